Background: an optimization exercise with open tools, aiming at small area, a short achievable clock period and few clock cycles per item. Do not read the settings as production practice.
RTL that was checked went through simulation tests only; none was proved equivalent to the original.
Runs are listed by start time; runs that overlapped did not see each other's results, and the first one shown may already differ from the original design.
Not every run is shown, and edits may drop behaviour that the tests do not exercise.
For runs 2, 5, 11, 14, 15 and 23, only the layout was checked, not whether the RTL still works.
Power and IR drop assume default switching activity.

`config.mk`:
```
export PLATFORM = sky130hd
export DESIGN_NAME = md_block_padder
export DESIGN_NICKNAME = md_block_padder
export VERILOG_FILES = /design/flow/design.v
export SDC_FILE = /design/flow/constraint.sdc
export NUM_CORES = 4
export LEC_CHECK = 0
export CAP_MARGIN = 20
export CORE_MARGIN = 2
export CORE_UTILIZATION = 40
export SLEW_MARGIN = 20
```
`run.sh`:
```
#!/bin/bash
# synth_recipe.tcl (not shown) runs the flow's synth.tcl, then flattens the netlist and writes it again
# the make line also repeats each setting of config.mk as NAME=value (left out here)
make -C /OpenROAD-flow-scripts/flow DESIGN_CONFIG=/design/flow/config.mk WORK_HOME=/design/flow/orfs CLKGATE_MAP_FILE= SYNTH_SCRIPT=/design/flow/synth_recipe.tcl finish
```
`constraint.sdc`:
```
create_clock -name core_clock -period 5.0 [get_ports {clk}]
set_input_delay 1.0000 -clock core_clock [delete_from_list [all_inputs] [get_ports {clk}]]
set_output_delay 1.0000 -clock core_clock [all_outputs]
set_load 0.01 [all_outputs]
```
`design.v`:
```
`default_nettype none
package mdbp_pkg;
  localparam int BLOCK_BYTES     = 64;
  localparam int DATA_W          = 8;
  localparam int LANES           = 4;
  localparam int LANE_W          = 2;
  localparam int WORDS_PER_BLOCK = BLOCK_BYTES / LANES;
  localparam int WORD_IDX_W      = 4;
  localparam int FILL_W          = 6;
  localparam int COUNT_W         = 61;
  localparam int LEN_AT          = BLOCK_BYTES - 8;
  localparam int WORD_W          = DATA_W * LANES;
  localparam int OUT_TDATA_W     = 40;
  localparam logic [DATA_W-1:0]     PAD_MARK  = 8'h80;
  localparam logic [WORD_IDX_W-1:0] LAST_WORD = WORD_IDX_W'(WORDS_PER_BLOCK - 1);
  localparam logic [FILL_W-1:0]     LAST_BYTE = FILL_W'(BLOCK_BYTES - 1);
  typedef enum logic [1:0] {
    BLK_DATA,   
    BLK_PAD,    
    BLK_MARK,   
    BLK_LEN     
  } blk_t;
  typedef struct packed {
    logic                  wr;
    logic [WORD_IDX_W-1:0] rd_addr;
    logic                  load;
    logic [WORD_IDX_W-1:0] word_idx;
    blk_t                  blk;
    logic                  last;
    logic                  finish;
  } cmd_t;
  typedef struct packed {
    logic [FILL_W-1:0] fill;
  } sts_t;
endpackage
`default_nettype wire
`default_nettype none
module mdbp_ram #(
  parameter int WIDTH = 8,
  parameter int DEPTH = 16,
  localparam int AW = $clog2(DEPTH)
) (
  input  wire logic             clk,
  input  wire logic             we,
  input  wire logic [AW-1:0]    waddr,
  input  wire logic [WIDTH-1:0] wdata,
  input  wire logic [AW-1:0]    raddr,
  output logic      [WIDTH-1:0] rdata
);
  logic [WIDTH-1:0] mem [DEPTH];
  logic [WIDTH-1:0] rdata_r;
  always_ff @(posedge clk) begin
    if (we) begin
      mem[waddr] <= wdata;
    end
    rdata_r <= mem[raddr];
  end
  assign rdata = rdata_r;
endmodule
`default_nettype wire
`default_nettype none
module mdbp_dp (
  input  wire logic                             clk,
  input  wire logic                             rst_n,
  input  wire logic [mdbp_pkg::DATA_W-1:0]      in_byte,
  input  wire logic                             cfg_wr,
  input  wire logic                             cfg_bit,
  input  wire mdbp_pkg::cmd_t                   cmd,
  output mdbp_pkg::sts_t                        sts,
  output logic [mdbp_pkg::WORD_W-1:0]           word,
  output logic [mdbp_pkg::WORD_IDX_W-1:0]       word_idx,
  output logic                                  final_blk,
  output logic                                  last
);
  logic [mdbp_pkg::FILL_W-1:0]     fill_r;
  logic [mdbp_pkg::COUNT_W-1:0]    cnt_r;
  logic                            len_be_r;
  logic [mdbp_pkg::WORD_W-1:0]     word_r;
  logic [mdbp_pkg::WORD_IDX_W-1:0] idx_r;
  logic                            final_r;
  logic                            last_r;
  logic [mdbp_pkg::DATA_W-1:0]     lane_q [mdbp_pkg::LANES];
  logic [mdbp_pkg::WORD_W-1:0]     word_nxt;
  logic [mdbp_pkg::FILL_W:0]       lim;
  logic                            mark_en;
  logic                            len_en;
  logic [63:0]                     bits;
  for (genvar l = 0; l < mdbp_pkg::LANES; l++) begin : g_lane
    mdbp_ram #(
      .WIDTH(mdbp_pkg::DATA_W),
      .DEPTH(mdbp_pkg::WORDS_PER_BLOCK)
    ) u_ram (
      .clk  (clk),
      .we   (cmd.wr && (fill_r[mdbp_pkg::LANE_W-1:0] == mdbp_pkg::LANE_W'(l))),
      .waddr(fill_r[mdbp_pkg::FILL_W-1:mdbp_pkg::LANE_W]),
      .wdata(in_byte),
      .raddr(cmd.rd_addr),
      .rdata(lane_q[l])
    );
  end
  always_comb begin
    case (cmd.blk)
      mdbp_pkg::BLK_DATA: begin
        lim = (mdbp_pkg::FILL_W+1)'(mdbp_pkg::BLOCK_BYTES);
        mark_en = 1'b0;
        len_en = 1'b0;
      end
      mdbp_pkg::BLK_PAD: begin
        lim = {1'b0, fill_r};
        mark_en = 1'b1;
        len_en = 1'b1;
      end
      mdbp_pkg::BLK_MARK: begin
        lim = {1'b0, fill_r};
        mark_en = 1'b1;
        len_en = 1'b0;
      end
      default: begin
        lim = '0;
        mark_en = 1'b0;
        len_en = 1'b1;
      end
    endcase
  end
  assign bits = {cnt_r, 3'b000};
  always_comb begin
    logic [mdbp_pkg::FILL_W:0] pos;
    logic [2:0]                sel;
    for (int l = 0; l < mdbp_pkg::LANES; l++) begin
      pos = {1'b0, cmd.word_idx, mdbp_pkg::LANE_W'(l)};
      sel = {cmd.word_idx[0], mdbp_pkg::LANE_W'(l)};
      if (len_be_r) begin
        sel = ~sel;
      end
      if (pos < lim) begin
        word_nxt[l*mdbp_pkg::DATA_W +: mdbp_pkg::DATA_W] = lane_q[l];
      end else if (mark_en && (pos == lim)) begin
        word_nxt[l*mdbp_pkg::DATA_W +: mdbp_pkg::DATA_W] = mdbp_pkg::PAD_MARK;
      end else if (len_en && (pos >= (mdbp_pkg::FILL_W+1)'(mdbp_pkg::LEN_AT))) begin
        word_nxt[l*mdbp_pkg::DATA_W +: mdbp_pkg::DATA_W] = bits[{sel, 3'b000} +: 8];
      end else begin
        word_nxt[l*mdbp_pkg::DATA_W +: mdbp_pkg::DATA_W] = '0;
      end
    end
  end
  always_ff @(posedge clk) begin
    if (!rst_n) begin
      fill_r   <= '0;
      cnt_r    <= '0;
      len_be_r <= 1'b0;
    end else begin
      if (cfg_wr) begin
        len_be_r <= cfg_bit;
      end
      if (cmd.finish) begin
        fill_r <= '0;
        cnt_r  <= '0;
      end else if (cmd.wr) begin
        fill_r <= fill_r + 1'b1;
        cnt_r  <= cnt_r + 1'b1;
      end
    end
  end
  always_ff @(posedge clk) begin
    if (cmd.load) begin
      word_r  <= word_nxt;
      idx_r   <= cmd.word_idx;
      final_r <= len_en;
      last_r  <= cmd.last;
    end
  end
  assign sts.fill  = fill_r;
  assign word      = word_r;
  assign word_idx  = idx_r;
  assign final_blk = final_r;
  assign last      = last_r;
endmodule
`default_nettype wire
`default_nettype none
module mdbp_ctrl (
  input  wire logic           clk,
  input  wire logic           rst_n,
  input  wire logic           in_tvalid,
  input  wire logic           in_byte_valid,
  input  wire logic           in_eom,
  output logic                in_tready,
  output logic                out_tvalid,
  input  wire logic           out_tready,
  input  wire mdbp_pkg::sts_t sts,
  output mdbp_pkg::cmd_t      cmd
);
  typedef enum logic [1:0] {S_IDLE, S_READ, S_LOAD, S_SHOW} state_t;
  state_t                          st_r;
  logic [mdbp_pkg::WORD_IDX_W-1:0] w_r;
  mdbp_pkg::blk_t                  blk_r;
  logic                            eom_pend_r;
  logic                            accept;
  logic                            out_xfer;
  logic                            item_done;
  logic [mdbp_pkg::FILL_W:0]       fill_after;
  assign in_tready  = (st_r == S_IDLE);
  assign out_tvalid = (st_r == S_SHOW);
  assign accept     = in_tvalid && in_tready;
  assign out_xfer   = out_tvalid && out_tready;
  assign fill_after = {1'b0, sts.fill} + (mdbp_pkg::FILL_W+1)'(in_byte_valid);
  assign item_done = (blk_r == mdbp_pkg::BLK_PAD) || (blk_r == mdbp_pkg::BLK_LEN);
  assign cmd.wr       = accept && in_byte_valid;
  assign cmd.rd_addr  = (st_r == S_SHOW) ? w_r + 1'b1 : w_r;
  assign cmd.load     = (st_r == S_LOAD);
  assign cmd.word_idx = w_r;
  assign cmd.blk      = blk_r;
  assign cmd.last     = (w_r == mdbp_pkg::LAST_WORD) &&
                        (item_done || ((blk_r == mdbp_pkg::BLK_DATA) && !eom_pend_r));
  assign cmd.finish   = out_xfer && (w_r == mdbp_pkg::LAST_WORD) && item_done;
  always_ff @(posedge clk) begin
    if (!rst_n) begin
      st_r       <= S_IDLE;
      w_r        <= '0;
      blk_r      <= mdbp_pkg::BLK_DATA;
      eom_pend_r <= 1'b0;
    end else begin
      case (st_r)
        S_IDLE: begin
          w_r <= '0;
          if (accept) begin
            if (in_byte_valid && (sts.fill == mdbp_pkg::LAST_BYTE)) begin
              blk_r      <= mdbp_pkg::BLK_DATA;
              eom_pend_r <= in_eom;
              st_r       <= S_READ;
            end else if (in_eom) begin
              blk_r      <= (fill_after >= (mdbp_pkg::FILL_W+1)'(mdbp_pkg::LEN_AT)) ?
                            mdbp_pkg::BLK_MARK : mdbp_pkg::BLK_PAD;
              eom_pend_r <= 1'b0;
              st_r       <= S_READ;
            end
          end
        end
        S_READ: begin
          st_r <= S_LOAD;
        end
        S_LOAD: begin
          st_r <= S_SHOW;
        end
        S_SHOW: begin
          if (out_tready) begin
            w_r <= w_r + 1'b1;
            if (w_r != mdbp_pkg::LAST_WORD) begin
              st_r <= S_LOAD;
            end else begin
              case (blk_r)
                mdbp_pkg::BLK_DATA: begin
                  if (eom_pend_r) begin
                    blk_r      <= mdbp_pkg::BLK_PAD;
                    eom_pend_r <= 1'b0;
                    st_r       <= S_LOAD;
                  end else begin
                    st_r <= S_IDLE;
                  end
                end
                mdbp_pkg::BLK_MARK: begin
                  blk_r <= mdbp_pkg::BLK_LEN;
                  st_r  <= S_LOAD;
                end
                default: begin
                  st_r <= S_IDLE;
                end
              endcase
            end
          end
        end
        default: begin
          st_r <= S_IDLE;
        end
      endcase
    end
  end
endmodule
`default_nettype wire
`default_nettype none
module md_block_padder (
  input  wire logic        clk,
  input  wire logic        rst_n,
  input  wire logic        in_tvalid,
  output logic             in_tready,
  input  wire logic [7:0]  in_tdata,    
  input  wire logic [0:0]  in_tuser,    
  input  wire logic        in_tlast,    
  output logic             out_tvalid,
  input  wire logic        out_tready,
  output logic [39:0]      out_tdata,   
  output logic [0:0]       out_tuser,   
  output logic             out_tlast,   
  input  wire logic        cfg_valid,
  output logic             cfg_ready,
  input  wire logic [0:0]  cfg_data     
);
  mdbp_pkg::cmd_t                  cmd;
  mdbp_pkg::sts_t                  sts;
  logic [mdbp_pkg::WORD_W-1:0]     word;
  logic [mdbp_pkg::WORD_IDX_W-1:0] word_idx;
  logic                            final_blk;
  logic                            last;
  assign cfg_ready = 1'b1;
  mdbp_ctrl u_ctrl (
    .clk          (clk),
    .rst_n        (rst_n),
    .in_tvalid    (in_tvalid),
    .in_byte_valid(in_tuser[0]),
    .in_eom       (in_tlast),
    .in_tready    (in_tready),
    .out_tvalid   (out_tvalid),
    .out_tready   (out_tready),
    .sts          (sts),
    .cmd          (cmd)
  );
  mdbp_dp u_dp (
    .clk      (clk),
    .rst_n    (rst_n),
    .in_byte  (in_tdata),
    .cfg_wr   (cfg_valid && cfg_ready),
    .cfg_bit  (cfg_data[0]),
    .cmd      (cmd),
    .sts      (sts),
    .word     (word),
    .word_idx (word_idx),
    .final_blk(final_blk),
    .last     (last)
  );
  assign out_tdata = {(mdbp_pkg::OUT_TDATA_W - mdbp_pkg::WORD_W - mdbp_pkg::WORD_IDX_W)'(0),
                      word_idx, word};
  assign out_tuser = final_blk;
  assign out_tlast = last;
endmodule
`default_nettype wire
```
==> results of run 1 <==
## metrics by stage
step                 util  hold WS [ns]  cells  worst slack (ns)
floorplan               -         0.435   1602              1.31
global placement    0.427         0.495   2450             0.998
detailed placement  0.427         0.506   2450             0.975
CTS                 0.460         0.515   2574              1.46
global route        0.460         0.529   2574              1.13
finish              0.460         0.507   2574              1.38
## sequential cells by signal, indices dropped and copies added, names as in the netlist, 4 cells and up
name / cells
u_ctrl.w_r: 4
u_dp.cnt_r: 61
u_dp.fill_r: 6
u_dp.g_lane.u_ram.mem: 512
u_dp.g_lane.u_ram.rdata_r: 32
u_dp.idx_r: 4
u_dp.word_r: 32
## cell type report
type                       instances  area [um2]  area share
clock buffer                      86        1820      0.0600
clock inverter                    38         305      0.0101
inverter                          18        67.6     0.00223
multi-input combinational        831        7600       0.251
sequential                       659       18700       0.617
tap                              864        1080      0.0357
timing repair buffer              78         741      0.0244
## worst min path at each step
| stage | startpoint | to | slack (ns) | cells after the start |
|---|---|---|---|---|
| global route | u_dp.cnt_r[52] | u_dp.cnt_r[52] | 0.53 | 2 |
| finish | u_dp.cnt_r[60] | u_dp.cnt_r[60] | 0.51 | 2 |
| floorplan | u_ctrl.w_r[2] | u_dp.idx_r[2] | 0.43 | 0 |
| CTS | u_dp.cnt_r[60] | u_dp.cnt_r[60] | 0.51 | 2 |
| global placement | u_dp.cnt_r[60] | u_dp.cnt_r[60] | 0.50 | 2 |
| detailed placement | u_dp.cnt_r[60] | u_dp.cnt_r[60] | 0.51 | 2 |
## logic make-up (layout without fill, tap and decap cells)
kind of cell / Yosys count / count (layout) / synth area share
buf+inv: 112 / 220 / 0.0181
fa+ha+maj: 23 / 23 / 0.0108
compound gates: 187 / 187 / 0.0457
simple gates: 402 / 402 / 0.0740
mux: 173 / 173 / 0.138
flops: 659 / 659 / 0.700
xor+xnor: 41 / 41 / 0.0134
other cells: 2 / 5 / 0.000281
## power by group through the flow
stage	Combinational, uW	Sequential [uW]	Clock [uW]
floorplan	865	6310	0
global placement	1420	6320	0
detailed placement	1430	6330	0
CTS	1430	6210	4970
global route	1530	6220	5190
finish	1430	6210	4860
## synthesized netlist by cell type (all sizes together) (27+ instances only)
master,count
or3,27
a21oi,43
dfxtp,109
xnor2,27
nor2,130
buf,31
o21ai,42
clkbuf,60
edfxtp,550
nand3,43
a22oi,64
mux4,154
nand2,93
## metal layers
layer	wire [um]	up-vias
met5	0	-
met4	1650	0
met3	5350	77
met2	31400	597
met1	28000	7706
li1	-	6447
## placed cells by master, fill, tap and decap left out, types with 9 or more instances in the layout
cell type,n
clkdlybuf4s50_1,47
nor2b_1,9
nor3_1,15
clkbuf_16,69
a22o_1,14
mux2_2,12
and3_1,12
nand4_1,20
xor2_1,14
a21oi_1,42
clkinv_1,9
xnor2_1,27
edfxtp_1,550
dfxtp_1,107
or3_1,26
o21ai_0,42
nand2_1,93
mux4_2,154
inv_1,18
clkinv_2,14
ha_1,21
buf_4,28
nand3_1,43
a22oi_1,64
nor2_1,126
nor4_1,9
clkbuf_1,14
## worst max-delay path: cells and delay by family (launching register included)
kind | cells | cell delay (ns)
AO/OA/AOI/OAI | 1 | 0.28
adder cells (fa/ha/maj) | 2 | 0.65
buffers and inverters | 1 | 0.10
flip-flops | 1 | 0.42
AND/OR/NAND/NOR | 6 | 1.96
==> summary.txt, run 1 <==
- Status: complete, no violations
- Critical Path End: u_dp.word_r[18]
- Worst-path maximum fanout: 16
- Die X: 262 um
- Detailed-route DRC error count: 0
- Iteration-0 DRC Markers: 1,477
- Fraction of layout cells with a size suffix above 1: 0.189
- Crit end category: flop
- Slowest cell on crit path: nand3_1
- Fmax: 0.277 GHz
- GR Util met1: 0.266
- Max cap viols: 0
- Worst r2r src: u_ctrl.blk_r[0]
- R2R cell count: 10
- DP Wirelength: 41,100 um
- Via count: 14.8k
- Psw: 3010 uW
- Syn avg cell area: 16.7 um2
- VDD IR max: 0.234 mV
- Met2 GRT Util: 0.307
- Worst path cell trace: inv_1 > ha_1 > nor2b_1 > nand2_1 > ha_1 > and4b_1 > and3_1 > nand3_1 > and2_0 > o21ai_0
- Detailed-route wire length per cell: 25.8 um
- Hold Violations, Final: 0
- Pint: 9490 uW
- Number of CTS-inserted buffers: 68
- Synth top area cells: edfxtp_1, mux4_2, dfxtp_1
- Antenna viol nets, final: 0
- Final instance area: 0.0303 mm2
- Crit. Startpoint: u_ctrl.blk_r[0]
- Effective utilization at floorplan: 0.405
- Sequential Power Share: 0.497
- Via density per instance: 5.76
- Final-report max-slew violation count: 0
- Met3 usage: 0.0421
- Pre-Repair DR Iteration Count: 5
- Die area: 0.0688 mm2
- Post_cts resized: 0
- Final worst path period need: 3.62 ns
- Async S/R FF share, synth: 0
- # diodes: 0
- Ys Warns: 4
- Most used routing layer: met2
- Core area: 0.0660 mm2
- Die Ht: 262 um
- CTS Buffer Depth: 3
- Sequential share of the synthesized area: 0.700
- RSZ-0062 raised after global routing: no
- H-Tree Depth: 3
- Layout area overhead: 13.5%
- Critical Path RT: 5.41 ns
- Worst-path clk slew: 0.06 ns
- Leak Pwr: 0.00954 uW
- Vias in the first global route: 14.6k
- Clock network fraction of total power: 0.389
- Total negative slack: 0 ns
- Initial antenna violation count: 1
- Startpoint types: flop
- Flops & latches, synth: 659
- Final Total Pwr: 12,500 uW
- CTS tree: done
- CTS Sinks: 659
- Setup bufs post-CTS: 0
- Final nets: 1,695
- Worst-margin pin slew: 1.00 ns
- CTS root buf: clkbuf_16
- Switch share: 0.241
- Share of the synthesized area in the top cell type: 0.618
- CP Class: reg -> reg
- FF-to-FF setup slack: 1.38 ns
- Cell type with the largest total area after synthesis: edfxtp_1
- Crit-path max cell delay: 0.51 ns
- Fin crit share: 0.723
- Worst flop-to-flop path endpoint: u_dp.word_r[18]
- Post-synth EDFFs: 550
- Filler instances: 5,547
- Cell mode on critical path: ha_1
- Worst Path Arrival: 4.03 ns
- Row cnt: 94
- Count of cell types in the netlist: 64
- Mapped Area: 0.0267 mm2
- First-pass GRT wire length: 98,600 um
- Total gr overflow: 0
- Pwr Density: 412 mW/mm2
- Synthesized instance count: 1,599
- Setup Skew: 0.0299 ns
- Num ports: 61
- Combinational Power Share: 0.114
- Pin count of the biggest net entering global routing: 65
- Detailed Route WL: 66,400 um
- Port Buf Inserts: 55
- Slew HR: 0.325
- Global placement routability congestion: 0.828
- Clock Latency Late Sink: 0.61 ns
- Post-synth top flop: edfxtp_1
- Setup Viol. Count Final: 0
- CTS Hold Bufs: 0
- GRT Overall Usage: 0.193
- Placed cell area: 0.0282 mm2
- Worst min-delay path class: reg -> reg
Testbench counts, summed over its fixed seeds: cycles 58,030, bytes 33,373.
==> run 2: changes to the inputs <==
==> design.v (replaced) <==
`default_nettype none
module md_block_padder (
  input  wire logic        clk,
  input  wire logic        rst_n,
  input  wire logic        in_tvalid,
  output logic             in_tready,
  input  wire logic [7:0]  in_tdata,    
  input  wire logic [0:0]  in_tuser,    
  input  wire logic        in_tlast,    
  output logic             out_tvalid,
  input  wire logic        out_tready,
  output logic [39:0]      out_tdata,   
  output logic [0:0]       out_tuser,   
  output logic             out_tlast,   
  input  wire logic        cfg_valid,
  output logic             cfg_ready,
  input  wire logic [0:0]  cfg_data     
);
  localparam logic [1:0] BLK_DATA = 2'd0;   
  localparam logic [1:0] BLK_PAD  = 2'd1;   
  localparam logic [1:0] BLK_MARK = 2'd2;   
  localparam logic [1:0] BLK_LEN  = 2'd3;   
  logic [7:0]  mem [64];
  logic [5:0]  fill_r;      
  logic [54:0] blk_r;       
  logic        pend_r;      
  logic        job_r;       
  logic [1:0]  jt_r;        
  logic [5:0]  lim_r;       
  logic        jlast_r;     
  logic        jfol_r;      
  logic        jdat_r;      
  logic [3:0]  rp_r;        
  logic        len_be_r;
  logic        ov_r;
  logic [31:0] od_r;
  logic [3:0]  oi_r;
  logic        ou_r;
  logic        ol_r;
  logic        acc, wr, complete, tl, avail, load;
  logic [5:0]  fill_n, n_end;
  logic [31:0] word_nxt;
  logic [63:0] bits;
  assign cfg_ready  = 1'b1;
  assign in_tready  = !pend_r &&
                      !(job_r && ((jdat_r && ((rp_r < fill_r[5:2]) ||
                                              ((rp_r == fill_r[5:2]) && ov_r))) ||
                                  (fill_r == 6'd63)));
  assign acc        = in_tvalid && in_tready;
  assign wr         = acc && in_tuser[0];
  assign tl         = acc && in_tlast;
  assign fill_n     = fill_r + 6'd1;
  assign complete   = wr && (fill_r == 6'd63);
  assign n_end      = wr ? fill_n : fill_r;
  assign avail = job_r;
  assign load  = avail && (!ov_r || out_tready);
  assign bits = {blk_r, lim_r, 3'b000};
  always_comb begin
    logic [5:0] pos;
    logic [2:0] k;
    logic [1:0] t;
    t = jt_r;
    for (int l = 0; l < 4; l++) begin
      pos = {rp_r, 2'(l)};
      k   = pos[2:0];
      if (len_be_r) k = ~k;
      if ((t == BLK_DATA) || ((t != BLK_LEN) && (pos < lim_r))) begin
        word_nxt[8*l +: 8] = mem[pos];
      end else if ((t != BLK_LEN) && (pos == lim_r)) begin
        word_nxt[8*l +: 8] = 8'h80;
      end else if ((t != BLK_MARK) && (pos[5:3] == 3'd7)) begin
        word_nxt[8*l +: 8] = bits[{k, 3'b000} +: 8];
      end else begin
        word_nxt[8*l +: 8] = 8'h00;
      end
    end
  end
  always_ff @(posedge clk) begin
    if (wr) mem[fill_r] <= in_tdata;
  end
  always_ff @(posedge clk) begin
    if (load) begin
      od_r <= word_nxt;
      oi_r <= rp_r;
      ou_r <= (jt_r == BLK_PAD) || (jt_r == BLK_LEN);
      ol_r <= jlast_r && (rp_r == 4'd15);
    end
  end
  always_ff @(posedge clk) begin
    if (!rst_n) begin
      ov_r     <= 1'b0;
      fill_r   <= '0;
      blk_r    <= '0;
      pend_r   <= 1'b0;
      job_r    <= 1'b0;
      jt_r     <= BLK_DATA;
      lim_r    <= '0;
      jlast_r  <= 1'b0;
      jfol_r   <= 1'b0;
      jdat_r   <= 1'b0;
      rp_r     <= '0;
      len_be_r <= 1'b0;
    end else begin
      if (cfg_valid) len_be_r <= cfg_data[0];
      if (load) ov_r <= 1'b1;
      else if (out_tready) ov_r <= 1'b0;
      if (load) begin
        rp_r <= rp_r + 4'd1;
        if (job_r && (rp_r == 4'd15)) begin
          if (jfol_r) begin
            jt_r    <= (jt_r == BLK_DATA) ? BLK_PAD : BLK_LEN;
            if (jt_r == BLK_DATA) lim_r <= '0;
            jlast_r <= 1'b1;
            jfol_r  <= 1'b0;
            jdat_r  <= 1'b0;
          end else begin
            job_r <= 1'b0;
            if ((jt_r == BLK_PAD) || (jt_r == BLK_LEN)) blk_r <= '0;
          end
        end
      end
      if (wr) fill_r <= fill_n;
      if (complete) begin
        blk_r   <= blk_r + 55'd1;
        job_r   <= 1'b1;
        jt_r    <= BLK_DATA;
        jlast_r <= !in_tlast;
        jfol_r  <= in_tlast;
        jdat_r  <= 1'b1;
      end else if (tl) begin
        if (job_r) begin
          pend_r <= 1'b1;
        end else begin
          job_r   <= 1'b1;
          jt_r    <= (n_end[5:3] == 3'd7) ? BLK_MARK : BLK_PAD;
          lim_r   <= n_end;
          jlast_r <= (n_end[5:3] != 3'd7);
          jfol_r  <= (n_end[5:3] == 3'd7);
          jdat_r  <= (n_end != 6'd0);
          fill_r  <= '0;
        end
      end
      if (pend_r && !job_r) begin
        pend_r  <= 1'b0;
        job_r   <= 1'b1;
        jt_r    <= (fill_r[5:3] == 3'd7) ? BLK_MARK : BLK_PAD;
        lim_r   <= fill_r;
        jlast_r <= (fill_r[5:3] != 3'd7);
        jfol_r  <= (fill_r[5:3] == 3'd7);
        jdat_r  <= (fill_r != 6'd0);
        fill_r  <= '0;
      end
    end
  end
  assign out_tvalid = ov_r;
  assign out_tdata  = {4'h0, oi_r, od_r};
  assign out_tuser  = ou_r;
  assign out_tlast  = ol_r;
endmodule
`default_nettype wire
==> run 2 against run 1 <==
- still clean
- worst setup slack worse by 0.40 ns
- maximum frequency down 10%
- via count decreased by 3.3%
- wire length down 5.9%
- synthesized area shrank 1.4%
- largest cell class unchanged
- highest routed layer unchanged
==> summary.txt, run 2 <==
- Pin count of the biggest net entering global routing: 65 (unchanged)
- Hold_ws: 0.522 ns (+0.0150 ns)
- Slowest cell on crit path: clkdlybuf4s50_1
- Final-report max-slew violation count: 0 (unchanged)
- DP Wirelength: 40,100 um (-2.2%)
- Via density per instance: 5.68 (-1.5%)
- Setup Skew: 0.0208 ns (-0.00909 ns)
- Syn avg cell area: 17.2 um2 (+2.9%)
- Port Buf Inserts: 55 (unchanged)
- Final Total Pwr: 11,400 uW (-9.1%)
- Final nets: 1,638 (-3.4%)
- Most frequent cells in the layout: edfxtp_1, mux4_2, nor2_1, dfxtp_1, nand2_1
- Status: complete, no violations
- Die area: 0.0679 mm2 (-1.3%)
- Sequential share of the synthesized area: 0.691 (-0.00929)
- Row cnt: 94 (unchanged)
- CTS tree: done
- CTS root buf: clkbuf_16
- Total gr overflow: 0 (unchanged)
- Worst-margin pin slew: 1.09 ns (+0.0866 ns)
- Most numerous cell in the Yosys netlist: edfxtp_1
- Fmax: 0.249 GHz (-10%)
- Effective utilization at floorplan: 0.402 (-0.00267)
- Post-synth EDFFs: 550 (unchanged)
- Worst Path Arrival: 3.02 ns (-1.01 ns)
- Crit-path max cell delay: 0.59 ns (+0.08 ns)
- Ys Warns: 1 (-3)
- Synthesized instance count: 1,533 (-4.1%)
- CTS Buffer Depth: 3 (unchanged)
- Setup bufs post-CTS: 0 (unchanged)
- Largest Register: mem
- Top Registers: mem (512), blk_r (55), od_r (32)
- Die Ht: 261 um (-0.68%)
- CTS Sinks: 634 (-3.8%)
- Worst-path clk slew: 0.06 ns (about the same)
- Core area: 0.0655 mm2 (-0.71%)
- Die X: 261 um (-0.68%)
- Crit end category: primary output
- Vias in the first global route: 14.4k (-1.6%)
- Startpoint types: flop
- Detailed-route wire length per cell: 24.8 um (-4.1%)
- Worst path cell trace: inv_1 > ha_1 > a21oi_1 > and3_1 > a32oi_1 > and2_1 > clkdlybuf4s50_1
- Async S/R FF share, synth: 0 (unchanged)
- Critical Path RT: 4.00 ns (-1.41 ns)
- Number of CTS-inserted buffers: 68 (unchanged)
- Pwr Density: 376 mW/mm2 (-8.7%)
- H-Tree Depth: 3 (unchanged)
- Commonest non-fill, non-tap cell in the layout: edfxtp_1
- Flops & latches, synth: 634 (-3.8%)
- Hold Violations, Final: 0 (unchanged)
- Synth top cells by count: edfxtp_1, mux4_2, nor2_1
- Max reg flops: 512 (unchanged)
- Total negative slack: 0 ns (unchanged)
- Initial antenna violation count: 1 (unchanged)
- Cell type with the largest total area after synthesis: edfxtp_1
- Pre-Repair DR Iteration Count: 6 (+1)
- Leak Pwr: 0.00926 uW (-3.0%)
- Count of cell types in the netlist: 69 (+7.8%)
- Synth top area cells: edfxtp_1, mux4_2, dfxtp_1
- First-pass GRT wire length: 94,100 um (-4.5%)
- Fraction of layout cells with a size suffix above 1: 0.224 (+0.0344)
- Iteration-0 DRC Markers: 1,498 (+1.4%)
- Post_cts resized: 0 (unchanged)
- Detailed Route WL: 62,500 um (-5.9%)
- Setup Viol. Count Final: 0 (unchanged)
- # diodes: 0 (unchanged)
- Max cap viols: 0 (unchanged)
- Mapped Area: 0.0263 mm2 (-1.4%)
- Global placement routability congestion: 0.835 (+0.85%)
- Num ports: 61 (unchanged)
- Share of the synthesized area in the top cell type: 0.627 (+0.00858)
- Worst-path maximum fanout: 11 (-5)
- VDD IR max: 0.223 mV (-4.5%)
- Detailed-route DRC error count: 0 (unchanged)
- Layout area overhead: 14.6%
- Slew HR: 0.273 (-0.0525)
- CP Class: reg -> out
- Via count: 14.3k (-3.3%)
- Final worst path period need: 4.02 ns (+0.402 ns)
- Fin crit share: 0.804 (+0.0805)
- RSZ-0062 raised after global routing: no
- Worst min-delay path class: reg -> reg
- Antenna viol nets, final: 0 (unchanged)
- GRT Overall Usage: 0.188 (-0.00511)
- CTS Hold Bufs: 0 (unchanged)
- Post-synth top flop: edfxtp_1
- Clock Latency Late Sink: 0.61 ns (about the same)
[run 2: cells by family (layout without fill, tap and decap cells)]
logic type	after synthesis	in the layout	share of synthesized area
AOI/OAI and AO/OA	143	143	0.0360
xor gates and xnor gates	15	15	0.00499
adders and majority gates	16	16	0.00732
buffers and inverters	145	271	0.0220
DFF	634	634	0.691
muxes	212	212	0.170
other	2	5	0.000285
and+or+nand+nor	366	366	0.0690
[run 2: final timing paths]
path / from / end / slack, ns / cells past startpoint
setup / recovery: fill_r[5] / in_tready / 0.98 / 7
hold / removal: blk_r[37] / blk_r[37] / 0.52 / 2
setup reg to reg: fill_r[5] / mem[13][5] / 1.36 / 8
hold reg to reg: blk_r[37] / blk_r[37] / 0.52 / 2
[run 2: area by class of cell]
| class | count | area, um2 |
|---|---|---|
| well taps | 864 | 1080 |
| clock inverters | 35 | 352 |
| inverters | 53 | 199 |
| multi-input cells | 757 | 7660 |
| repair buffers | 95 | 856 |
| flip-flops and latches | 634 | 18200 |
| clock buffers | 88 | 1820 |
| fillers | 5489 | 35300 |
[run 2: per-layer routing]
layer / track usage / wire (um) / vias to the layer above
met5: 0 / 0 / -
met4: 0.0571 / 1650 / 0
met3: 0.0355 / 3710 / 83
met2: 0.295 / 29700 / 447
met1: 0.269 / 27500 / 7507
li1: - / - / 6302
[run 2: metrics by stage]
step	std cells	setup slack (ns)	cell area [um2]	utilization
after floorplan	1536	1.03	26400	-
after global placement	2403	1.14	28000	0.427
after detailed placement	2403	1.13	28000	0.427
after CTS	2526	0.972	30200	0.460
after global routing	2526	0.771	30200	0.461
final	2526	0.982	30200	0.461
[run 2: worst max-delay path, delay by kind of cell, from the launching register on]
family / cells / cell delay (ns)
flip-flops: 1 / 0.49
buffers and inverters: 2 / 0.73
adder cells (fa/ha/maj): 1 / 0.33
AND/OR/NAND/NOR: 2 / 0.51
AO/OA/AOI/OAI: 2 / 0.35
[run 2: where the power goes]
group | switching, uW | leakage, uW | internal, uW
combinational | 354 | 0.00257 | 287
clock | 2070 | 0.00105 | 2810
sequential | 54.5 | 0.00564 | 5790
total | 2480 | 0.00926 | 8880
==> run 3: changes to the inputs <==
==> design.v (replaced) <==
`default_nettype none
module md_block_padder (
  input  wire logic        clk,
  input  wire logic        rst_n,
  input  wire logic        in_tvalid,
  output logic             in_tready,
  input  wire logic [7:0]  in_tdata,    
  input  wire logic [0:0]  in_tuser,    
  input  wire logic        in_tlast,    
  output logic             out_tvalid,
  input  wire logic        out_tready,
  output logic [39:0]      out_tdata,   
  output logic [0:0]       out_tuser,   
  output logic             out_tlast,   
  input  wire logic        cfg_valid,
  output logic             cfg_ready,
  input  wire logic [0:0]  cfg_data     
);
  localparam logic [1:0] BLK_DATA = 2'd0;   
  localparam logic [1:0] BLK_PAD  = 2'd1;   
  localparam logic [1:0] BLK_MARK = 2'd2;   
  localparam logic [1:0] BLK_LEN  = 2'd3;   
  logic [7:0]  mem [64];
  logic [5:0]  fill_r;      
  logic [54:0] blk_r;       
  logic        pend_r;      
  logic        job_r;       
  logic [1:0]  jt_r;        
  logic [5:0]  lim_r;       
  logic        jlast_r;     
  logic        jfol_r;      
  logic        jdat_r;      
  logic [3:0]  rp_r;        
  logic        len_be_r;
  logic        ov_r;
  logic [31:0] od_r;
  logic [3:0]  oi_r;
  logic        ou_r;
  logic        ol_r;
  logic        rdy_r;       
  logic        acc, wr, complete, tl, load;
  logic [5:0]  fill_n1, n_end;
  logic [31:0] word_nxt;
  logic [63:0] bits;
  logic        ov_n, pend_n, job_n, jlast_n, jfol_n, jdat_n, rdy_n, blk_clr, blk_inc;
  logic [1:0]  jt_n;
  logic [5:0]  fill_n, lim_n;
  logic [3:0]  rp_n;
  assign cfg_ready = 1'b1;
  assign in_tready = rdy_r;
  assign acc       = in_tvalid && rdy_r;
  assign wr        = acc && in_tuser[0];
  assign tl        = acc && in_tlast;
  assign fill_n1   = fill_r + 6'd1;
  assign complete  = wr && (fill_r == 6'd63);
  assign n_end     = wr ? fill_n1 : fill_r;
  assign load      = job_r && (!ov_r || out_tready);
  assign bits = {blk_r, lim_r, 3'b000};
  always_comb begin
    logic [5:0] pos;
    logic [2:0] k;
    for (int l = 0; l < 4; l++) begin
      pos = {rp_r, 2'(l)};
      k   = pos[2:0];
      if (len_be_r) k = ~k;
      if ((jt_r == BLK_DATA) || ((jt_r != BLK_LEN) && (pos < lim_r))) begin
        word_nxt[8*l +: 8] = mem[pos];
      end else if ((jt_r != BLK_LEN) && (pos == lim_r)) begin
        word_nxt[8*l +: 8] = 8'h80;
      end else if ((jt_r != BLK_MARK) && (pos[5:3] == 3'd7)) begin
        word_nxt[8*l +: 8] = bits[{k, 3'b000} +: 8];
      end else begin
        word_nxt[8*l +: 8] = 8'h00;
      end
    end
  end
  always_comb begin
    ov_n    = load || (ov_r && !out_tready);
    pend_n  = pend_r;
    job_n   = job_r;
    jt_n    = jt_r;
    lim_n   = lim_r;
    jlast_n = jlast_r;
    jfol_n  = jfol_r;
    jdat_n  = jdat_r;
    rp_n    = rp_r;
    fill_n  = fill_r;
    blk_clr = 1'b0;
    blk_inc = 1'b0;
    if (load) begin
      rp_n = rp_r + 4'd1;
      if (rp_r == 4'd15) begin
        if (jfol_r) begin
          jt_n    = (jt_r == BLK_DATA) ? BLK_PAD : BLK_LEN;
          if (jt_r == BLK_DATA) lim_n = '0;
          jlast_n = 1'b1;
          jfol_n  = 1'b0;
          jdat_n  = 1'b0;
        end else begin
          job_n = 1'b0;
          if ((jt_r == BLK_PAD) || (jt_r == BLK_LEN)) blk_clr = 1'b1;
        end
      end
    end
    if (wr) fill_n = fill_n1;
    if (complete) begin
      blk_inc = 1'b1;
      job_n   = 1'b1;
      jt_n    = BLK_DATA;
      jlast_n = !in_tlast;
      jfol_n  = in_tlast;
      jdat_n  = 1'b1;
    end else if (tl) begin
      if (job_r) begin
        pend_n = 1'b1;
      end else begin
        job_n   = 1'b1;
        jt_n    = (n_end[5:3] == 3'd7) ? BLK_MARK : BLK_PAD;
        lim_n   = n_end;
        jlast_n = (n_end[5:3] != 3'd7);
        jfol_n  = (n_end[5:3] == 3'd7);
        jdat_n  = (n_end != 6'd0);
        fill_n  = '0;
      end
    end
    if (pend_r && !job_r) begin
      pend_n  = 1'b0;
      job_n   = 1'b1;
      jt_n    = (fill_r[5:3] == 3'd7) ? BLK_MARK : BLK_PAD;
      lim_n   = fill_r;
      jlast_n = (fill_r[5:3] != 3'd7);
      jfol_n  = (fill_r[5:3] == 3'd7);
      jdat_n  = (fill_r != 6'd0);
      fill_n  = '0;
    end
    rdy_n = !pend_n &&
            !(job_n && ((jdat_n && ((rp_n < fill_n[5:2]) || ((rp_n == fill_n[5:2]) && ov_n))) ||
                        (fill_n == 6'd63)));
  end
  always_ff @(posedge clk) begin
    if (wr) mem[fill_r] <= in_tdata;
  end
  always_ff @(posedge clk) begin
    if (load) begin
      od_r <= word_nxt;
      oi_r <= rp_r;
      ou_r <= (jt_r == BLK_PAD) || (jt_r == BLK_LEN);
      ol_r <= jlast_r && (rp_r == 4'd15);
    end
  end
  always_ff @(posedge clk) begin
    if (!rst_n) begin
      ov_r     <= 1'b0;
      fill_r   <= '0;
      blk_r    <= '0;
      pend_r   <= 1'b0;
      job_r    <= 1'b0;
      jt_r     <= BLK_DATA;
      lim_r    <= '0;
      jlast_r  <= 1'b0;
      jfol_r   <= 1'b0;
      jdat_r   <= 1'b0;
      rp_r     <= '0;
      rdy_r    <= 1'b0;
      len_be_r <= 1'b0;
    end else begin
      if (cfg_valid) len_be_r <= cfg_data[0];
      ov_r    <= ov_n;
      fill_r  <= fill_n;
      pend_r  <= pend_n;
      job_r   <= job_n;
      jt_r    <= jt_n;
      lim_r   <= lim_n;
      jlast_r <= jlast_n;
      jfol_r  <= jfol_n;
      jdat_r  <= jdat_n;
      rp_r    <= rp_n;
      rdy_r   <= rdy_n;
      if (blk_clr) blk_r <= '0;
      else if (blk_inc) blk_r <= blk_r + 55'd1;
    end
  end
  assign out_tvalid = ov_r;
  assign out_tdata  = {4'h0, oi_r, od_r};
  assign out_tuser  = ou_r;
  assign out_tlast  = ol_r;
endmodule
`default_nettype wire
==> run 3 against run 2 <==
- final cell count down 0.44%
- clock power rose by 1%
- maximum frequency up 21%
- clock skew fell by 0.0045 ns
- combinational power is 28% lower
- non-clock buffer count shrank 16
- global-route usage down 0.21 points
==> summary.txt, run 3 <==
- Setup Skew: 0.0163 ns (-0.00449 ns)
- Crit end category: flop
- FF-to-FF setup slack: 1.75 ns (+0.39 ns)
- R2R cell count: 8 (unchanged)
- Flops & latches, synth: 631 (-0.47%)
- Most numerous cell in the Yosys netlist: edfxtp_1
- CTS root buf: clkbuf_16
- Worst path cell trace: clkdlybuf4s50_1 > and3_1 > nand4_1 > nor2_1
- Hold path endpoint: blk_r[1]
- # diodes: 0 (unchanged)
- Filler instances: 5,520 (+0.56%)
- Detailed-route DRC error count: 0 (unchanged)
- Worst-path maximum fanout: 13 (+2)
- Ys Warns: 1 (unchanged)
- Detailed Route WL: 62,100 um (-0.71%)
- Antenna viol nets, final: 0 (unchanged)
- Fin crit share: 0.665 (-0.139)
- Slew HR: 0.321 (+0.0487)
- First-pass GRT wire length: 92,300 um (-1.9%)
- Setup bufs post-CTS: 0 (unchanged)
- Port Buf Inserts: 55 (unchanged)
- Worst-margin pin slew: 1.02 ns (-0.0715 ns)
- Worst Hold Path Cells: 2 (unchanged)
- Setup Viol. Count Final: 0 (unchanged)
- Leak Pwr: 0.00906 uW (-2.2%)
- Via count: 14.1k (-1.9%)
- Synth top area cells: edfxtp_1, mux4_2, dfxtp_1
- Final nets: 1,627 (-0.67%)
- VDD IR max: 0.190 mV (-15%)
- Final-report max-slew violation count: 0 (unchanged)
- Pin count of the biggest net entering global routing: 65 (unchanged)
- CTS tree: done
- Max cap viols: 0 (unchanged)
- Share of the synthesized area in the top cell type: 0.627 (unchanged)
- Core area: 0.0655 mm2 (unchanged)
- Fmax: 0.301 GHz (+21%)
- Die Ht: 261 um (unchanged)
- CTS Buffer Depth: 3 (unchanged)
- Sequential share of the synthesized area: 0.689 (-0.00228)
- Die X: 261 um (unchanged)
- Post-synth top flop: edfxtp_1
- Startpoint types: input pin
- Pre-Repair DR Iteration Count: 5 (-1)
- Crit-path max cell delay: 0.80 ns (+0.21 ns)
- Via density per instance: 5.59 (-1.5%)
- DP Wirelength: 39,500 um (-1.6%)
- Syn avg cell area: 17.1 um2 (-0.39%)
- Vias in the first global route: 13.9k (-3.1%)
- Synthesized instance count: 1,539 (+0.39%)
- Largest Register: mem
- Count of cell types in the netlist: 57 (-17%)
- Top Registers: mem (512), blk_r (55), od_r (32)
- Buf/Inv on CP: 1 (-1)
- Critical Path RT: 5.24 ns (+1.24 ns)
- Final core utilization: 0.457 (-0.00393)
- Num ports: 61 (unchanged)
- RSZ-0062 raised after global routing: no
- Post-synth EDFFs: 550 (unchanged)
- Commonest non-fill, non-tap cell in the layout: edfxtp_1
- Initial antenna violation count: 1 (unchanged)
- Fraction of layout cells with a size suffix above 1: 0.211 (-0.0130)
- GRT Overall Usage: 0.186 (-0.00210)
- H-Tree Depth: 3 (unchanged)
- Status: complete, no violations
- Detailed-route wire length per cell: 24.7 um (-0.28%)
- Worst Path Arrival: 3.57 ns (+0.55 ns)
- Pwr Density: 373 mW/mm2 (-0.86%)
- Post_cts resized: 0 (unchanged)
- Min-Delay Startpoint: blk_r[1]
- CP Class: in -> reg
- Synth top cells by count: edfxtp_1, mux4_2, nor2_1
- Worst-path clk slew: 0.06 ns (about the same)
- Mapped Area: 0.0263 mm2 (unchanged)
- Layout area overhead: 13.6%
- Worst flop-to-flop path endpoint: od_r[13]
- Hold Violations, Final: 0 (unchanged)
- Largest delay contributor family on the critical path: simple AND/OR/NAND/NOR gates
- Max reg flops: 512 (unchanged)
- Slowest cell on crit path: nor2_1
- Iteration-0 DRC Markers: 1,508 (+0.67%)
- Clock Latency Late Sink: 0.61 ns (about the same)
- Most frequent cells in the layout: edfxtp_1, mux4_2, nor2_1, dfxtp_1, clkbuf_16
- Final worst path period need: 3.33 ns (-0.693 ns)
- Async S/R FF share, synth: 0 (unchanged)
- Die area: 0.0679 mm2 (unchanged)
- Effective utilization at floorplan: 0.402 (unchanged)
- Cell type with the largest total area after synthesis: edfxtp_1
- CTS Hold Bufs: 0 (unchanged)
- Number of CTS-inserted buffers: 67 (-1.5%)
- Global placement routability congestion: 0.856 (+2.5%)
- Worst min-delay path class: reg -> reg
- Total negative slack: 0 ns (unchanged)
- Total gr overflow: 0 (unchanged)
- CTS Sinks: 631 (-0.47%)
- Row cnt: 94 (unchanged)
- Worst r2r src: rp_r[0]
==> run 3: cell count changes in the layout (fill, tap and decap cells not counted), moves of 8 or more <==
| cell | delta |
|---|---|
| nor2_1 | +71 |
| xnor2_1 | +44 |
| nand3_1 | -34 |
| nand2_1 | -21 |
| buf_4 | -19 |
| o31ai_1 | -13 |
| nor3_2 | +11 |
| a21oi_1 | -9 |
| mux2_2 | -8 |
| nor4_2 | -8 |
| o21ai_0 | -8 |
| o2bb2ai_1 | +8 |
==> run 3: power breakdown <==
part / switching, uW / internal, uW
Sequential: 40.2 / 5750
Clock: 2030 / 2890
Combinational: 264 / 200
Total: 2330 / 8830
==> run 3: through the flow <==
stage	total power, uW	instance area [um2]	hold slack (ns)	cells	worst slack, ns
2_1_floorplan	6160	26400	0.435	1542	1.18
3_3_place_gp	6360	27800	0.531	2393	1.13
3_5_place_dp	6370	27800	0.544	2393	1.04
4_1_cts	11300	29900	0.554	2515	1.69
5_1_grt	11500	29900	0.589	2515	1.51
6_report	11200	29900	0.550	2515	1.67
==> run 3: worst register-to-register path, cell delays in order (launching register included) <==
cell,delay (ns)
dfxtp_4,0.85
inv_1,0.33
ha_1,0.38
and4_1,0.27
nand2b_1,0.11
nand2_1,0.11
a21oi_1,0.07
nor3_1,0.77
o2bb2ai_1,0.22
==> run 3: worst max-delay path by stage <==
stage,end,startpoint,slack [ns],cells after the start
global route,rdy_r,in_tvalid,1.51,12
detailed placement,mem[13][4],in_tvalid,1.04,4
CTS,od_r[21],rp_r[0],1.69,5
floorplan,rdy_r,out_tready,1.18,11
global placement,mem[13][2],in_tvalid,1.13,4
finish,mem[13][3],in_tvalid,1.67,4
==> run 3: cells by family after synthesis <==
group,count (synthesis),share of synthesized area
AOI/OAI and AO/OA,104,0.0260
other,2,0.000285
DFF,631,0.689
xor gates and xnor gates,61,0.0203
buffers and inverters,151,0.0245
adders and majority gates,17,0.00770
muxes,195,0.162
and+or+nand+nor,378,0.0705
==> run 3: layout make-up <==
class / count / area, um2 / share of cell area
tap: 864 / 1080 / 0.0361
clock buffer: 87 / 1810 / 0.0606
sequential: 631 / 18100 / 0.606
timing repair buffer: 79 / 728 / 0.0243
clock inverter: 35 / 353 / 0.0118
multi-input combinational: 760 / 7580 / 0.253
inverter: 59 / 221 / 0.00740
==> run 3: per-layer routing <==
| metal | track usage | share of wire | vias up |
|---|---|---|---|
| li1 | - | - | 6159 |
| met1 | 0.266 | 0.44 | 7325 |
| met2 | 0.287 | 0.47 | 493 |
| met3 | 0.0376 | 0.069 | 86 |
| met4 | 0.0611 | 0.024 | 2 |
| met5 | 0 | 0.00013 | - |
Testbench counts for the RTL of run 3, summed over its fixed seeds: cycles 36,349, bytes 33,373.
==> run 4: changes to the inputs <==
--- a/config.mk
+++ b/config.mk
@@ -8,4 +8,5 @@
 export CAP_MARGIN = 20
 export CORE_MARGIN = 2
 export CORE_UTILIZATION = 40
+export SETUP_SLACK_MARGIN = 2.8
 export SLEW_MARGIN = 20
==> run 4 against run 3 <==
- power increased by 1.6%
- wire length increased by 8.6%
- first-iteration DRC count decreased by 7.7%
- worst hold slack got worse by 0.0031 ns
- core utilization increased by 4.4 points
- global-route usage increased by 1.3 points
- worst setup slack improved by 0.84 ns
- synthesized area unchanged
- combinational power increased by 47%
==> summary.txt, run 4 <==
- GRT Overall Usage: 0.199 (+0.0128)
- Post-synth top flop: edfxtp_1
- RSZ-0062 raised after global routing: yes
- Synth top cells by count: edfxtp_1, mux4_2, nor2_1
- Fin crit share: 0.498 (-0.167)
- Fmax: 0.402 GHz (+34%)
- Worst-path clk slew: 0.06 ns (about the same)
- Pre-Repair DR Iteration Count: 6 (+1)
- CTS Sinks: 631 (unchanged)
- DP Wirelength: 38,700 um (-2.0%)
- Number of placed cells counting well taps: 2,396 (+0.13%)
- Crit end category: flop
- Leak Pwr: 0.0105 uW (+16%)
- Syn avg cell area: 17.1 um2 (unchanged)
- Setup Viol. Count Final: 0 (unchanged)
- Top Registers: mem (512), blk_r (55), od_r (32)
- CTS tree: done
- Row cnt: 94 (unchanged)
- Final core utilization: 0.501 (+0.0439)
- Critical Path RT: 5.34 ns (+0.10 ns)
- Iteration-0 DRC Markers: 1,392 (-7.7%)
- Share of the synthesized area in the top cell type: 0.627 (unchanged)
- Die area: 0.0679 mm2 (unchanged)
- Global placement routability congestion: 0.850 (-0.72%)
- Max cap viols: 0 (unchanged)
- Via density per instance: 5.61 (+0.25%)
- First-pass GRT wire length: 98,600 um (+6.8%)
- Post-synth EDFFs: 550 (unchanged)
- Die X: 261 um (unchanged)
- DP Worst Slack: 1.20 ns (+0.152 ns)
- Effective utilization at floorplan: 0.402 (unchanged)
- Die Ht: 261 um (unchanged)
- Worst-margin pin slew: 1.01 ns (-0.00769 ns)
- Final Total Pwr: 11,400 uW (+1.6%)
- Detailed Route WL: 67,400 um (+8.6%)
- Final worst path period need: 2.49 ns (-0.835 ns)
- Total negative slack: 0 ns (unchanged)
- H-Tree Depth: 3 (unchanged)
- Count of cell types in the netlist: 57 (unchanged)
- Final nets: 1,753 (+7.7%)
- Cell type with the largest total area after synthesis: edfxtp_1
- Initial antenna violation count: 0 (-1)
- Pwr Density: 346 mW/mm2 (-7.3%)
- Largest Register: mem
- Fraction of layout cells with a size suffix above 1: 0.406 (+0.196)
- Vias in the first global route: 14.7k (+5.2%)
- Most numerous cell in the Yosys netlist: edfxtp_1
- CTS root buf: clkbuf_16
- Total gr overflow: 0 (unchanged)
- Commonest non-fill, non-tap cell in the layout: edfxtp_1
- Via count: 14.8k (+5.3%)
- Core area: 0.0655 mm2 (unchanged)
- Layout area overhead: 24.5%
- Max reg flops: 512 (unchanged)
- Final-report max-slew violation count: 0 (unchanged)
- Status: complete, no violations
- FF-to-FF setup slack: 2.51 ns (+0.76 ns)
- Clock Latency Late Sink: 0.60 ns (about the same)
- Non-Filler Instances: 2,641 (+5.0%)
- Mapped Area: 0.0263 mm2 (unchanged)
- Ys Warns: 1 (unchanged)
- Pin count of the biggest net entering global routing: 65 (unchanged)
- Worst Path Arrival: 2.83 ns (-0.74 ns)
- Flops & latches, synth: 631 (unchanged)
- Hold Violations, Final: 0 (unchanged)
- Port Buf Inserts: 55 (unchanged)
- Worst-path maximum fanout: 6 (-7)
- Slew HR: 0.326 (+0.00512)
- Synth top area cells: edfxtp_1, mux4_2, dfxtp_1
- CP Class: reg -> reg
- CTS Hold Bufs: 0 (unchanged)
- Sequential share of the synthesized area: 0.689 (unchanged)
- Most frequent cells in the layout: edfxtp_1, mux4_2, nor2_1, buf_4, clkbuf_16
- # diodes: 0 (unchanged)
- Num ports: 61 (unchanged)
- Startpoint types: flop
- Async S/R FF share, synth: 0 (unchanged)
- Detailed-route wire length per cell: 25.5 um (+3.5%)
- VDD IR max: 0.185 mV (-2.3%)
- Antenna viol nets, final: 0 (unchanged)
- Synthesized instance count: 1,539 (unchanged)
- CTS Buffer Depth: 3 (unchanged)
- Worst setup margin: 2.51 ns (+0.835 ns)
- Worst min-delay path class: reg -> reg
- Detailed-route DRC error count: 0 (unchanged)
- Number of CTS-inserted buffers: 68 (+1.5%)
- Setup Skew: 0.0256 ns (+0.00926 ns)
==> run 4: cell counts after synthesis <==
Identical to the previous run, type by type.
==> run 4: where the power goes <==
group,switching (uW),internal (uW),total [uW]
logic,357,326,683
clock network,2040,2870,4910
registers,21.6,5740,5760
total,2420,8930,11400
==> run 4: stage by stage <==
step           instance area (um2)  hold slack (ns)
3_3_place_gp                 28500            0.524
5_1_grt                      32800            0.590
4_1_cts                      32100            0.546
6_report                     32800            0.547
3_5_place_dp                 28500            0.536
2_1_floorplan                27200            0.435
==> run 4: cells by family after synthesis <==
family,after synthesis,synth area share
AOI/OAI and AO/OA,104,0.0260
DFF,631,0.689
and+or+nand+nor,378,0.0705
other,2,0.000285
buffers and inverters,151,0.0245
xor gates and xnor gates,61,0.0203
adders and majority gates,17,0.00770
muxes,195,0.162
==> run 4: worst max-delay path, stage by stage (launching register included) <==
cell and delay [ns]:
dfxtp_4 0.44, buf_12 0.17, buf_12 0.13, mux4_2 0.54, mux4_2 0.55, nor2b_4 0.15
a41o_1 0.23
==> run 4: timing repair <==
item,4_1_cts,5_1_grt
cloned,17,5
gates resized for setup,332,79
setup endpoints to repair,659,190
pin swaps,35,31
hold endpoints to repair,0,0
setup buffers,64,36
==> run 4: worst paths after layout <==
path / endpoint / from / cells past startpoint
worst min-delay path: blk_r[1] / blk_r[1] / 2
worst min register to register: blk_r[1] / blk_r[1] / 2
worst max-delay path: od_r[21] / rp_r[0] / 6
worst max register to register: od_r[21] / rp_r[0] / 6
==> run 4: final cells by class <==
type / instances / area [um2]
Multi-Input combinational cell: 767 / 8990
Clock buffer: 87 / 1840
Sequential cell: 631 / 18200
Clock inverter: 36 / 327
Timing Repair Buffer: 197 / 2140
Fill cell: 5242 / 32700
Inverter: 59 / 241
Tap cell: 864 / 1080
==> run 4: layer usage <==
| metal | GRT usage | share of wire | vias to the layer above |
|---|---|---|---|
| li1 | - | - | 6474 |
| met5 | 0 | 0 | - |
| met2 | 0.332 | 0.50 | 510 |
| met1 | 0.276 | 0.43 | 7747 |
| met3 | 0.0311 | 0.056 | 76 |
| met4 | 0.0481 | 0.018 | 0 |
==> run 5: changes to the inputs <==
--- a/design.v
+++ b/design.v
@@ -31,50 +31,64 @@
   logic        jfol_r;      
   logic        jdat_r;      
   logic [3:0]  rp_r;        
+  logic [15:0] rh_r;        
   logic        len_be_r;
+  logic        rdy_r;       
   logic        ov_r;
   logic [31:0] od_r;
   logic [3:0]  oi_r;
   logic        ou_r;
   logic        ol_r;
-  logic        rdy_r;       
-  logic        acc, wr, complete, tl, load;
+  logic        acc, wr, tl, load;
   logic [5:0]  fill_n1, n_end;
   logic [31:0] word_nxt;
   logic [63:0] bits;
-  logic        ov_n, pend_n, job_n, jlast_n, jfol_n, jdat_n, rdy_n, blk_clr, blk_inc;
+  logic [31:0] len_lo, len_hi;
+  logic [63:0] dsel;
+  logic        ov_n, pend_n, job_n, jlast_n, jfol_n, jdat_n, blk_clr, blk_inc;
   logic [1:0]  jt_n;
   logic [5:0]  fill_n, lim_n;
   logic [3:0]  rp_n;
+  logic [15:0] rh_n;
+  logic [3:0]  rdy_c;       
   assign cfg_ready = 1'b1;
   assign in_tready = rdy_r;
   assign acc       = in_tvalid && rdy_r;
   assign wr        = acc && in_tuser[0];
   assign tl        = acc && in_tlast;
   assign fill_n1   = fill_r + 6'd1;
-  assign complete  = wr && (fill_r == 6'd63);
   assign n_end     = wr ? fill_n1 : fill_r;
   assign load      = job_r && (!ov_r || out_tready);
   assign bits = {blk_r, lim_r, 3'b000};
   always_comb begin
-    logic [5:0] pos;
-    logic [2:0] k;
-    for (int l = 0; l < 4; l++) begin
-      pos = {rp_r, 2'(l)};
-      k   = pos[2:0];
-      if (len_be_r) k = ~k;
-      if ((jt_r == BLK_DATA) || ((jt_r != BLK_LEN) && (pos < lim_r))) begin
-        word_nxt[8*l +: 8] = mem[pos];
-      end else if ((jt_r != BLK_LEN) && (pos == lim_r)) begin
-        word_nxt[8*l +: 8] = 8'h80;
-      end else if ((jt_r != BLK_MARK) && (pos[5:3] == 3'd7)) begin
-        word_nxt[8*l +: 8] = bits[{k, 3'b000} +: 8];
-      end else begin
-        word_nxt[8*l +: 8] = 8'h00;
-      end
-    end
-  end
-  always_comb begin
+    for (int b = 0; b < 4; b++) begin
+      len_lo[8*b +: 8] = len_be_r ? bits[8*(7-b) +: 8] : bits[8*b +: 8];
+      len_hi[8*b +: 8] = len_be_r ? bits[8*(3-b) +: 8] : bits[8*(4+b) +: 8];
+    end
+  end
+  always_comb begin
+    for (int p = 0; p < 64; p++) begin
+      dsel[p] = rh_r[p/4] && ((jt_r == BLK_DATA) || ((jt_r != BLK_LEN) && (6'(p) < lim_r)));
+    end
+  end
+  always_comb begin
+    word_nxt = '0;
+    for (int p = 0; p < 64; p++) begin
+      word_nxt[8*(p%4) +: 8] = word_nxt[8*(p%4) +: 8] | (mem[p] & {8{dsel[p]}});
+    end
+    if ((jt_r == BLK_PAD) || (jt_r == BLK_MARK)) begin
+      for (int l = 0; l < 4; l++) begin
+        word_nxt[8*l+7] = word_nxt[8*l+7] | ((rp_r == lim_r[5:2]) && (lim_r[1:0] == 2'(l)));
+      end
+    end
+    if ((jt_r == BLK_PAD) || (jt_r == BLK_LEN)) begin
+      word_nxt = word_nxt | (len_lo & {32{rh_r[14]}}) | (len_hi & {32{rh_r[15]}});
+    end
+  end
+  always_comb begin
+    logic [5:0] f;
+    logic       j, d, p;
+    logic [1:0] t;
     ov_n    = load || (ov_r && !out_tready);
     pend_n  = pend_r;
     job_n   = job_r;
@@ -84,11 +98,13 @@
     jfol_n  = jfol_r;
     jdat_n  = jdat_r;
     rp_n    = rp_r;
+    rh_n    = rh_r;
     fill_n  = fill_r;
     blk_clr = 1'b0;
     blk_inc = 1'b0;
     if (load) begin
       rp_n = rp_r + 4'd1;
+      rh_n = {rh_r[14:0], rh_r[15]};
       if (rp_r == 4'd15) begin
         if (jfol_r) begin
           jt_n    = (jt_r == BLK_DATA) ? BLK_PAD : BLK_LEN;
@@ -102,27 +118,6 @@
         end
       end
     end
-    if (wr) fill_n = fill_n1;
-    if (complete) begin
-      blk_inc = 1'b1;
-      job_n   = 1'b1;
-      jt_n    = BLK_DATA;
-      jlast_n = !in_tlast;
-      jfol_n  = in_tlast;
-      jdat_n  = 1'b1;
-    end else if (tl) begin
-      if (job_r) begin
-        pend_n = 1'b1;
-      end else begin
-        job_n   = 1'b1;
-        jt_n    = (n_end[5:3] == 3'd7) ? BLK_MARK : BLK_PAD;
-        lim_n   = n_end;
-        jlast_n = (n_end[5:3] != 3'd7);
-        jfol_n  = (n_end[5:3] == 3'd7);
-        jdat_n  = (n_end != 6'd0);
-        fill_n  = '0;
-      end
-    end
     if (pend_r && !job_r) begin
       pend_n  = 1'b0;
       job_n   = 1'b1;
@@ -133,9 +128,51 @@
       jdat_n  = (fill_r != 6'd0);
       fill_n  = '0;
     end
-    rdy_n = !pend_n &&
-            !(job_n && ((jdat_n && ((rp_n < fill_n[5:2]) || ((rp_n == fill_n[5:2]) && ov_n))) ||
-                        (fill_n == 6'd63)));
+    for (int c = 0; c < 4; c++) begin
+      f = fill_n;
+      j = job_n;
+      d = jdat_n;
+      p = pend_n;
+      if (c[1]) f = fill_n1;                  
+      if (c[1] && (fill_r == 6'd63)) begin    
+        j = 1'b1;
+        d = 1'b1;
+      end else if (c[0]) begin                
+        if (job_r) begin
+          p = 1'b1;
+        end else begin
+          j = 1'b1;
+          d = (f != 6'd0);
+          f = '0;
+        end
+      end
+      rdy_c[c] = !p &&
+                 !(j && ((d && ((rp_n < f[5:2]) || ((rp_n == f[5:2]) && ov_n))) ||
+                         (f == 6'd63)));
+    end
+    if (acc) begin
+      if (wr) fill_n = fill_n1;
+      if (wr && (fill_r == 6'd63)) begin
+        blk_inc = 1'b1;
+        job_n   = 1'b1;
+        jt_n    = BLK_DATA;
+        jlast_n = !in_tlast;
+        jfol_n  = in_tlast;
+        jdat_n  = 1'b1;
+      end else if (tl) begin
+        if (job_r) begin
+          pend_n = 1'b1;
+        end else begin
+          job_n   = 1'b1;
+          jt_n    = (n_end[5:3] == 3'd7) ? BLK_MARK : BLK_PAD;
+          lim_n   = n_end;
+          jlast_n = (n_end[5:3] != 3'd7);
+          jfol_n  = (n_end[5:3] == 3'd7);
+          jdat_n  = (n_end != 6'd0);
+          fill_n  = '0;
+        end
+      end
+    end
   end
   always_ff @(posedge clk) begin
     if (wr) mem[fill_r] <= in_tdata;
@@ -145,7 +182,7 @@
       od_r <= word_nxt;
       oi_r <= rp_r;
       ou_r <= (jt_r == BLK_PAD) || (jt_r == BLK_LEN);
-      ol_r <= jlast_r && (rp_r == 4'd15);
+      ol_r <= jlast_r && rh_r[15];
     end
   end
   always_ff @(posedge clk) begin
@@ -161,6 +198,7 @@
       jfol_r   <= 1'b0;
       jdat_r   <= 1'b0;
       rp_r     <= '0;
+      rh_r     <= 16'd1;
       rdy_r    <= 1'b0;
       len_be_r <= 1'b0;
     end else begin
@@ -175,7 +213,8 @@
       jfol_r  <= jfol_n;
       jdat_r  <= jdat_n;
       rp_r    <= rp_n;
-      rdy_r   <= rdy_n;
+      rh_r    <= rh_n;
+      rdy_r   <= acc ? rdy_c[{in_tuser[0], in_tlast}] : rdy_c[0];
       if (blk_clr) blk_r <= '0;
       else if (blk_inc) blk_r <= blk_r + 55'd1;
     end
==> run 5 against run 4 <==
- final area up 5.1%
- final cell count up 19%
- critical endpoint is now od_r[11]
- critical path type unchanged
- die area up 2.6%
- clock power up 4.3%
- clock skew up 0.0038 ns
- clock-buffer cell count down 1
- synthesized cell count up 28%
- via count up 26%
- first-iteration DRC count up 78%
==> summary.txt, run 5 <==
- Crit-path max cell delay: 0.39 ns (-0.16 ns)
- CTS root buf: clkbuf_16
- Synthesized instance count: 1,971 (+28%)
- Startpoint types: flop
- CTS Buffer Depth: 3 (unchanged)
- Die Ht: 264 um (+1.3%)
- Layout area overhead: 27.6%
- Worst-margin pin slew: 0.813 ns (-0.198 ns)
- DP Wirelength: 50,200 um (+30%)
- Top Registers: mem (512), blk_r (55), od_r (32)
- Worst path cell trace: inv_4 > ha_4 > buf_12 > buf_6 > and2_4 > a41oi_4 > a41oi_4 > buf_12 > a222oi_1 > nand4_1 > a211o_1
- Slew HR: 0.458 (+0.132)
- Total negative slack: 0 ns (unchanged)
- WL met2: 38,500 um (+14%)
- RSZ-0062 raised after global routing: yes
- H-Tree Depth: 3 (unchanged)
- Synth top area cells: edfxtp_1, dfxtp_1, a222oi_1
- Critical Path RT: 5.36 ns (+0.02 ns)
- Share of the synthesized area in the top cell type: 0.611 (-0.0161)
- Setup Viol. Count Final: 0 (unchanged)
- Most numerous cell in the Yosys netlist: edfxtp_1
- DP Worst Slack: 0.961 ns (-0.235 ns)
- Post-synth top flop: edfxtp_1
- CP Class: reg -> reg
- Num ports: 61 (unchanged)
- Iteration-0 DRC Markers: 2,479 (+78%)
- Initial antenna violation count: 1 (+1)
- Die area: 0.0697 mm2 (+2.6%)
- Via count: 18.7k (+26%)
- Detailed-route DRC error count: 0 (unchanged)
- Slowest cell on crit path: dfxtp_4
- Antenna viol nets, final: 0 (unchanged)
- Most frequent cells in the layout: edfxtp_1, buf_4, nand2_1, nor2_1, a222oi_1
- Global placement routability congestion: 0.881 (+3.6%)
- Via density per instance: 5.96 (+6.4%)
- Port Buf Inserts: 55 (unchanged)
- Pwr Density: 341 mW/mm2 (-1.3%)
- Worst-path clk slew: 0.06 ns (about the same)
- Detailed-route wire length per cell: 25.9 um (+1.6%)
- Pin count of the biggest net entering global routing: 65 (unchanged)
- Row cnt: 95 (+1.1%)
- Largest Register: mem
- Max cap viols: 0 (unchanged)
- Effective utilization at floorplan: 0.403 (+0.00121)
- Vias in the first global route: 18.3k (+25%)
- Status: complete, no violations
- Worst min-delay path class: reg -> reg
- Synth top cells by count: edfxtp_1, nor2_1, nand2_1
- Number of CTS-inserted buffers: 71 (+4.4%)
- FF-to-FF setup slack: 2.25 ns (-0.26 ns)
- M1 WL: 34,000 um (+18%)
- Flops & latches, synth: 647 (+2.5%)
- Syn avg cell area: 13.7 um2 (-20%)
- Crit end category: flop
- Worst-path maximum fanout: 5 (-1)
- Max reg flops: 512 (unchanged)
- Buf/Inv on CP: 4 (+2)
- Async S/R FF share, synth: 0 (unchanged)
- # diodes: 0 (unchanged)
- Clock Latency Late Sink: 0.63 ns (+0.03 ns)
- Leak Pwr: 0.0109 uW (+4.0%)
- Largest delay contributor family on the critical path: compound AO/OA/AOI/OAI gates
- Final worst path period need: 2.75 ns (+0.262 ns)
- Filler instances: 5,529 (+5.5%)
- Final nets: 2,253 (+29%)
- Worst setup margin: 2.25 ns (-0.262 ns)
- Pre-Repair DR Iteration Count: 7 (+1)
- Detailed Route WL: 81,300 um (+20%)
- Mapped Area: 0.0270 mm2 (+2.6%)
- Sequential share of the synthesized area: 0.683 (-0.00587)
- Hold Violations, Final: 0 (unchanged)
- Worst Path Arrival: 3.11 ns (+0.28 ns)
- GRT Overall Usage: 0.231 (+0.0318)
- Fin crit share: 0.551 (+0.0525)
- Cell type with the largest total area after synthesis: edfxtp_1
- Highest metal used: met5
- First-pass GRT wire length: 120,000 um (+22%)
- Setup Skew: 0.0293 ns (+0.00379 ns)
- Fmax: 0.363 GHz (-9.5%)
- Final-report max-slew violation count: 0 (unchanged)
- VDD IR max: 0.208 mV (+12%)
- Count of cell types in the netlist: 99 (+74%)
- Met3 wire length: 5730 um (+52%)
- Post-synth EDFFs: 550 (unchanged)
- Fraction of layout cells with a size suffix above 1: 0.317 (-0.0895)
- Commonest non-fill, non-tap cell in the layout: edfxtp_1
- Die X: 264 um (+1.3%)
- Final core utilization: 0.514 (+0.0138)
- CTS Sinks: 647 (+2.5%)
- CTS tree: done
- Ys Warns: 1 (unchanged)
- Total gr overflow: 0 (unchanged)
- Core area: 0.0670 mm2 (+2.3%)
## run 5: cell types whose count changed after synthesis, moves of 21 or more
cell,previous run,this run
a21oi_1,26,73
a222oi_1,0,78
a22oi_1,2,78
inv_1,59,26
mux2_2,4,27
mux2i_1,6,27
mux4_2,185,0
nand2_1,56,145
nand3_1,26,55
nand4_1,24,56
## run 5: through the flow
step	total power [uW]	instance area (um2)	std cells	hold WS, ns
2_1_floorplan	6330	28200	1974	0.445
3_3_place_gp	6560	29400	2835	0.486
3_5_place_dp	6560	29400	2835	0.492
4_1_cts	11800	33900	3089	0.504
5_1_grt	12100	34500	3133	0.533
6_report	11800	34500	3133	0.512
## run 5: layout make-up
type / instances / area, um2 / share of cell area
flip-flops and latches: 647 / 18500 / 0.537
multi-input cells: 1199 / 10100 / 0.294
repair buffers: 265 / 2360 / 0.0685
clock buffers: 86 / 1830 / 0.0531
well taps: 873 / 1090 / 0.0317
clock inverters: 35 / 425 / 0.0123
inverters: 28 / 124 / 0.00359
## run 5: power by group
group          internal, uW  total, uW  leakage [uW]  switching, uW
registers              5880       5920       0.00575           32.8
logic                   290        736       0.00407            446
clock network          2990       5120       0.00109           2130
## run 5: final timing paths
path | from | end | cells after the start
setup reg to reg | jt_r[0] | od_r[11] | 11
hold reg to reg | rh_r[8] | rh_r[8] | 2
setup / recovery | jt_r[0] | od_r[11] | 11
hold / removal | rh_r[8] | rh_r[8] | 2
## run 5: layer usage
metal / global-route usage / up-vias
met5: 0 / -
met4: 0.0832 / 2
met3: 0.0392 / 177
met2: 0.371 / 719
met1: 0.316 / 9467
li1: - / 8322
## run 5: cells by family after synthesis
| family | share of synthesized area |
|---|---|
| AO/OA/AOI/OAI | 0.133 |
| other | 0.000278 |
| XOR/XNOR | 0.0188 |
| multiplexers | 0.0212 |
| adder cells (fa/ha/maj) | 0.0116 |
| flip-flops | 0.683 |
| buffers and inverters | 0.0230 |
| AND/OR/NAND/NOR | 0.110 |
## run 5: worst min-delay path, stage by stage (launching register included)
cell     delay (ns)
dfxtp_1        0.34
nand2_1        0.07
a21oi_1        0.06
## run 5: what timing repair did
action	4_1_cts	5_1_grt
pin swaps	107	57
cloned	4	0
setup buffers	129	44
hold buffers	0	0
setup endpoints to repair	699	487
resized for setup	423	55
==> run 6: changes to the inputs <==
--- a/design.v
+++ b/design.v
@@ -23,6 +23,8 @@
   logic [7:0]  mem [64];
   logic [5:0]  fill_r;      
   logic [54:0] blk_r;       
+  logic        binc_r;      
+  logic [3:0]  bcy_r;       
   logic        pend_r;      
   logic        job_r;       
   logic [1:0]  jt_r;        
@@ -44,13 +46,14 @@
   logic [31:0] word_nxt;
   logic [63:0] bits;
   logic [31:0] len_lo, len_hi;
-  logic [63:0] dsel;
+  logic [31:0] mword;
+  logic [3:0]  den, mk;
   logic        ov_n, pend_n, job_n, jlast_n, jfol_n, jdat_n, blk_clr, blk_inc;
   logic [1:0]  jt_n;
   logic [5:0]  fill_n, lim_n;
   logic [3:0]  rp_n;
   logic [15:0] rh_n;
-  logic [3:0]  rdy_c;       
+  logic        rdy_n;
   assign cfg_ready = 1'b1;
   assign in_tready = rdy_r;
   assign acc       = in_tvalid && rdy_r;
@@ -67,28 +70,26 @@
     end
   end
   always_comb begin
+    logic [5:0] pos;
+    mword = '0;
     for (int p = 0; p < 64; p++) begin
-      dsel[p] = rh_r[p/4] && ((jt_r == BLK_DATA) || ((jt_r != BLK_LEN) && (6'(p) < lim_r)));
-    end
-  end
-  always_comb begin
-    word_nxt = '0;
-    for (int p = 0; p < 64; p++) begin
-      word_nxt[8*(p%4) +: 8] = word_nxt[8*(p%4) +: 8] | (mem[p] & {8{dsel[p]}});
-    end
-    if ((jt_r == BLK_PAD) || (jt_r == BLK_MARK)) begin
-      for (int l = 0; l < 4; l++) begin
-        word_nxt[8*l+7] = word_nxt[8*l+7] | ((rp_r == lim_r[5:2]) && (lim_r[1:0] == 2'(l)));
-      end
+      mword[8*(p%4) +: 8] = mword[8*(p%4) +: 8] | (mem[p] & {8{rh_r[p/4]}});
+    end
+    for (int l = 0; l < 4; l++) begin
+      pos    = {rp_r, 2'(l)};
+      den[l] = (jt_r == BLK_DATA) || ((jt_r != BLK_LEN) && (pos < lim_r));
+      mk[l]  = ((jt_r == BLK_PAD) || (jt_r == BLK_MARK)) && (pos == lim_r);
+    end
+  end
+  always_comb begin
+    for (int l = 0; l < 4; l++) begin
+      word_nxt[8*l +: 8] = (mword[8*l +: 8] & {8{den[l]}}) | {mk[l], 7'd0};
     end
     if ((jt_r == BLK_PAD) || (jt_r == BLK_LEN)) begin
       word_nxt = word_nxt | (len_lo & {32{rh_r[14]}}) | (len_hi & {32{rh_r[15]}});
     end
   end
   always_comb begin
-    logic [5:0] f;
-    logic       j, d, p;
-    logic [1:0] t;
     ov_n    = load || (ov_r && !out_tready);
     pend_n  = pend_r;
     job_n   = job_r;
@@ -128,28 +129,6 @@
       jdat_n  = (fill_r != 6'd0);
       fill_n  = '0;
     end
-    for (int c = 0; c < 4; c++) begin
-      f = fill_n;
-      j = job_n;
-      d = jdat_n;
-      p = pend_n;
-      if (c[1]) f = fill_n1;                  
-      if (c[1] && (fill_r == 6'd63)) begin    
-        j = 1'b1;
-        d = 1'b1;
-      end else if (c[0]) begin                
-        if (job_r) begin
-          p = 1'b1;
-        end else begin
-          j = 1'b1;
-          d = (f != 6'd0);
-          f = '0;
-        end
-      end
-      rdy_c[c] = !p &&
-                 !(j && ((d && ((rp_n < f[5:2]) || ((rp_n == f[5:2]) && ov_n))) ||
-                         (f == 6'd63)));
-    end
     if (acc) begin
       if (wr) fill_n = fill_n1;
       if (wr && (fill_r == 6'd63)) begin
@@ -174,6 +153,30 @@
       end
     end
   end
+  always_comb begin
+    logic x_lt, x_eq, x_m1, x_p1;   
+    logic ld, ov1, ws, nj, j1, d1, hz, full;
+    x_lt = rp_r < fill_r[5:2];
+    x_eq = rp_r == fill_r[5:2];
+    x_m1 = (rp_r + 4'd1) == fill_r[5:2];
+    x_p1 = rp_r == (fill_r[5:2] + 4'd1);
+    ld  = job_r && (!ov_r || out_tready);
+    ov1 = ld || (ov_r && !out_tready);
+    ws  = wr && (fill_r[1:0] == 2'd3);
+    nj  = (wr && (fill_r == 6'd63)) || ((tl || pend_r) && !job_r);
+    j1  = job_r && !(ld && (rp_r == 4'd15) && !jfol_r);
+    d1  = jdat_r && !(ld && (rp_r == 4'd15) && jfol_r);
+    case ({ld, ws})
+      2'b10:   hz = (x_lt && !x_m1) || (x_m1 && ov1);
+      2'b01:   hz = x_lt || x_eq || (x_p1 && ov1);
+      default: hz = x_lt || (x_eq && ov1);
+    endcase
+    full = wr ? (fill_r == 6'd62) : (fill_r == 6'd63);
+    if (nj)
+      rdy_n = !ov1;
+    else
+      rdy_n = !(pend_r || (tl && job_r)) && !(j1 && ((d1 && hz) || full));
+  end
   always_ff @(posedge clk) begin
     if (wr) mem[fill_r] <= in_tdata;
   end
@@ -190,6 +193,8 @@
       ov_r     <= 1'b0;
       fill_r   <= '0;
       blk_r    <= '0;
+      binc_r   <= 1'b0;
+      bcy_r    <= '0;
       pend_r   <= 1'b0;
       job_r    <= 1'b0;
       jt_r     <= BLK_DATA;
@@ -214,9 +219,19 @@
       jdat_r  <= jdat_n;
       rp_r    <= rp_n;
       rh_r    <= rh_n;
-      rdy_r   <= acc ? rdy_c[{in_tuser[0], in_tlast}] : rdy_c[0];
-      if (blk_clr) blk_r <= '0;
-      else if (blk_inc) blk_r <= blk_r + 55'd1;
+      rdy_r   <= rdy_n;
+      binc_r <= blk_inc;
+      if (blk_clr) begin
+        blk_r <= '0;
+        bcy_r <= '0;
+      end else begin
+        for (int k = 0; k < 5; k++) begin
+          if ((k == 0) ? binc_r : bcy_r[k-1]) blk_r[11*k +: 11] <= blk_r[11*k +: 11] + 11'd1;
+        end
+        for (int k = 0; k < 4; k++) begin
+          bcy_r[k] <= ((k == 0) ? binc_r : bcy_r[k-1]) && (&blk_r[11*k +: 11]);
+        end
+      end
     end
   end
   assign out_tvalid = ov_r;
==> flow/run.sh (new file) <==
#!/bin/bash
# The standard layout (standard.sh: the ORFS run, standard synthesis
# unchanged), with two changes: the port buffers are buf_4 cells instead of the
# delay cells buffer_ports picks by default, and the resizer may swap a cell
# for one of another footprint. make's full output goes to flow_make.log.
set -euo pipefail
bash standard.sh MATCH_CELL_FOOTPRINT=0 \
  'BUFFER_PORTS_ARGS=-buffer_cell sky130_fd_sc_hd__buf_4' \
  finish > flow_make.log 2>&1
test -f out/final.def
==> standard.sh (new file) <==
#!/bin/bash
# synth_recipe.tcl (not shown) runs the flow's synth.tcl, then flattens the netlist and writes it again
# the make line also repeats each setting of config.mk as NAME=value (left out here)
make -C /OpenROAD-flow-scripts/flow DESIGN_CONFIG=/design/flow/config.mk WORK_HOME=/design/flow/orfs CLKGATE_MAP_FILE= SYNTH_SCRIPT=/design/flow/synth_recipe.tcl "${@:-finish}"
removed: run.sh
==> run 6 against run 5 <==
- clock power grew 2%
- sequential power is essentially flat
- wire length down 7.4%
- critical path type is now reg -> out
- sequential cell count is 5 higher
- still clean
==> summary.txt, run 6 <==
- Via count: 16.6k (-11%)
- Die X: 258 um (-2.3%)
- Critical Path RT: 4.00 ns (-1.36 ns)
- Largest delay contributor family on the critical path: flip-flops
- Effective utilization at floorplan: 0.402 (-0.000811)
- Final instance area: 0.0306 mm2 (-11%)
- Share of the synthesized area in the top cell type: 0.640 (+0.0291)
- VDD IR max: 0.214 mV (+2.9%)
- Synth top cells by count: edfxtp_1, a22oi_1, nor2_1
- Layout area overhead: 18.5%
- Vias in the first global route: 16.1k (-12%)
- Setup Skew: 0.0180 ns (-0.0113 ns)
- Worst-path clk slew: 0.06 ns (about the same)
- CTS tree: done
- Startpoint types: flop
- Total negative slack: 0 ns (unchanged)
- First-pass GRT wire length: 109,000 um (-9.2%)
- Buf/Inv on CP: 1 (-3)
- Register area: 0.0186 mm2 (+0.37%)
- Num ports: 61 (unchanged)
- Cell type with the largest total area after synthesis: edfxtp_1
- Status: complete, no violations
- Die Ht: 258 um (-2.3%)
- Leak Pwr: 0.00964 uW (-12%)
- Worst path cell trace: buf_6
- Total gr overflow: 0 (unchanged)
- Max reg flops: 512 (unchanged)
- Sequential share of the synthesized area: 0.719 (+0.0365)
- Synthesized instance count: 1,815 (-7.9%)
- Fraction of layout cells with a size suffix above 1: 0.207 (-0.110)
- CTS Sinks: 652 (+0.77%)
- Final-report max-slew violation count: 0 (unchanged)
- Core area: 0.0641 mm2 (-4.4%)
- Post-synth top flop: edfxtp_1
- # diodes: 0 (unchanged)
- H-Tree Depth: 3 (unchanged)
- Max cap viols: 0 (unchanged)
- Slew HR: 0.427 (-0.0316)
- Pin count of the biggest net entering global routing: 65 (unchanged)
- Clock Latency Late Sink: 0.60 ns (-0.03 ns)
- Post-synth EDFFs: 550 (unchanged)
- Flops & latches, synth: 652 (+0.77%)
- R2R cell count: 5 (-6)
- Crit end category: primary output
- Critical Path End: out_tdata[7]
- CTS Buffer Depth: 3 (unchanged)
- Filler instances: 5,463 (-1.2%)
- Global placement routability congestion: 0.859 (-2.4%)
- Largest Register: mem
- Antenna viol nets, final: 0 (unchanged)
- Placed cell area: 0.0276 mm2 (-6.4%)
- Most frequent cells in the layout: edfxtp_1, a22oi_1, nor2_1, buf_4
- Syn avg cell area: 14.2 um2 (+3.6%)
- Count of cell types in the netlist: 61 (-38%)
- Initial antenna violation count: 1 (unchanged)
- DP Wirelength: 46,600 um (-7.3%)
- Detailed-route DRC error count: 0 (unchanged)
- FF-to-FF setup slack: 2.79 ns (+0.54 ns)
- Pwr Density: 376 mW/mm2 (+10%)
- Worst min-delay path class: reg -> reg
- Iteration-0 DRC Markers: 1,739 (-30%)
- Final nets: 1,929 (-14%)
- CTS root buf: clkbuf_16
- Area taken by multi-input logic gates: 0.00749 mm2 (-26%)
- Worst Hold Path Cells: 2 (unchanged)
- Row cnt: 93 (-2.1%)
- Worst flop-to-flop path endpoint: od_r[18]
- Detailed Route WL: 75,200 um (-7.4%)
- Number of CTS-inserted buffers: 68 (-4.2%)
- Commonest non-fill, non-tap cell in the layout: edfxtp_1
- Async S/R FF share, synth: 0 (unchanged)
- Final worst path period need: 2.22 ns (-0.534 ns)
- Ys Warns: 1 (unchanged)
- Top Registers: mem (512), blk_r (55), od_r (32)
- CP Class: reg -> out
- Detailed-route wire length per cell: 26.9 um (+3.7%)
- Via density per instance: 5.93 (-0.50%)
- Worst-margin pin slew: 0.858 ns (+0.0457 ns)
- Crit-path max cell delay: 0.46 ns (+0.07 ns)
- Most numerous cell in the Yosys netlist: edfxtp_1
- Die area: 0.0666 mm2 (-4.5%)
- Worst-path maximum fanout: 1 (-4)
- RSZ-0062 raised after global routing: yes
- Pre-Repair DR Iteration Count: 5 (-2)
- Worst Path Arrival: 1.22 ns (-1.89 ns)
- Mapped Area: 0.0258 mm2 (-4.6%)
- WP depth: 1 (-10)
- Port Buf Inserts: 55 (unchanged)
- Setup Viol. Count Final: 0 (unchanged)
- Fin crit share: 0.444 (-0.107)
- Worst r2r src: rh_r[2]
- Synth top area cells: edfxtp_1, dfxtp_1, a22oi_1
- Crit. Startpoint: od_r[7]
- GRT Overall Usage: 0.223 (-0.00789)
- Fmax: 0.451 GHz (+24%)
- Slowest cell on crit path: edfxtp_1
- Hold Violations, Final: 0 (unchanged)
==> run 6: cell count changes in the layout (fill, tap and decap cells not counted), moves of 40 or more <==
| cell | previous run | this run |
|---|---|---|
| a221oi_1 | 1 | 41 |
| a222oi_1 | 78 | 2 |
| a22oi_1 | 68 | 190 |
| buf_2 | 48 | 0 |
| buf_4 | 158 | 97 |
| nand2_1 | 131 | 87 |
==> run 6: cell type report <==
class / instances / share of cell area
clock inverter: 32 / 0.0126
timing repair buffer: 118 / 0.0349
sequential: 652 / 0.608
inverter: 24 / 0.00307
clock buffer: 91 / 0.0615
multi-input combinational: 1024 / 0.245
tap: 855 / 0.0350
==> run 6: worst min-delay path by stage <==
stage / start / endpoint / slack [ns]
3_5_place_dp: pend_r / pend_r / 0.48
6_report: pend_r / pend_r / 0.50
5_1_grt: pend_r / pend_r / 0.53
3_3_place_gp: pend_r / pend_r / 0.48
2_1_floorplan: pend_r / pend_r / 0.45
4_1_cts: pend_r / pend_r / 0.50
==> run 6: power by group <==
part,leakage (uW),switching (uW),internal [uW]
sequential,0.00578,21.4,5910
combinational,0.00276,266,105
clock,0.00109,2100,3110
==> run 6: cell families (layout without fill, tap and decap cells) <==
logic type / count (synthesis) / after routing / share of synthesized area
AO/OA/AOI/OAI: 420 / 420 / 0.121
XOR/XNOR: 62 / 62 / 0.0213
adder cells (fa/ha/maj): 25 / 25 / 0.0121
buffers and inverters: 142 / 265 / 0.0220
flip-flops: 652 / 652 / 0.719
multiplexers: 56 / 56 / 0.0240
other: 2 / 5 / 0.000291
AND/OR/NAND/NOR: 456 / 456 / 0.0796
==> run 6: layer usage <==
metal	share of wire	GRT usage
met1	0.41	0.299
met2	0.48	0.362
met3	0.089	0.0470
met4	0.029	0.0734
met5	0.00020	0
==> run 6: timing repair <==
action                                  in CTS  in global routing
pin swaps                                   14                  7
gates cloned                                 0                  0
endpoints found under the setup margin     564                269
gates resized for setup                     68                 46
hold buffers                                 0                  0
setup buffers                               22                  6
==> run 6: per-stage QoR <==
| stage | std cells | worst slack (ns) | total power [uW] | util | hold WS, ns |
|---|---|---|---|---|---|
| after floorplan | 1818 | 2.21 | 6210 | - | 0.455 |
| after detailed placement | 2645 | 0.909 | 6400 | 0.430 | 0.479 |
| after global placement | 2644 | 1.04 | 6390 | 0.430 | 0.485 |
| after CTS | 2790 | 2.73 | 11600 | 0.473 | 0.497 |
| after global routing | 2796 | 2.74 | 11800 | 0.477 | 0.531 |
| final | 2796 | 2.78 | 11500 | 0.477 | 0.496 |
Testbench counts for the RTL of run 6, summed over its fixed seeds: cycles 36,349, bytes 33,373.
==> run 7: changes to the inputs <==
==> run.sh (new file) <==
#!/bin/bash
# synth_recipe.tcl (not shown) runs the flow's synth.tcl, then flattens the netlist and writes it again
# the make line also repeats each setting of config.mk as NAME=value (left out here)
make -C /OpenROAD-flow-scripts/flow DESIGN_CONFIG=/design/flow/config.mk WORK_HOME=/design/flow/orfs CLKGATE_MAP_FILE= SYNTH_SCRIPT=/design/flow/synth_recipe.tcl finish
removed: flow/run.sh
removed: standard.sh
==> run 7 against run 6 <==
- still clean on timing, DRC and antenna
- power fell by 1.9%
- final area fell by 0.13%
- first-iteration DRC count rose by 18%
- worst setup slack improved by 0.036 ns
- synthesized cell count did not move
- worst hold slack got worse by 0.0062 ns
- clock power fell by 4.6%
- global-route usage rose by 0.66 points
- clock skew rose by 0.0087 ns
- sequential cell count did not move
- critical endpoint is now od_r[21]
==> summary.txt, run 7 <==
- Top Registers: mem (512), blk_r (55), od_r (32)
- Number of CTS-inserted buffers: 68 (unchanged)
- Final instance area: 0.0305 mm2 (-0.13%)
- # diodes: 0 (unchanged)
- Leak Pwr: 0.00964 uW (about the same)
- Via density per instance: 5.99 (+0.91%)
- DP Wirelength: 48,300 um (+3.7%)
- Worst min-delay path class: reg -> reg
- Post-synth EDFFs: 550 (unchanged)
- Max cap viols: 0 (unchanged)
- Flops & latches, synth: 652 (unchanged)
- Detailed-route DRC error count: 0 (unchanged)
- Setup Viol. Count Final: 0 (unchanged)
- Final-report max-slew violation count: 0 (unchanged)
- Count of cell types in the netlist: 61 (unchanged)
- Effective utilization at floorplan: 0.402 (unchanged)
- Mapped Area: 0.0258 mm2 (unchanged)
- Iteration-0 DRC Markers: 2,052 (+18%)
- Async S/R FF share, synth: 0 (unchanged)
- Commonest non-fill, non-tap cell in the layout: edfxtp_1
- Core area: 0.0641 mm2 (unchanged)
- Global placement routability congestion: 0.908 (+5.6%)
- Detailed Route WL: 76,800 um (+2.1%)
- CTS tree: done
- Fmax: 0.458 GHz (+1.7%)
- Pin count of the biggest net entering global routing: 69 (+6.2%)
- Share of the synthesized area in the top cell type: 0.640 (unchanged)
- Worst-path clk slew: 0.06 ns (about the same)
- Syn avg cell area: 14.2 um2 (unchanged)
- Post-synth top flop: edfxtp_1
- Antenna viol nets, final: 0 (unchanged)
- RSZ-0062 raised after global routing: yes
- Slew HR: 0.407 (-0.0199)
- Num ports: 61 (unchanged)
- Crit end category: flop
- Via count: 16.8k (+1.3%)
- Placed cell area: 0.0276 mm2 (+0.22%)
- Final worst path period need: 2.18 ns (-0.0363 ns)
- Die Ht: 258 um (unchanged)
- Die area: 0.0666 mm2 (unchanged)
- Layout area overhead: 18.4%
- Total negative slack: 0 ns (unchanged)
- Total gr overflow: 0 (unchanged)
- Pre-Repair DR Iteration Count: 9 (+4)
- Hold Violations, Final: 0 (unchanged)
- Setup Skew: 0.0268 ns (+0.00872 ns)
- Clock Latency Late Sink: 0.62 ns (+0.02 ns)
- Final core utilization: 0.476 (-0.000605)
- Worst-path maximum fanout: 34 (+33)
- CTS Buffer Depth: 3 (unchanged)
- Vias in the first global route: 16.4k (+1.9%)
- CTS Hold Bufs: 0 (unchanged)
- Status: complete, no violations
- Synth top cells by count: edfxtp_1, a22oi_1, nor2_1
- CP Class: reg -> reg
- Most numerous cell in the Yosys netlist: edfxtp_1
- CTS Sinks: 652 (unchanged)
- Synthesized instance count: 1,815 (unchanged)
- Max reg flops: 512 (unchanged)
- Sequential share of the synthesized area: 0.719 (unchanged)
- Row cnt: 93 (unchanged)
- Worst Path Arrival: 2.50 ns (+1.28 ns)
- Ys Warns: 1 (unchanged)
- Number of placed cells counting well taps: 2,654 (+0.34%)
- First-pass GRT wire length: 111,000 um (+1.9%)
- Final nets: 1,946 (+0.88%)
- Worst-margin pin slew: 0.888 ns (+0.0298 ns)
- Cell type with the largest total area after synthesis: edfxtp_1
- VDD IR max: 0.277 mV (+29%)
- CTS root buf: clkbuf_16
- Startpoint types: flop
- Filler instances: 5,532 (+1.3%)
- Detailed-route wire length per cell: 27.4 um (+1.8%)
- Most frequent cells in the layout: edfxtp_1, a22oi_1, nor2_1, nand2_1, dfxtp_1
- H-Tree Depth: 3 (unchanged)
- GRT Overall Usage: 0.229 (+0.00659)
- Non-Filler Instances: 2,806 (+0.36%)
- Fraction of layout cells with a size suffix above 1: 0.220 (+0.0133)
- Fin crit share: 0.437 (-0.00726)
- Pwr Density: 370 mW/mm2 (-1.8%)
- Synth top area cells: edfxtp_1, dfxtp_1, a22oi_1
- Hold_ws: 0.490 ns (-0.00616 ns)
- Largest Register: mem
- Critical Path RT: 5.32 ns (+1.32 ns)
- Die X: 258 um (unchanged)
- Port Buf Inserts: 55 (unchanged)
- Initial antenna violation count: 0 (-1)
-- run 7: per-layer routing --
metal | global-route usage | wire length, um | vias to the layer above
met5 | 0 | 0 | -
met4 | 0.0809 | 2630 | 0
met3 | 0.0627 | 7960 | 173
met2 | 0.367 | 36400 | 914
met1 | 0.302 | 29800 | 8445
li1 | - | - | 7272
-- run 7: logic make-up after synthesis --
logic type	after synthesis	synth area share
fa+ha+maj	25	0.0121
other cells	2	0.000291
simple gates	456	0.0796
mux	56	0.0240
buf+inv	142	0.0220
flops	652	0.719
xor+xnor	62	0.0213
compound gates	420	0.121
-- run 7: critical path: stages, from the launching register on --
cell and delay [ns]:
dfxtp_1 0.31, buf_4 0.31, a221oi_1 0.44, nand3_1 0.21, nor2_1 0.44, o22ai_1 0.16
-- run 7: power breakdown --
group          internal [uW]  total, uW  switching [uW]  leakage (uW)
logic                    114        393             279       0.00279
registers               5910       5930            17.0       0.00579
clock network           2890       4970            2080       0.00107
-- run 7: final timing paths --
path | startpoint | cells past startpoint | slack, ns | to
max reg2reg | rh_r[11] | 5 | 2.82 | od_r[21]
max | rh_r[11] | 5 | 2.82 | od_r[21]
min reg2reg | rh_r[9] | 2 | 0.49 | rh_r[10]
min | rh_r[9] | 2 | 0.49 | rh_r[10]
-- run 7: layout make-up --
cell class | count | area [um2] | share of cell area
inverters | 24 | 97.6 | 0.00320
multi-input cells | 1025 | 7540 | 0.247
flip-flops and latches | 652 | 18600 | 0.609
clock inverters | 34 | 354 | 0.0116
repair buffers | 134 | 1070 | 0.0349
well taps | 855 | 1070 | 0.0350
clock buffers | 82 | 1810 | 0.0591
-- run 7: timing repair --
item                       4_1_cts  5_1_grt
gates cloned                     3        0
gates resized for setup        282       39
setup endpoints to repair      718      392
pin swaps                       10       13
setup buffers                   15       18
-- run 7: metrics by stage --
step	setup slack, ns	total power [uW]
after floorplan	2.37	6210
after global placement	1.48	6400
after detailed placement	1.37	6410
after CTS	2.70	11300
after global routing	2.74	11600
final	2.82	11300
==> run 8: changes to the inputs <==
==> flow/run.sh (new file) <==
#!/bin/bash
# The standard layout (standard.sh: the ORFS run, standard synthesis
# unchanged), with two changes: the port buffers are buf_4 cells instead of the
# delay cells buffer_ports picks by default, and the resizer may swap a cell
# for one of another footprint. make's full output goes to flow_make.log.
set -euo pipefail
bash standard.sh MATCH_CELL_FOOTPRINT=0 \
  'BUFFER_PORTS_ARGS=-buffer_cell sky130_fd_sc_hd__buf_4' \
  finish > flow_make.log 2>&1
test -f out/final.def
==> standard.sh (new file) <==
#!/bin/bash
# synth_recipe.tcl (not shown) runs the flow's synth.tcl, then flattens the netlist and writes it again
# the make line also repeats each setting of config.mk as NAME=value (left out here)
make -C /OpenROAD-flow-scripts/flow DESIGN_CONFIG=/design/flow/config.mk WORK_HOME=/design/flow/orfs CLKGATE_MAP_FILE= SYNTH_SCRIPT=/design/flow/synth_recipe.tcl "${@:-finish}"
--- a/config.mk
+++ b/config.mk
@@ -8,5 +8,5 @@
 export CAP_MARGIN = 20
 export CORE_MARGIN = 2
 export CORE_UTILIZATION = 40
-export SETUP_SLACK_MARGIN = 2.8
+export SETUP_SLACK_MARGIN = 3.3
 export SLEW_MARGIN = 20
removed: run.sh
==> run 8 against run 7 <==
- still clean on timing, DRC and antenna
- core utilization rose by 6.9 points
- clock power fell by 2%
- sequential power barely moved
==> summary.txt, run 8 <==
- Flops & latches, synth: 652 (unchanged)
- Commonest non-fill, non-tap cell in the layout: edfxtp_1
- Synth top area cells: edfxtp_1, dfxtp_1, a22oi_1
- Die Ht: 258 um (unchanged)
- Synth top cells by count: edfxtp_1, a22oi_1, nor2_1
- Share of the synthesized area in the top cell type: 0.640 (unchanged)
- CP Class: reg -> out
- Number of CTS-inserted buffers: 67 (-1.5%)
- Detailed-route wire length per cell: 28.2 um (+3.1%)
- Worst-path maximum fanout: 1 (-97%)
- Sequential share of the synthesized area: 0.719 (unchanged)
- DP Wirelength: 45,900 um (-4.9%)
- Row cnt: 93 (unchanged)
- Post-synth EDFFs: 550 (unchanged)
- Synthesized instance count: 1,815 (unchanged)
- Simple-Gate Fraction of Synth Area: 0.0796 (unchanged)
- Crit-path max cell delay: 0.43 ns (about the same)
- Port Buf Inserts: 55 (unchanged)
- Final-report max-slew violation count: 0 (unchanged)
- Min-Delay Startpoint: rp_r[0]
- Compound-Gate Fraction of Synth Area: 0.121 (unchanged)
- Global placement routability congestion: 0.860 (-5.2%)
- Most numerous cell in the Yosys netlist: edfxtp_1
- Slowest cell on crit path: edfxtp_1
- Core area: 0.0641 mm2 (unchanged)
- Leak Pwr: 0.0114 uW (+18%)
- Max reg flops: 512 (unchanged)
- Worst r2r src: jt_r[0]
- Post-synth top flop: edfxtp_1
- Largest family of logic cells by synthesized area: compound AO/OA/AOI/OAI gates
- Total gr overflow: 0 (unchanged)
- Setup Viol. Count Final: 0 (unchanged)
- Effective utilization at floorplan: 0.402 (unchanged)
- Via count: 18.2k (+8.4%)
- Die area: 0.0666 mm2 (unchanged)
- # diodes: 0 (unchanged)
- Die X: 258 um (unchanged)
- Adder-Cell Fraction of Synth Area: 0.0121 (unchanged)
- Worst Path Arrival: 1.17 ns (-1.33 ns)
- Detailed-route DRC error count: 0 (unchanged)
- Worst-margin pin slew: 0.840 ns (-0.0480 ns)
- Worst min-delay path class: reg -> reg
- Startpoint types: flop
- CTS Sinks: 652 (unchanged)
- Vias in the first global route: 17.5k (+7.1%)
- Cell type with the largest total area after synthesis: edfxtp_1
- Worst-path clk slew: 0.06 ns (about the same)
- Crit end category: primary output
- Slew HR: 0.440 (+0.0332)
- Pre-Repair DR Iteration Count: 6 (-3)
- Fmax: 0.460 GHz (+0.38%)
- Most frequent cells in the layout: edfxtp_1, a22oi_1, buf_4, nor2_4, buf_6
- Mapped Area: 0.0258 mm2 (unchanged)
- Fin crit share: 0.435 (-0.00164)
- Final worst path period need: 2.17 ns (-0.00818 ns)
- Worst Hold Path Cells: 0 (-2)
- Hold path endpoint: oi_r[0]
- Max cap viols: 0 (unchanged)
- Status: complete, no violations
- Pwr Density: 325 mW/mm2 (-12%)
- Pin count of the biggest net entering global routing: 65 (-5.8%)
- H-Tree Depth: 3 (unchanged)
- Antenna viol nets, final: 0 (unchanged)
- Fraction of layout cells with a size suffix above 1: 0.386 (+0.166)
- Async S/R FF share, synth: 0 (unchanged)
- CTS root buf: clkbuf_16
- Total negative slack: 0 ns (unchanged)
- FF-to-FF setup slack: 2.99 ns (+0.17 ns)
- Num ports: 61 (unchanged)
- Iteration-0 DRC Markers: 2,315 (+13%)
- First-pass GRT wire length: 121,000 um (+9.0%)
- Worst path cell trace: buf_6
- Filler instances: 4,864 (-12%)
- Via density per instance: 6.04 (+0.90%)
- Worst flop-to-flop path endpoint: od_r[7]
- Hold Violations, Final: 0 (unchanged)
- CTS Buffer Depth: 3 (unchanged)
- Final nets: 2,146 (+10%)
- Mux contribution to synthesized area: 0.0240 (unchanged)
- Detailed Route WL: 85,100 um (+11%)
- RSZ-0062 raised after global routing: yes
- Top Registers: mem (512), blk_r (55), od_r (32)
- Ys Warns: 1 (unchanged)
- Layout area overhead: 35.6%
- Largest delay contributor family on the critical path: flip-flops
- CTS tree: done
- Count of cell types in the netlist: 61 (unchanged)
- Hold_ws: 0.493 ns (+0.00309 ns)
- Critical Path RT: 4.00 ns (-1.32 ns)
- Largest Register: mem
- VDD IR max: 0.211 mV (-24%)
- Clock Latency Late Sink: 0.61 ns (about the same)
- R2R cell count: 5 (unchanged)
- Initial antenna violation count: 0 (unchanged)
- Buf/Inv on CP: 1 (unchanged)
- GRT Overall Usage: 0.248 (+0.0186)
- Syn avg cell area: 14.2 um2 (unchanged)
- Setup Skew: 0.0140 ns (-0.0128 ns)
- XOR/XNOR share of the synthesized area: 0.0213 (unchanged)
run 8: report_power, final:
group	total, uW	switching, uW	internal, uW
clock	4880	2090	2790
sequential	5920	20.6	5900
combinational	571	347	224
total	11400	2450	8920
run 8: kinds of logic after synthesis:
family | count (synthesis)
mux | 56
simple gates | 456
fa+ha+maj | 25
flops | 652
other cells | 2
compound gates | 420
xor+xnor | 62
buf+inv | 142
run 8: how the worst max path moves through the flow:
stage / slack [ns] / from / cells after the start / endpoint
global placement: 1.47 / out_tready / 8 / blk_r[1]
CTS: 2.81 / od_r[23] / 1 / out_tdata[23]
finish: 2.83 / od_r[23] / 1 / out_tdata[23]
global route: 2.80 / od_r[8] / 1 / out_tdata[8]
detailed placement: 1.39 / out_tready / 8 / blk_r[8]
floorplan: 2.21 / in_tuser[0] / 5 / mem[48][0]
run 8: per-layer routing:
layer,share of wire,GRT usage,up-vias
met2,0.47,0.398,1098
met5,0,0,-
met4,0.039,0.0790,0
li1,-,-,7694
met3,0.094,0.0478,204
met1,0.40,0.342,9223
run 8: what timing repair did:
action                                  4_1_cts  5_1_grt
resized for setup                           402      139
gates cloned                                 20        1
endpoints found under the setup margin      723      667
pin swaps                                   136      121
setup buffers                               190       41
hold buffers                                  0        0
hold endpoints to repair                      0        0
run 8: final cells by class:
cell class	count	area [um2]	area share
Sequential cell	652	18700	0.534
Multi-Input combinational cell	1026	8980	0.257
Timing Repair Buffer	331	3980	0.114
Clock buffer	90	1830	0.0522
Tap cell	855	1070	0.0306
Clock inverter	34	298	0.00851
Inverter	24	134	0.00383
Timing Repair inverter	3	30.0	0.000858
run 8: per-stage QoR:
step / worst slack, ns / cell area (um2) / utilization / total power [uW] / cells
after floorplan: 2.21 / 26600 / - / 6220 / 1818
after global placement: 1.47 / 27700 / 0.433 / 6390 / 2639
after detailed placement: 1.39 / 27700 / 0.433 / 6400 / 2639
after CTS: 2.81 / 34000 / 0.530 / 11300 / 2973
after global routing: 2.80 / 35000 / 0.546 / 11600 / 3015
final: 2.83 / 35000 / 0.546 / 11400 / 3015
==> run 9: changes to the inputs <==
==> flow/run.sh (replaced) <==
#!/bin/bash
# The standard layout (standard.sh: the ORFS run, standard synthesis
# unchanged), with three changes: the port buffers are buf_4 cells instead of
# the delay cells buffer_ports picks by default, the resizer may swap a cell
# for one of another footprint, and clock tree synthesis adds no dummy loads.
# make's full output goes to flow_make.log.
set -euo pipefail
bash standard.sh MATCH_CELL_FOOTPRINT=0 \
  'BUFFER_PORTS_ARGS=-buffer_cell sky130_fd_sc_hd__buf_4' \
  'CTS_ARGS=-sink_clustering_enable -repair_clock_nets -dont_use_dummy_load' \
  finish > flow_make.log 2>&1
test -f out/final.def
--- a/config.mk
+++ b/config.mk
@@ -8,5 +8,5 @@
 export CAP_MARGIN = 20
 export CORE_MARGIN = 2
 export CORE_UTILIZATION = 40
-export SETUP_SLACK_MARGIN = 3.3
+export SETUP_SLACK_MARGIN = 2.8
 export SLEW_MARGIN = 20
==> run 9 against run 8 <==
- maximum frequency is 2.2% lower
- critical path type unchanged
- worst setup slack worse by 0.049 ns
- critical endpoint is now out_tdata[7]
- non-clock buffer count is 218 lower
- critical path depth stayed put
- first-iteration DRC count is 11% lower
- sequential share of layout area is 8.7 points higher
- worst hold slack better by 0.0027 ns
- largest cell class unchanged
- final area is 14% lower
==> summary.txt, run 9 <==
- Hold path endpoint: bcy_r[3]
- Combinational Power Share: 0.035 (-0.015)
- Die X: 258 um (unchanged)
- Global placement routability congestion: 0.859 (about the same)
- Psw: 2200 uW (-10%)
- H-Tree Depth: 3 (unchanged)
- Num ports: 61 (unchanged)
- RSZ-0062 raised after global routing: yes
- # diodes: 0 (unchanged)
- Syn avg cell area: 14.2 um2 (unchanged)
- Via density per instance: 5.95 (-1.5%)
- Iteration-0 DRC Markers: 2,070 (-11%)
- Simple-Gate Fraction of Synth Area: 0.0796 (unchanged)
- Worst Path Arrival: 1.22 ns (+0.05 ns)
- Sequential share of the synthesized area: 0.719 (unchanged)
- Compound-Gate Fraction of Synth Area: 0.121 (unchanged)
- Slew HR: 0.423 (-0.0169)
- Worst min-delay path class: reg -> reg
- Detailed Route WL: 75,000 um (-12%)
- Via count: 16.3k (-11%)
- Row cnt: 93 (unchanged)
- Fin crit share: 0.445 (+0.00975)
- Crit-path max cell delay: 0.45 ns (+0.02 ns)
- Worst flop-to-flop path endpoint: od_r[18]
- Synthesized instance count: 1,815 (unchanged)
- Worst path cell trace: buf_6
- Vias in the first global route: 15.9k (-9.4%)
- Mux contribution to synthesized area: 0.0240 (unchanged)
- Most frequent cells in the layout: edfxtp_1, a22oi_1, nor2_1, buf_4
- Cell type with the largest total area after synthesis: edfxtp_1
- Worst-path clk slew: 0.06 ns (about the same)
- Max cap viols: 0 (unchanged)
- Share of the synthesized area in the top cell type: 0.640 (unchanged)
- Clock Latency Late Sink: 0.61 ns (about the same)
- XOR/XNOR share of the synthesized area: 0.0213 (unchanged)
- R2R cell count: 5 (unchanged)
- Total negative slack: 0 ns (unchanged)
- Post-synth EDFFs: 550 (unchanged)
- Core area: 0.0641 mm2 (unchanged)
- Final-report max-slew violation count: 0 (unchanged)
- Count of cell types in the netlist: 61 (unchanged)
- Critical Path RT: 4.00 ns (about the same)
- Ys Warns: 1 (unchanged)
- DP Wirelength: 46,600 um (+1.5%)
- Leak Pwr: 0.00936 uW (-18%)
- Clock network fraction of total power: 0.406 (-0.023)
- CP Class: reg -> out
- Status: complete, no violations
- CTS Sinks: 652 (unchanged)
- Placed cell area: 0.0276 mm2 (-0.65%)
- CTS root buf: clkbuf_16
- Hold Violations, Final: 0 (unchanged)
- Final instance area: 0.0300 mm2 (-14%)
- Largest family of logic cells by synthesized area: compound AO/OA/AOI/OAI gates
- Pre-Repair DR Iteration Count: 6 (unchanged)
- Switch share: 0.208 (-0.00815)
- Pint: 8400 uW (-5.8%)
- Pwr Density: 354 mW/mm2 (+8.9%)
- Initial antenna violation count: 1 (+1)
- CTS Buffer Depth: 3 (unchanged)
- Die Ht: 258 um (unchanged)
- First-pass GRT wire length: 109,000 um (-11%)
- Max reg flops: 512 (unchanged)
- Effective utilization at floorplan: 0.402 (unchanged)
- Setup Viol. Count Final: 0 (unchanged)
- Post-synth top flop: edfxtp_1
- Largest delay contributor family on the critical path: flip-flops
- Min-Delay Startpoint: blk_r[43]
- Top Registers: mem (512), blk_r (55), od_r (32)
- Worst Hold Path Cells: 1 (+1)
- Flops & latches, synth: 652 (unchanged)
- Die area: 0.0666 mm2 (unchanged)
- Fmax: 0.450 GHz (-2.2%)
- Detailed-route DRC error count: 0 (unchanged)
- CTS tree: done
- Worst-path maximum fanout: 1 (unchanged)
- Fraction of layout cells with a size suffix above 1: 0.196 (-0.190)
- Worst r2r src: rh_r[2]
- Port Buf Inserts: 55 (unchanged)
- CTS Hold Bufs: 0 (unchanged)
- Buf/Inv on CP: 1 (unchanged)
- Antenna viol nets, final: 0 (unchanged)
- Synth top area cells: edfxtp_1, dfxtp_1, a22oi_1
- GRT Overall Usage: 0.222 (-0.0263)
- Crit end category: primary output
- Detailed-route wire length per cell: 27.4 um (-2.9%)
- Layout area overhead: 16.1%
- FF-to-FF setup slack: 2.80 ns (-0.19 ns)
- Sequential Power Share: 0.560 (+0.039)
- Pin count of the biggest net entering global routing: 65 (unchanged)
- Synth top cells by count: edfxtp_1, a22oi_1, nor2_1
- Adder-Cell Fraction of Synth Area: 0.0121 (unchanged)
- Filler instances: 5,505 (+13%)
- Commonest non-fill, non-tap cell in the layout: edfxtp_1
- Final nets: 1,924 (-10%)
- Setup Skew: 0.0368 ns (+0.0228 ns)
- Startpoint types: flop
- Most numerous cell in the Yosys netlist: edfxtp_1
- Mapped Area: 0.0258 mm2 (unchanged)
- Final worst path period need: 2.22 ns (+0.0487 ns)
- Total gr overflow: 0 (unchanged)
- Worst-margin pin slew: 0.864 ns (+0.0236 ns)
- Number of CTS-inserted buffers: 68 (+1.5%)
- VDD IR max: 0.213 mV (+0.93%)
- Largest Register: mem
- Slowest cell on crit path: edfxtp_1
- Async S/R FF share, synth: 0 (unchanged)
-- run 9: cell types whose count changed in the layout (fill, tap and decap cells not counted), moves of 24 or more --
cell	delta
nor2_1	+68
buf_12	-60
o22ai_1	+27
nor2_4	-34
buf_4	-60
a221oi_1	+29
nor2_2	-34
buf_6	-78
dfxtp_4	-24
-- run 9: layout make-up --
cell class	count	area (um2)	share of cell area
timing repair buffer	113	1030	0.0343
clock buffer	68	1700	0.0568
inverter	24	93.8	0.00313
multi-input combinational	1024	7480	0.250
sequential	652	18600	0.620
tap	855	1070	0.0357
-- run 9: worst max-delay path by stage --
stage                            from      endpoint  slack (ns)  cells past startpoint
after floorplan           in_tuser[0]    mem[48][0]        2.21                      5
after global placement      in_tvalid    mem[33][2]        1.04                      4
after detailed placement    in_tvalid    mem[33][6]        0.91                      4
after CTS                   fill_r[0]       jlast_r        2.72                      7
after global routing       out_tready         rdy_r        2.71                      8
final                         od_r[7]  out_tdata[7]        2.78                      1
-- run 9: repair_timing --
action,4_1_cts,5_1_grt
pin swaps,6,9
setup buffers,9,14
resized for setup,72,36
endpoints found under the hold margin,0,0
setup endpoints to repair,566,124
-- run 9: power groups by stage --
stage | Clock [uW] | Sequential [uW] | Combinational [uW]
floorplan | 0 | 6040 | 161
global placement | 0 | 6050 | 341
detailed placement | 0 | 6050 | 343
CTS | 4360 | 5940 | 355
global route | 4530 | 5940 | 393
finish | 4300 | 5940 | 368
-- run 9: logic make-up (layout without fill, tap and decap cells) --
group,Yosys count,count (layout)
flip-flops,652,652
AND/OR/NAND/NOR,456,456
adder cells (fa/ha/maj),25,25
buffers and inverters,142,205
AO/OA/AOI/OAI,420,420
other,2,5
multiplexers,56,56
XOR/XNOR,62,62
-- run 9: stage by stage --
step | setup WS [ns] | util | power, uW | hold WS (ns) | instances
6_report | 2.78 | 0.467 | 10600 | 0.496 | 2736
5_1_grt | 2.71 | 0.467 | 10900 | 0.526 | 2736
4_1_cts | 2.72 | 0.463 | 10700 | 0.497 | 2722
3_5_place_dp | 0.909 | 0.430 | 6400 | 0.479 | 2645
3_3_place_gp | 1.04 | 0.430 | 6390 | 0.485 | 2644
2_1_floorplan | 2.21 | - | 6210 | 0.455 | 1818
-- run 9: per-layer routing --
metal / track usage / part of all wire / vias up
li1: - / - / 7171
met1: 0.300 / 0.41 / 8192
met2: 0.358 / 0.47 / 786
met3: 0.0466 / 0.088 / 131
met4: 0.0716 / 0.027 / 2
met5: 0 / 0.00017 / -
==> run 10: changes to the inputs <==
==> run.sh (new file) <==
#!/bin/bash
# synth_recipe.tcl (not shown) runs the flow's synth.tcl, then flattens the netlist and writes it again
# the make line also repeats each setting of config.mk as NAME=value (left out here)
make -C /OpenROAD-flow-scripts/flow DESIGN_CONFIG=/design/flow/config.mk WORK_HOME=/design/flow/orfs CLKGATE_MAP_FILE= SYNTH_SCRIPT=/design/flow/synth_recipe.tcl finish
--- a/config.mk
+++ b/config.mk
@@ -7,6 +7,6 @@
 export LEC_CHECK = 0
 export CAP_MARGIN = 20
 export CORE_MARGIN = 2
-export CORE_UTILIZATION = 40
+export CORE_UTILIZATION = 55
 export SETUP_SLACK_MARGIN = 2.8
 export SLEW_MARGIN = 20
removed: flow/run.sh
removed: standard.sh
==> run 10 against run 9 <==
- still clean on timing, DRC and antenna
- global-route usage increased by 10 points
- sequential cell count unchanged
- synthesized cell count stayed put
- critical path type is now in -> reg
- largest cell class unchanged
==> summary.txt, run 10 <==
- Detailed Route WL: 77,100 um (+2.8%)
- Via count: 16.8k (+3.3%)
- Fmax: 0.452 GHz (+0.39%)
- Setup Skew: 0.0193 ns (-0.0176 ns)
- Largest Register: mem
- Max cap viols: 0 (unchanged)
- Post-synth EDFFs: 550 (unchanged)
- GRT Overall Usage: 0.322 (+0.101)
- Detailed-route wire length per cell: 29.8 um (+8.8%)
- Via density per instance: 6.51 (+9.4%)
- Antenna viol nets, final: 0 (unchanged)
- VDD IR max: 0.315 mV (+48%)
- Crit end category: flop
- Mapped Area: 0.0258 mm2 (unchanged)
- CP Class: in -> reg
- Share of the synthesized area in the top cell type: 0.640 (unchanged)
- Placed cell area: 0.0273 mm2 (-0.88%)
- Worst-margin pin slew: 1.06 ns (+0.193 ns)
- Slew HR: 0.296 (-0.127)
- Setup Viol. Count Final: 0 (unchanged)
- Vias in the first global route: 16.3k (+3.0%)
- Final worst path period need: 2.21 ns (-0.00857 ns)
- Final-report max-slew violation count: 0 (unchanged)
- Worst path cell trace: dlygate4sd2_1 > nand3_1 > or2_4 > xnor2_2 > a41oi_1 > nor3_1 > nor3_1
- Synthesized instance count: 1,815 (unchanged)
- Max reg flops: 512 (unchanged)
- RSZ-0062 raised after global routing: yes
- Commonest non-fill, non-tap cell in the layout: edfxtp_1
- Startpoint types: input pin
- Layout area overhead: 18.5%
- CTS tree: done
- Filler instances: 3,407 (-38%)
- Count of cell types in the netlist: 61 (unchanged)
- Slowest cell on crit path: or2_4
- Worst-path clk slew: 0.06 ns (about the same)
- Ys Warns: 1 (unchanged)
- Flops & latches, synth: 652 (unchanged)
- CTS root buf: clkbuf_16
- Most numerous cell in the Yosys netlist: edfxtp_1
- Die Ht: 221 um (-14%)
- Row cnt: 79 (-15%)
- Worst min-delay path class: reg -> reg
- CTS Buffer Depth: 3 (unchanged)
- Synth top cells by count: edfxtp_1, a22oi_1, nor2_1
- # diodes: 0 (unchanged)
- Post-synth top flop: edfxtp_1
- Final nets: 1,970 (+2.4%)
- DP Wirelength: 48,100 um (+3.3%)
- Syn avg cell area: 14.2 um2 (unchanged)
- Crit-path max cell delay: 0.45 ns (about the same)
- Number of CTS-inserted buffers: 67 (-1.5%)
- Fin crit share: 0.443 (-0.00171)
- Fraction of layout cells with a size suffix above 1: 0.225 (+0.0298)
- Sequential share of the synthesized area: 0.719 (unchanged)
- Iteration-0 DRC Markers: 1,887 (-8.8%)
- Effective utilization at floorplan: 0.555 (+0.153)
- Total negative slack: 0 ns (unchanged)
- Leak Pwr: 0.00982 uW (+4.9%)
- CTS Hold Bufs: 0 (unchanged)
- Num ports: 61 (unchanged)
- Cell mode on critical path: nor3_1
- First-pass GRT wire length: 111,000 um (+2.4%)
- Port Buf Inserts: 55 (unchanged)
- Async S/R FF share, synth: 0 (unchanged)
- Status: complete, no violations
- Cell type with the largest total area after synthesis: edfxtp_1
- Final instance area: 0.0306 mm2 (+2.0%)
- Pin count of the biggest net entering global routing: 59 (-9.2%)
- Worst Path Arrival: 2.68 ns (+1.46 ns)
- Critical Path RT: 5.46 ns (+1.46 ns)
- CTS Sinks: 652 (unchanged)
- Detailed-route DRC error count: 0 (unchanged)
- Worst-path maximum fanout: 11 (+10)
- H-Tree Depth: 3 (unchanged)
- Final core utilization: 0.658 (+0.191)
- Die area: 0.0487 mm2 (-27%)
- Clock Latency Late Sink: 0.61 ns (about the same)
- Top Registers: mem (512), blk_r (55), od_r (32)
- Pwr Density: 364 mW/mm2 (+2.9%)
- Global placement routability congestion: 0.888 (+3.3%)
- Initial antenna violation count: 2 (+1)
- Core area: 0.0465 mm2 (-28%)
- Synth top area cells: edfxtp_1, dfxtp_1, a22oi_1
- Hold Violations, Final: 0 (unchanged)
- Pre-Repair DR Iteration Count: 6 (unchanged)
- FF-to-FF setup slack: 2.82 ns (+0.02 ns)
- Die X: 221 um (-14%)
- Most frequent cells in the layout: edfxtp_1, a22oi_1, nor2_1, nand2_1, dfxtp_1
- Total gr overflow: 0 (unchanged)
==> run 10: final cells by class <==
| type | instances | area, um2 | share of cell area |
|---|---|---|---|
| multi-input cells | 1025 | 7550 | 0.247 |
| clock inverters | 30 | 230 | 0.00753 |
| flip-flops and latches | 652 | 18600 | 0.609 |
| clock buffers | 88 | 1870 | 0.0611 |
| repair buffers | 159 | 1450 | 0.0474 |
| inverters | 24 | 104 | 0.00340 |
| well taps | 607 | 759 | 0.0248 |
==> run 10: through the flow <==
| step | hold slack (ns) | cells | setup slack [ns] | power (uW) |
|---|---|---|---|---|
| finish | 0.463 | 2585 | 2.79 | 11100 |
| global route | 0.485 | 2585 | 2.73 | 11400 |
| CTS | 0.467 | 2550 | 2.78 | 11200 |
| detailed placement | 0.459 | 2406 | 1.16 | 6400 |
| global placement | 0.427 | 2406 | 1.27 | 6400 |
| floorplan | 0.455 | 1818 | 2.37 | 6210 |
==> run 10: critical path, delay by kind of cell <==
| family | cells | cell delay, ns |
|---|---|---|
| buffers and inverters | 1 | 0.28 |
| xor gates and xnor gates | 1 | 0.23 |
| and+or+nand+nor | 4 | 0.99 |
| AOI/OAI and AO/OA | 1 | 0.17 |
==> run 10: logic make-up after synthesis <==
| group | Yosys count | synth area share |
|---|---|---|
| other | 2 | 0.000291 |
| and+or+nand+nor | 456 | 0.0796 |
| DFF | 652 | 0.719 |
| muxes | 56 | 0.0240 |
| xor gates and xnor gates | 62 | 0.0213 |
| buffers and inverters | 142 | 0.0220 |
| adders and majority gates | 25 | 0.0121 |
| AOI/OAI and AO/OA | 420 | 0.121 |
==> run 10: power by group <==
group	internal (uW)	leakage (uW)	switching (uW)	total, uW
Combinational	118	0.00302	271	388
Clock	2750	0.00102	2070	4810
Sequential	5910	0.00579	23.4	5930
Total	8770	0.00982	2360	11100
==> run 10: path summary, 6_finish.rpt <==
| path | from | to | depth (start not counted) |
|---|---|---|---|
| worst max register to register | rh_r[2] | od_r[17] | 6 |
| worst min register to register | rh_r[13] | rh_r[14] | 2 |
| worst min-delay path | rh_r[13] | rh_r[14] | 2 |
| worst max-delay path | in_tuser[0] | jlast_r | 7 |
==> run 10: repair_timing <==
item                       CTS  global route
setup buffers               22            35
pin swaps                   12            34
cloned                       4             0
setup endpoints to repair  720           342
hold endpoints to repair     0             0
gates resized for setup    277            41
==> run 10: layer usage <==
metal / GRT usage / up-vias / part of all wire
met5: 0 / - / 0.00035
met4: 0.126 / 4 / 0.037
met3: 0.0577 / 166 / 0.083
met2: 0.518 / 828 / 0.48
met1: 0.441 / 8513 / 0.40
li1: - / 7315 / -
==> run 11: changes to the inputs <==
--- a/design.v
+++ b/design.v
@@ -34,6 +34,8 @@
   logic        jdat_r;      
   logic [3:0]  rp_r;        
   logic [15:0] rh_r;        
+  logic [3:0]  wl_r;        
+  logic [15:0] ww_r;        
   logic        len_be_r;
   logic        rdy_r;       
   logic        ov_r;
@@ -52,7 +54,8 @@
   logic [1:0]  jt_n;
   logic [5:0]  fill_n, lim_n;
   logic [3:0]  rp_n;
-  logic [15:0] rh_n;
+  logic [15:0] rh_n, ww_n;
+  logic [3:0]  wl_n;
   logic        rdy_n;
   assign cfg_ready = 1'b1;
   assign in_tready = rdy_r;
@@ -156,29 +159,47 @@
   always_comb begin
     logic x_lt, x_eq, x_m1, x_p1;   
     logic ld, ov1, ws, nj, j1, d1, hz, full;
+    logic [1:0] ro;                 
     x_lt = rp_r < fill_r[5:2];
     x_eq = rp_r == fill_r[5:2];
     x_m1 = (rp_r + 4'd1) == fill_r[5:2];
     x_p1 = rp_r == (fill_r[5:2] + 4'd1);
-    ld  = job_r && (!ov_r || out_tready);
-    ov1 = ld || (ov_r && !out_tready);
-    ws  = wr && (fill_r[1:0] == 2'd3);
-    nj  = (wr && (fill_r == 6'd63)) || ((tl || pend_r) && !job_r);
-    j1  = job_r && !(ld && (rp_r == 4'd15) && !jfol_r);
-    d1  = jdat_r && !(ld && (rp_r == 4'd15) && jfol_r);
-    case ({ld, ws})
-      2'b10:   hz = (x_lt && !x_m1) || (x_m1 && ov1);
-      2'b01:   hz = x_lt || x_eq || (x_p1 && ov1);
-      default: hz = x_lt || (x_eq && ov1);
-    endcase
+    ws   = wr && (fill_r[1:0] == 2'd3);
+    nj   = (wr && (fill_r == 6'd63)) || ((tl || pend_r) && !job_r);
     full = wr ? (fill_r == 6'd62) : (fill_r == 6'd63);
-    if (nj)
-      rdy_n = !ov1;
-    else
-      rdy_n = !(pend_r || (tl && job_r)) && !(j1 && ((d1 && hz) || full));
+    for (int o = 0; o < 2; o++) begin
+      ld  = job_r && (!ov_r || (o == 1));
+      ov1 = ld || (ov_r && (o == 0));
+      j1  = job_r && !(ld && (rp_r == 4'd15) && !jfol_r);
+      d1  = jdat_r && !(ld && (rp_r == 4'd15) && jfol_r);
+      case ({ld, ws})
+        2'b10:   hz = (x_lt && !x_m1) || (x_m1 && ov1);
+        2'b01:   hz = x_lt || x_eq || (x_p1 && ov1);
+        default: hz = x_lt || (x_eq && ov1);
+      endcase
+      if (nj)
+        ro[o] = !ov1;
+      else
+        ro[o] = !(pend_r || (tl && job_r)) && !(j1 && ((d1 && hz) || full));
+    end
+    rdy_n = out_tready ? ro[1] : ro[0];
+  end
+  always_comb begin
+    wl_n = wl_r;
+    ww_n = ww_r;
+    if (wr) begin
+      wl_n = {wl_r[2:0], wl_r[3]};
+      if (wl_r[3]) ww_n = {ww_r[14:0], ww_r[15]};
+    end
+    if ((pend_r || tl) && !job_r && !(wr && (fill_r == 6'd63))) begin
+      wl_n = 4'd1;
+      ww_n = 16'd1;
+    end
   end
   always_ff @(posedge clk) begin
-    if (wr) mem[fill_r] <= in_tdata;
+    for (int p = 0; p < 64; p++) begin
+      if (wr && (fill_r == 6'(p))) mem[p] <= in_tdata;
+    end
   end
   always_ff @(posedge clk) begin
     if (load) begin
@@ -204,6 +225,8 @@
       jdat_r   <= 1'b0;
       rp_r     <= '0;
       rh_r     <= 16'd1;
+      wl_r     <= 4'd1;
+      ww_r     <= 16'd1;
       rdy_r    <= 1'b0;
       len_be_r <= 1'b0;
     end else begin
@@ -219,6 +242,8 @@
       jdat_r  <= jdat_n;
       rp_r    <= rp_n;
       rh_r    <= rh_n;
+      wl_r    <= wl_n;
+      ww_r    <= ww_n;
       rdy_r   <= rdy_n;
       binc_r <= blk_inc;
       if (blk_clr) begin
==> flow/run.sh (new file) <==
#!/bin/bash
# The standard layout (standard.sh: the ORFS run, standard synthesis
# unchanged), with three changes: the port buffers are buf_4 cells instead of
# the delay cells buffer_ports picks by default, the resizer may swap a cell
# for one of another footprint, and clock tree synthesis adds no dummy loads.
# make's full output goes to flow_make.log.
set -euo pipefail
bash standard.sh MATCH_CELL_FOOTPRINT=0 \
  'BUFFER_PORTS_ARGS=-buffer_cell sky130_fd_sc_hd__buf_4' \
  'CTS_ARGS=-sink_clustering_enable -repair_clock_nets -dont_use_dummy_load' \
  finish > flow_make.log 2>&1
test -f out/final.def
==> standard.sh (new file) <==
#!/bin/bash
# synth_recipe.tcl (not shown) runs the flow's synth.tcl, then flattens the netlist and writes it again
# the make line also repeats each setting of config.mk as NAME=value (left out here)
make -C /OpenROAD-flow-scripts/flow DESIGN_CONFIG=/design/flow/config.mk WORK_HOME=/design/flow/orfs CLKGATE_MAP_FILE= SYNTH_SCRIPT=/design/flow/synth_recipe.tcl "${@:-finish}"
--- a/config.mk
+++ b/config.mk
@@ -7,6 +7,6 @@
 export LEC_CHECK = 0
 export CAP_MARGIN = 20
 export CORE_MARGIN = 2
-export CORE_UTILIZATION = 55
+export CORE_UTILIZATION = 40
 export SETUP_SLACK_MARGIN = 2.8
 export SLEW_MARGIN = 20
removed: run.sh
==> run 11 against run 10 <==
- clock skew up 0.048 ns
- register-to-register slack worse by 0.05 ns
- critical path depth down 2
- global-route usage down 10 points
- sequential cell count unchanged
- first-iteration DRC count up 1.2%
- via count down 2.1%
- combinational power up 12%
- sequential power about the same
- highest routed layer unchanged
- still clean
==> summary.txt, run 11 <==
- Sequential share of the synthesized area: 0.717 (-0.00177)
- Commonest non-fill, non-tap cell in the layout: edfxtp_1
- Synthesized instance count: 1,826 (+0.61%)
- DP Worst Slack: 1.85 ns (+0.690 ns)
- Worst Path Arrival: 2.56 ns (-0.12 ns)
- RSZ-0062 raised after global routing: yes
- Die area: 0.0667 mm2 (+37%)
- Synth top area cells: edfxtp_1, dfxtp_1, a22oi_1
- Total negative slack: 0 ns (unchanged)
- Effective utilization at floorplan: 0.403 (-0.153)
- Worst-margin pin slew: 0.856 ns (-0.201 ns)
- Via count: 16.5k (-2.1%)
- H-Tree Depth: 3 (unchanged)
- Final-report max-slew violation count: 0 (unchanged)
- Total gr overflow: 0 (unchanged)
- Final worst path period need: 2.23 ns (+0.0182 ns)
- Hold path endpoint: bcy_r[0]
- Hold Violations, Final: 0 (unchanged)
- Fmax: 0.448 GHz (-0.82%)
- Layout area overhead: 15.7%
- Setup Skew: 0.0675 ns (+0.0482 ns)
- Antenna viol nets, final: 0 (unchanged)
- FF-to-FF setup slack: 2.77 ns (-0.05 ns)
- Number of CTS-inserted buffers: 67 (unchanged)
- Global placement routability congestion: 0.891 (+0.37%)
- Die X: 258 um (+17%)
- Flops & latches, synth: 652 (unchanged)
- CTS tree: done
- Critical Path RT: 5.33 ns (-0.13 ns)
- Share of the synthesized area in the top cell type: 0.638 (-0.00158)
- Row cnt: 93 (+18%)
- CTS Sinks: 652 (unchanged)
- Detailed-route wire length per cell: 27.2 um (-8.7%)
- CTS Buffer Depth: 3 (unchanged)
- Port Buf Inserts: 55 (unchanged)
- Async S/R FF share, synth: 0 (unchanged)
- Syn avg cell area: 14.2 um2 (-0.36%)
- Crit end category: flop
- Startpoint types: flop
- Post-synth EDFFs: 550 (unchanged)
- Pin count of the biggest net entering global routing: 65 (+10%)
- DP Wirelength: 46,400 um (-3.5%)
- Worst flop-to-flop path endpoint: od_r[3]
- GRT Overall Usage: 0.219 (-0.103)
- Mapped Area: 0.0259 mm2 (+0.25%)
- Iteration-0 DRC Markers: 1,909 (+1.2%)
- Worst-path maximum fanout: 56 (+45)
- Leak Pwr: 0.00940 uW (-4.3%)
- Worst min-delay path class: reg -> reg
- Vias in the first global route: 15.9k (-2.7%)
- R2R cell count: 5 (-1)
- Core area: 0.0642 mm2 (+38%)
- Initial antenna violation count: 3 (+1)
- First-pass GRT wire length: 108,000 um (-2.8%)
- Most numerous cell in the Yosys netlist: edfxtp_1
- Most frequent cells in the layout: edfxtp_1, a22oi_1, nor2_1, nand2_1, buf_4
- Worst r2r src: rh_r[15]
- Pre-Repair DR Iteration Count: 6 (unchanged)
- Min-Delay Startpoint: blk_r[10]
- Slew HR: 0.429 (+0.134)
- Largest Register: mem
- Via density per instance: 6.03 (-7.4%)
- VDD IR max: 0.227 mV (-28%)
- Num ports: 61 (unchanged)
- Final core utilization: 0.466 (-0.192)
- Status: complete, no violations
- Clock Latency Late Sink: 0.62 ns (about the same)
- Hold_ws: 0.478 ns (+0.0156 ns)
- Cell type with the largest total area after synthesis: edfxtp_1
- Fraction of layout cells with a size suffix above 1: 0.200 (-0.0257)
- CP Class: reg -> reg
- Ys Warns: 2 (+1)
- Final nets: 1,925 (-2.3%)
- Max reg flops: 512 (unchanged)
- Worst setup margin: 2.77 ns (-0.0182 ns)
- Die Ht: 258 um (+17%)
- Post-synth top flop: edfxtp_1
- Synth top cells by count: edfxtp_1, nor2_1, a22oi_1
- Detailed-route DRC error count: 0 (unchanged)
- Top Registers: mem (512), blk_r (55), od_r (32)
- Worst Hold Path Cells: 2 (unchanged)
- Worst-path clk slew: 0.06 ns (about the same)
- Fin crit share: 0.447 (+0.00364)
- CTS root buf: clkbuf_16
- Pwr Density: 355 mW/mm2 (-2.6%)
- Setup Viol. Count Final: 0 (unchanged)
- Count of cell types in the netlist: 62 (+1.6%)
- Max cap viols: 0 (unchanged)
- Detailed Route WL: 74,400 um (-3.5%)
## run 11: changes by cell type after synthesis, sizes merged, moves of 4 or more
cell | previous run | this run
nand2 | 93 | 103
a21oi | 31 | 40
nor2 | 188 | 196
nand4 | 40 | 33
ha | 25 | 30
nand3 | 81 | 76
o21ai | 28 | 23
mux2 | 47 | 51
## run 11: area by class of cell
| cell class | count | area (um2) |
|---|---|---|
| diodes | 1 | 2.50 |
| clock buffers | 67 | 1680 |
| fillers | 5610 | 34300 |
| inverters | 24 | 95.1 |
| multi-input cells | 1035 | 7670 |
| flip-flops and latches | 652 | 18600 |
| well taps | 855 | 1070 |
| repair buffers | 99 | 811 |
## run 11: how the worst max path moves through the flow
stage                     start    endpoint  cells past startpoint
global route          fill_r[3]       rdy_r                      8
detailed placement   out_tready   blk_r[53]                      7
global placement      in_tvalid  mem[33][1]                      5
finish                 rh_r[15]     od_r[3]                      5
floorplan           in_tuser[0]       rdy_r                      8
CTS                    rh_r[12]    od_r[15]                      4
## run 11: cells by family after synthesis
family                   Yosys count  synth area share
AO/OA/AOI/OAI                    418             0.120
AND/OR/NAND/NOR                  459            0.0793
adder cells (fa/ha/maj)           30            0.0145
flip-flops                       652             0.717
other                              2          0.000290
buffers and inverters            143            0.0217
XOR/XNOR                          63            0.0216
multiplexers                      59            0.0253
## run 11: worst max-delay path, cell delays in order, from the launching register on
cell	delay, ns
dfxtp_2	0.46
buf_8	0.29
a221oi_1	0.49
nand3_1	0.12
nor2_1	0.39
o22ai_1	0.16
## run 11: power by group
part,switching (uW),internal [uW],total (uW)
Combinational,308,126,434
Sequential,26.4,5920,5950
Clock,1880,2350,4240
Total,2220,8400,10600
## run 11: per-stage QoR
stage                     cells  cell area, um2  total power (uW)
after global placement     2646           27600              6460
after floorplan            1829           26500              6250
after global routing       2733           29900             10900
after CTS                  2718           29600             10600
final                      2733           29900             10600
after detailed placement   2646           27600              6460
## run 11: per-layer routing
| metal | GRT usage | part of all wire | wire length (um) |
|---|---|---|---|
| met1 | 0.301 | 0.41 | 30600 |
| met2 | 0.347 | 0.47 | 34900 |
| met3 | 0.0512 | 0.090 | 6690 |
| met4 | 0.0681 | 0.029 | 2130 |
| met5 | 0 | 0.00017 | 13 |
## run 11: what timing repair did
| action | 4_1_cts | 5_1_grt |
|---|---|---|
| cloned | 0 | 1 |
| gates resized for setup | 77 | 34 |
| hold endpoints to repair | 0 | 0 |
| setup endpoints to repair | 544 | 84 |
| setup buffers | 5 | 13 |
| hold buffers | 0 | 0 |
| pin swaps | 7 | 8 |
==> run 12: changes to the inputs <==
--- a/design.v
+++ b/design.v
@@ -198,7 +198,7 @@
   end
   always_ff @(posedge clk) begin
     for (int p = 0; p < 64; p++) begin
-      if (wr && (fill_r == 6'(p))) mem[p] <= in_tdata;
+      if (wr && ww_r[p/4] && wl_r[p%4]) mem[p] <= in_tdata;
     end
   end
   always_ff @(posedge clk) begin
==> run 12 against run 11 <==
- non-clock buffer count is 4 lower
- worst hold slack better by 0.0044 ns
- final cell count rose by 2.4%
- combinational power is 11% higher
- synthesized area increased by 3.4%
- first-iteration DRC count grew 6.8%
- critical path depth increased by 1
- worst setup slack improved by 0.040 ns
- critical endpoint is now od_r[26]
- largest power group unchanged
==> summary.txt, run 12 <==
- Hold Violations, Final: 0 (unchanged)
- Antenna viol nets, final: 0 (unchanged)
- Worst path cell trace: buf_12 > a22o_1 > a221oi_1 > nand3_1 > nor2_4 > o22ai_1
- Filler instances: 5,731 (+2.2%)
- CTS tree: done
- Crit-path max cell delay: 0.46 ns (-0.03 ns)
- Setup Viol. Count Final: 0 (unchanged)
- Clock Latency Late Sink: 0.61 ns (about the same)
- Largest Register: mem
- Die Ht: 263 um (+1.7%)
- DP Worst Slack: 1.72 ns (-0.132 ns)
- Worst-path maximum fanout: 22 (-61%)
- Num ports: 61 (unchanged)
- CTS Hold Bufs: 0 (unchanged)
- Cell type with the largest total area after synthesis: edfxtp_1
- Number of CTS-inserted buffers: 71 (+6.0%)
- Worst Path Arrival: 2.49 ns (-0.07 ns)
- Die X: 263 um (+1.7%)
- FF-to-FF setup slack: 2.81 ns (+0.04 ns)
- Critical Path End: od_r[26]
- Global placement routability congestion: 0.853 (-4.2%)
- Compound-Gate Fraction of Synth Area: 0.121 (+0.00129)
- Largest delay contributor family on the critical path: compound AO/OA/AOI/OAI gates
- Worst-margin pin slew: 0.879 ns (+0.0229 ns)
- CP Class: reg -> reg
- Number of placed cells counting well taps: 2,711 (+2.5%)
- Via count: 17.0k (+2.9%)
- Top Registers: mem (512), blk_r (55), od_r (32)
- Post-synth top flop: edfxtp_1
- Synth top area cells: edfxtp_1, dfxtp_1, a22oi_1
- CTS Sinks: 672 (+3.1%)
- Max reg flops: 512 (unchanged)
- Pwr Density: 366 mW/mm2 (+3.2%)
- Most numerous cell in the Yosys netlist: edfxtp_1
- Mapped Area: 0.0268 mm2 (+3.4%)
- Iteration-0 DRC Markers: 2,038 (+6.8%)
- GRT Overall Usage: 0.220 (+0.000616)
- Status: complete, no violations
- Port Buf Inserts: 55 (unchanged)
- Most frequent cells in the layout: edfxtp_1, a22oi_1, nor2_1, nand2_1, dfxtp_1
- Buf/Inv on CP: 1 (unchanged)
- Largest family of logic cells by synthesized area: compound AO/OA/AOI/OAI gates
- Worst min-delay path class: reg -> reg
- Slowest cell on crit path: dfxtp_2
- Pre-Repair DR Iteration Count: 7 (+1)
- Ys Warns: 2 (unchanged)
- First-pass GRT wire length: 113,000 um (+4.1%)
- Via density per instance: 6.06 (+0.49%)
- Worst setup margin: 2.81 ns (+0.0403 ns)
- Pin count of the biggest net entering global routing: 65 (unchanged)
- CTS root buf: clkbuf_16
- Setup Skew: 0.0552 ns (-0.0123 ns)
- Non-Filler Instances: 2,799 (+2.4%)
- Vias in the first global route: 16.6k (+4.2%)
- R2R cell count: 6 (+1)
- Detailed Route WL: 77,200 um (+3.9%)
- Final nets: 1,977 (+2.7%)
- Detailed-route DRC error count: 0 (unchanged)
- Row cnt: 94 (+1.1%)
- RSZ-0062 raised after global routing: yes
- Fmax: 0.456 GHz (+1.8%)
- Synthesized instance count: 1,893 (+3.7%)
- Crit end category: flop
- Initial antenna violation count: 1 (-2)
- Crit. Startpoint: rh_r[0]
- Simple-Gate Fraction of Synth Area: 0.0838 (+0.00451)
- Mux contribution to synthesized area: 0.0236 (-0.00173)
- Startpoint types: flop
- Detailed-route wire length per cell: 27.6 um (+1.4%)
- Share of the synthesized area in the top cell type: 0.617 (-0.0213)
- Adder-Cell Fraction of Synth Area: 0.0126 (-0.00189)
- XOR/XNOR share of the synthesized area: 0.0231 (+0.00152)
- Worst r2r src: rh_r[0]
- Final worst path period need: 2.19 ns (-0.0403 ns)
- Total gr overflow: 0 (unchanged)
- Final-report max-slew violation count: 0 (unchanged)
- Fraction of layout cells with a size suffix above 1: 0.181 (-0.0186)
- Count of cell types in the netlist: 72 (+16%)
- Flops & latches, synth: 672 (+3.1%)
- Worst flop-to-flop path endpoint: od_r[26]
- Slew HR: 0.414 (-0.0153)
- DP Wirelength: 47,600 um (+2.4%)
- CTS Buffer Depth: 3 (unchanged)
- Commonest non-fill, non-tap cell in the layout: edfxtp_1
- H-Tree Depth: 3 (unchanged)
- Critical Path RT: 5.30 ns (-0.03 ns)
- Total negative slack: 0 ns (unchanged)
- Syn avg cell area: 14.1 um2 (-0.22%)
- Worst-path clk slew: 0.06 ns (about the same)
- Synth top cells by count: edfxtp_1, a22oi_1, nor2_1
- Async S/R FF share, synth: 0 (unchanged)
- Effective utilization at floorplan: 0.406 (+0.00283)
- Fin crit share: 0.439 (-0.00806)
- WP depth: 6 (+1)
- Post-synth EDFFs: 550 (unchanged)
- VDD IR max: 0.292 mV (+29%)
- Max cap viols: 0 (unchanged)
- Die area: 0.0690 mm2 (+3.4%)
- Leak Pwr: 0.00994 uW (+5.8%)
- Layout area overhead: 12.9%
- Sequential share of the synthesized area: 0.709 (-0.00892)
- Core area: 0.0660 mm2 (+2.7%)
-- run 12: cell types whose count changed after synthesis, sizes merged, moves of 9 or more --
| cell | delta |
|---|---|
| clkbuf | -12 |
| buf | +24 |
| dfxtp | +20 |
| inv | +15 |
| and3 | +53 |
| a21oi | +9 |
| nor2 | -66 |
-- run 12: power by group --
group,switching [uW],internal [uW]
sequential,51.3,6090
combinational,333,150
clock,1940,2490
-- run 12: stage by stage --
step	instance area, um2	hold slack [ns]	utilization	total power, uW
after floorplan	26800	0.454	-	6460
after global placement	28000	0.447	0.424	6700
after detailed placement	28000	0.442	0.424	6700
after CTS	30000	0.480	0.455	11100
after global routing	30200	0.508	0.458	11400
final	30200	0.483	0.458	11100
-- run 12: final cells by class --
cell class              instances  area [um2]  area share
diodes                          3        7.51    0.000249
multi-input cells            1055        7390       0.245
well taps                     864        1080      0.0358
flip-flops and latches        672       19000       0.629
inverters                      39         154     0.00510
repair buffers                 95         796      0.0263
clock buffers                  71        1780      0.0588
-- run 12: worst min path at each step --
stage / start / end / slack, ns / depth (start not counted)
6_report: rh_r[13] / rh_r[14] / 0.48 / 2
5_1_grt: rh_r[13] / rh_r[14] / 0.51 / 2
4_1_cts: rh_r[13] / rh_r[14] / 0.48 / 2
3_5_place_dp: rh_r[13] / rh_r[14] / 0.44 / 2
3_3_place_gp: rh_r[13] / rh_r[14] / 0.45 / 2
2_1_floorplan: wl_r[3] / wl_r[3] / 0.45 / 2
-- run 12: what timing repair did --
action | CTS | global route
endpoints found under the hold margin | 0 | 0
setup buffers | 10 | 3
cloned | 1 | 0
endpoints found under the setup margin | 555 | 202
pin swaps | 5 | 3
resized for setup | 57 | 37
-- run 12: cell families after synthesis --
kind of cell    after synthesis
other cells                   2
mux                          57
xor+xnor                     64
buf+inv                     170
simple gates                461
fa+ha+maj                    27
compound gates              440
flops                       672
-- run 12: worst register-to-register path: cells and delay by family (launching register included) --
family	cells	cell delay, ns
compound gates	3	0.77
buf+inv	1	0.24
flops	1	0.46
simple gates	2	0.43
-- run 12: layer usage --
layer | share of wire | wire length (um) | vias up | global-route usage
met5 | 0 | 0 | - | 0
li1 | - | - | 7395 | -
met4 | 0.033 | 2570 | 0 | 0.0733
met1 | 0.41 | 31700 | 8578 | 0.300
met2 | 0.47 | 36000 | 835 | 0.348
met3 | 0.090 | 6980 | 150 | 0.0503
Testbench counts for the RTL of run 12, summed over its fixed seeds: cycles 36,349, bytes 33,373.
==> run 13: changes to the inputs <==
--- a/config.mk
+++ b/config.mk
@@ -8,5 +8,5 @@
 export CAP_MARGIN = 20
 export CORE_MARGIN = 2
 export CORE_UTILIZATION = 40
-export SETUP_SLACK_MARGIN = 2.8
+export SETUP_SLACK_MARGIN = 3.2
 export SLEW_MARGIN = 20
==> run 13 against run 12 <==
- register-to-register slack improved by 0.14 ns
- final area rose by 9.3%
- critical endpoint is now out_tdata[25]
- sequential share of layout area shrank 5.1 points
- still clean on timing, DRC and antenna
- clock-buffer cell count is 4 lower
- synthesized cell count stayed put
- via count is 4.4% higher
- non-clock buffer count up 97
- wire length is 7.8% higher
- maximum frequency grew 1.9%
- die area unchanged
- sequential power about the same
- global-route usage rose by 1.1 points
==> summary.txt, run 13 <==
- Largest family of logic cells by synthesized area: compound AO/OA/AOI/OAI gates
- Filler instances: 5,411 (-5.6%)
- Max reg flops: 512 (unchanged)
- CTS root buf: clkbuf_16
- Fin crit share: 0.430 (-0.00836)
- Die area: 0.0690 mm2 (unchanged)
- Worst Path Arrival: 1.15 ns (-1.34 ns)
- First-pass GRT wire length: 117,000 um (+4.1%)
- Final worst path period need: 2.15 ns (-0.0418 ns)
- Max cap viols: 0 (unchanged)
- CP Class: reg -> out
- Crit end category: primary output
- Total gr overflow: 0 (unchanged)
- Async S/R FF share, synth: 0 (unchanged)
- Global placement routability congestion: 0.896 (+5.0%)
- Core area: 0.0660 mm2 (unchanged)
- Worst-path maximum fanout: 1 (-95%)
- GRT Overall Usage: 0.231 (+0.0115)
- Total negative slack: 0 ns (unchanged)
- XOR/XNOR share of the synthesized area: 0.0231 (unchanged)
- Via density per instance: 6.12 (+0.97%)
- Setup Viol. Count Final: 0 (unchanged)
- Hold_ws: 0.472 ns (-0.0109 ns)
- Die X: 263 um (unchanged)
- Iteration-0 DRC Markers: 2,266 (+11%)
- Worst-path clk slew: 0.06 ns (about the same)
- Clock Latency Late Sink: 0.61 ns (about the same)
- Leak Pwr: 0.0108 uW (+9.1%)
- Synth top cells by count: edfxtp_1, a22oi_1, nor2_1
- Buf/Inv on CP: 1 (unchanged)
- Via count: 17.7k (+4.4%)
- Layout area overhead: 23.4%
- Detailed-route DRC error count: 0 (unchanged)
- Final Total Pwr: 11,100 uW (+0.49%)
- CTS Sinks: 672 (unchanged)
- Largest delay contributor family on the critical path: flip-flops
- Detailed Route WL: 83,200 um (+7.8%)
- Largest Register: mem
- CTS Hold Bufs: 0 (unchanged)
- Synth top area cells: edfxtp_1, dfxtp_1, a22oi_1
- Final nets: 2,075 (+5.0%)
- Most frequent cells in the layout: edfxtp_1, a22oi_1, nand2_1, buf_4, nor2_1
- Setup Skew: 0.0608 ns (+0.00563 ns)
- VDD IR max: 0.248 mV (-15%)
- Final-report max-slew violation count: 0 (unchanged)
- Compound-Gate Fraction of Synth Area: 0.121 (unchanged)
- Commonest non-fill, non-tap cell in the layout: edfxtp_1
- H-Tree Depth: 3 (unchanged)
- Pwr Density: 337 mW/mm2 (-8.1%)
- Most numerous cell in the Yosys netlist: edfxtp_1
- Die Ht: 263 um (unchanged)
- Ys Warns: 2 (unchanged)
- Crit-path max cell delay: 0.42 ns (-0.04 ns)
- Hold Violations, Final: 0 (unchanged)
- Port Buf Inserts: 55 (unchanged)
- Number of CTS-inserted buffers: 67 (-5.6%)
- CTS Buffer Depth: 3 (unchanged)
- Slew HR: 0.461 (+0.0474)
- # diodes: 0 (-3)
- Fmax: 0.465 GHz (+1.9%)
- CTS tree: done
- Top Registers: mem (512), blk_r (55), od_r (32)
- Antenna viol nets, final: 0 (unchanged)
- DP Wirelength: 46,500 um (-2.2%)
- Pre-Repair DR Iteration Count: 5 (-2)
- Mux contribution to synthesized area: 0.0236 (unchanged)
- DP Worst Slack: 1.84 ns (+0.122 ns)
- Worst setup margin: 2.85 ns (+0.0418 ns)
- Share of the synthesized area in the top cell type: 0.617 (unchanged)
- Post-synth top flop: edfxtp_1
- Worst-margin pin slew: 0.808 ns (-0.0711 ns)
- Cell type with the largest total area after synthesis: edfxtp_1
- Count of cell types in the netlist: 72 (unchanged)
- Mapped Area: 0.0268 mm2 (unchanged)
- Flops & latches, synth: 672 (unchanged)
- Slowest cell on crit path: edfxtp_1
- Worst min-delay path class: reg -> reg
- Synthesized instance count: 1,893 (unchanged)
- Status: complete, no violations
- RSZ-0062 raised after global routing: yes
- Syn avg cell area: 14.1 um2 (unchanged)
- Critical Path RT: 4.00 ns (-1.30 ns)
- Pin count of the biggest net entering global routing: 65 (unchanged)
- Fraction of layout cells with a size suffix above 1: 0.307 (+0.126)
- Initial antenna violation count: 0 (-1)
- Row cnt: 94 (unchanged)
- Effective utilization at floorplan: 0.406 (unchanged)
- Post-synth EDFFs: 550 (unchanged)
- Vias in the first global route: 16.6k (+0.40%)
- Adder-Cell Fraction of Synth Area: 0.0126 (unchanged)
- Simple-Gate Fraction of Synth Area: 0.0838 (unchanged)
- Sequential share of the synthesized area: 0.709 (unchanged)
- Detailed-route wire length per cell: 28.8 um (+4.2%)
- Num ports: 61 (unchanged)
- Worst path cell trace: buf_6
- Startpoint types: flop
run 13: cell counts after synthesis:
Identical to the previous run, type by type.
run 13: per-layer routing:
layer	share of wire	global-route usage	wire length, um
met5	0	0	0
met1	0.42	0.330	34900
met3	0.088	0.0396	7320
met2	0.47	0.371	38900
met4	0.025	0.0522	2120
run 13: path summary, 6_finish.rpt:
check / slack [ns] / startpoint / to / depth (start not counted)
worst min register to register: 0.47 / rh_r[4] / rh_r[5] / 2
worst max-delay path: 2.85 / od_r[25] / out_tdata[25] / 1
worst max register to register: 2.95 / rh_r[0] / od_r[3] / 8
worst min-delay path: 0.47 / rh_r[4] / rh_r[5] / 2
run 13: through the flow:
| stage | std cells | util | area, um2 |
|---|---|---|---|
| after floorplan | 1896 | - | 27200 |
| after global placement | 2712 | 0.429 | 28300 |
| after detailed placement | 2712 | 0.429 | 28300 |
| after CTS | 2860 | 0.486 | 32000 |
| after global routing | 2894 | 0.500 | 33000 |
| final | 2894 | 0.500 | 33000 |
run 13: cells by family (layout without fill, tap and decap cells):
family                     Yosys count  in the layout
buffers and inverters              170            298
xor gates and xnor gates            64             64
other                                2              5
muxes                               57             57
AOI/OAI and AO/OA                  440            440
and+or+nand+nor                    461            467
adders and majority gates           27             27
DFF                                672            672
run 13: what timing repair did:
item,4_1_cts,5_1_grt
setup buffers,72,30
pin swaps,78,108
setup endpoints to repair,637,442
gates resized for setup,303,121
cloned,9,4
run 13: power by group:
part	leakage (uW)	total, uW	switching, uW	internal, uW
sequential	0.00596	6130	42.5	6080
clock	0.000826	4280	1930	2350
combinational	0.00405	705	426	279
total	0.0108	11100	2400	8720
run 13: final cells by class:
type                    count  area, um2  area share
flip-flops and latches    672      19100       0.577
multi-input cells        1060       8870       0.269
repair buffers            192       2140      0.0649
clock buffers              67       1680      0.0508
well taps                 864       1080      0.0327
inverters                  39        175     0.00531
==> run 14: changes to the inputs <==
--- a/design.v
+++ b/design.v
@@ -47,7 +47,7 @@
   logic [5:0]  fill_n1, n_end;
   logic [31:0] word_nxt;
   logic [63:0] bits;
-  logic [31:0] len_lo, len_hi;
+  logic [31:0] len_w;
   logic [31:0] mword;
   logic [3:0]  den, mk;
   logic        ov_n, pend_n, job_n, jlast_n, jfol_n, jdat_n, blk_clr, blk_inc;
@@ -67,9 +67,14 @@
   assign load      = job_r && (!ov_r || out_tready);
   assign bits = {blk_r, lim_r, 3'b000};
   always_comb begin
+    logic [3:0] ls;
+    logic       le;
+    le = (jt_r == BLK_PAD) || (jt_r == BLK_LEN);
+    ls = {rh_r[15] && len_be_r, rh_r[14] && len_be_r, rh_r[15] && !len_be_r, rh_r[14] && !len_be_r} &
+         {4{le}};
     for (int b = 0; b < 4; b++) begin
-      len_lo[8*b +: 8] = len_be_r ? bits[8*(7-b) +: 8] : bits[8*b +: 8];
-      len_hi[8*b +: 8] = len_be_r ? bits[8*(3-b) +: 8] : bits[8*(4+b) +: 8];
+      len_w[8*b +: 8] = (bits[8*b +: 8] & {8{ls[0]}}) | (bits[8*(4+b) +: 8] & {8{ls[1]}}) |
+                        (bits[8*(7-b) +: 8] & {8{ls[2]}}) | (bits[8*(3-b) +: 8] & {8{ls[3]}});
     end
   end
   always_comb begin
@@ -88,9 +93,7 @@
     for (int l = 0; l < 4; l++) begin
       word_nxt[8*l +: 8] = (mword[8*l +: 8] & {8{den[l]}}) | {mk[l], 7'd0};
     end
-    if ((jt_r == BLK_PAD) || (jt_r == BLK_LEN)) begin
-      word_nxt = word_nxt | (len_lo & {32{rh_r[14]}}) | (len_hi & {32{rh_r[15]}});
-    end
+    word_nxt = word_nxt | len_w;
   end
   always_comb begin
     ov_n    = load || (ov_r && !out_tready);
--- a/config.mk
+++ b/config.mk
@@ -8,5 +8,5 @@
 export CAP_MARGIN = 20
 export CORE_MARGIN = 2
 export CORE_UTILIZATION = 40
-export SETUP_SLACK_MARGIN = 3.2
+export SETUP_SLACK_MARGIN = 3.0
 export SLEW_MARGIN = 20
==> run 14 against run 13 <==
- synthesized cell count shrank 2.1%
- combinational power decreased by 17%
- sequential power about the same
- critical path type unchanged
- still clean
- synthesized area decreased by 1.9%
- worst setup slack lost 0.079 ns
- maximum frequency down 3.5%
- core utilization shrank 1.5 points
- clock power increased by 2%
- final cell count fell by 3.3%
- final area decreased by 4.9%
- largest power group unchanged
==> summary.txt, run 14 <==
- Synthesized instance count: 1,853 (-2.1%)
- Most numerous cell in the Yosys netlist: edfxtp_1
- Async S/R FF share, synth: 0 (unchanged)
- H-Tree Depth: 3 (unchanged)
- Setup Skew: 0.0357 ns (-0.0251 ns)
- Buf/Inv on CP: 1 (unchanged)
- Worst path cell trace: buf_6
- Pre-Repair DR Iteration Count: 5 (unchanged)
- Die Ht: 260 um (-0.94%)
- Syn avg cell area: 14.2 um2 (+0.22%)
- Psw: 2340 uW (-2.6%)
- Total negative slack: 0 ns (unchanged)
- Fraction of layout cells with a size suffix above 1: 0.231 (-0.0762)
- CTS Hold Bufs: 0 (unchanged)
- Worst-margin pin slew: 0.820 ns (+0.0127 ns)
- Total gr overflow: 0 (unchanged)
- Startpoint types: flop
- Most frequent cells in the layout: edfxtp_1, a22oi_1, dfxtp_1, nand2_1, nor2_1
- Worst-path maximum fanout: 1 (unchanged)
- Fmax: 0.448 GHz (-3.5%)
- Final worst path period need: 2.23 ns (+0.0791 ns)
- Global placement routability congestion: 0.875 (-2.4%)
- Worst Path Arrival: 1.23 ns (+0.08 ns)
- Clock network fraction of total power: 0.394 (+0.009)
- Slew HR: 0.453 (-0.00844)
- Detailed Route WL: 75,600 um (-9.2%)
- Num ports: 61 (unchanged)
- Sequential Power Share: 0.553 (+0.002)
- VDD IR max: 0.203 mV (-18%)
- Status: complete, no violations
- Initial antenna violation count: 2 (+2)
- Commonest non-fill, non-tap cell in the layout: edfxtp_1
- Switch share: 0.211 (-0.00519)
- Ys Warns: 2 (unchanged)
- CTS root buf: clkbuf_16
- Slowest cell on crit path: edfxtp_1
- Effective utilization at floorplan: 0.406 (about the same)
- CP Class: reg -> out
- Worst min-delay path class: reg -> reg
- DP Wirelength: 45,200 um (-2.8%)
- Post-synth top flop: edfxtp_1
- CTS Sinks: 672 (unchanged)
- Synth top area cells: edfxtp_1, dfxtp_1, a22oi_1
- Filler instances: 5,460 (+0.91%)
- Via count: 16.9k (-4.6%)
- Combinational Power Share: 0.053 (-0.010)
- Pint: 8760 uW (+0.51%)
- Top Registers: mem (512), blk_r (55), od_r (32)
- Number of CTS-inserted buffers: 70 (+4.5%)
- Crit end category: primary output
- Hold Violations, Final: 0 (unchanged)
- Port Buf Inserts: 55 (unchanged)
- Share of the synthesized area in the top cell type: 0.629 (+0.0119)
- Fin crit share: 0.446 (+0.0158)
- Die X: 260 um (-0.94%)
- Largest delay contributor family on the critical path: flip-flops
- Iteration-0 DRC Markers: 1,805 (-20%)
- Critical Path RT: 4.00 ns (about the same)
- Clock Latency Late Sink: 0.60 ns (about the same)
- GRT Overall Usage: 0.219 (-0.0121)
- Setup Viol. Count Final: 0 (unchanged)
- Max reg flops: 512 (unchanged)
- CTS tree: done
- Synth top cells by count: edfxtp_1, a22oi_1, dfxtp_1
- Final Total Pwr: 11,100 uW (-0.15%)
- Antenna viol nets, final: 0 (unchanged)
- Post-synth EDFFs: 550 (unchanged)
- Final nets: 1,987 (-4.2%)
- Count of cell types in the netlist: 57 (-21%)
- RSZ-0062 raised after global routing: yes
- First-pass GRT wire length: 109,000 um (-6.7%)
- Leak Pwr: 0.0103 uW (-5.0%)
- Die area: 0.0677 mm2 (-1.9%)
- Pin count of the biggest net entering global routing: 65 (unchanged)
- Max cap viols: 0 (unchanged)
- Largest Register: mem
- Vias in the first global route: 16.3k (-2.0%)
- Crit-path max cell delay: 0.47 ns (+0.05 ns)
- Flops & latches, synth: 672 (unchanged)
- Core area: 0.0647 mm2 (-1.9%)
- Final-report max-slew violation count: 0 (unchanged)
- CTS Buffer Depth: 3 (unchanged)
- Detailed-route wire length per cell: 27.0 um (-6.1%)
- Layout area overhead: 19.6%
- Via density per instance: 6.04 (-1.3%)
- Row cnt: 93 (-1.1%)
- Cell type with the largest total area after synthesis: edfxtp_1
- Detailed-route DRC error count: 0 (unchanged)
- Sequential share of the synthesized area: 0.722 (+0.0137)
- Worst-path clk slew: 0.06 ns (about the same)
- Mapped Area: 0.0263 mm2 (-1.9%)
- Pwr Density: 354 mW/mm2 (+5.0%)
[run 14: cell count changes after synthesis, sizes merged, moves of 22 or more]
cell / delta
mux2: -48
nor2: -34
o22ai: -28
a22oi: +26
buf: -24
a21boi: +22
[run 14: cell type report]
type / count / area, um2 / share of cell area
Clock buffer: 70 / 1750 / 0.0558
Tap cell: 855 / 1070 / 0.0341
Timing Repair Buffer: 137 / 1410 / 0.0450
Multi-Input combinational cell: 1028 / 7930 / 0.253
Inverter: 35 / 176 / 0.00562
Antenna cell: 1 / 2.50 / 0.0000797
Sequential cell: 672 / 19000 / 0.607
[run 14: cells by family after synthesis]
| group | count (synthesis) | share of synthesized area |
|---|---|---|
| other cells | 2 | 0.000286 |
| xor+xnor | 62 | 0.0210 |
| compound gates | 468 | 0.132 |
| mux | 8 | 0.00305 |
| buf+inv | 161 | 0.0242 |
| simple gates | 453 | 0.0840 |
| flops | 672 | 0.722 |
| fa+ha+maj | 27 | 0.0129 |
[run 14: layer usage]
layer,global-route usage,wire length [um],part of all wire,vias to the layer above
li1,-,-,-,7368
met1,0.309,32300,0.43,8656
met2,0.347,35400,0.47,762
met3,0.0471,6200,0.082,107
met4,0.0535,1680,0.022,4
met5,0,26,0.00034,-
[run 14: worst paths after layout]
| check | start | end | slack, ns | cells past startpoint |
|---|---|---|---|---|
| worst max-delay path | od_r[24] | out_tdata[24] | 2.77 | 1 |
| worst min-delay path | blk_r[21] | bcy_r[1] | 0.45 | 2 |
| worst max register to register | rp_r[2] | od_r[16] | 2.89 | 8 |
| worst min register to register | blk_r[21] | bcy_r[1] | 0.45 | 2 |
[run 14: metrics by stage]
step	hold slack (ns)	util	std cells	setup WS, ns	area (um2)
4_1_cts	0.451	0.473	2772	2.73	30600
5_1_grt	0.471	0.485	2797	2.74	31400
3_5_place_dp	0.475	0.432	2678	1.67	28000
6_report	0.455	0.485	2798	2.77	31400
2_1_floorplan	0.447	-	1856	2.63	26800
3_3_place_gp	0.467	0.432	2678	1.68	28000
[run 14: power by group through the flow]
| stage | registers [uW] | clock network (uW) | logic (uW) |
|---|---|---|---|
| floorplan | 6240 | 0 | 219 |
| global placement | 6250 | 0 | 438 |
| detailed placement | 6260 | 0 | 442 |
| CTS | 6130 | 4420 | 522 |
| global route | 6130 | 4630 | 621 |
| finish | 6130 | 4380 | 588 |
[run 14: repair_timing]
action,CTS,global route
setup buffers,22,18
setup endpoints to repair,620,220
endpoints found under the hold margin,0,0
pin swaps,24,35
cloned,2,7
gates resized for setup,188,115
==> run 15: changes to the inputs <==
==> flow/run.sh (replaced) <==
#!/bin/bash
# The standard layout (standard.sh: the ORFS run, standard synthesis
# unchanged), with these changes: the port buffers are buf_4 cells instead of
# the delay cells buffer_ports picks by default, the resizer may swap a cell
# for one of another footprint, and clock tree synthesis makes larger sink
# clusters (fewer clock buffers) and adds no dummy loads.
# make's full output goes to flow_make.log.
set -euo pipefail
bash standard.sh MATCH_CELL_FOOTPRINT=0 \
  'BUFFER_PORTS_ARGS=-buffer_cell sky130_fd_sc_hd__buf_4' \
  'CTS_ARGS=-sink_clustering_enable -repair_clock_nets -dont_use_dummy_load -sink_clustering_size 24 -sink_clustering_max_diameter 80' \
  finish > flow_make.log 2>&1
test -f out/final.def
==> run 15 against run 14 <==
- maximum frequency is 0.67% lower
- sequential cell count stayed put
- via count decreased by 0.85%
- critical path type unchanged
==> summary.txt, run 15 <==
- Core area: 0.0647 mm2 (unchanged)
- Worst flop-to-flop path endpoint: rdy_r
- Die Ht: 260 um (unchanged)
- Count of cell types in the netlist: 57 (unchanged)
- Detailed Route WL: 75,200 um (-0.50%)
- Crit-path max cell delay: 0.50 ns (+0.03 ns)
- Setup Skew: 0.0643 ns (+0.0287 ns)
- Pin count of the biggest net entering global routing: 65 (unchanged)
- Row cnt: 93 (unchanged)
- Final Total Pwr: 9670 uW (-13%)
- Number of CTS-inserted buffers: 36 (-49%)
- Share of the synthesized area in the top cell type: 0.629 (unchanged)
- Die area: 0.0677 mm2 (unchanged)
- Total gr overflow: 0 (unchanged)
- Worst-path clk slew: 0.09 ns (+0.03 ns)
- Critical Path End: out_tdata[24]
- Crit. Startpoint: od_r[24]
- CP Class: reg -> out
- Pwr Density: 318 mW/mm2 (-10%)
- Largest Register: mem
- RSZ-0062 raised after global routing: yes
- CTS Buffer Depth: 3 (unchanged)
- Port Buf Inserts: 55 (unchanged)
- Register area: 0.0190 mm2 (unchanged)
- Antenna viol nets, final: 0 (unchanged)
- VDD IR max: 0.194 mV (-4.8%)
- DP Wirelength: 45,200 um (unchanged)
- Most frequent cells in the layout: edfxtp_1, a22oi_1, dfxtp_1, nand2_1, nor2_1
- Buf/Inv on CP: 1 (unchanged)
- Detailed-route wire length per cell: 27.2 um (+0.58%)
- Worst setup margin: 2.76 ns (-0.0151 ns)
- DP Worst Slack: 1.67 ns (unchanged)
- CTS Sinks: 672 (unchanged)
- R2R cell count: 9 (+1)
- FF-to-FF setup slack: 2.94 ns (+0.05 ns)
- Fraction of layout cells with a size suffix above 1: 0.214 (-0.0176)
- Worst min-delay path class: reg -> reg
- Fmax: 0.445 GHz (-0.67%)
- Slowest cell on crit path: edfxtp_1
- Startpoint types: flop
- Fin crit share: 0.449 (+0.00301)
- Final nets: 1,955 (-1.6%)
- GRT Overall Usage: 0.217 (-0.00261)
- Filler instances: 5,560 (+1.8%)
- Final worst path period need: 2.24 ns (+0.0151 ns)
- CTS Hold Bufs: 0 (unchanged)
- Synth top area cells: edfxtp_1, dfxtp_1, a22oi_1
- Max cap viols: 0 (unchanged)
- Worst r2r src: rp_r[1]
- Largest delay contributor family on the critical path: flip-flops
- WP depth: 1 (unchanged)
- Setup Viol. Count Final: 0 (unchanged)
- CTS tree: done
- First-pass GRT wire length: 108,000 um (-0.95%)
- Total negative slack: 0 ns (unchanged)
- Crit end category: primary output
- Worst Path Arrival: 1.24 ns (about the same)
- Critical Path RT: 4.00 ns (about the same)
- Slew HR: 0.456 (+0.00342)
- Status: complete, no violations
- Hold_ws: 0.474 ns (+0.0190 ns)
- Top Registers: mem (512), blk_r (55), od_r (32)
- Post-synth top flop: edfxtp_1
- Worst-margin pin slew: 0.815 ns (-0.00512 ns)
- Cell type with the largest total area after synthesis: edfxtp_1
- Clock Latency Late Sink: 0.59 ns (about the same)
- Effective utilization at floorplan: 0.406 (unchanged)
- Vias in the first global route: 16.0k (-2.2%)
- Iteration-0 DRC Markers: 1,838 (+1.8%)
- CTS root buf: clkbuf_16
- Post-synth EDFFs: 550 (unchanged)
- Detailed-route DRC error count: 0 (unchanged)
- Area taken by multi-input logic gates: 0.00782 mm2 (-1.4%)
- Worst-path maximum fanout: 1 (unchanged)
- Mapped Area: 0.0263 mm2 (unchanged)
- Ys Warns: 2 (unchanged)
- Final-report max-slew violation count: 0 (unchanged)
- Synth top cells by count: edfxtp_1, a22oi_1, dfxtp_1
- Sequential share of the synthesized area: 0.722 (unchanged)
- Leak Pwr: 0.00986 uW (-4.2%)
- Die X: 260 um (unchanged)
- Num ports: 61 (unchanged)
- Max reg flops: 512 (unchanged)
- Initial antenna violation count: 3 (+1)
- Via density per instance: 6.05 (+0.23%)
- Global placement routability congestion: 0.875 (unchanged)
- H-Tree Depth: 2 (-1)
- Commonest non-fill, non-tap cell in the layout: edfxtp_1
- Hold Violations, Final: 0 (unchanged)
- Syn avg cell area: 14.2 um2 (unchanged)
- Async S/R FF share, synth: 0 (unchanged)
- Worst path cell trace: buf_6
- Pre-Repair DR Iteration Count: 6 (+1)
- Via count: 16.8k (-0.85%)
- Most numerous cell in the Yosys netlist: edfxtp_1
- Synthesized instance count: 1,853 (unchanged)
- Flops & latches, synth: 672 (unchanged)
- Layout area overhead: 16.0%
[run 15: cell count changes in the layout (fill, tap and decap cells not counted), moves of 3 or more]
cell	change
nand3_2	-3
clkbuf_16	-36
buf_12	+5
o21ai_4	-5
buf_6	-4
buf_4	+4
o21ai_2	+3
nand3_1	+4
[run 15: kinds of logic (layout without fill, tap and decap cells)]
family,Yosys count,after routing,synth area share
muxes,8,8,0.00305
AOI/OAI and AO/OA,468,468,0.132
xor gates and xnor gates,62,62,0.0210
other,2,8,0.000286
DFF,672,672,0.722
adders and majority gates,27,27,0.0129
and+or+nand+nor,453,458,0.0840
buffers and inverters,161,210,0.0242
[run 15: report_power, final]
part           internal, uW  total (uW)  switching [uW]
Combinational           203         568             365
Sequential             6080        6120            44.7
Clock                  1290        2980            1680
[run 15: repair_timing]
item | 4_1_cts | 5_1_grt
pin swaps | 23 | 42
setup endpoints to repair | 617 | 196
resized for setup | 175 | 111
hold endpoints to repair | 0 | 0
cloned | 2 | 5
setup buffers | 22 | 22
[run 15: per-layer routing]
| metal | wire length [um] | up-vias | global-route usage |
|---|---|---|---|
| met5 | 13 | - | 0 |
| met1 | 32300 | 8628 | 0.313 |
| met2 | 35300 | 717 | 0.345 |
| met3 | 5660 | 96 | 0.0308 |
| met4 | 1910 | 2 | 0.0540 |
| li1 | - | 7311 | - |
[run 15: worst min-delay path by stage]
stage	startpoint	endpoint	slack (ns)	depth (start not counted)
3_5_place_dp	blk_r[21]	bcy_r[1]	0.48	2
6_report	blk_r[21]	bcy_r[1]	0.47	2
3_3_place_gp	blk_r[21]	bcy_r[1]	0.47	2
2_1_floorplan	blk_r[10]	bcy_r[0]	0.45	2
4_1_cts	blk_r[21]	bcy_r[1]	0.48	2
5_1_grt	blk_r[21]	bcy_r[1]	0.50	2
[run 15: tightest hold or removal path: cells and delay by family (launching register included)]
kind / cells / cell delay [ns]
flops: 1 / 0.36
simple gates: 2 / 0.10
[run 15: metrics by stage]
stage	cell area (um2)	util	instances
2_1_floorplan	26800	-	1856
3_3_place_gp	28000	0.432	2678
3_5_place_dp	28000	0.432	2678
4_1_cts	29700	0.459	2738
5_1_grt	30400	0.470	2767
6_report	30400	0.470	2768
[run 15: area by class of cell]
class,instances,area share
well taps,855,0.0351
repair buffers,139,0.0466
inverters,35,0.00580
diodes,3,0.000247
multi-input cells,1028,0.257
flip-flops and latches,672,0.626
clock buffers,36,0.0296
==> run 16: changes to the inputs <==
--- a/design.v
+++ b/design.v
@@ -47,7 +47,7 @@
   logic [5:0]  fill_n1, n_end;
   logic [31:0] word_nxt;
   logic [63:0] bits;
-  logic [31:0] len_w;
+  logic [31:0] len_lo, len_hi;
   logic [31:0] mword;
   logic [3:0]  den, mk;
   logic        ov_n, pend_n, job_n, jlast_n, jfol_n, jdat_n, blk_clr, blk_inc;
@@ -67,14 +67,9 @@
   assign load      = job_r && (!ov_r || out_tready);
   assign bits = {blk_r, lim_r, 3'b000};
   always_comb begin
-    logic [3:0] ls;
-    logic       le;
-    le = (jt_r == BLK_PAD) || (jt_r == BLK_LEN);
-    ls = {rh_r[15] && len_be_r, rh_r[14] && len_be_r, rh_r[15] && !len_be_r, rh_r[14] && !len_be_r} &
-         {4{le}};
     for (int b = 0; b < 4; b++) begin
-      len_w[8*b +: 8] = (bits[8*b +: 8] & {8{ls[0]}}) | (bits[8*(4+b) +: 8] & {8{ls[1]}}) |
-                        (bits[8*(7-b) +: 8] & {8{ls[2]}}) | (bits[8*(3-b) +: 8] & {8{ls[3]}});
+      len_lo[8*b +: 8] = len_be_r ? bits[8*(7-b) +: 8] : bits[8*b +: 8];
+      len_hi[8*b +: 8] = len_be_r ? bits[8*(3-b) +: 8] : bits[8*(4+b) +: 8];
     end
   end
   always_comb begin
@@ -93,7 +88,9 @@
     for (int l = 0; l < 4; l++) begin
       word_nxt[8*l +: 8] = (mword[8*l +: 8] & {8{den[l]}}) | {mk[l], 7'd0};
     end
-    word_nxt = word_nxt | len_w;
+    if ((jt_r == BLK_PAD) || (jt_r == BLK_LEN)) begin
+      word_nxt = word_nxt | (len_lo & {32{rh_r[14]}}) | (len_hi & {32{rh_r[15]}});
+    end
   end
   always_comb begin
     ov_n    = load || (ov_r && !out_tready);
==> flow/run.sh (replaced) <==
#!/bin/bash
# The standard layout (standard.sh: the ORFS run, standard synthesis
# unchanged), with three changes: the port buffers are buf_4 cells instead of
# the delay cells buffer_ports picks by default, the resizer may swap a cell
# for one of another footprint, and clock tree synthesis adds no dummy loads.
# make's full output goes to flow_make.log.
set -euo pipefail
bash standard.sh MATCH_CELL_FOOTPRINT=0 \
  'BUFFER_PORTS_ARGS=-buffer_cell sky130_fd_sc_hd__buf_4' \
  'CTS_ARGS=-sink_clustering_enable -repair_clock_nets -dont_use_dummy_load' \
  finish > flow_make.log 2>&1
test -f out/final.def
==> run 16 against run 15 <==
- critical path type unchanged
- first-iteration DRC count up 18%
- highest routed layer is now met4
- largest power group unchanged
- final area rose by 2.8%
- sequential cell count unchanged
- synthesized cell count increased by 2.2%
- non-clock buffer count shrank 25
- clock power grew 45%
- synthesized area increased by 1.9%
- register-to-register slack gained 0.07 ns
- die area grew 1.9%
==> summary.txt, run 16 <==
- Cell type with the largest total area after synthesis: edfxtp_1
- Simple-Gate Fraction of Synth Area: 0.0838 (-0.000145)
- Row cnt: 94 (+1.1%)
- Mux contribution to synthesized area: 0.0236 (+0.0205)
- Flops & latches, synth: 672 (unchanged)
- CTS tree: done
- CTS Buffer Depth: 3 (unchanged)
- Share of the synthesized area in the top cell type: 0.617 (-0.0119)
- VDD IR max: 0.263 mV (+36%)
- Compound-Gate Fraction of Synth Area: 0.121 (-0.0113)
- Pin count of the biggest net entering global routing: 65 (unchanged)
- Setup Viol. Count Final: 0 (unchanged)
- Port Buf Inserts: 55 (unchanged)
- Commonest non-fill, non-tap cell in the layout: edfxtp_1
- Die area: 0.0690 mm2 (+1.9%)
- Pre-Repair DR Iteration Count: 7 (+1)
- Die X: 263 um (+0.95%)
- Critical Path RT: 4.00 ns (about the same)
- Final-report max-slew violation count: 0 (unchanged)
- Worst setup margin: 2.85 ns (+0.0949 ns)
- Layout area overhead: 16.9%
- Slew HR: 0.455 (-0.00176)
- Crit-path max cell delay: 0.42 ns (-0.08 ns)
- Max reg flops: 512 (unchanged)
- Async S/R FF share, synth: 0 (unchanged)
- Worst path cell trace: buf_6
- Adder-Cell Fraction of Synth Area: 0.0126 (-0.000244)
- H-Tree Depth: 3 (+1)
- Fraction of layout cells with a size suffix above 1: 0.231 (+0.0174)
- Final nets: 1,997 (+2.1%)
- Via count: 17.2k (+2.8%)
- Post-synth EDFFs: 550 (unchanged)
- Num ports: 61 (unchanged)
- Slowest cell on crit path: edfxtp_1
- DP Worst Slack: 1.75 ns (+0.0863 ns)
- Top Registers: mem (512), blk_r (55), od_r (32)
- Pwr Density: 352 mW/mm2 (+11%)
- Leak Pwr: 0.0102 uW (+3.0%)
- Syn avg cell area: 14.1 um2 (-0.22%)
- Worst-path maximum fanout: 1 (unchanged)
- Largest Register: mem
- Detailed-route wire length per cell: 28.0 um (+2.9%)
- Final Total Pwr: 11,000 uW (+14%)
- Most numerous cell in the Yosys netlist: edfxtp_1
- Synth top area cells: edfxtp_1, dfxtp_1, a22oi_1
- Worst Path Arrival: 1.15 ns (-0.09 ns)
- CTS root buf: clkbuf_16
- Max cap viols: 0 (unchanged)
- First-pass GRT wire length: 114,000 um (+5.0%)
- RSZ-0062 raised after global routing: yes
- Worst-path clk slew: 0.06 ns (-0.03 ns)
- Clock Latency Late Sink: 0.63 ns (+0.04 ns)
- Final worst path period need: 2.15 ns (-0.0949 ns)
- Setup Skew: 0.0534 ns (-0.0109 ns)
- Fin crit share: 0.430 (-0.0190)
- XOR/XNOR share of the synthesized area: 0.0231 (+0.00217)
- Total negative slack: 0 ns (unchanged)
- Detailed Route WL: 78,700 um (+4.6%)
- Synth top cells by count: edfxtp_1, a22oi_1, nor2_1
- Via density per instance: 6.12 (+1.1%)
- Die Ht: 263 um (+0.95%)
- Status: complete, no violations
- Worst min-delay path class: reg -> reg
- Buf/Inv on CP: 1 (unchanged)
- GRT Overall Usage: 0.223 (+0.00626)
- CTS Sinks: 672 (unchanged)
- Worst-margin pin slew: 0.818 ns (+0.00263 ns)
- DP Wirelength: 46,800 um (+3.4%)
- Sequential share of the synthesized area: 0.709 (-0.0137)
- Ys Warns: 2 (unchanged)
- Initial antenna violation count: 0 (-3)
- Synthesized instance count: 1,893 (+2.2%)
- Vias in the first global route: 16.6k (+3.9%)
- Effective utilization at floorplan: 0.406 (about the same)
- Total gr overflow: 0 (unchanged)
- Largest family of logic cells by synthesized area: compound AO/OA/AOI/OAI gates
- FF-to-FF setup slack: 3.01 ns (+0.07 ns)
- Hold Violations, Final: 0 (unchanged)
- # diodes: 0 (-3)
- Fmax: 0.465 GHz (+4.4%)
- Post-synth top flop: edfxtp_1
- Mapped Area: 0.0268 mm2 (+1.9%)
- Startpoint types: flop
- CP Class: reg -> out
- Antenna viol nets, final: 0 (unchanged)
- Core area: 0.0660 mm2 (+2.0%)
- Number of CTS-inserted buffers: 68 (+89%)
- Global placement routability congestion: 0.858 (-2.0%)
- CTS Hold Bufs: 0 (unchanged)
- Largest delay contributor family on the critical path: flip-flops
- Final core utilization: 0.474 (+0.00376)
- Iteration-0 DRC Markers: 2,171 (+18%)
- Crit end category: primary output
- Most frequent cells in the layout: edfxtp_1, a22oi_1, nand2_1, nor2_1, dfxtp_1
- Detailed-route DRC error count: 0 (unchanged)
- Count of cell types in the netlist: 72 (+26%)
[run 16: changes by cell type in the layout (fill, tap and decap cells not counted), moves of 20 or more]
| cell | change |
|---|---|
| a22oi_1 | -26 |
| buf_4 | -26 |
| clkbuf_16 | +31 |
| mux2_2 | +48 |
| o22ai_1 | +20 |
| a21boi_0 | -20 |
[run 16: worst paths after layout]
kind,startpoint,end,cells after the start
hold reg to reg,blk_r[21],bcy_r[1],1
hold / removal,blk_r[21],bcy_r[1],1
setup reg to reg,rh_r[10],od_r[3],6
setup / recovery,od_r[19],out_tdata[19],1
[run 16: final cells by class]
cell class / instances / area [um2]
Fill cell: 5635 / 34700
Sequential cell: 672 / 19000
Multi-Input combinational cell: 1059 / 8080
Clock buffer: 68 / 1700
Timing Repair Buffer: 114 / 1210
Tap cell: 864 / 1080
Inverter: 39 / 169
[run 16: where the power goes]
group / switching, uW / internal (uW) / leakage (uW)
Clock: 1930 / 2390 / 0.000838
Combinational: 384 / 195 / 0.00336
Sequential: 41.4 / 6090 / 0.00596
Total: 2350 / 8670 / 0.0102
[run 16: kinds of logic (layout without fill, tap and decap cells)]
logic type | count (synthesis) | in the layout
DFF | 672 | 672
AOI/OAI and AO/OA | 440 | 440
and+or+nand+nor | 461 | 466
adders and majority gates | 27 | 27
other | 2 | 5
buffers and inverters | 170 | 221
xor gates and xnor gates | 64 | 64
muxes | 57 | 57
[run 16: timing repair]
item,4_1_cts,5_1_grt
gates cloned,4,1
pin swaps,17,27
gates resized for setup,172,95
setup buffers,19,12
endpoints found under the setup margin,410,239
[run 16: per-layer routing]
metal / track usage / wire length [um]
met1: 0.314 / 33700
met2: 0.354 / 36800
met3: 0.0393 / 6200
met4: 0.0665 / 2020
met5: 0 / 0
[run 16: through the flow]
step                      hold WS, ns  cell area, um2  cells
after global placement          0.484           28200   2712
after CTS                       0.504           30700   2803
final                           0.514           31300   2816
after detailed placement        0.488           28200   2712
after floorplan                 0.458           27100   1896
after global routing            0.514           31300   2816
Testbench counts for the RTL of run 16, summed over its fixed seeds: cycles 36,349, bytes 33,373.
==> run 17: changes to the inputs <==
==> flow/run.sh (replaced) <==
#!/bin/bash
# The standard layout (standard.sh: the ORFS run, standard synthesis
# unchanged), with these changes: the port buffers are buf_4 cells instead of
# the delay cells buffer_ports picks by default, the resizer may swap a cell
# for one of another footprint, and clock tree synthesis makes larger sink
# clusters (fewer clock buffers) and adds no dummy loads.
# make's full output goes to flow_make.log.
set -euo pipefail
bash standard.sh MATCH_CELL_FOOTPRINT=0 \
  'BUFFER_PORTS_ARGS=-buffer_cell sky130_fd_sc_hd__buf_4' \
  'CTS_ARGS=-sink_clustering_enable -repair_clock_nets -dont_use_dummy_load -sink_clustering_size 24 -sink_clustering_max_diameter 80' \
  finish > flow_make.log 2>&1
test -f out/final.def
==> run 17 against run 16 <==
- register-to-register slack barely moved
- via count fell by 2.0%
- clock-buffer cell count fell by 32
- clock skew barely moved
- final cell count fell by 0.96%
- global-route usage fell by 0.34 points
- sequential cell count did not move
- core utilization fell by 1.3 points
- critical endpoint unchanged
- largest power group unchanged
==> summary.txt, run 17 <==
- Status: complete, no violations
- Post-synth top flop: edfxtp_1
- Number of placed cells counting well taps: 2,712 (unchanged)
- Filler instances: 5,729 (+1.7%)
- CTS Sinks: 672 (unchanged)
- Worst path cell trace: buf_6
- Detailed-route wire length per cell: 27.9 um (-0.30%)
- Async S/R FF share, synth: 0 (unchanged)
- Sequential share of the synthesized area: 0.709 (unchanged)
- Pin count of the biggest net entering global routing: 65 (unchanged)
- Most numerous cell in the Yosys netlist: edfxtp_1
- H-Tree Depth: 2 (-1)
- Effective utilization at floorplan: 0.406 (unchanged)
- Worst-margin pin slew: 0.784 ns (-0.0337 ns)
- Final nets: 1,970 (-1.4%)
- Final worst path period need: 2.16 ns (+0.0103 ns)
- Final Total Pwr: 9690 uW (-12%)
- Total negative slack: 0 ns (unchanged)
- Antenna viol nets, final: 0 (unchanged)
- Die Ht: 263 um (unchanged)
- Max reg flops: 512 (unchanged)
- Min-Delay Startpoint: rp_r[0]
- Global placement routability congestion: 0.858 (unchanged)
- CTS tree: done
- Ys Warns: 2 (unchanged)
- Setup Viol. Count Final: 0 (unchanged)
- Via density per instance: 6.05 (-1.1%)
- Non-Filler Instances: 2,789 (-0.96%)
- Initial antenna violation count: 0 (unchanged)
- Worst-path clk slew: 0.08 ns (+0.02 ns)
- Largest Register: mem
- Commonest non-fill, non-tap cell in the layout: edfxtp_1
- RSZ-0062 raised after global routing: yes
- Number of CTS-inserted buffers: 36 (-47%)
- Core area: 0.0660 mm2 (unchanged)
- CTS root buf: clkbuf_16
- Slowest cell on crit path: edfxtp_1
- FF-to-FF setup slack: 3.01 ns (about the same)
- Top Registers: mem (512), blk_r (55), od_r (32)
- Worst min-delay path class: reg -> reg
- Die X: 263 um (unchanged)
- Die area: 0.0690 mm2 (unchanged)
- Worst-path maximum fanout: 1 (unchanged)
- Syn avg cell area: 14.1 um2 (unchanged)
- Synth top area cells: edfxtp_1, dfxtp_1, a22oi_1
- Fraction of layout cells with a size suffix above 1: 0.217 (-0.0144)
- Count of cell types in the netlist: 72 (unchanged)
- VDD IR max: 0.240 mV (-8.7%)
- Num ports: 61 (unchanged)
- Hold Violations, Final: 0 (unchanged)
- Worst r2r src: rh_r[14]
- Setup Skew: 0.0538 ns (+0.000382 ns)
- Crit. Startpoint: od_r[19]
- Worst Path Arrival: 1.16 ns (about the same)
- Detailed-route DRC error count: 0 (unchanged)
- Startpoint types: flop
- Pre-Repair DR Iteration Count: 7 (unchanged)
- Clock Latency Late Sink: 0.60 ns (-0.03 ns)
- DP Wirelength: 46,800 um (unchanged)
- Via count: 16.9k (-2.0%)
- Mapped Area: 0.0268 mm2 (unchanged)
- Max cap viols: 0 (unchanged)
- Layout area overhead: 13.7%
- Fin crit share: 0.432 (+0.00206)
- CP Class: reg -> out
- Iteration-0 DRC Markers: 2,105 (-3.0%)
- Final-report max-slew violation count: 0 (unchanged)
- Total gr overflow: 0 (unchanged)
- Slew HR: 0.477 (+0.0225)
- Detailed Route WL: 77,700 um (-1.3%)
- GRT Overall Usage: 0.219 (-0.00338)
- Fmax: 0.463 GHz (-0.48%)
- # diodes: 0 (unchanged)
- Crit end category: primary output
- Critical Path RT: 4.00 ns (about the same)
- Row cnt: 94 (unchanged)
- Port Buf Inserts: 55 (unchanged)
- Most frequent cells in the layout: edfxtp_1, a22oi_1, nand2_1, nor2_1, dfxtp_1
- Leak Pwr: 0.00975 uW (-4.0%)
- Post-synth EDFFs: 550 (unchanged)
- Synth top cells by count: edfxtp_1, a22oi_1, nor2_1
- Flops & latches, synth: 672 (unchanged)
- Largest delay contributor family on the critical path: flip-flops
- Cell type with the largest total area after synthesis: edfxtp_1
- Synthesized instance count: 1,893 (unchanged)
- Share of the synthesized area in the top cell type: 0.617 (unchanged)
- Vias in the first global route: 16.3k (-1.7%)
- Buf/Inv on CP: 1 (unchanged)
- CTS Buffer Depth: 3 (unchanged)
- Crit-path max cell delay: 0.43 ns (about the same)
- Pwr Density: 318 mW/mm2 (-9.6%)
- First-pass GRT wire length: 112,000 um (-1.6%)
## run 17: changes by cell type in the layout (fill, tap and decap cells not counted), moves of 2 or more
cell and delta:
buf_12 -3, buf_4 +8, buf_8 +2, nor2_2 +4, inv_2 -3, o22ai_4 -2
inv_1 +2, clkbuf_16 -32, nor2_4 -4, buf_6 -2
## run 17: final timing paths
| path | end | cells after the start |
|---|---|---|
| min | oi_r[0] | 0 |
| min reg2reg | oi_r[0] | 0 |
| max | out_tdata[19] | 1 |
| max reg2reg | od_r[24] | 5 |
## run 17: repair_timing
item | CTS | global route
setup endpoints to repair | 415 | 265
setup buffers | 20 | 16
endpoints found under the hold margin | 0 | 0
hold buffers | 0 | 0
pin swaps | 16 | 27
gates resized for setup | 164 | 81
gates cloned | 4 | 1
## run 17: power by group
part | internal, uW | switching (uW)
Combinational | 190 | 375
Clock | 1290 | 1710
Sequential | 6080 | 39.5
## run 17: layout make-up
type / count / area (um2) / share of cell area
repair buffers: 119 / 1220 / 0.0400
flip-flops and latches: 672 / 19000 / 0.626
multi-input cells: 1059 / 8010 / 0.263
well taps: 864 / 1080 / 0.0355
clock buffers: 36 / 901 / 0.0296
inverters: 39 / 171 / 0.00563
## run 17: cells by family after synthesis
kind of cell,count (synthesis),synth area share
flip-flops,672,0.709
AND/OR/NAND/NOR,461,0.0838
AO/OA/AOI/OAI,440,0.121
buffers and inverters,170,0.0269
XOR/XNOR,64,0.0231
multiplexers,57,0.0236
adder cells (fa/ha/maj),27,0.0126
other,2,0.000281
## run 17: metrics by stage
| step | setup WS (ns) | cell area, um2 | utilization | hold slack [ns] |
|---|---|---|---|---|
| CTS | 2.81 | 29900 | 0.453 | 0.509 |
| finish | 2.84 | 30400 | 0.461 | 0.488 |
| detailed placement | 1.75 | 28200 | 0.427 | 0.488 |
| global route | 2.81 | 30400 | 0.461 | 0.494 |
| floorplan | 2.82 | 27100 | - | 0.458 |
| global placement | 1.76 | 28200 | 0.427 | 0.484 |
## run 17: per-layer routing
layer / part of all wire / vias up / GRT usage
li1: - / 7376 / -
met1: 0.42 / 8615 / 0.305
met2: 0.46 / 763 / 0.345
met3: 0.093 / 122 / 0.0478
met4: 0.028 / 0 / 0.0660
met5: 0 / - / 0
==> run 18: changes to the inputs <==
--- a/config.mk
+++ b/config.mk
@@ -7,6 +7,6 @@
 export LEC_CHECK = 0
 export CAP_MARGIN = 20
 export CORE_MARGIN = 2
-export CORE_UTILIZATION = 40
+export CORE_UTILIZATION = 55
 export SETUP_SLACK_MARGIN = 3.0
 export SLEW_MARGIN = 20
==> run 18 against run 17 <==
- still clean on timing, DRC and antenna
- worst setup slack got worse by 0.015 ns
- maximum frequency fell by 0.71%
- critical path type unchanged
- sequential power is essentially flat
- clock power hardly changed
- final area fell by 1.7%
- critical endpoint is now out_tdata[29]
- power grew 0.10%
- sequential cell count stayed put
- core utilization up 16 points
- non-clock buffer count down 4
- first-iteration DRC count down 0.67%
- die area shrank 27%
- wire length shrank 2.6%
==> summary.txt, run 18 <==
- Status: complete, no violations
- Vias in the first global route: 16.0k (-1.9%)
- Final worst path period need: 2.18 ns (+0.0154 ns)
- Critical Path RT: 4.00 ns (about the same)
- Cell type with the largest total area after synthesis: edfxtp_1
- Worst-path clk slew: 0.09 ns (about the same)
- DP Worst Slack: 1.70 ns (-0.0504 ns)
- Worst Path Arrival: 1.18 ns (+0.02 ns)
- Setup Skew: 0.0575 ns (+0.00373 ns)
- Clock Latency Late Sink: 0.60 ns (about the same)
- Die Ht: 225 um (-14%)
- Buf/Inv on CP: 1 (unchanged)
- CTS Sinks: 672 (unchanged)
- Sequential share of the synthesized area: 0.709 (unchanged)
- Final nets: 1,965 (-0.25%)
- Synth top cells by count: edfxtp_1, a22oi_1, nor2_1
- Slowest cell on crit path: edfxtp_1
- Setup Viol. Count Final: 0 (unchanged)
- Hold Violations, Final: 0 (unchanged)
- Pre-Repair DR Iteration Count: 5 (-2)
- CP Class: reg -> out
- Die X: 225 um (-14%)
- Flops & latches, synth: 672 (unchanged)
- GRT Overall Usage: 0.302 (+0.0822)
- Total negative slack: 0 ns (unchanged)
- Crit-path max cell delay: 0.44 ns (about the same)
- Largest delay contributor family on the critical path: flip-flops
- Most frequent cells in the layout: edfxtp_1, a22oi_1, nand2_1, nor2_1, dfxtp_1
- Max reg flops: 512 (unchanged)
- Pwr Density: 324 mW/mm2 (+1.8%)
- Number of CTS-inserted buffers: 37 (+2.8%)
- Worst-margin pin slew: 0.791 ns (+0.00692 ns)
- Via count: 16.8k (-0.25%)
- Layout area overhead: 11.8%
- Top Registers: mem (512), blk_r (55), od_r (32)
- Initial antenna violation count: 0 (unchanged)
- Leak Pwr: 0.00969 uW (-0.63%)
- Mapped Area: 0.0268 mm2 (unchanged)
- Worst min-delay path class: reg -> reg
- RSZ-0062 raised after global routing: yes
- Most numerous cell in the Yosys netlist: edfxtp_1
- Total gr overflow: 0 (unchanged)
- Detailed-route DRC error count: 0 (unchanged)
- Die area: 0.0504 mm2 (-27%)
- Fraction of layout cells with a size suffix above 1: 0.205 (-0.0119)
- Antenna viol nets, final: 0 (unchanged)
- Pin count of the biggest net entering global routing: 65 (unchanged)
- Worst setup margin: 2.82 ns (-0.0154 ns)
- Num ports: 61 (unchanged)
- Row cnt: 80 (-15%)
- Count of cell types in the netlist: 72 (unchanged)
- Largest Register: mem
- CTS tree: done
- CTS Hold Bufs: 0 (unchanged)
- Async S/R FF share, synth: 0 (unchanged)
- CTS root buf: clkbuf_16
- Detailed-route wire length per cell: 29.8 um (+7.1%)
- Max cap viols: 0 (unchanged)
- Iteration-0 DRC Markers: 2,091 (-0.67%)
- Via density per instance: 6.64 (+9.7%)
- Ys Warns: 2 (unchanged)
- Post-synth EDFFs: 550 (unchanged)
- Fin crit share: 0.435 (+0.00307)
- DP Wirelength: 45,500 um (-2.8%)
- VDD IR max: 0.356 mV (+48%)
- Effective utilization at floorplan: 0.559 (+0.154)
- Slew HR: 0.473 (-0.00461)
- # diodes: 0 (unchanged)
- Worst-path maximum fanout: 1 (unchanged)
- Final-report max-slew violation count: 0 (unchanged)
- Syn avg cell area: 14.1 um2 (unchanged)
- Crit end category: primary output
- First-pass GRT wire length: 110,000 um (-2.0%)
- Worst path cell trace: buf_6
- Global placement routability congestion: 0.887 (+3.5%)
- Detailed Route WL: 75,700 um (-2.6%)
- Synth top area cells: edfxtp_1, dfxtp_1, a22oi_1
- H-Tree Depth: 2 (unchanged)
- Share of the synthesized area in the top cell type: 0.617 (unchanged)
- Fmax: 0.460 GHz (-0.71%)
- Startpoint types: flop
- Post-synth top flop: edfxtp_1
- CTS Buffer Depth: 3 (unchanged)
- Synthesized instance count: 1,893 (unchanged)
- Core area: 0.0478 mm2 (-27%)
- Port Buf Inserts: 55 (unchanged)
- Commonest non-fill, non-tap cell in the layout: edfxtp_1
==> run 18: area by class of cell <==
| cell class | count | area (um2) |
|---|---|---|
| clock buffer | 37 | 926 |
| fill | 3612 | 17900 |
| inverter | 39 | 165 |
| multi-input combinational | 1057 | 7870 |
| sequential | 672 | 19000 |
| tap | 615 | 769 |
| timing repair buffer | 115 | 1160 |
==> run 18: worst paths after layout <==
path | start | cells past startpoint | to | slack [ns]
worst max-delay path | od_r[29] | 1 | out_tdata[29] | 2.82
worst min-delay path | rh_r[12] | 2 | rh_r[13] | 0.47
worst max register to register | rh_r[14] | 5 | od_r[30] | 3.01
worst min register to register | rh_r[12] | 2 | rh_r[13] | 0.47
==> run 18: metal layers <==
layer  part of all wire  global-route usage  vias up
met2               0.48               0.491      765
met3              0.082              0.0469      111
li1                   -                   -     7370
met4              0.025              0.0788        0
met1               0.41               0.429     8587
met5                  0                   0        -
==> run 18: repair_timing <==
action	4_1_cts	5_1_grt
pin swaps	9	25
endpoints found under the hold margin	0	0
setup endpoints to repair	356	211
gates resized for setup	137	81
setup buffers	12	21
cloned	3	0
==> run 18: cells by family (layout without fill, tap and decap cells) <==
| logic type | count (synthesis) | in the layout | synth area share |
|---|---|---|---|
| DFF | 672 | 672 | 0.709 |
| muxes | 57 | 57 | 0.0236 |
| xor gates and xnor gates | 64 | 64 | 0.0231 |
| and+or+nand+nor | 461 | 464 | 0.0838 |
| buffers and inverters | 170 | 191 | 0.0269 |
| adders and majority gates | 27 | 27 | 0.0126 |
| AOI/OAI and AO/OA | 440 | 440 | 0.121 |
| other | 2 | 5 | 0.000281 |
==> run 18: per-stage QoR <==
stage / util / hold WS, ns / power (uW) / instance area [um2] / cells
after floorplan: - / 0.458 / 6470 / 27100 / 1896
final: 0.625 / 0.472 / 9700 / 29900 / 2535
after global routing: 0.625 / 0.492 / 9940 / 29900 / 2535
after global placement: 0.581 / 0.463 / 6680 / 27800 / 2461
after CTS: 0.615 / 0.478 / 9680 / 29400 / 2514
after detailed placement: 0.582 / 0.468 / 6690 / 27800 / 2462
==> run 18: report_power, final <==
part	internal (uW)	total (uW)	switching [uW]
Combinational	185	542	357
Sequential	6080	6130	47.6
Clock	1330	3030	1700
==> run 19: changes to the inputs <==
--- a/config.mk
+++ b/config.mk
@@ -7,6 +7,6 @@
 export LEC_CHECK = 0
 export CAP_MARGIN = 20
 export CORE_MARGIN = 2
-export CORE_UTILIZATION = 55
-export SETUP_SLACK_MARGIN = 3.0
+export CORE_UTILIZATION = 40
+export SETUP_SLACK_MARGIN = 3.1
 export SLEW_MARGIN = 20
==> run 19 against run 18 <==
- global-route usage is 8.0 points lower
- combinational power up 17%
- worst setup slack better by 0.0011 ns
- largest cell class unchanged
- highest routed layer unchanged
==> summary.txt, run 19 <==
- Initial antenna violation count: 0 (unchanged)
- Port Buf Inserts: 55 (unchanged)
- Fmax: 0.460 GHz (about the same)
- RSZ-0062 raised after global routing: yes
- Fraction of layout cells with a size suffix above 1: 0.254 (+0.0497)
- Most used routing layer: met2
- # diodes: 0 (unchanged)
- Clock Latency Late Sink: 0.58 ns (-0.02 ns)
- Commonest non-fill, non-tap cell in the layout: edfxtp_1
- Largest Register: mem
- Syn avg cell area: 14.1 um2 (unchanged)
- Pin count of the biggest net entering global routing: 65 (unchanged)
- Cell type with the largest total area after synthesis: edfxtp_1
- Layout area overhead: 16.7%
- Fin crit share: 0.435 (about the same)
- Worst-margin pin slew: 0.803 ns (+0.0116 ns)
- Hold Violations, Final: 0 (unchanged)
- Worst min-delay path class: reg -> reg
- CTS tree: done
- CP Class: reg -> out
- First-pass GRT wire length: 113,000 um (+3.1%)
- Iteration-0 DRC Markers: 2,010 (-3.9%)
- Total gr overflow: 0 (unchanged)
- Synthesized instance count: 1,893 (unchanged)
- Most frequent cells in the layout: edfxtp_1, a22oi_1, nor2_1, nand2_1, dfxtp_1
- Detailed-route DRC error count: 0 (unchanged)
- Worst setup margin: 2.83 ns (+0.00107 ns)
- Num ports: 61 (unchanged)
- Total negative slack: 0 ns (unchanged)
- Critical Path RT: 4.00 ns (about the same)
- VDD IR max: 0.232 mV (-35%)
- Crit end category: primary output
- Top Registers: mem (512), blk_r (55), od_r (32)
- GR Util met1: 0.320 (-0.110)
- Row cnt: 94 (+18%)
- Flops & latches, synth: 672 (unchanged)
- Async S/R FF share, synth: 0 (unchanged)
- DP Wirelength: 46,800 um (+3.0%)
- Mapped Area: 0.0268 mm2 (unchanged)
- DP Worst Slack: 1.57 ns (-0.134 ns)
- Leak Pwr: 0.0101 uW (+4.2%)
- Crit-path max cell delay: 0.45 ns (about the same)
- Non-Filler Instances: 2,837 (+12%)
- Startpoint types: flop
- Pre-Repair DR Iteration Count: 5 (unchanged)
- GRT Overall Usage: 0.222 (-0.0800)
- Count of cell types in the netlist: 72 (unchanged)
- Final instance area: 0.0312 mm2 (+4.3%)
- Status: complete, no violations
- Die X: 263 um (+17%)
- Met3 usage: 0.0399 (-0.00698)
- Via count: 17.4k (+3.3%)
- Die area: 0.0690 mm2 (+37%)
- Die Ht: 263 um (+17%)
- Slowest cell on crit path: edfxtp_1
- Final-report max-slew violation count: 0 (unchanged)
- Antenna viol nets, final: 0 (unchanged)
- Final nets: 2,018 (+2.7%)
- Ys Warns: 2 (unchanged)
- Detailed-route wire length per cell: 28.2 um (-5.5%)
- Worst-path maximum fanout: 1 (unchanged)
- Most numerous cell in the Yosys netlist: edfxtp_1
- CTS Hold Bufs: 0 (unchanged)
- CTS Sinks: 672 (unchanged)
- Min-Delay Startpoint: rp_r[2]
- Buf/Inv on CP: 1 (unchanged)
- Final Total Pwr: 9700 uW (about the same)
- Final worst path period need: 2.17 ns (-0.00107 ns)
- Max reg flops: 512 (unchanged)
- Sequential share of the synthesized area: 0.709 (unchanged)
- Vias in the first global route: 16.3k (+1.8%)
- Post-synth EDFFs: 550 (unchanged)
- Placed cell area: 0.0282 mm2 (+1.3%)
- Filler instances: 5,631 (+56%)
- Via density per instance: 6.13 (-7.7%)
- Core area: 0.0660 mm2 (+38%)
- Largest delay contributor family on the critical path: flip-flops
- Pwr Density: 311 mW/mm2 (-4.1%)
- Effective utilization at floorplan: 0.406 (-0.154)
- CTS Buffer Depth: 3 (unchanged)
- Max cap viols: 0 (unchanged)
- CTS root buf: clkbuf_16
- Slew HR: 0.465 (-0.00776)
- Met2 GRT Util: 0.345 (-0.146)
- Number of CTS-inserted buffers: 35 (-5.4%)
- Synth top cells by count: edfxtp_1, a22oi_1, nor2_1
- H-Tree Depth: 2 (unchanged)
- Worst path cell trace: buf_6
- Crit. Startpoint: od_r[0]
- Share of the synthesized area in the top cell type: 0.617 (unchanged)
- Setup Viol. Count Final: 0 (unchanged)
- Worst Path Arrival: 1.17 ns (about the same)
- Post-synth top flop: edfxtp_1
- Worst-path clk slew: 0.08 ns (about the same)
- Global placement routability congestion: 0.895 (+0.87%)
- Worst r2r src: fill_r[0]
- Synth top area cells: edfxtp_1, dfxtp_1, a22oi_1
- Number of placed cells counting well taps: 2,710 (+10%)
- Setup Skew: 0.0343 ns (-0.0232 ns)
- Detailed Route WL: 80,000 um (+5.8%)
[run 19: cell counts after synthesis]
No cell type changed its count.
[run 19: where the power goes]
part,switching [uW],total (uW),internal (uW)
clock,1690,2950,1260
combinational,404,636,232
sequential,43.0,6120,6070
total,2130,9700,7570
[run 19: repair_timing]
| action | 4_1_cts | 5_1_grt |
|---|---|---|
| setup buffers | 37 | 45 |
| gates cloned | 3 | 7 |
| pin swaps | 27 | 51 |
| setup endpoints to repair | 591 | 441 |
| resized for setup | 190 | 124 |
[run 19: path summary, 6_finish.rpt]
kind / to / slack (ns) / depth (start not counted)
setup / recovery: out_tdata[0] / 2.83 / 1
hold / removal: oi_r[2] / 0.52 / 0
setup reg to reg: lim_r[4] / 3.06 / 8
hold reg to reg: oi_r[2] / 0.52 / 0
[run 19: cell type report]
| type | instances | area (um2) | area share |
|---|---|---|---|
| Tap cell | 864 | 1080 | 0.0346 |
| Sequential cell | 672 | 19100 | 0.610 |
| Timing Repair Buffer | 166 | 1720 | 0.0551 |
| Multi-Input combinational cell | 1061 | 8300 | 0.266 |
| Inverter | 39 | 184 | 0.00589 |
| Clock buffer | 35 | 876 | 0.0281 |
[run 19: through the flow]
step | hold slack [ns] | util
finish | 0.524 | 0.473
global route | 0.525 | 0.473
CTS | 0.514 | 0.457
detailed placement | 0.481 | 0.427
global placement | 0.473 | 0.427
floorplan | 0.458 | -
[run 19: cell families (layout without fill, tap and decap cells)]
family | Yosys count | after routing | share of synthesized area
compound gates | 440 | 441 | 0.121
xor+xnor | 64 | 64 | 0.0231
buf+inv | 170 | 240 | 0.0269
simple gates | 461 | 467 | 0.0838
mux | 57 | 57 | 0.0236
flops | 672 | 672 | 0.709
other cells | 2 | 5 | 0.000281
fa+ha+maj | 27 | 27 | 0.0126
[run 19: layer usage]
metal | vias up | routed length (um)
met4 | 0 | 2060
met1 | 8891 | 33600
li1 | 7488 | -
met2 | 905 | 37000
met3 | 110 | 7370
met5 | - | 0
==> run 20: changes to the inputs <==
--- a/config.mk
+++ b/config.mk
@@ -8,5 +8,5 @@
 export CAP_MARGIN = 20
 export CORE_MARGIN = 2
 export CORE_UTILIZATION = 40
-export SETUP_SLACK_MARGIN = 3.1
+export SETUP_SLACK_MARGIN = 2.9
 export SLEW_MARGIN = 20
==> run 20 against run 19 <==
- sequential share of layout area rose by 2.9 points
- final cell count fell by 2.2%
- core utilization fell by 2.2 points
- worst hold slack got worse by 0.016 ns
- critical path depth did not move
- final area fell by 4.7%
- synthesized cell count did not move
- via count fell by 3.3%
- maximum frequency rose by 0.36%
- wire length fell by 3.3%
- die area did not move
- register-to-register slack got worse by 0.17 ns
- critical endpoint is now out_tdata[7]
- largest cell class unchanged
==> summary.txt, run 20 <==
- GRT Overall Usage: 0.218 (-0.00327)
- Num ports: 61 (unchanged)
- Most frequent cells in the layout: edfxtp_1, a22oi_1, nor2_1, nand2_1, dfxtp_1
- Via count: 16.8k (-3.3%)
- Worst flop-to-flop path endpoint: od_r[15]
- Worst path cell trace: buf_6
- Startpoint types: flop
- CTS Sinks: 672 (unchanged)
- Setup Skew: 0.0464 ns (+0.0121 ns)
- Core area: 0.0660 mm2 (unchanged)
- Largest delay contributor family on the critical path: flip-flops
- Final Total Pwr: 9600 uW (-1.0%)
- Register area: 0.0190 mm2 (-0.27%)
- Status: complete, no violations
- Setup Viol. Count Final: 0 (unchanged)
- Commonest non-fill, non-tap cell in the layout: edfxtp_1
- Final nets: 1,955 (-3.1%)
- Effective utilization at floorplan: 0.406 (unchanged)
- H-Tree Depth: 2 (unchanged)
- Number of CTS-inserted buffers: 35 (unchanged)
- Pin count of the biggest net entering global routing: 65 (unchanged)
- Critical Path RT: 4.00 ns (about the same)
- Max cap viols: 0 (unchanged)
- Worst min-delay path class: reg -> reg
- Hold_ws: 0.508 ns (-0.0159 ns)
- Min-Delay Startpoint: fill_r[0]
- Most numerous cell in the Yosys netlist: edfxtp_1
- Share of the synthesized area in the top cell type: 0.617 (unchanged)
- Sequential share of the synthesized area: 0.709 (unchanged)
- Row cnt: 94 (unchanged)
- Total negative slack: 0 ns (unchanged)
- Fin crit share: 0.433 (-0.00155)
- Largest Register: mem
- Initial antenna violation count: 1 (+1)
- Crit end category: primary output
- Worst setup margin: 2.83 ns (+0.00773 ns)
- VDD IR max: 0.168 mV (-28%)
- Synthesized instance count: 1,893 (unchanged)
- Final worst path period need: 2.17 ns (-0.00773 ns)
- Detailed-route wire length per cell: 27.9 um (-1.1%)
- Non-Filler Instances: 2,774 (-2.2%)
- CTS Hold Bufs: 0 (unchanged)
- FF-to-FF setup slack: 2.89 ns (-0.17 ns)
- DP Worst Slack: 1.69 ns (+0.117 ns)
- Synth top area cells: edfxtp_1, dfxtp_1, a22oi_1
- Total gr overflow: 0 (unchanged)
- Ys Warns: 2 (unchanged)
- First-pass GRT wire length: 111,000 um (-1.5%)
- Detailed-route DRC error count: 0 (unchanged)
- Pwr Density: 323 mW/mm2 (+3.9%)
- Cell type with the largest total area after synthesis: edfxtp_1
- Count of cell types in the netlist: 72 (unchanged)
- Vias in the first global route: 16.1k (-1.1%)
- CTS tree: done
- Port Buf Inserts: 55 (unchanged)
- Flops & latches, synth: 672 (unchanged)
- Clock Latency Late Sink: 0.59 ns (about the same)
- Layout area overhead: 11.2%
- Post-synth EDFFs: 550 (unchanged)
- Hold path endpoint: lim_r[0]
- Final-report max-slew violation count: 0 (unchanged)
- Hold Violations, Final: 0 (unchanged)
- Async S/R FF share, synth: 0 (unchanged)
- CTS Buffer Depth: 3 (unchanged)
- Iteration-0 DRC Markers: 2,129 (+5.9%)
- Slew HR: 0.472 (+0.00684)
- Number of placed cells counting well taps: 2,711 (+0.037%)
- Via density per instance: 6.06 (-1.1%)
- Worst r2r src: rh_r[9]
- DP Wirelength: 46,100 um (-1.7%)
- Fmax: 0.461 GHz (+0.36%)
- Synth top cells by count: edfxtp_1, a22oi_1, nor2_1
- # diodes: 0 (unchanged)
- Max reg flops: 512 (unchanged)
- Worst-path maximum fanout: 1 (unchanged)
- Worst-path clk slew: 0.09 ns (about the same)
- Slowest cell on crit path: edfxtp_1
- R2R cell count: 5 (-3)
- Detailed Route WL: 77,400 um (-3.3%)
- Leak Pwr: 0.00955 uW (-5.4%)
- Area taken by multi-input logic gates: 0.00760 mm2 (-8.5%)
- Crit. Startpoint: od_r[7]
- CP Class: reg -> out
- RSZ-0062 raised after global routing: yes
- Buf/Inv on CP: 1 (unchanged)
- Antenna viol nets, final: 0 (unchanged)
- Crit-path max cell delay: 0.45 ns (about the same)
- Post-synth top flop: edfxtp_1
- Filler instances: 5,745 (+2.0%)
- Syn avg cell area: 14.1 um2 (unchanged)
- Die area: 0.0690 mm2 (unchanged)
- Top Registers: mem (512), blk_r (55), od_r (32)
- CTS root buf: clkbuf_16
- Die X: 263 um (unchanged)
- Mapped Area: 0.0268 mm2 (unchanged)
- Pre-Repair DR Iteration Count: 5 (unchanged)
- Worst Path Arrival: 1.17 ns (about the same)
- Worst-margin pin slew: 0.793 ns (-0.0103 ns)
- Die Ht: 263 um (unchanged)
- Fraction of layout cells with a size suffix above 1: 0.175 (-0.0790)
- Worst Hold Path Cells: 2 (+2)
- Global placement routability congestion: 0.881 (-1.6%)
run 20: layout make-up:
| class | count | share of cell area |
|---|---|---|
| well taps | 864 | 0.0363 |
| clock buffers | 35 | 0.0294 |
| inverters | 39 | 0.00509 |
| flip-flops and latches | 672 | 0.639 |
| repair buffers | 106 | 0.0346 |
| multi-input cells | 1058 | 0.256 |
run 20: logic make-up (layout without fill, tap and decap cells):
kind of cell,Yosys count,in the layout,share of synthesized area
AND/OR/NAND/NOR,461,465,0.0838
multiplexers,57,57,0.0236
buffers and inverters,170,180,0.0269
flip-flops,672,672,0.709
other,2,5,0.000281
XOR/XNOR,64,64,0.0231
adder cells (fa/ha/maj),27,27,0.0126
AO/OA/AOI/OAI,440,440,0.121
run 20: power breakdown:
| group | switching [uW] | total, uW | internal [uW] |
|---|---|---|---|
| Sequential | 40.9 | 6120 | 6080 |
| Combinational | 348 | 516 | 168 |
| Clock | 1700 | 2960 | 1260 |
| Total | 2090 | 9600 | 7510 |
run 20: how the worst max path moves through the flow:
stage | cells past startpoint | slack (ns) | endpoint
CTS | 1 | 2.81 | out_tdata[15]
floorplan | 5 | 2.81 | mem[38][0]
detailed placement | 5 | 1.69 | mem[43][5]
global placement | 5 | 1.72 | mem[51][0]
finish | 1 | 2.83 | out_tdata[7]
global route | 1 | 2.80 | out_tdata[15]
run 20: what timing repair did:
item / in CTS / in global routing
resized for setup: 91 / 50
hold endpoints to repair: 0 / 0
endpoints found under the setup margin: 350 / 283
setup buffers: 15 / 9
pin swaps: 9 / 4
cloned: 3 / 1
run 20: metrics by stage:
stage	instance area [um2]	util
finish	29700	0.451
CTS	29500	0.447
floorplan	27000	-
global placement	28100	0.426
global route	29700	0.451
detailed placement	28100	0.426
run 20: routing by layer:
metal	part of all wire	vias up	wire [um]	GRT usage
li1	-	7341	-	-
met1	0.42	8606	32500	0.308
met2	0.47	764	36700	0.355
met3	0.083	101	6440	0.0326
met4	0.024	2	1830	0.0576
met5	0.00016	-	12	0
run 20: worst register-to-register path, cell delays in order, from the launching register on:
cell and delay [ns]:
dfxtp_1 0.32, buf_6 0.21, a22o_1 0.32, a221oi_4 0.27
nand4_1 0.33, a221o_1 0.41
==> run 21: changes to the inputs <==
--- a/config.mk
+++ b/config.mk
@@ -8,5 +8,5 @@
 export CAP_MARGIN = 20
 export CORE_MARGIN = 2
 export CORE_UTILIZATION = 40
-export SETUP_SLACK_MARGIN = 2.9
+export SETUP_SLACK_MARGIN = 2.8
 export SLEW_MARGIN = 20
==> run 21 against run 20 <==
- still clean
- power rose by 0.22%
- core utilization fell by 0.66 points
- final area fell by 1.5%
- final cell count fell by 0.40%
- via count fell by 0.83%
- clock power rose by 1%
- largest cell class unchanged
==> summary.txt, run 21 <==
- Worst path cell trace: buf_6
- Die area: 0.0690 mm2 (unchanged)
- H-Tree Depth: 2 (unchanged)
- Core area: 0.0660 mm2 (unchanged)
- Pwr Density: 328 mW/mm2 (+1.7%)
- Final Total Pwr: 9620 uW (+0.22%)
- Antenna viol nets, final: 0 (unchanged)
- Total gr overflow: 0 (unchanged)
- Worst min-delay path class: reg -> reg
- CTS Sinks: 672 (unchanged)
- Crit. Startpoint: oi_r[0]
- Die Ht: 263 um (unchanged)
- DP Worst Slack: 1.72 ns (+0.0348 ns)
- Top Registers: mem (512), blk_r (55), od_r (32)
- Detailed-route wire length per cell: 27.8 um (-0.51%)
- Mapped Area: 0.0268 mm2 (unchanged)
- CTS Buffer Depth: 3 (unchanged)
- Pin count of the biggest net entering global routing: 65 (unchanged)
- Detailed Route WL: 76,700 um (-0.90%)
- CTS root buf: clkbuf_16
- Final-report max-slew violation count: 0 (unchanged)
- Critical Path RT: 4.00 ns (about the same)
- GRT Overall Usage: 0.217 (-0.00150)
- Slowest cell on crit path: edfxtp_1
- Register area: 0.0190 mm2 (about the same)
- CP Class: reg -> out
- Max reg flops: 512 (unchanged)
- Largest delay contributor family on the critical path: flip-flops
- Most frequent cells in the layout: edfxtp_1, a22oi_1, nor2_1, nand2_1, dfxtp_1
- Commonest non-fill, non-tap cell in the layout: edfxtp_1
- Number of CTS-inserted buffers: 36 (+2.9%)
- Clock Latency Late Sink: 0.60 ns (about the same)
- Fraction of layout cells with a size suffix above 1: 0.166 (-0.00969)
- Fin crit share: 0.439 (+0.00595)
- Crit end category: primary output
- Share of the synthesized area in the top cell type: 0.617 (unchanged)
- Final core utilization: 0.444 (-0.00658)
- Status: complete, no violations
- Leak Pwr: 0.00949 uW (-0.60%)
- Slew HR: 0.420 (-0.0521)
- Filler instances: 5,802 (+0.99%)
- Total negative slack: 0 ns (unchanged)
- Syn avg cell area: 14.1 um2 (unchanged)
- Worst-path clk slew: 0.09 ns (about the same)
- Hold Violations, Final: 0 (unchanged)
- Worst Path Arrival: 1.20 ns (+0.03 ns)
- Port Buf Inserts: 55 (unchanged)
- Via density per instance: 6.04 (-0.43%)
- Max cap viols: 0 (unchanged)
- Die X: 263 um (unchanged)
- Startpoint types: flop
- Fmax: 0.455 GHz (-1.4%)
- Min-Delay Startpoint: rh_r[13]
- Pre-Repair DR Iteration Count: 7 (+2)
- Count of cell types in the netlist: 72 (unchanged)
- Vias in the first global route: 16.3k (+1.1%)
- Effective utilization at floorplan: 0.406 (unchanged)
- VDD IR max: 0.233 mV (+39%)
- Global placement routability congestion: 0.853 (-3.1%)
- Area taken by multi-input logic gates: 0.00740 mm2 (-2.7%)
- DP Wirelength: 47,600 um (+3.3%)
- Num ports: 61 (unchanged)
- Worst setup margin: 2.80 ns (-0.0297 ns)
- Final worst path period need: 2.20 ns (+0.0297 ns)
- Synth top area cells: edfxtp_1, dfxtp_1, a22oi_1
- Iteration-0 DRC Markers: 1,936 (-9.1%)
- Buf/Inv on CP: 1 (unchanged)
- CTS tree: done
- Ys Warns: 2 (unchanged)
- Layout area overhead: 9.53%
- Post-synth top flop: edfxtp_1
- Worst-path maximum fanout: 1 (unchanged)
- Setup Viol. Count Final: 0 (unchanged)
- Async S/R FF share, synth: 0 (unchanged)
- Largest Register: mem
- Sequential share of the synthesized area: 0.709 (unchanged)
- Flops & latches, synth: 672 (unchanged)
- Worst-margin pin slew: 0.871 ns (+0.0781 ns)
- Synthesized instance count: 1,893 (unchanged)
- Row cnt: 94 (unchanged)
- Synth top cells by count: edfxtp_1, a22oi_1, nor2_1
- Post-synth EDFFs: 550 (unchanged)
- Final nets: 1,940 (-0.77%)
- Via count: 16.7k (-0.83%)
- Cell type with the largest total area after synthesis: edfxtp_1
- Most numerous cell in the Yosys netlist: edfxtp_1
- Worst r2r src: rh_r[0]
- First-pass GRT wire length: 112,000 um (+0.44%)
- Crit-path max cell delay: 0.47 ns (+0.02 ns)
- Initial antenna violation count: 3 (+2)
- Setup Skew: 0.0822 ns (+0.0358 ns)
- Detailed-route DRC error count: 0 (unchanged)
- RSZ-0062 raised after global routing: yes
[run 21: changes by cell type in the layout (fill, tap and decap cells not counted), sizes merged]
cell and change:
clkbuf +1, and3 -2, nand2 -1, diode +4
bufinv +1, inv -1, buf -13
[run 21: kinds of logic (layout without fill, tap and decap cells)]
logic type | after synthesis | in the layout | synth area share
xor+xnor | 64 | 64 | 0.0231
other cells | 2 | 9 | 0.000281
buf+inv | 170 | 168 | 0.0269
fa+ha+maj | 27 | 27 | 0.0126
simple gates | 461 | 462 | 0.0838
mux | 57 | 57 | 0.0236
flops | 672 | 672 | 0.709
compound gates | 440 | 440 | 0.121
[run 21: where the power goes]
group	internal, uW	leakage, uW	switching, uW
Sequential	6080	0.00595	51.0
Clock	1290	0.000444	1710
Combinational	149	0.00310	332
Total	7520	0.00949	2100
[run 21: final cells by class]
cell class              instances  area share
diodes                          4    0.000342
well taps                     864      0.0369
inverters                      39     0.00546
multi-input cells            1055       0.252
repair buffers                 93      0.0263
clock buffers                  36      0.0307
flip-flops and latches        672       0.648
[run 21: timing repair]
item | CTS | global route
hold buffers | 0 | 0
pin swaps | 6 | 2
gates cloned | 1 | 0
gates resized for setup | 55 | 36
hold endpoints to repair | 0 | 0
endpoints found under the setup margin | 633 | 266
setup buffers | 9 | 2
[run 21: through the flow]
step / instance area, um2 / hold WS [ns] / cells
2_1_floorplan: 26800 / 0.454 / 1896
3_3_place_gp: 28000 / 0.447 / 2711
3_5_place_dp: 28000 / 0.442 / 2711
4_1_cts: 29200 / 0.456 / 2757
5_1_grt: 29300 / 0.485 / 2759
6_report: 29300 / 0.459 / 2763
[run 21: path summary, 6_finish.rpt]
check                  end  slack, ns  depth (start not counted)
max          out_tdata[32]       2.80                          1
min reg2reg       rh_r[14]       0.46                          2
max reg2reg       od_r[28]       2.85                          6
min               rh_r[14]       0.46                          2
[run 21: per-layer routing]
metal | track usage | up-vias | part of all wire
li1 | - | 7311 | -
met1 | 0.304 | 8539 | 0.42
met2 | 0.350 | 726 | 0.48
met3 | 0.0364 | 97 | 0.078
met4 | 0.0586 | 2 | 0.023
met5 | 0 | - | 0.00016
==> run 22: changes to the inputs <==
--- a/config.mk
+++ b/config.mk
@@ -7,6 +7,6 @@
 export LEC_CHECK = 0
 export CAP_MARGIN = 20
 export CORE_MARGIN = 2
-export CORE_UTILIZATION = 40
-export SETUP_SLACK_MARGIN = 2.8
+export CORE_UTILIZATION = 50
+export SETUP_SLACK_MARGIN = 2.9
 export SLEW_MARGIN = 20
==> run 22 against run 21 <==
- still clean on timing, DRC and antenna
- power up 0.54%
- core utilization up 11 points
- die area down 20%
==> summary.txt, run 22 <==
- Status: complete, no violations
- Flops & latches, synth: 672 (unchanged)
- CTS root buf: clkbuf_16
- Cell type with the largest total area after synthesis: edfxtp_1
- Antenna viol nets, final: 0 (unchanged)
- CTS Hold Bufs: 0 (unchanged)
- Total gr overflow: 0 (unchanged)
- Worst-margin pin slew: 0.799 ns (-0.0721 ns)
- Global placement routability congestion: 0.881 (+3.3%)
- Final-report max-slew violation count: 0 (unchanged)
- Leak Pwr: 0.00952 uW (+0.31%)
- Fin crit share: 0.437 (-0.00278)
- Initial antenna violation count: 0 (-3)
- Count of cell types in the netlist: 72 (unchanged)
- Max reg flops: 512 (unchanged)
- Post-synth top flop: edfxtp_1
- Final core utilization: 0.559 (+0.115)
- Crit. Startpoint: od_r[7]
- Port Buf Inserts: 55 (unchanged)
- RSZ-0062 raised after global routing: yes
- Worst r2r src: rh_r[9]
- Die area: 0.0554 mm2 (-20%)
- Pre-Repair DR Iteration Count: 5 (-2)
- Post-synth EDFFs: 550 (unchanged)
- Largest delay contributor family on the critical path: flip-flops
- Mapped Area: 0.0268 mm2 (unchanged)
- Worst Path Arrival: 1.18 ns (-0.02 ns)
- WP depth: 1 (unchanged)
- CP Class: reg -> out
- Largest Register: mem
- FF-to-FF setup slack: 2.84 ns (about the same)
- Commonest non-fill, non-tap cell in the layout: edfxtp_1
- CTS tree: done
- Compound-Gate Fraction of Synth Area: 0.121 (unchanged)
- Ys Warns: 2 (unchanged)
- Core area: 0.0528 mm2 (-20%)
- Setup Skew: 0.0476 ns (-0.0346 ns)
- CTS Sinks: 672 (unchanged)
- Clock Latency Late Sink: 0.59 ns (about the same)
- GRT Overall Usage: 0.277 (+0.0600)
- Startpoint types: flop
- Effective utilization at floorplan: 0.507 (+0.102)
- Most numerous cell in the Yosys netlist: edfxtp_1
- Synthesized instance count: 1,893 (unchanged)
- Die Ht: 235 um (-10%)
- Detailed Route WL: 77,100 um (+0.48%)
- Max cap viols: 0 (unchanged)
- Vias in the first global route: 16.1k (-1.3%)
- Detailed-route wire length per cell: 29.7 um (+7.1%)
- Number of CTS-inserted buffers: 37 (+2.8%)
- Worst Hold Path Cells: 2 (unchanged)
- Adder-Cell Fraction of Synth Area: 0.0126 (unchanged)
- Simple-Gate Fraction of Synth Area: 0.0838 (unchanged)
- Detailed-route DRC error count: 0 (unchanged)
- Fmax: 0.458 GHz (+0.64%)
- Most frequent cells in the layout: edfxtp_1, a22oi_1, nor2_1, nand2_1, dfxtp_1
- Syn avg cell area: 14.1 um2 (unchanged)
- Final Total Pwr: 9670 uW (+0.54%)
- VDD IR max: 0.241 mV (+3.4%)
- Via density per instance: 6.48 (+7.5%)
- Mux contribution to synthesized area: 0.0236 (unchanged)
- Share of the synthesized area in the top cell type: 0.617 (unchanged)
- Die X: 235 um (-10%)
- CTS Buffer Depth: 3 (unchanged)
- Synth top area cells: edfxtp_1, dfxtp_1, a22oi_1
- Setup Viol. Count Final: 0 (unchanged)
- Crit end category: primary output
- Pin count of the biggest net entering global routing: 65 (unchanged)
- Layout area overhead: 10.2%
- Area taken by multi-input logic gates: 0.00764 mm2 (+3.3%)
- Register area: 0.0190 mm2 (about the same)
- Final nets: 1,947 (+0.36%)
- Final worst path period need: 2.18 ns (-0.0139 ns)
- Sequential share of the synthesized area: 0.709 (unchanged)
- Worst min-delay path class: reg -> reg
- Largest family of logic cells by synthesized area: compound AO/OA/AOI/OAI gates
- Pwr Density: 328 mW/mm2 (about the same)
- Buf/Inv on CP: 1 (unchanged)
- Slowest cell on crit path: edfxtp_1
- Worst path cell trace: buf_6
- Worst-path clk slew: 0.08 ns (about the same)
- Top Registers: mem (512), blk_r (55), od_r (32)
- Async S/R FF share, synth: 0 (unchanged)
- Crit-path max cell delay: 0.45 ns (-0.02 ns)
- Worst-path maximum fanout: 1 (unchanged)
- First-pass GRT wire length: 112,000 um (+0.14%)
- H-Tree Depth: 2 (unchanged)
- Row cnt: 84 (-11%)
- Filler instances: 4,254 (-27%)
- Total negative slack: 0 ns (unchanged)
- Via count: 16.8k (+0.76%)
- Min-Delay Startpoint: wl_r[3]
- Iteration-0 DRC Markers: 2,275 (+18%)
- Fraction of layout cells with a size suffix above 1: 0.175 (+0.00938)
- R2R cell count: 5 (-1)
- XOR/XNOR share of the synthesized area: 0.0231 (unchanged)
- Slew HR: 0.465 (+0.0456)
- Synth top cells by count: edfxtp_1, a22oi_1, nor2_1
- DP Wirelength: 45,800 um (-3.7%)
- Hold Violations, Final: 0 (unchanged)
- Num ports: 61 (unchanged)
- Critical Path RT: 4.00 ns (about the same)
## run 22: per-layer routing
| metal | up-vias | GRT usage | wire length (um) |
|---|---|---|---|
| met5 | - | 0 | 0 |
| met3 | 108 | 0.0346 | 5190 |
| met4 | 0 | 0.0801 | 2100 |
| met2 | 706 | 0.460 | 37500 |
| li1 | 7344 | - | - |
| met1 | 8644 | 0.386 | 32300 |
## run 22: final timing paths
check,end
max reg2reg,od_r[15]
min,wl_r[3]
max,out_tdata[7]
min reg2reg,wl_r[3]
## run 22: metrics by stage
step | std cells | setup WS, ns | area [um2] | hold slack (ns)
floorplan | 1896 | 2.81 | 27000 | 0.454
global placement | 2536 | 1.66 | 27900 | 0.458
detailed placement | 2536 | 1.43 | 27900 | 0.475
CTS | 2585 | 2.80 | 29300 | 0.488
global route | 2590 | 2.80 | 29500 | 0.525
finish | 2591 | 2.82 | 29500 | 0.505
## run 22: repair_timing
action	CTS	global route
endpoints found under the hold margin	0	0
resized for setup	85	51
gates cloned	4	0
setup buffers	8	5
endpoints found under the setup margin	335	155
pin swaps	8	7
## run 22: kinds of logic after synthesis
| family | count (synthesis) |
|---|---|
| flops | 672 |
| simple gates | 461 |
| compound gates | 440 |
| buf+inv | 170 |
| xor+xnor | 64 |
| mux | 57 |
| fa+ha+maj | 27 |
| other cells | 2 |
## run 22: final cells by class
| cell class | count | area share |
|---|---|---|
| inverter | 39 | 0.00539 |
| timing repair buffer | 96 | 0.0301 |
| tap | 688 | 0.0292 |
| sequential | 672 | 0.645 |
| antenna | 1 | 0.0000849 |
| multi-input combinational | 1058 | 0.259 |
| clock buffer | 37 | 0.0314 |
## run 22: power breakdown
group,internal (uW),switching (uW)
Clock,1330,1720
Combinational,155,340
Sequential,6080,45.7
==> run 23: changes to the inputs <==
--- a/design.v
+++ b/design.v
@@ -47,7 +47,7 @@
   logic [5:0]  fill_n1, n_end;
   logic [31:0] word_nxt;
   logic [63:0] bits;
-  logic [31:0] len_lo, len_hi;
+  logic [31:0] len_w;
   logic [31:0] mword;
   logic [3:0]  den, mk;
   logic        ov_n, pend_n, job_n, jlast_n, jfol_n, jdat_n, blk_clr, blk_inc;
@@ -67,9 +67,14 @@
   assign load      = job_r && (!ov_r || out_tready);
   assign bits = {blk_r, lim_r, 3'b000};
   always_comb begin
+    logic [3:0] ls;
+    logic       le;
+    le = (jt_r == BLK_PAD) || (jt_r == BLK_LEN);
+    ls = {rh_r[15] && len_be_r, rh_r[14] && len_be_r, rh_r[15] && !len_be_r, rh_r[14] && !len_be_r} &
+         {4{le}};
     for (int b = 0; b < 4; b++) begin
-      len_lo[8*b +: 8] = len_be_r ? bits[8*(7-b) +: 8] : bits[8*b +: 8];
-      len_hi[8*b +: 8] = len_be_r ? bits[8*(3-b) +: 8] : bits[8*(4+b) +: 8];
+      len_w[8*b +: 8] = (bits[8*b +: 8] & {8{ls[0]}}) | (bits[8*(4+b) +: 8] & {8{ls[1]}}) |
+                        (bits[8*(7-b) +: 8] & {8{ls[2]}}) | (bits[8*(3-b) +: 8] & {8{ls[3]}});
     end
   end
   always_comb begin
@@ -88,9 +93,7 @@
     for (int l = 0; l < 4; l++) begin
       word_nxt[8*l +: 8] = (mword[8*l +: 8] & {8{den[l]}}) | {mk[l], 7'd0};
     end
-    if ((jt_r == BLK_PAD) || (jt_r == BLK_LEN)) begin
-      word_nxt = word_nxt | (len_lo & {32{rh_r[14]}}) | (len_hi & {32{rh_r[15]}});
-    end
+    word_nxt = word_nxt | len_w;
   end
   always_comb begin
     ov_n    = load || (ov_r && !out_tready);
--- a/config.mk
+++ b/config.mk
@@ -7,6 +7,6 @@
 export LEC_CHECK = 0
 export CAP_MARGIN = 20
 export CORE_MARGIN = 2
-export CORE_UTILIZATION = 50
+export CORE_UTILIZATION = 40
 export SETUP_SLACK_MARGIN = 2.9
 export SLEW_MARGIN = 20
==> run 23 against run 22 <==
- sequential cell count stayed put
- final cell count is 6.2% higher
- wire length is 2.7% lower
- first-iteration DRC count down 14%
- power about the same
- sequential share of layout area decreased by 0.78 points
- sequential power is essentially flat
- final area grew 1.4%
- worst setup slack gained 0.020 ns
- critical path type unchanged
- critical endpoint is now out_tdata[24]
- largest power group unchanged
- highest routed layer unchanged
==> summary.txt, run 23 <==
- Register area: 0.0190 mm2 (+0.14%)
- Final-report max-slew violation count: 0 (unchanged)
- Vias in the first global route: 15.8k (-1.6%)
- Global placement routability congestion: 0.870 (-1.3%)
- DP Worst Slack: 1.51 ns (+0.0780 ns)
- Detailed-route DRC error count: 0 (unchanged)
- Post-synth EDFFs: 550 (unchanged)
- R2R cell count: 6 (+1)
- Clock Latency Late Sink: 0.60 ns (about the same)
- Synthesized instance count: 1,853 (-2.1%)
- Syn avg cell area: 14.2 um2 (+0.22%)
- Pint: 7590 uW (+0.30%)
- Die area: 0.0677 mm2 (+22%)
- Mapped Area: 0.0263 mm2 (-1.9%)
- Port Buf Inserts: 55 (unchanged)
- Commonest non-fill, non-tap cell in the layout: edfxtp_1
- Area taken by multi-input logic gates: 0.00744 mm2 (-2.6%)
- Detailed Route WL: 75,000 um (-2.7%)
- First-pass GRT wire length: 108,000 um (-3.6%)
- Clock network fraction of total power: 0.312 (-0.003)
- Most numerous cell in the Yosys netlist: edfxtp_1
- Combinational Power Share: 0.055 (+0.004)
- Total negative slack: 0 ns (unchanged)
- Crit end category: primary output
- Layout area overhead: 13.8%
- Worst min-delay path class: reg -> reg
- FF-to-FF setup slack: 2.89 ns (+0.05 ns)
- Setup Skew: 0.0667 ns (+0.0191 ns)
- Antenna viol nets, final: 0 (unchanged)
- Core area: 0.0647 mm2 (+23%)
- Worst setup margin: 2.84 ns (+0.0202 ns)
- Effective utilization at floorplan: 0.406 (-0.101)
- Number of placed cells counting well taps: 2,674 (+5.4%)
- Fin crit share: 0.433 (-0.00405)
- Min-Delay Startpoint: rh_r[3]
- Startpoint types: flop
- Worst-margin pin slew: 0.761 ns (-0.0379 ns)
- CTS Hold Bufs: 0 (unchanged)
- CTS root buf: clkbuf_16
- Slew HR: 0.493 (+0.0278)
- Worst-path clk slew: 0.09 ns (about the same)
- Final nets: 1,941 (-0.31%)
- Worst r2r src: rp_r[0]
- Via density per instance: 6.06 (-6.6%)
- Non-Filler Instances: 2,751 (+6.2%)
- Async S/R FF share, synth: 0 (unchanged)
- Synth top area cells: edfxtp_1, dfxtp_1, a22oi_1
- Switch share: 0.215 (-0.00256)
- Crit-path max cell delay: 0.42 ns (-0.03 ns)
- CTS Buffer Depth: 3 (unchanged)
- Sequential Power Share: 0.633 (about the same)
- Pre-Repair DR Iteration Count: 6 (+1)
- CTS Sinks: 672 (unchanged)
- CTS tree: done
- Max reg flops: 512 (unchanged)
- Worst Path Arrival: 1.16 ns (-0.02 ns)
- Die Ht: 260 um (+11%)
- Most frequent cells in the layout: edfxtp_1, a22oi_1, nand2_1, dfxtp_1, nand3_1
- Pwr Density: 324 mW/mm2 (-1.4%)
- H-Tree Depth: 2 (unchanged)
- Worst-path maximum fanout: 1 (unchanged)
- Worst Hold Path Cells: 2 (unchanged)
- GRT Overall Usage: 0.218 (-0.0587)
- Hold Violations, Final: 0 (unchanged)
- Buf/Inv on CP: 1 (unchanged)
- Flops & latches, synth: 672 (unchanged)
- Worst path cell trace: buf_6
- Largest Register: mem
- Iteration-0 DRC Markers: 1,965 (-14%)
- Detailed-route wire length per cell: 27.3 um (-8.3%)
- Worst flop-to-flop path endpoint: rdy_r
- Placed cell area: 0.0278 mm2 (-0.37%)
- Final worst path period need: 2.16 ns (-0.0202 ns)
- Slowest cell on crit path: edfxtp_1
- Final instance area: 0.0299 mm2 (+1.4%)
- Filler instances: 5,713 (+34%)
- VDD IR max: 0.188 mV (-22%)
- Setup Viol. Count Final: 0 (unchanged)
- Sequential share of the synthesized area: 0.722 (+0.0137)
- Count of cell types in the netlist: 57 (-21%)
- Status: complete, no violations
- RSZ-0062 raised after global routing: yes
- Leak Pwr: 0.00956 uW (+0.43%)
- Critical Path RT: 4.00 ns (about the same)
- Synth top cells by count: edfxtp_1, a22oi_1, dfxtp_1
- Met2 GRT Util: 0.353 (-0.107)
- DP Wirelength: 45,500 um (-0.76%)
- Psw: 2080 uW (-1.2%)
- Largest delay contributor family on the critical path: flip-flops
- Row cnt: 93 (+11%)
- Final core utilization: 0.462 (-0.0969)
- Cell type with the largest total area after synthesis: edfxtp_1
- Via count: 16.7k (-0.84%)
- Max cap viols: 0 (unchanged)
- Met3 usage: 0.0288 (-0.00584)
- Fmax: 0.462 GHz (+0.94%)
- Die X: 260 um (+11%)
- Total gr overflow: 0 (unchanged)
- Initial antenna violation count: 0 (unchanged)
- Number of CTS-inserted buffers: 37 (unchanged)
- Top Registers: mem (512), blk_r (55), od_r (32)
- Hold path endpoint: rh_r[3]
- Fraction of layout cells with a size suffix above 1: 0.184 (+0.00899)
- # diodes: 0 (-1)
- Ys Warns: 2 (unchanged)
- Most used routing layer: met2
- Post-synth top flop: edfxtp_1
- Share of the synthesized area in the top cell type: 0.629 (+0.0119)
- Pin count of the biggest net entering global routing: 65 (unchanged)
- Num ports: 61 (unchanged)
- CP Class: reg -> out
- GR Util met1: 0.311 (-0.0752)
## run 23: cell families after synthesis
logic type                 Yosys count  share of synthesized area
DFF                                672                      0.722
AOI/OAI and AO/OA                  468                      0.132
and+or+nand+nor                    453                     0.0840
buffers and inverters              161                     0.0242
xor gates and xnor gates            62                     0.0210
adders and majority gates           27                     0.0129
muxes                                8                    0.00305
other                                2                   0.000286
## run 23: how the worst max path moves through the flow
stage	startpoint	to	slack, ns	cells past startpoint
CTS	od_r[24]	out_tdata[24]	2.82	1
global route	od_r[24]	out_tdata[24]	2.81	1
finish	od_r[24]	out_tdata[24]	2.84	1
floorplan	in_tvalid	rdy_r	2.63	7
detailed placement	out_tready	rp_r[2]	1.51	7
global placement	out_tready	rp_r[2]	1.57	7
## run 23: through the flow
stage          hold WS [ns]  power, uW
6_report              0.496       9670
4_1_cts               0.489       9680
3_3_place_gp          0.462       6680
5_1_grt               0.512       9910
3_5_place_dp          0.477       6690
2_1_floorplan         0.447       6450
## run 23: per-layer routing
| metal | vias to the layer above | part of all wire | routed length (um) |
|---|---|---|---|
| li1 | 7284 | - | - |
| met1 | 8529 | 0.43 | 32500 |
| met2 | 753 | 0.47 | 35200 |
| met3 | 95 | 0.076 | 5720 |
| met4 | 0 | 0.021 | 1610 |
| met5 | - | 0 | 0 |
## run 23: cell type report
type,instances,area share
flip-flops and latches,672,0.637
multi-input cells,1027,0.249
repair buffers,125,0.0415
well taps,855,0.0358
clock buffers,37,0.0310
inverters,35,0.00599
## run 23: repair_timing
| item | 4_1_cts | 5_1_grt |
|---|---|---|
| gates cloned | 5 | 1 |
| setup endpoints to repair | 527 | 93 |
| setup buffers | 19 | 15 |
| gates resized for setup | 136 | 85 |
| pin swaps | 20 | 25 |
## run 23: power groups by stage
stage | Sequential [uW] | Combinational, uW | Clock, uW
floorplan | 6240 | 213 | 0
global placement | 6250 | 430 | 0
detailed placement | 6250 | 437 | 0
CTS | 6120 | 498 | 3060
global route | 6120 | 567 | 3220
finish | 6120 | 532 | 3020

-- separate check: timing with driven ports --
The results above use ideal ports. As a check the final layouts listed here were re-extracted and re-timed, cells and wires unchanged.
Step 1 assumes that a clkbuf_16 drives the clock port and a buf_2 every other input.
Step 2 adds t to the input delays and takes it off the output delays; t is the mean of the earliest and latest rising clock arrival at the registers after step 1. Input paths then give back, and output paths get back, about the clock's delay inside the block.
a / b / c = no drivers / after step 1 / after step 2; a / b = the first two.
run	t (ns)	setup WS [ns]	worst register clock-pin slew, ns	worst data-port slew with drivers (ns)	cell pins on the clock port's net
run 1	0.664	1.384 / 1.384 / 0.928	0.07 / 0.07	0.04	1
run 2	0.661	0.982 / 0.922 / 1.055	0.06 / 0.06	0.08	1
run 3	0.667	1.675 / 1.669 / 1.002	0.06 / 0.06	0.10	1
run 4	0.647	2.510 / 2.510 / 2.044	0.06 / 0.06	0.07	1
run 5	0.673	2.247 / 2.247 / 1.953	0.06 / 0.06	0.04	1
run 6	0.652	2.781 / 2.723 / 2.203	0.07 / 0.07	0.04	1
run 7	0.662	2.817 / 2.778 / 2.202	0.06 / 0.06	0.04	1
run 8	0.661	2.826 / 2.765 / 2.398	0.07 / 0.07	0.08	1
run 9	0.646	2.777 / 2.717 / 2.181	0.06 / 0.06	0.04	1
run 10	0.659	2.785 / 2.752 / 2.158	0.06 / 0.06	0.04	1
run 11	0.645	2.767 / 2.767 / 2.146	0.06 / 0.06	0.07	1
run 12	0.641	2.807 / 2.754 / 2.218	0.06 / 0.06	0.04	1
run 13	0.643	2.849 / 2.789 / 2.523	0.07 / 0.07	0.10	1
run 14	0.641	2.770 / 2.711 / 2.373	0.06 / 0.06	0.06	1
run 15	0.614	2.755 / 2.695 / 2.345	0.10 / 0.10	0.07	1
run 16	0.653	2.850 / 2.792 / 2.431	0.06 / 0.06	0.06	1
run 17	0.629	2.840 / 2.779 / 2.437	0.10 / 0.10	0.05	1
run 18	0.626	2.824 / 2.768 / 2.364	0.10 / 0.10	0.03	1
run 19	0.625	2.825 / 2.767 / 2.413	0.10 / 0.10	0.04	1
run 20	0.625	2.833 / 2.771 / 2.332	0.10 / 0.10	0.05	1
run 21	0.618	2.803 / 2.741 / 2.258	0.10 / 0.10	0.04	1
run 22	0.633	2.817 / 2.754 / 2.306	0.10 / 0.10	0.03	1
run 23	0.624	2.837 / 2.776 / 2.288	0.10 / 0.10	0.04	1
After both steps every run listed still meets setup and hold. For run 3, which loses most, drivers alone change the setup slack by -0.006 ns; drivers and shift together by -0.673 ns.
